What follows belongs to an exercise in optimizing a design on an open flow for small area, a short achievable clock period and few clock cycles per item; a production flow would make more cautious choices. At most, simulation tests tie the RTL to the original design; equivalence was not proved. Order is by start time. A run may have started before the one above it ended, and the first run may already hold edits. Some runs may be left out. An edit can pass the tests and still lose a function that they never use. Only the layout flow was run in runs 2 to 8, 20 and 25; the RTL was not checked for function there.

==> design.v <==
module tea_cipher_engine #(
  parameter int          ROUNDS           = 32,
  parameter int          ROUNDS_PER_CYCLE = 1,
  parameter logic [31:0] DELTA            = 32'h9E3779B9
) (
  input  logic         clk,
  input  logic         reset,
  input  logic         in_valid,
  output logic         in_ready,
  input  logic         in_mode,
  input  logic [63:0]  in_data,
  input  logic [127:0] in_key,
  output logic         out_valid,
  input  logic         out_ready,
  output logic [63:0]  out_data,
  output logic         out_mode,
  output logic         busy
);
  localparam int N     = ROUNDS / ROUNDS_PER_CYCLE;
  localparam int CNT_W = (N > 1) ? $clog2(N) : 1;
  localparam logic [CNT_W-1:0] LAST_CNT = CNT_W'(N - 1);
  localparam logic [31:0] DEC_SUM_INIT = 32'(64'(DELTA) * 64'(ROUNDS));
  if (ROUNDS < 1) begin : g_bad_rounds
    $error("tea_cipher_engine: ROUNDS must be >= 1");
  end
  if (ROUNDS_PER_CYCLE < 1 || (ROUNDS % ROUNDS_PER_CYCLE) != 0) begin : g_bad_unroll
    $error("tea_cipher_engine: ROUNDS_PER_CYCLE must divide ROUNDS exactly");
  end
  typedef enum logic [1:0] {
    IDLE = 2'd0,
    RUN  = 2'd1,
    DONE = 2'd2
  } state_e;
  state_e           state_q, state_d;
  logic [CNT_W-1:0] cnt_q, cnt_d;
  logic [31:0]      v0_q, v0_d;
  logic [31:0]      v1_q, v1_d;
  logic [31:0]      sum_q, sum_d;
  logic [127:0]     key_q, key_d;
  logic             mode_q, mode_d;
  logic [63:0]      out_data_q, out_data_d;
  logic             out_mode_q, out_mode_d;
  logic [31:0] k0, k1, k2, k3;
  logic [31:0] rv0, rv1, rsum;
  assign k0 = key_q[127:96];
  assign k1 = key_q[95:64];
  assign k2 = key_q[63:32];
  assign k3 = key_q[31:0];
  function automatic logic [31:0] tea_mix(
    input logic [31:0] v,
    input logic [31:0] s,
    input logic [31:0] ka,
    input logic [31:0] kb
  );
    tea_mix = ((v << 4) + ka) ^ (v + s) ^ ((v >> 5) + kb);
  endfunction
  always_comb begin
    rv0  = v0_q;
    rv1  = v1_q;
    rsum = sum_q;
    for (int i = 0; i < ROUNDS_PER_CYCLE; i++) begin
      if (!mode_q) begin
        rsum = rsum + DELTA;
        rv0  = rv0 + tea_mix(rv1, rsum, k0, k1);
        rv1  = rv1 + tea_mix(rv0, rsum, k2, k3);
      end else begin
        rv1  = rv1 - tea_mix(rv0, rsum, k2, k3);
        rv0  = rv0 - tea_mix(rv1, rsum, k0, k1);
        rsum = rsum - DELTA;
      end
    end
  end
  always_ff @(posedge clk) begin
    if (reset) begin
      state_q    <= IDLE;
      cnt_q      <= '0;
      v0_q       <= '0;
      v1_q       <= '0;
      sum_q      <= '0;
      key_q      <= '0;
      mode_q     <= 1'b0;
      out_data_q <= '0;
      out_mode_q <= 1'b0;
    end else begin
      state_q    <= state_d;
      cnt_q      <= cnt_d;
      v0_q       <= v0_d;
      v1_q       <= v1_d;
      sum_q      <= sum_d;
      key_q      <= key_d;
      mode_q     <= mode_d;
      out_data_q <= out_data_d;
      out_mode_q <= out_mode_d;
    end
  end
  always_comb begin
    state_d = state_q;
    unique case (state_q)
      IDLE:    if (in_valid) state_d = RUN;
      RUN:     if (cnt_q == LAST_CNT) state_d = DONE;
      DONE:    if (out_ready) state_d = IDLE;
      default: state_d = IDLE;
    endcase
  end
  always_comb begin
    cnt_d      = cnt_q;
    v0_d       = v0_q;
    v1_d       = v1_q;
    sum_d      = sum_q;
    key_d      = key_q;
    mode_d     = mode_q;
    out_data_d = out_data_q;
    out_mode_d = out_mode_q;
    unique case (state_q)
      IDLE: begin
        if (in_valid) begin
          v0_d   = in_data[63:32];
          v1_d   = in_data[31:0];
          key_d  = in_key;
          mode_d = in_mode;
          cnt_d  = '0;
          sum_d  = in_mode ? DEC_SUM_INIT : 32'd0;
        end
      end
      RUN: begin
        v0_d  = rv0;
        v1_d  = rv1;
        sum_d = rsum;
        cnt_d = cnt_q + 1'b1;
        if (cnt_q == LAST_CNT) begin
          out_data_d = {rv0, rv1};
          out_mode_d = mode_q;
        end
      end
      default: ;
    endcase
  end
  always_comb begin
    in_ready  = (state_q == IDLE);
    out_valid = (state_q == DONE);
    busy      = (state_q != IDLE);
    out_data  = out_data_q;
    out_mode  = out_mode_q;
  end
endmodule
==> run.sh <==
#!/bin/bash
# synth_recipe.tcl (not shown) runs the flow's synth.tcl, then flattens the netlist and writes it again
# the make line also repeats each setting of config.mk as NAME=value (left out here)
make -C /OpenROAD-flow-scripts/flow DESIGN_CONFIG=/design/flow/config.mk WORK_HOME=/design/flow/orfs CLKGATE_MAP_FILE= SYNTH_SCRIPT=/design/flow/synth_recipe.tcl finish
==> config.mk <==
export PLATFORM = sky130hd
export DESIGN_NAME = tea_cipher_engine
export DESIGN_NICKNAME = tea_cipher_engine
export VERILOG_FILES = /design/flow/design.v
export SDC_FILE = /design/flow/constraint.sdc
export NUM_CORES = 4
export LEC_CHECK = 0
export CAP_MARGIN = 20
export CORE_MARGIN = 2
export CORE_UTILIZATION = 40
export SLEW_MARGIN = 20
==> constraint.sdc <==
create_clock -name core_clock -period 12.0 [get_ports {clk}]
set_input_delay 2.4000 -clock core_clock [delete_from_list [all_inputs] [get_ports {clk}]]
set_output_delay 2.4000 -clock core_clock [all_outputs]
set_load 0.01 [all_outputs]
==> summary.txt, run 1 <==
Timing
  • Total Neg Setup Slack: 0 ns
  • Actual transition at the worst max-transition pin: about 1.2 ns
  • Max Freq: 88.91 MHz
  • Final worst-path cycle share: 0.9373
  • Setup repair after global routing missed its margin: no
  • Final setup viols: 0
  • Final-report hold violation count: 0
  • Max-slew violation total from the final report: 0
  • Fin worst setup slack: between 0.7 and 0.8 ns
  • Relative max-transition margin: 0.2130
  • Clock Skews: 0.02963 ns
  • Min cycle time layout: 11.25 ns

Synth
  • Post-Syn Instances: between 4000 and 5000
  • Yosys warning total: 1
  • Register area share after synthesis: 0.1652
  • Fraction of registers with async set or reset after synthesis: 0
  • EDFF count, synth: 0
  • Post-synthesis average cell area: 7.672 um2
  • Post-synthesis sequential element count: slightly below 300
  • Library cells used by synthesis: slightly below 100
  • Cell area after technology mapping: 35990 um2
  • Commonest register cell after synthesis: sky130_fd_sc_hd__dfxtp_1

Layout
  • Filler cell count: 9111
  • NumNets Final: roughly 5600
  • Most frequent standard cell in the layout excluding fill and tap cells: sky130_fd_sc_hd__xnor2_1
  • Leading cell types in the layout, fill and taps excluded: sky130_fd_sc_hd__xnor2_1 (595), sky130_fd_sc_hd__a21oi_1 (548), sky130_fd_sc_hd__nand2_1 (539)
  • Post-route cell area: between 40000 and 50000 um2
  • Inserted Diodes: 0
  • Multi-input gate area in the final layout: about 29000 um2
  • Ratio of cells with drive above 1 in the final layout: 0.03830
  • Final cell count without fillers: about 6100
  • Area grow syn2layout: 14.49%
  • Area taken by flip-flops and latches: 5949 um2

Critical path
  • Data required, critical path: 12.41 ns
  • WP data arrival: 11.65 ns
  • Critical path startpoint category: register
  • Peak per-stage delay on the critical path: 0.54 ns
  • Top fanout value on the critical path: 9
  • Crit-path leading delay family: compound AO/OA/AOI/OAI gates
  • Startpoint-to-endpoint class of the critical path: register to register
  • Setup crit end kind: register
  • CP max-delay cell: sky130_fd_sc_hd__a2111oi_1
  • Combined buffer and inverter count along the critical path: 1

Clock network
  • Number of buffers on the longest clock path: 3
  • CTS root buf: sky130_fd_sc_hd__clkbuf_16
  • Buffers inserted during post-CTS setup optimization: 0
  • Clk slew on worst S/H paths: approximately 0.06 ns
  • CTS H-tree depth: 2
  • Hold-fix buffers at CTS: 0
  • Sinks on Clock Net: between 200 and 300
  • Clk latency of the worst-skew pair: 0.59 ns
  • TritonCTS buffer count: 38
  • TritonCTS clock tree: built
  • Number of instances resized during post-cts repair: 0

GRT
  • Number of antenna violations at the first check in global routing: 2
  • Total congestion overflow after global routing: 0
  • Vias in the first global route: 32791
  • Pin count of the biggest net entering global routing: 80
  • GRT Total Usage: 0.3083
  • Grt met3 use: 0.03656
  • Met2 Use GR: 0.5051
  • Fraction of met1 tracks used by global routing: 0.3828
  • Global-route wire length before repair: approximately 220000 um
  • Most heavily used metal layer in global routing: met2

Placement
  • Routability-driven placement congestion ratio: 0.9735
  • Dpl hpwl: 119600 um
  • Post-Place Setup Slack: between 0.3 and 0.4 ns
  • Area post-placement: 39910 um2
  • Port-buffer cells: 264
  • Placed cells: 6018

Routing
  • Via count of the routed design: 35366
  • Avg Vias per Cell: 5.812
  • Routed length per placed instance: 24.18 um
  • Detailed router's first-iteration violation count: about 3100
  • Number of detailed-route iterations in the first pass: 7
  • Post-route antenna net violation count: 0
  • Remaining routing DRC violations: 0
  • Total wire length after detailed routing: between 100000 and 150000 um

Floorplanning
  • Die Y: about 300 um
  • Placement row count: 110
  • Total die area: 92390 um2
  • CORE AREA: about 90000 um2
  • Horiz. Die Dim: 304.0 um
  • Ports placed on the boundary: 265
  • Initial Util: 0.4017

Outcome
  • Status: complete, no violations

Flow run
  • Max-capacitance violation count: 0

Hold path
  • Hold/Removal Path Class: register to register
cells in the mapped netlist, types with 9 or more instances:
master / instances / share of area
sky130_fd_sc_hd__a22oi_1: 38 / 0.0079
sky130_fd_sc_hd__a31o_2: 12 / 0.0029
sky130_fd_sc_hd__or2_2: 13 / 0.0023
sky130_fd_sc_hd__nor2b_1: 51 / 0.0089
sky130_fd_sc_hd__and3_1: 44 / 0.0076
sky130_fd_sc_hd__o211ai_1: 18 / 0.0038
sky130_fd_sc_hd__nor2_1: 361 / 0.038
sky130_fd_sc_hd__ha_1: 485 / 0.17
sky130_fd_sc_hd__a211o_1: 11 / 0.0027
sky130_fd_sc_hd__and2_1: 19 / 0.0033
sky130_fd_sc_hd__o21a_1: 60 / 0.013
sky130_fd_sc_hd__nand2b_1: 46 / 0.0080
sky130_fd_sc_hd__a221oi_1: 50 / 0.012
sky130_fd_sc_hd__dfxtp_1: 297 / 0.17
sky130_fd_sc_hd__a211oi_1: 66 / 0.014
sky130_fd_sc_hd__nor3_1: 53 / 0.0074
sky130_fd_sc_hd__inv_1: 128 / 0.013
sky130_fd_sc_hd__xnor2_1: 595 / 0.14
sky130_fd_sc_hd__a21o_1: 235 / 0.049
sky130_fd_sc_hd__a41oi_1: 9 / 0.0022
sky130_fd_sc_hd__nand3_1: 72 / 0.010
sky130_fd_sc_hd__a31oi_1: 37 / 0.0064
sky130_fd_sc_hd__or3_1: 19 / 0.0033
sky130_fd_sc_hd__o21bai_1: 64 / 0.013
sky130_fd_sc_hd__a311oi_1: 14 / 0.0034
sky130_fd_sc_hd__mux2i_1: 19 / 0.0053
sky130_fd_sc_hd__clkbuf_1: 141 / 0.015
sky130_fd_sc_hd__nand2_1: 541 / 0.056
sky130_fd_sc_hd__o31a_1: 10 / 0.0024
sky130_fd_sc_hd__fa_1: 16 / 0.0089
sky130_fd_sc_hd__o31ai_1: 16 / 0.0033
sky130_fd_sc_hd__o21ai_0: 239 / 0.033
sky130_fd_sc_hd__buf_1: 19 / 0.0020
sky130_fd_sc_hd__nand4_1: 31 / 0.0054
sky130_fd_sc_hd__a21oi_1: 548 / 0.076
sky130_fd_sc_hd__a21boi_0: 16 / 0.0033
sky130_fd_sc_hd__xor2_1: 129 / 0.031
sky130_fd_sc_hd__o22ai_1: 11 / 0.0019
metrics by stage:
stage | utilization | hold WS, ns
detailed placement | 0.4455 | 0.4489
CTS | 0.4597 | 0.4571
floorplan | - | 0.4395
finish | 0.4599 | 0.4570
global route | 0.4599 | 0.4808
global placement | 0.4455 | 0.4423
state kept, by name, indices dropped and copies added (netlist names):
| register | count |
|---|---|
| key_q | 128 |
| out_data_q | 64 |
| sum_q | 32 |
| v0_q | 32 |
| v1_q | 32 |
| cnt_q | 5 |
| state_q | 2 |
| mode_q | 1 |
| out_mode_q | 1 |
path summary, 6_finish.rpt:
check | slack [ns] | from | cells after the start | end
max | 0.75 | sum_q[1] | 41 | v1_q[31]
min | 0.46 | out_data_q[34] | 2 | out_data_q[34]
max reg2reg | 0.75 | sum_q[1] | 41 | v1_q[31]
min reg2reg | 0.46 | out_data_q[34] | 2 | out_data_q[34]
cells by family (layout without fill, tap and decap cells):
kind of cell / count (synthesis) / count (layout) / synth area share
flops: 297 / 297 / 0.1652
simple gates: 1285 / 1285 / 0.1584
buf+inv: 293 / 511 / 0.03070
fa+ha+maj: 501 / 501 / 0.1775
xor+xnor: 732 / 732 / 0.1811
compound gates: 1558 / 1558 / 0.2800
mux: 25 / 25 / 0.007161
worst register-to-register path: cells and delay by family (launching register included):
kind	cells	cell delay, ns
adder cells (fa/ha/maj)	5	1.73
flip-flops	1	0.42
buffers and inverters	1	0.07
AND/OR/NAND/NOR	7	1.18
XOR/XNOR	8	2.28
AO/OA/AOI/OAI	20	5.41
cell type report:
| cell class | instances | area share |
|---|---|---|
| multi-input combinational | 4101 | 0.7037 |
| sequential | 297 | 0.1444 |
| clock inverter | 15 | 0.004372 |
| timing repair buffer | 315 | 0.07354 |
| inverter | 129 | 0.01175 |
| tap | 1176 | 0.03571 |
| clock buffer | 52 | 0.02657 |
routing by layer:
metal | wire length, um | vias to the layer above | share of wire
met3 | 8091 | 304 | 0.055
li1 | - | 17294 | -
met2 | 66210 | 1308 | 0.45
met4 | 11150 | 0 | 0.076
met1 | 61700 | 16460 | 0.42
met5 | 0 | - | 0
Testbench counts, summed over its fixed seeds: cycles 43,520, items 1,280.
Power of run 1 is left out: the tool's default activity adds up to more than one toggle a clock period on the data nets, which glitch-free logic cannot reach.
==> inputs of run 2 (changes only) <==
==> design.v (replaced) <==
module tea_cipher_engine #(
  parameter int          ROUNDS      = 32,
  parameter int          HPC         = 1,      
  parameter bit          READY_COMB  = 1'b1,   
  parameter logic [31:0] DELTA       = 32'h9E3779B9
) (
  input  logic         clk,
  input  logic         reset,
  input  logic         in_valid,
  output logic         in_ready,
  input  logic         in_mode,
  input  logic [63:0]  in_data,
  input  logic [127:0] in_key,
  output logic         out_valid,
  input  logic         out_ready,
  output logic [63:0]  out_data,
  output logic         out_mode,
  output logic         busy
);
  localparam int HALVES = 2 * ROUNDS;
  localparam int NCYC   = HALVES / HPC;
  localparam int CNT_W  = (NCYC > 1) ? $clog2(NCYC) : 1;
  localparam int HC_W   = $clog2(HALVES);
  localparam int SIDX_W = HC_W - 1;
  localparam logic [CNT_W-1:0] LAST_CNT = CNT_W'(NCYC - 1);
  if (ROUNDS < 2 || (ROUNDS & (ROUNDS - 1)) != 0) begin : g_bad_rounds
    $error("tea_cipher_engine: ROUNDS must be a power of two >= 2");
  end
  if (HPC < 1 || (HALVES % HPC) != 0 || (HPC & (HPC - 1)) != 0) begin : g_bad_hpc
    $error("tea_cipher_engine: HPC must be a power of two dividing 2 * ROUNDS");
  end
  logic [31:0]      a_q, b_q;
  logic [127:0]     key_q;
  logic             mode_q;
  logic             run_q;
  logic [CNT_W-1:0] cnt_q;
  logic             ov_q;
  function automatic logic [31:0] tea_mix(
    input logic [31:0] v,
    input logic [31:0] s,
    input logic [31:0] ka,
    input logic [31:0] kb
  );
    tea_mix = ((v << 4) + ka) ^ (v + s) ^ ((v >> 5) + kb);
  endfunction
  function automatic logic [31:0] round_sum(input logic [SIDX_W-1:0] idx);
    round_sum = DELTA * (32'(idx) + 32'd1);
  endfunction
  logic [31:0] na, nb;
  always_comb begin
    logic [31:0]       x, y, m, s, ka, kb;
    logic [HC_W-1:0]   g;
    logic              ksel;
    x = b_q;
    y = a_q;
    for (int h = 0; h < HPC; h++) begin
      g    = HC_W'(cnt_q) * HC_W'(HPC) + HC_W'(h);
      ksel = g[0] ^ mode_q;
      ka   = ksel ? key_q[63:32] : key_q[127:96];
      kb   = ksel ? key_q[31:0]  : key_q[95:64];
      s    = round_sum(g[HC_W-1:1] ^ {SIDX_W{mode_q}});
      m    = tea_mix(x, s, ka, kb) ^ {32{mode_q}};
      m    = y + m + {31'd0, mode_q};
      y    = x;
      x    = m;
    end
    na = y;
    nb = x;
  end
  logic last, accept;
  assign last   = run_q && (cnt_q == LAST_CNT);
  assign accept = in_valid && in_ready;
  always_ff @(posedge clk) begin
    if (run_q) begin
      a_q <= na;
      b_q <= nb;
    end else if (accept) begin
      a_q    <= in_mode ? in_data[31:0]  : in_data[63:32];
      b_q    <= in_mode ? in_data[63:32] : in_data[31:0];
      key_q  <= in_key;
      mode_q <= in_mode;
    end
  end
  always_ff @(posedge clk) begin
    if (reset) begin
      run_q <= 1'b0;
      cnt_q <= '0;
      ov_q  <= 1'b0;
    end else begin
      if (run_q) begin
        cnt_q <= cnt_q + 1'b1;
        if (last) begin
          run_q <= 1'b0;
          ov_q  <= 1'b1;
        end
      end else begin
        if (out_ready) ov_q <= 1'b0;
        if (accept) run_q <= 1'b1;
      end
    end
  end
  if (READY_COMB) begin : g_ready_comb
    assign in_ready = !run_q && (!ov_q || out_ready);
  end else begin : g_ready_reg
    assign in_ready = !run_q && !ov_q;
  end
  assign out_valid = ov_q;
  assign busy      = run_q || ov_q;
  assign out_data  = mode_q ? {b_q, a_q} : {a_q, b_q};
  assign out_mode  = mode_q;
endmodule
==> run 2 against run 1 <==
Non-clock buffer count is 41 lower. Still clean. Critical path type unchanged. Maximum frequency rose by 28%. Worst setup slack gained 2.4 ns.
==> summary.txt, run 2 <==
Placement
  • Dpl hpwl: 41070 um
  • Post-Place Setup Slack: between 3 and 4 ns
  • Port-buffer cells: about 260
  • Routability-driven placement congestion ratio: approximately 0.95

Critical path
  • CP startpoint: cnt_q[1]
  • Top fanout value on the critical path: 9
  • End point of the critical path: b_q[30]
  • CP max-delay cell: sky130_fd_sc_hd__o311ai_0
  • Critical path startpoint category: register
  • Setup crit end kind: register
  • WP data arrival: 9.05 ns
  • Startpoint-to-endpoint class of the critical path: register to register
  • Data required, critical path: 12.24 ns
  • Cells on worst reg2reg path: 32
  • Peak per-stage delay on the critical path: 0.65 ns
  • R2r endpoint: b_q[30]
  • Reg2Reg Launch Point: cnt_q[1]
  • Critical Path Most Common Cell: sky130_fd_sc_hd__o21ai_0
  • Flop-to-flop setup slack: 3.19 ns

Synth
  • Fraction of registers with async set or reset after synthesis: 0
  • Most frequent cells after synthesis: sky130_fd_sc_hd__edfxtp_1 (193), sky130_fd_sc_hd__xnor2_1 (185), sky130_fd_sc_hd__ha_1 (153), sky130_fd_sc_hd__inv_1 (147), sky130_fd_sc_hd__o21ai_0 (133)
  • Post-synthesis sequential element count: 201
  • Area share of the largest cell type after synthesis: 0.3349
  • Library cell with the highest instance count after synthesis: sky130_fd_sc_hd__edfxtp_1
  • Largest cells by area after synthesis: sky130_fd_sc_hd__edfxtp_1 (33%), sky130_fd_sc_hd__ha_1 (11%), sky130_fd_sc_hd__xnor2_1 (9.4%)
  • Post-Syn Instances: ~1700
  • Library cell occupying the most area in the post-synthesis netlist: sky130_fd_sc_hd__edfxtp_1
  • Library cells used by synthesis: 61
  • Cell area after technology mapping: 17310 um2
  • Yosys warning total: 1
  • Post-synthesis average cell area: 10.19 um2
  • EDFF count, synth: 193
  • Register area share after synthesis: 0.3441
  • Commonest register cell after synthesis: sky130_fd_sc_hd__edfxtp_1

Clock network
  • Number of buffers on the longest clock path: 3
  • CTS root buf: sky130_fd_sc_hd__clkbuf_16
  • Hold-fix buffers at CTS: 0
  • Sinks on Clock Net: 201
  • CTS H-tree depth: 1
  • Clk slew on worst S/H paths: 0.06 ns
  • Clk latency of the worst-skew pair: 0.56 ns
  • TritonCTS buffer count: 25
  • Buffers inserted during post-CTS setup optimization: 0
  • Number of instances resized during post-cts repair: 0
  • TritonCTS clock tree: built

Floorplanning
  • Horiz. Die Dim: 212.0 um
  • Ports placed on the boundary: ~270
  • Total die area: ~45000 um2
  • Placement row count: 76
  • CORE AREA: between 40000 and 50000 um2
  • Die Y: 212.0 um
  • Initial Util: 0.4036

Routing
  • Post-route antenna net violation count: 0
  • Routed length per placed instance: 20.10 um
  • Number of detailed-route iterations in the first pass: 5
  • Via count of the routed design: 13326
  • Avg Vias per Cell: ~5.2
  • Detailed router's first-iteration violation count: 901
  • Total wire length after detailed routing: 51130 um
  • Remaining routing DRC violations: 0

Timing
  • Max Freq: 113.5 MHz
  • Max-slew violation total from the final report: 0
  • Relative max-transition margin: 0.3117
  • Final-report hold violation count: 0
  • Total Neg Setup Slack: 0 ns
  • Final setup viols: 0
  • Clock Skews: 0.03061 ns
  • Setup repair after global routing missed its margin: no
  • Fin worst setup slack: 3.190 ns
  • Min cycle time layout: 8.810 ns
  • Actual transition at the worst max-transition pin: 1.030 ns
  • Final worst-path cycle share: 0.7342

GRT
  • Pin count of the biggest net entering global routing: 74
  • Vias in the first global route: roughly 14000
  • Number of antenna violations at the first check in global routing: 0
  • Total congestion overflow after global routing: 0
  • GRT Total Usage: 0.2293
  • Global-route wire length before repair: 78290 um

Flow run
  • Max-capacitance violation count: 0

Outcome
  • Status: complete, no violations

Layout
  • Ratio of cells with drive above 1 in the final layout: 0.08427
  • Max reg flops: 128
  • Most frequent standard cell in the layout excluding fill and tap cells: sky130_fd_sc_hd__clkdlybuf4s50_1
  • Inserted Diodes: 0
  • Largest registers: key_q (128), a_q (32), b_q (32)
  • Leading cell types in the layout, fill and taps excluded: sky130_fd_sc_hd__clkdlybuf4s50_1 (263), sky130_fd_sc_hd__edfxtp_1 (193), sky130_fd_sc_hd__xnor2_1 (185)
  • Filler cell count: 4017
  • Largest reg by FF count: key_q
  • Area grow syn2layout: 23.22%
  • NumNets Final: 2347
  • Final Util: 0.4973

Hold path
  • Hold/Removal Path Class: register to register
==> run 2: worst max-delay path: cells and delay by family (launching register included) <==
family	cells	cell delay, ns
AO/OA/AOI/OAI	17	4.01
adder cells (fa/ha/maj)	6	2.30
XOR/XNOR	2	0.68
AND/OR/NAND/NOR	3	0.58
flip-flops	1	0.52
buffers and inverters	4	0.41
==> run 2: final cells by class <==
type	instances	area [um2]	area share
flip-flops and latches	201	5959	0.2794
inverters	147	553.0	0.02593
repair buffers	274	2715	0.1273
clock inverters	13	118.9	0.005573
multi-input cells	1295	10610	0.4976
well taps	585	732.0	0.03432
clock buffers	28	636.9	0.02986
==> run 2: through the flow <==
step | cell area, um2 | hold slack [ns] | cells
after floorplan | 17310 | 0.5720 | 1699
after global placement | 20570 | 0.5922 | 2502
after detailed placement | 20570 | 0.6128 | 2502
after CTS | 21330 | 0.6218 | 2543
after global routing | 21330 | 0.6590 | 2543
final | 21330 | 0.6204 | 2543
==> run 2: cell families after synthesis <==
group	after synthesis	synth area share
multiplexers	169	0.1050
AND/OR/NAND/NOR	294	0.07836
AO/OA/AOI/OAI	403	0.1421
adder cells (fa/ha/maj)	206	0.1719
flip-flops	201	0.3441
XOR/XNOR	223	0.1144
buffers and inverters	203	0.04403
==> run 2: routing by layer <==
metal	vias to the layer above	GRT usage	wire, um
li1	6553	-	-
met1	6301	0.3142	23200
met2	392	0.3747	23380
met3	80	0.03530	3029
met4	0	0.06727	1523
met5	-	0	0
==> run 2: how the worst min path moves through the flow <==
stage	startpoint	end	slack (ns)	cells after the start
2_1_floorplan	b_q[29]	a_q[29]	0.57	2
3_3_place_gp	ov_q	ov_q	0.59	3
3_5_place_dp	ov_q	ov_q	0.61	3
4_1_cts	ov_q	ov_q	0.62	3
5_1_grt	cnt_q[4]	cnt_q[4]	0.66	2
6_report	ov_q	ov_q	0.62	3
Power of run 2 is left out for the same reason.
==> inputs of run 3 (changes only) <==
--- a/design.v
+++ b/design.v
@@ -2,3 +2,3 @@
   parameter int          ROUNDS      = 32,
-  parameter int          HPC         = 1,      
+  parameter int          HPC         = 2,      
   parameter bit          READY_COMB  = 1'b1,   
==> run 3 against run 2 <==
Still clean. Global-route usage grew 6.6 points. Critical path depth grew 22. Register-to-register slack lost 2.7 ns. Critical path type unchanged. Highest routed layer unchanged.
==> summary.txt, run 3 <==
Hold path
  • Hold/Removal Path Class: register to register
  • Hold path startpoint: ov_q

Synth
  • Post-synthesis sequential element count: 200
  • Main combinational cell family by area after synthesis: adder cells
  • Commonest register cell after synthesis: sky130_fd_sc_hd__edfxtp_1
  • EDFF count, synth: 193
  • Compound-cell area share of the yosys netlist: 0.1751
  • Most frequent cells after synthesis: sky130_fd_sc_hd__xnor2_1 (334), sky130_fd_sc_hd__ha_1 (271), sky130_fd_sc_hd__inv_1 (227), sky130_fd_sc_hd__a21oi_1 (218), sky130_fd_sc_hd__edfxtp_1 (193)
  • Largest cells by area after synthesis: sky130_fd_sc_hd__edfxtp_1 (23%), sky130_fd_sc_hd__ha_1 (14%), sky130_fd_sc_hd__xnor2_1 (12%)
  • Register area share after synthesis: 0.2386
  • Library cell with the highest instance count after synthesis: sky130_fd_sc_hd__xnor2_1
  • Fraction of registers with async set or reset after synthesis: 0
  • Yosys warning total: 1
  • Post-synthesis average cell area: 9.378 um2
  • Post-Syn Instances: 2653
  • Library cell occupying the most area in the post-synthesis netlist: sky130_fd_sc_hd__edfxtp_1
  • Xor and xnor area share after synthesis: 0.1457
  • Library cells used by synthesis: between 70 and 80
  • Mux share of post-synthesis cell area: 0.09801
  • Adder-cell share of the synthesized area: 0.2047
  • Cell area after technology mapping: between 20000 and 25000 um2
  • Area share of and/or/nand/nor cells after synthesis: 0.09439
  • Area share of the largest cell type after synthesis: 0.2329

Routing
  • Total wire length after detailed routing: ~95000 um
  • Routed length per placed instance: roughly 23 um
  • Remaining routing DRC violations: 0
  • Via count of the routed design: 22433
  • Top metal layer carrying routed signals: met4
  • Detailed router's first-iteration violation count: 2129
  • Avg Vias per Cell: 5.531
  • Post-route antenna net violation count: 0
  • Met1 WL: 46850 um
  • Number of detailed-route iterations in the first pass: 6
  • Total met3 wirelength after detailed routing: 7158 um
  • Total met2 wirelength after detailed routing: 39600 um

Critical path
  • Reg2Reg Launch Point: mode_q
  • Critical path startpoint category: register
  • Data required, critical path: 12.38 ns
  • Top fanout value on the critical path: 5
  • Flop-to-flop setup slack: approximately 0.46 ns
  • Peak per-stage delay on the critical path: slightly above 0.6 ns
  • WP data arrival: 11.92 ns
  • Cells on worst reg2reg path: 54
  • Setup crit end kind: register
  • CP max-delay cell: sky130_fd_sc_hd__fa_1
  • End point of the critical path: b_q[31]
  • R2r endpoint: b_q[31]
  • CP startpoint: mode_q
  • Critical Path Most Common Cell: sky130_fd_sc_hd__buf_4
  • Startpoint-to-endpoint class of the critical path: register to register

GRT
  • Number of antenna violations at the first check in global routing: 2
  • Pin count of the biggest net entering global routing: 87
  • GRT Total Usage: 0.2954
  • Vias in the first global route: 22012
  • Global-route wire length before repair: about 140000 um
  • Total congestion overflow after global routing: 0

Clock network
  • TritonCTS clock tree: built
  • Clk slew on worst S/H paths: 0.09 ns
  • TritonCTS buffer count: 17
  • Sinks on Clock Net: 200
  • Clk latency of the worst-skew pair: 0.52 ns
  • Hold-fix buffers at CTS: 0
  • CTS H-tree depth: 4
  • Number of buffers on the longest clock path: 2
  • CTS root buf: sky130_fd_sc_hd__clkbuf_16

Layout
  • Most frequent standard cell in the layout excluding fill and tap cells: sky130_fd_sc_hd__buf_4
  • Filler cell count: 5666
  • Post-route cell area: ~32000 um2
  • Ratio of cells with drive above 1 in the final layout: 0.1989
  • Max reg flops: between 100 and 150
  • Largest registers: key_q (128), a_q (32), b_q (32)
  • Leading cell types in the layout, fill and taps excluded: sky130_fd_sc_hd__buf_4 (326), sky130_fd_sc_hd__xnor2_1 (320), sky130_fd_sc_hd__clkdlybuf4s50_1 (263)
  • Largest reg by FF count: key_q
  • NumNets Final: roughly 3800
  • Area grow syn2layout: 28.56%

Floorplanning
  • Initial Util: 0.4039
  • Die Y: around 250 um
  • Placement row count: 91
  • Ports placed on the boundary: 265
  • CORE AREA: 61600 um2
  • Total die area: 64210 um2
  • Horiz. Die Dim: 253.4 um

Timing
  • Final-report hold violation count: 0
  • Final worst-path cycle share: 0.9618
  • Clock Skews: 0.02374 ns
  • Min cycle time layout: 11.54 ns
  • Max Freq: 86.64 MHz
  • Max-slew violation total from the final report: 0
  • Relative max-transition margin: 0.3704
  • Final setup viols: 0
  • Actual transition at the worst max-transition pin: ~0.94 ns

Placement
  • Dpl hpwl: 79560 um
  • Area post-placement: 30770 um2
  • Routability-driven placement congestion ratio: 0.9778
  • Port-buffer cells: 264

Outcome
  • Status: complete, no violations

Flow run
  • Max-capacitance violation count: 0
## run 3: cell families after synthesis
| family | Yosys count |
|---|---|
| compound gates | 696 |
| simple gates | 481 |
| xor+xnor | 409 |
| fa+ha+maj | 356 |
| buf+inv | 288 |
| mux | 223 |
| flops | 200 |
## run 3: per-stage QoR
stage               TNS [ns]    util  setup slack (ns)  instances  hold WS [ns]
finish                     0  0.5193            0.4583       4056        0.5188
global route         -0.4698  0.5192           -0.1110       4055        0.5497
CTS                        0  0.5097           0.01614       4040        0.5241
detailed placement    -1.377  0.4995           -0.4209       4008        0.5117
global placement     -0.5526  0.4995           -0.2607       4008        0.4985
floorplan                  0       -          0.005865       2653        0.5147
## run 3: per-layer routing
metal	vias up	global-route usage
met5	-	0
met4	0	0.07084
met3	77	0.04513
met2	775	0.4268
met1	10958	0.4543
li1	10623	-
## run 3: worst max-delay path: cells and delay by family (launching register included)
kind / cells / cell delay [ns]
fa+ha+maj: 8 / 2.86
flops: 1 / 0.45
simple gates: 11 / 1.61
buf+inv: 8 / 1.16
xor+xnor: 8 / 1.65
compound gates: 19 / 3.67
## run 3: worst min path at each step
stage	end	slack, ns	cells past startpoint
3_5_place_dp	ov_q	0.51	2
4_1_cts	ov_q	0.52	2
5_1_grt	ov_q	0.55	2
2_1_floorplan	ov_q	0.51	2
3_3_place_gp	ov_q	0.50	2
6_report	ov_q	0.52	2
## run 3: final cells by class
cell class                      instances  area [um2]  area share
Tap cell                              837        1047     0.03274
Multi-Input combinational cell       2165       18410      0.5755
Timing Repair Buffer                  594        5139      0.1606
Antenna cell                            1       2.502  0.00007823
Sequential cell                       200        5943      0.1858
Clock inverter                         15       166.4    0.005202
Clock buffer                           17       425.4     0.01330
Inverter                              227       854.6     0.02672
## run 3: timing repair
action                                  4_1_cts  5_1_grt
cloned                                        0        1
pin swaps                                     0       39
endpoints found under the hold margin         0        0
resized for setup                             7       96
endpoints found under the setup margin        7       12
setup buffers                                 0       14
Power of run 3 is left out for the same reason.
==> inputs of run 4 (changes only) <==
--- a/design.v
+++ b/design.v
@@ -2,3 +2,3 @@
   parameter int          ROUNDS      = 32,
-  parameter int          HPC         = 2,      
+  parameter int          HPC         = 1,      
   parameter bit          READY_COMB  = 1'b1,   
--- a/config.mk
+++ b/config.mk
@@ -10,2 +10,3 @@
 export CORE_UTILIZATION = 40
+export SETUP_SLACK_MARGIN = 5
 export SLEW_MARGIN = 20
==> run 4 against run 3 <==
Still clean on timing, DRC and antenna. Clock skew down 0.011 ns. Global-route usage down 6.5 points. Via count is 38% lower. Hold slack gained 0.075 ns. Worst setup slack better by 4.4 ns. Critical path type unchanged. Critical endpoint unchanged. Largest cell class unchanged. Highest routed layer unchanged.
==> summary.txt, run 4 <==
Timing
  • Setup repair after global routing missed its margin: yes
  • Max-slew violation total from the final report: 0
  • Final setup viols: 0
  • Relative max-transition margin: 0.3391
  • Max Freq: 140.1 MHz
  • Final worst-path cycle share: 0.5950
  • Final-report hold violation count: 0
  • Actual transition at the worst max-transition pin: 0.9914 ns
  • Total Neg Setup Slack: 0 ns
  • Min cycle time layout: 7.140 ns
  • Clock Skews: 0.01226 ns

Synth
  • Fraction of registers with async set or reset after synthesis: 0
  • Area share of the largest cell type after synthesis: 0.3349
  • EDFF count, synth: just under 200
  • Post-synthesis average cell area: 10.19 um2
  • Post-synthesis sequential element count: about 200
  • Yosys warning total: 1
  • Post-Syn Instances: 1699
  • Cell area after technology mapping: between 15000 and 20000 um2
  • Commonest register cell after synthesis: sky130_fd_sc_hd__edfxtp_1
  • Largest cells by area after synthesis: sky130_fd_sc_hd__edfxtp_1 (33%), sky130_fd_sc_hd__ha_1 (11%), sky130_fd_sc_hd__xnor2_1 (9.4%)
  • Library cells used by synthesis: 61
  • Register area share after synthesis: 0.3441
  • Library cell occupying the most area in the post-synthesis netlist: sky130_fd_sc_hd__edfxtp_1
  • Most frequent cells after synthesis: sky130_fd_sc_hd__edfxtp_1 (193), sky130_fd_sc_hd__xnor2_1 (185), sky130_fd_sc_hd__ha_1 (153), sky130_fd_sc_hd__inv_1 (147), sky130_fd_sc_hd__o21ai_0 (133)
  • Library cell with the highest instance count after synthesis: sky130_fd_sc_hd__edfxtp_1

Critical path
  • Critical path startpoint category: register
  • CP max-delay cell: sky130_fd_sc_hd__fa_1
  • Reg2Reg Launch Point: mode_q
  • Flop-to-flop setup slack: 4.86 ns
  • R2r endpoint: b_q[31]
  • Critical Path Most Common Cell: sky130_fd_sc_hd__fa_1
  • WP data arrival: 7.41 ns
  • Top fanout value on the critical path: 6
  • Setup crit end kind: register
  • Peak per-stage delay on the critical path: 0.53 ns
  • Data required, critical path: between 10 and 15 ns
  • Cells on worst reg2reg path: 31
  • Startpoint-to-endpoint class of the critical path: register to register

Layout
  • Area grow syn2layout: 31.02%
  • Inserted Diodes: 0
  • Max reg flops: 128
  • Area taken by flip-flops and latches: 5976 um2
  • Filler cell count: 3837
  • Most frequent standard cell in the layout excluding fill and tap cells: sky130_fd_sc_hd__clkdlybuf4s50_1
  • Leading cell types in the layout, fill and taps excluded: sky130_fd_sc_hd__clkdlybuf4s50_1 (263), sky130_fd_sc_hd__edfxtp_1 (193), sky130_fd_sc_hd__xnor2_1 (181)
  • Largest reg by FF count: key_q
  • Multi-input gate area in the final layout: around 11000 um2
  • NumNets Final: 2411
  • Ratio of cells with drive above 1 in the final layout: 0.1603
  • Largest registers: key_q (128), a_q (32), b_q (32)

Routing
  • Total wire length after detailed routing: between 50000 and 60000 um
  • Routed length per placed instance: just over 20 um
  • Avg Vias per Cell: between 5 and 6
  • Detailed router's first-iteration violation count: ~870
  • Post-route antenna net violation count: 0
  • Number of detailed-route iterations in the first pass: 5
  • Remaining routing DRC violations: 0
  • Via count of the routed design: 13815

Floorplanning
  • CORE AREA: roughly 43000 um2
  • Total die area: 44950 um2
  • Horiz. Die Dim: 212.0 um
  • Initial Util: 0.4036
  • Ports placed on the boundary: ~270
  • Die Y: 212.0 um
  • Placement row count: 76

Clock network
  • TritonCTS clock tree: built
  • TritonCTS buffer count: 26
  • CTS H-tree depth: 1
  • CTS root buf: sky130_fd_sc_hd__clkbuf_16
  • Clk slew on worst S/H paths: 0.06 ns
  • Clk latency of the worst-skew pair: ~0.55 ns
  • Hold-fix buffers at CTS: 0
  • Number of buffers on the longest clock path: 3
  • Sinks on Clock Net: roughly 200

Hold path
  • Min-Delay Path Depth: 2
  • Hold endpoint: cnt_q[1]
  • Hold path startpoint: cnt_q[1]
  • Hold/Removal Path Class: register to register

Placement
  • Routability-driven placement congestion ratio: 0.9532
  • Dpl hpwl: between 40000 and 50000 um
  • Port-buffer cells: between 200 and 300

GRT
  • Global-route wire length before repair: 79050 um
  • Total congestion overflow after global routing: 0
  • Number of antenna violations at the first check in global routing: 0
  • Pin count of the biggest net entering global routing: 81
  • Vias in the first global route: 13865
  • GRT Total Usage: 0.2307

Outcome
  • Status: complete, no violations

Flow run
  • Max-capacitance violation count: 0
[run 4: cell count changes after synthesis, moves of 24 or more]
cell                      delta
sky130_fd_sc_hd__xnor2_1   -149
sky130_fd_sc_hd__ha_1      -118
sky130_fd_sc_hd__a21oi_1   -106
sky130_fd_sc_hd__inv_1      -80
sky130_fd_sc_hd__mux2_2     -64
sky130_fd_sc_hd__a21o_1     -63
sky130_fd_sc_hd__xor2_1     -35
sky130_fd_sc_hd__fa_1       -32
sky130_fd_sc_hd__nor2b_1    -31
sky130_fd_sc_hd__nand2_1    -28
sky130_fd_sc_hd__nor2_1     -26
sky130_fd_sc_hd__nand3_1    -24
[run 4: area by class of cell]
class / count / area share
Multi-Input combinational cell: 1295 / 0.4948
Sequential cell: 201 / 0.2635
Timing Repair Buffer: 337 / 0.1446
Tap cell: 585 / 0.03228
Clock buffer: 28 / 0.02902
Inverter: 147 / 0.02433
Clock inverter: 20 / 0.01153
[run 4: logic make-up after synthesis]
family,count (synthesis),synth area share
fa+ha+maj,206,0.1719
compound gates,403,0.1421
xor+xnor,223,0.1144
simple gates,294,0.07836
flops,201,0.3441
buf+inv,203,0.04403
mux,169,0.1050
[run 4: how the worst max path moves through the flow]
| stage | startpoint | end |
|---|---|---|
| 2_1_floorplan | mode_q | b_q[28] |
| 3_3_place_gp | mode_q | b_q[28] |
| 3_5_place_dp | mode_q | b_q[28] |
| 4_1_cts | mode_q | b_q[28] |
| 5_1_grt | mode_q | b_q[28] |
| 6_report | mode_q | b_q[31] |
[run 4: per-layer routing]
layer  vias to the layer above  global-route usage  part of all wire
li1                       6695                   -                 -
met1                      6612              0.3083              0.43
met2                       439              0.3925              0.48
met3                        69             0.03634             0.065
met4                         0             0.05294             0.026
met5                         -                   0                 0
[run 4: worst max-delay path, delay by kind of cell, from the launching register on]
family | cells | cell delay, ns
xor+xnor | 4 | 0.63
compound gates | 11 | 2.28
simple gates | 4 | 0.70
buf+inv | 6 | 0.51
fa+ha+maj | 6 | 2.30
flops | 1 | 0.45
[run 4: what timing repair did]
item                       in CTS  in global routing
setup buffers                  35                 26
gates cloned                    2                  0
setup endpoints to repair      20                 16
pin swaps                      27                 74
gates resized for setup        52                 59
[run 4: metrics by stage]
step	utilization	hold slack [ns]	setup WS, ns	instance area (um2)	cells
global placement	0.4833	0.5904	4.100	20730	2502
floorplan	-	0.5720	4.668	17520	1699
CTS	0.5177	0.5954	4.975	22200	2587
finish	0.5288	0.5937	4.860	22680	2613
detailed placement	0.4833	0.5981	3.892	20730	2502
global route	0.5288	0.6285	4.613	22680	2613
Power of run 4 is left out for the same reason.
==> inputs of run 5 (changes only) <==
--- a/design.v
+++ b/design.v
@@ -4,2 +4,3 @@
   parameter bit          READY_COMB  = 1'b1,   
+  parameter int          ADDER       = 2,
   parameter logic [31:0] DELTA       = 32'h9E3779B9
@@ -37,2 +38,53 @@
   logic             ov_q;
+  function automatic logic [31:0] add32(input logic [31:0] a, input logic [31:0] b, input logic cin);
+    logic [31:0] p, g, G, P;
+    logic [31:0] c;
+    if (ADDER == 0) begin
+      add32 = a + b + {31'd0, cin};
+    end else begin
+      p = a ^ b;
+      g = a & b;
+      g[0] = g[0] | (p[0] & cin);
+      G = g; P = p;
+      if (ADDER == 1) begin
+        for (int d = 1; d < 32; d = d * 2)
+          for (int i = 2 * d - 1; i < 32; i = i + 2 * d) begin
+            G[i] = G[i] | (P[i] & G[i - d]);
+            P[i] = P[i] & P[i - d];
+          end
+        for (int d = 8; d >= 1; d = d / 2)
+          for (int i = 3 * d - 1; i < 32; i = i + 2 * d) begin
+            G[i] = G[i] | (P[i] & G[i - d]);
+            P[i] = P[i] & P[i - d];
+          end
+      end else if (ADDER == 2) begin
+        for (int d = 1; d < 32; d = d * 2)
+          for (int i = 0; i < 32; i++)
+            if ((i & d) != 0) begin
+              G[i] = G[i] | (P[i] & G[(i & ~(2 * d - 1)) + d - 1]);
+              P[i] = P[i] & P[(i & ~(2 * d - 1)) + d - 1];
+            end
+      end else if (ADDER == 3) begin
+        for (int i = 1; i < 32; i++) begin
+          G[i] = G[i] | (P[i] & G[i - 1]);
+        end
+      end else begin
+        for (int d = 1; d < 32; d = d * 2) begin
+          logic [31:0] G2, P2;
+          G2 = G; P2 = P;
+          for (int i = 1; i < 32; i = i + 2)
+            if (i - d >= 0 && (d == 1 || ((i - d) % 2) == 1)) begin
+              G2[i] = G[i] | (P[i] & G[i - d]);
+              P2[i] = P[i] & P[i - d];
+            end
+          G = G2; P = P2;
+        end
+        for (int i = 2; i < 32; i = i + 2) begin
+          G[i] = G[i] | (P[i] & G[i - 1]);
+        end
+      end
+      c = {G[30:0], cin};
+      add32 = p ^ c;
+    end
+  endfunction
   function automatic logic [31:0] tea_mix(
@@ -43,3 +95,3 @@
   );
-    tea_mix = ((v << 4) + ka) ^ (v + s) ^ ((v >> 5) + kb);
+    tea_mix = add32(v << 4, ka, 1'b0) ^ add32(v, s, 1'b0) ^ add32(v >> 5, kb, 1'b0);
   endfunction
@@ -62,3 +114,3 @@
       m    = tea_mix(x, s, ka, kb) ^ {32{mode_q}};
-      m    = y + m + {31'd0, mode_q};
+      m    = add32(y, m, mode_q);
       y    = x;
==> run 5 against run 4 <==
Still clean on timing, DRC and antenna. Cell area down 2.4%. Wire length decreased by 2.8%. Maximum frequency is 13% lower. Via count is 3.4% lower. Worst setup slack got worse by 1.1 ns. Hold slack better by 0.011 ns. Critical path depth rose by 10. First-iteration DRC count fell by 16%. Register-to-register slack worse by 1.1 ns. Critical path type unchanged.
==> summary.txt, run 5 <==
Clock network
  • Number of buffers on the longest clock path: 3
  • TritonCTS buffer count: 25
  • CTS H-tree depth: 1
  • CTS root buf: sky130_fd_sc_hd__clkbuf_16
  • Clk slew on worst S/H paths: 0.06 ns
  • Clk latency of the worst-skew pair: 0.54 ns
  • TritonCTS clock tree: built
  • Sinks on Clock Net: roughly 200

Critical path
  • Flop-to-flop setup slack: 3.76 ns
  • Total number of cells along the worst setup path: 41
  • WP data arrival: 8.63 ns
  • Setup crit end kind: register
  • Cells on worst reg2reg path: 41
  • Crit-path leading delay family: compound AO/OA/AOI/OAI gates
  • Combined buffer and inverter count along the critical path: 6
  • CP startpoint: mode_q
  • R2r endpoint: b_q[31]
  • Critical path startpoint category: register
  • Top fanout value on the critical path: 4
  • Reg2Reg Launch Point: mode_q
  • Peak per-stage delay on the critical path: 0.53 ns
  • Critical Path Most Common Cell: sky130_fd_sc_hd__a21oi_2
  • Startpoint-to-endpoint class of the critical path: register to register
  • CP max-delay cell: sky130_fd_sc_hd__fa_1
  • Data required, critical path: around 12 ns

Timing
  • Relative max-transition margin: 0.2778
  • Clock Skews: about 0.016 ns
  • Max Freq: 121.4 MHz
  • Total Neg Setup Slack: 0 ns
  • Max-slew violation total from the final report: 0
  • Actual transition at the worst max-transition pin: 1.083 ns
  • Final-report hold violation count: 0
  • Setup repair after global routing missed its margin: yes
  • Min cycle time layout: ~8 ns
  • Final worst-path cycle share: 0.6863
  • Final setup viols: 0

Synth
  • Post-synthesis sequential element count: about 200
  • Register area share after synthesis: 0.3558
  • Cell area after technology mapping: 16740 um2
  • Post-Syn Instances: around 1700
  • Post-synthesis average cell area: a little under 10 um2
  • EDFF count, synth: ~190
  • Yosys warning total: 1
  • Largest cells by area after synthesis: sky130_fd_sc_hd__edfxtp_1 (35%), sky130_fd_sc_hd__ha_1 (12%), sky130_fd_sc_hd__xnor2_1 (9.6%)
  • Library cells used by synthesis: 63
  • Library cell with the highest instance count after synthesis: sky130_fd_sc_hd__nand2_1
  • Library cell occupying the most area in the post-synthesis netlist: sky130_fd_sc_hd__edfxtp_1
  • Fraction of registers with async set or reset after synthesis: 0
  • Area share of the largest cell type after synthesis: 0.3462
  • Commonest register cell after synthesis: sky130_fd_sc_hd__edfxtp_1
  • Most frequent cells after synthesis: sky130_fd_sc_hd__nand2_1 (276), sky130_fd_sc_hd__edfxtp_1 (193), sky130_fd_sc_hd__xnor2_1 (184), sky130_fd_sc_hd__ha_1 (165), sky130_fd_sc_hd__o21ai_0 (116)

Floorplanning
  • Ports placed on the boundary: 265
  • Initial Util: 0.4072
  • Die Y: about 210 um
  • CORE AREA: 41110 um2
  • Horiz. Die Dim: 208.6 um
  • Total die area: 43500 um2
  • Placement row count: 74

Outcome
  • Status: complete, no violations

Layout
  • NumNets Final: 2414
  • Largest registers: key_q (128), a_q (32), b_q (32)
  • Most frequent standard cell in the layout excluding fill and tap cells: sky130_fd_sc_hd__nand2_1
  • Leading cell types in the layout, fill and taps excluded: sky130_fd_sc_hd__nand2_1 (272), sky130_fd_sc_hd__clkdlybuf4s50_1 (263), sky130_fd_sc_hd__edfxtp_1 (193)
  • Area grow syn2layout: 32.20%
  • Ratio of cells with drive above 1 in the final layout: 0.1487
  • Inserted Diodes: 0
  • Max reg flops: 128
  • Largest reg by FF count: key_q

GRT
  • Pin count of the biggest net entering global routing: 83
  • Number of antenna violations at the first check in global routing: 1
  • Total congestion overflow after global routing: 0
  • Vias in the first global route: ~14000
  • GRT Total Usage: 0.2332
  • Global-route wire length before repair: 78850 um

Routing
  • Total wire length after detailed routing: 51080 um
  • Routed length per placed instance: 19.98 um
  • Number of detailed-route iterations in the first pass: 7
  • Avg Vias per Cell: 5.223
  • Post-route antenna net violation count: 0
  • Detailed router's first-iteration violation count: 734
  • Via count of the routed design: 13349
  • Remaining routing DRC violations: 0

Hold path
  • Hold path startpoint: ov_q
  • Hold endpoint: ov_q
  • Min-Delay Path Depth: 3
  • Hold/Removal Path Class: register to register

Flow run
  • Max-capacitance violation count: 0

Placement
  • Routability-driven placement congestion ratio: roughly 0.88
  • Dpl hpwl: about 39000 um
  • Port-buffer cells: between 200 and 300
## run 5: cell count changes after synthesis, moves of 11 or more
| cell | before | now |
|---|---|---|
| sky130_fd_sc_hd__a21oi_1 | 112 | 101 |
| sky130_fd_sc_hd__ha_1 | 153 | 165 |
| sky130_fd_sc_hd__inv_1 | 147 | 101 |
| sky130_fd_sc_hd__mux2_2 | 101 | 54 |
| sky130_fd_sc_hd__nand2_1 | 122 | 276 |
| sky130_fd_sc_hd__nor2_1 | 62 | 47 |
| sky130_fd_sc_hd__nor3_1 | 20 | 7 |
| sky130_fd_sc_hd__o21ai_0 | 133 | 116 |
| sky130_fd_sc_hd__xor2_1 | 36 | 48 |
## run 5: worst max-delay path by stage
stage	slack (ns)	to
after floorplan	3.66	b_q[31]
after global placement	3.13	b_q[31]
after detailed placement	3.00	b_q[31]
after global routing	3.32	b_q[31]
after CTS	3.83	b_q[31]
final	3.76	b_q[31]
## run 5: cell families (layout without fill, tap and decap cells)
kind of cell | after synthesis | count (layout) | synth area share
and+or+nand+nor | 424 | 424 | 0.1102
muxes | 122 | 122 | 0.07699
buffers and inverters | 158 | 497 | 0.03573
AOI/OAI and AO/OA | 336 | 336 | 0.1208
xor gates and xnor gates | 233 | 233 | 0.1227
adders and majority gates | 211 | 211 | 0.1778
DFF | 201 | 201 | 0.3558
## run 5: timing repair
item | 4_1_cts | 5_1_grt
pin swaps | 89 | 52
hold buffers | 0 | 0
setup endpoints to repair | 22 | 21
setup buffers | 57 | 17
gates cloned | 2 | 0
resized for setup | 73 | 38
## run 5: tightest hold or removal path, stage by stage, from the launching register on
cell,delay [ns]
sky130_fd_sc_hd__dfxtp_1,0.33
sky130_fd_sc_hd__o21ai_0,0.07
sky130_fd_sc_hd__nor2b_1,0.12
sky130_fd_sc_hd__nor2_1,0.04
## run 5: per-layer routing
metal | track usage | vias to the layer above | part of all wire
li1 | - | 6568 | -
met1 | 0.3172 | 6404 | 0.46
met2 | 0.3891 | 312 | 0.47
met3 | 0.03109 | 65 | 0.042
met4 | 0.06626 | 0 | 0.026
met5 | 0 | - | 0
## run 5: stage by stage
step           worst slack [ns]  area [um2]  hold slack [ns]  cells    util
6_report                  3.765       22130           0.6043   2556  0.5383
4_1_cts                   3.829       21800           0.6168   2538  0.5302
2_1_floorplan             3.657       17010           0.5405   1685       -
5_1_grt                   3.321       22130           0.6427   2556  0.5383
3_5_place_dp              2.999       20170           0.5789   2435  0.4906
3_3_place_gp              3.133       20170           0.5990   2435  0.4906
## run 5: final cells by class
class	count	area, um2
well taps	532	665.6
clock buffers	36	676.9
fillers	3693	18980
clock inverters	8	145.1
multi-input cells	1326	10880
flip-flops and latches	201	5967
repair buffers	352	3417
inverters	101	379.1
Power of run 5 is left out for the same reason.
==> inputs of run 6 (changes only) <==
--- a/design.v
+++ b/design.v
@@ -4,3 +4,2 @@
   parameter bit          READY_COMB  = 1'b1,   
-  parameter int          ADDER       = 2,
   parameter logic [31:0] DELTA       = 32'h9E3779B9
@@ -38,53 +37,2 @@
   logic             ov_q;
-  function automatic logic [31:0] add32(input logic [31:0] a, input logic [31:0] b, input logic cin);
-    logic [31:0] p, g, G, P;
-    logic [31:0] c;
-    if (ADDER == 0) begin
-      add32 = a + b + {31'd0, cin};
-    end else begin
-      p = a ^ b;
-      g = a & b;
-      g[0] = g[0] | (p[0] & cin);
-      G = g; P = p;
-      if (ADDER == 1) begin
-        for (int d = 1; d < 32; d = d * 2)
-          for (int i = 2 * d - 1; i < 32; i = i + 2 * d) begin
-            G[i] = G[i] | (P[i] & G[i - d]);
-            P[i] = P[i] & P[i - d];
-          end
-        for (int d = 8; d >= 1; d = d / 2)
-          for (int i = 3 * d - 1; i < 32; i = i + 2 * d) begin
-            G[i] = G[i] | (P[i] & G[i - d]);
-            P[i] = P[i] & P[i - d];
-          end
-      end else if (ADDER == 2) begin
-        for (int d = 1; d < 32; d = d * 2)
-          for (int i = 0; i < 32; i++)
-            if ((i & d) != 0) begin
-              G[i] = G[i] | (P[i] & G[(i & ~(2 * d - 1)) + d - 1]);
-              P[i] = P[i] & P[(i & ~(2 * d - 1)) + d - 1];
-            end
-      end else if (ADDER == 3) begin
-        for (int i = 1; i < 32; i++) begin
-          G[i] = G[i] | (P[i] & G[i - 1]);
-        end
-      end else begin
-        for (int d = 1; d < 32; d = d * 2) begin
-          logic [31:0] G2, P2;
-          G2 = G; P2 = P;
-          for (int i = 1; i < 32; i = i + 2)
-            if (i - d >= 0 && (d == 1 || ((i - d) % 2) == 1)) begin
-              G2[i] = G[i] | (P[i] & G[i - d]);
-              P2[i] = P[i] & P[i - d];
-            end
-          G = G2; P = P2;
-        end
-        for (int i = 2; i < 32; i = i + 2) begin
-          G[i] = G[i] | (P[i] & G[i - 1]);
-        end
-      end
-      c = {G[30:0], cin};
-      add32 = p ^ c;
-    end
-  endfunction
   function automatic logic [31:0] tea_mix(
@@ -95,3 +43,3 @@
   );
-    tea_mix = add32(v << 4, ka, 1'b0) ^ add32(v, s, 1'b0) ^ add32(v >> 5, kb, 1'b0);
+    tea_mix = ((v << 4) + ka) ^ (v + s) ^ ((v >> 5) + kb);
   endfunction
@@ -114,3 +62,3 @@
       m    = tea_mix(x, s, ka, kb) ^ {32{mode_q}};
-      m    = add32(y, m, mode_q);
+      m    = y + m + {31'd0, mode_q};
       y    = x;
==> flow/run.sh (new file) <==
#!/bin/bash
# Standard ORFS layout with two changes: no full/half-adder cell extraction before ABC
# (ABC then sees and times the whole datapath), and timing repair aimed at a tighter
# setup margin than the 12 ns clock needs. Each step's full log is under orfs/logs/.
set -euo pipefail
MARGIN=${MARGIN:-7}
bash standard.sh ADDER_MAP_FILE= SETUP_SLACK_MARGIN=$MARGIN finish > make_finish.log 2>&1
==> standard.sh (new file) <==
#!/bin/bash
# synth_recipe.tcl (not shown) runs the flow's synth.tcl, then flattens the netlist and writes it again
# the make line also repeats each setting of config.mk as NAME=value (left out here)
make -C /OpenROAD-flow-scripts/flow DESIGN_CONFIG=/design/flow/config.mk WORK_HOME=/design/flow/orfs CLKGATE_MAP_FILE= SYNTH_SCRIPT=/design/flow/synth_recipe.tcl "${@:-finish}"
--- a/config.mk
+++ b/config.mk
@@ -10,3 +10,2 @@
 export CORE_UTILIZATION = 40
-export SETUP_SLACK_MARGIN = 5
 export SLEW_MARGIN = 20
removed: run.sh
==> run 6 against run 5 <==
First-iteration DRC count rose to 2.6 times the previous value. Clock skew hardly changed. Largest cell class unchanged. Hold slack worse by 0.038 ns. Worst setup slack better by 1.2 ns. Wire length is 50% higher. Sequential cell count stayed put. Sequential share of layout area fell by 3.8 points. Synthesized cell count up 28%. Critical path depth shrank 14. Area after synthesis rose by 16%. Maximum frequency up 17%.
==> summary.txt, run 6 <==
Clock network
  • TritonCTS clock tree: built
  • CTS H-tree depth: 1
  • CTS root buf: sky130_fd_sc_hd__clkbuf_16
  • Hold-fix buffers at CTS: 0
  • Clk latency of the worst-skew pair: 0.55 ns
  • Clk slew on worst S/H paths: 0.07 ns
  • TritonCTS buffer count: 25
  • Number of buffers on the longest clock path: 3
  • Sinks on Clock Net: roughly 200

Critical path
  • Setup crit end kind: register
  • R2r endpoint: b_q[31]
  • Flop-to-flop setup slack: 4.98 ns
  • Critical path startpoint category: register
  • Data required, critical path: 12.30 ns
  • Critical Path Most Common Cell: sky130_fd_sc_hd__maj3_2
  • CP max-delay cell: sky130_fd_sc_hd__o41ai_4
  • Startpoint-to-endpoint class of the critical path: register to register
  • Peak per-stage delay on the critical path: ~0.44 ns
  • Cells on worst reg2reg path: 27
  • WP data arrival: 7.32 ns
  • Top fanout value on the critical path: 5
  • Total number of cells along the worst setup path: 27
  • Combined buffer and inverter count along the critical path: 5
  • Reg2Reg Launch Point: mode_q
  • Crit-path leading delay family: adder cells

Synth
  • Commonest register cell after synthesis: sky130_fd_sc_hd__edfxtp_1
  • Fraction of registers with async set or reset after synthesis: 0
  • Most frequent cells after synthesis: sky130_fd_sc_hd__xnor2_1 (282), sky130_fd_sc_hd__nand2_1 (248), sky130_fd_sc_hd__edfxtp_1 (193), sky130_fd_sc_hd__o21ai_0 (166), sky130_fd_sc_hd__nor2_1 (117)
  • EDFF count, synth: 193
  • Cell area after technology mapping: about 19000 um2
  • Library cells used by synthesis: ~110
  • Largest cells by area after synthesis: sky130_fd_sc_hd__edfxtp_1 (30%), sky130_fd_sc_hd__xnor2_1 (13%), sky130_fd_sc_hd__mux2i_1 (4.9%)
  • Post-Syn Instances: 2149
  • Area share of and/or/nand/nor cells after synthesis: 0.1339
  • Post-synthesis sequential element count: between 200 and 250
  • Area share of the largest cell type after synthesis: 0.2994
  • Xor and xnor area share after synthesis: 0.1762
  • Library cell with the highest instance count after synthesis: sky130_fd_sc_hd__xnor2_1
  • Mux share of post-synthesis cell area: 0.08417
  • Library cell occupying the most area in the post-synthesis netlist: sky130_fd_sc_hd__edfxtp_1
  • Compound-cell area share of the yosys netlist: 0.2021
  • Register area share after synthesis: 0.3077
  • Main combinational cell family by area after synthesis: compound AO/OA/AOI/OAI gates
  • Yosys warning total: 1
  • Adder-cell share of the synthesized area: 0.04118
  • Post-synthesis average cell area: 9.006 um2

Layout
  • Largest registers: key_q (128), a_q (32), b_q (32)
  • Leading cell types in the layout, fill and taps excluded: sky130_fd_sc_hd__clkdlybuf4s50_1 (259), sky130_fd_sc_hd__xnor2_1 (250), sky130_fd_sc_hd__nand2_1 (241)
  • Largest reg by FF count: key_q
  • Max reg flops: 128
  • Ratio of cells with drive above 1 in the final layout: 0.2083
  • Inserted Diodes: 0
  • Area grow syn2layout: 33.06%
  • NumNets Final: 2637
  • Most frequent standard cell in the layout excluding fill and tap cells: sky130_fd_sc_hd__clkdlybuf4s50_1

Floorplanning
  • Placement row count: 80
  • Initial Util: 0.4054
  • Horiz. Die Dim: ~220 um
  • CORE AREA: around 48000 um2
  • Total die area: 50160 um2
  • Ports placed on the boundary: 265
  • Die Y: 224.0 um

GRT
  • Vias in the first global route: 17952
  • Pin count of the biggest net entering global routing: 87
  • Number of antenna violations at the first check in global routing: 2
  • Global-route wire length before repair: 112300 um
  • GRT Total Usage: 0.2918
  • Total congestion overflow after global routing: 0

Hold path
  • Hold/Removal Path Class: register to register
  • Min-Delay Path Depth: 2
  • Hold path startpoint: ov_q
  • Hold endpoint: ov_q

Outcome
  • Status: complete, no violations

Timing
  • Clock Skews: 0.01614 ns
  • Max Freq: ~140 MHz
  • Final setup viols: 0
  • Relative max-transition margin: 0.2949
  • Setup repair after global routing missed its margin: yes
  • Final-report hold violation count: 0
  • Actual transition at the worst max-transition pin: 1.058 ns
  • Max-slew violation total from the final report: 0
  • Total Neg Setup Slack: 0 ns
  • Min cycle time layout: approximately 7.0 ns
  • Final worst-path cycle share: 0.5853

Routing
  • Remaining routing DRC violations: 0
  • Post-route antenna net violation count: 0
  • Total wire length after detailed routing: 76840 um
  • Avg Vias per Cell: 5.982
  • Via count of the routed design: between 15000 and 20000
  • Detailed router's first-iteration violation count: 1919
  • Routed length per placed instance: 25.00 um
  • Number of detailed-route iterations in the first pass: 6

Flow run
  • Max-capacitance violation count: 0

Placement
  • Dpl hpwl: 50830 um
  • Routability-driven placement congestion ratio: 0.9737
  • Port-buffer cells: between 200 and 300
## run 6: final cells by class
cell class | count | area (um2)
fill | 4312 | 21990
sequential | 201 | 5977
clock inverter | 14 | 181.4
timing repair buffer | 419 | 4447
tap | 615 | 769.5
timing repair inverter | 1 | 5.005
clock buffer | 31 | 658.1
multi-input combinational | 1725 | 13440
inverter | 67 | 272.8
## run 6: worst max path at each step
stage | from | slack, ns | endpoint
after CTS | mode_q | 5.13 | b_q[31]
after global placement | mode_q | 3.66 | b_q[31]
final | mode_q | 4.98 | b_q[31]
after floorplan | mode_q | 5.53 | b_q[31]
after detailed placement | mode_q | 3.59 | b_q[31]
after global routing | mode_q | 4.88 | b_q[31]
## run 6: what timing repair did
item,in CTS,in global routing
resized for setup,183,69
gates cloned,12,4
setup buffers,86,35
pin swaps,67,33
endpoints found under the setup margin,92,162
## run 6: through the flow
step	utilization	instances	cell area (um2)	setup WS, ns	hold slack [ns]
2_1_floorplan	-	2149	19610	5.527	0.5322
3_3_place_gp	0.4674	2891	22320	3.660	0.5031
3_5_place_dp	0.4676	2891	22320	3.588	0.5244
4_1_cts	0.5245	3034	25040	5.135	0.5298
5_1_grt	0.5394	3073	25750	4.876	0.6141
6_report	0.5394	3073	25750	4.976	0.5660
## run 6: kinds of logic after synthesis
family | Yosys count
xor gates and xnor gates | 355
AOI/OAI and AO/OA | 579
DFF | 201
and+or+nand+nor | 560
adders and majority gates | 76
buffers and inverters | 224
muxes | 154
## run 6: worst min-delay path: stages (launching register included)
cell and delay [ns]:
sky130_fd_sc_hd__dfxtp_1 0.35, sky130_fd_sc_hd__o21ai_0 0.10, sky130_fd_sc_hd__a21oi_1 0.07
## run 6: routing by layer
layer	vias up	share of wire	global-route usage
met1	8961	0.43	0.3950
met3	177	0.084	0.05233
met4	2	0.038	0.1043
met5	-	0.00022	0
li1	8405	-	-
met2	839	0.45	0.4668
Power of run 6 is not shown: the default activity estimate is doubtful for this run.
==> inputs of run 7 (changes only) <==
--- a/design.v
+++ b/design.v
@@ -4,2 +4,3 @@
   parameter bit          READY_COMB  = 1'b1,   
+  parameter int          ADDER       = 2,
   parameter logic [31:0] DELTA       = 32'h9E3779B9
@@ -37,2 +38,53 @@
   logic             ov_q;
+  function automatic logic [31:0] add32(input logic [31:0] a, input logic [31:0] b, input logic cin);
+    logic [31:0] p, g, G, P;
+    logic [31:0] c;
+    if (ADDER == 0) begin
+      add32 = a + b + {31'd0, cin};
+    end else begin
+      p = a ^ b;
+      g = a & b;
+      g[0] = g[0] | (p[0] & cin);
+      G = g; P = p;
+      if (ADDER == 1) begin
+        for (int d = 1; d < 32; d = d * 2)
+          for (int i = 2 * d - 1; i < 32; i = i + 2 * d) begin
+            G[i] = G[i] | (P[i] & G[i - d]);
+            P[i] = P[i] & P[i - d];
+          end
+        for (int d = 8; d >= 1; d = d / 2)
+          for (int i = 3 * d - 1; i < 32; i = i + 2 * d) begin
+            G[i] = G[i] | (P[i] & G[i - d]);
+            P[i] = P[i] & P[i - d];
+          end
+      end else if (ADDER == 2) begin
+        for (int d = 1; d < 32; d = d * 2)
+          for (int i = 0; i < 32; i++)
+            if ((i & d) != 0) begin
+              G[i] = G[i] | (P[i] & G[(i & ~(2 * d - 1)) + d - 1]);
+              P[i] = P[i] & P[(i & ~(2 * d - 1)) + d - 1];
+            end
+      end else if (ADDER == 3) begin
+        for (int i = 1; i < 32; i++) begin
+          G[i] = G[i] | (P[i] & G[i - 1]);
+        end
+      end else begin
+        for (int d = 1; d < 32; d = d * 2) begin
+          logic [31:0] G2, P2;
+          G2 = G; P2 = P;
+          for (int i = 1; i < 32; i = i + 2)
+            if (i - d >= 0 && (d == 1 || ((i - d) % 2) == 1)) begin
+              G2[i] = G[i] | (P[i] & G[i - d]);
+              P2[i] = P[i] & P[i - d];
+            end
+          G = G2; P = P2;
+        end
+        for (int i = 2; i < 32; i = i + 2) begin
+          G[i] = G[i] | (P[i] & G[i - 1]);
+        end
+      end
+      c = {G[30:0], cin};
+      add32 = p ^ c;
+    end
+  endfunction
   function automatic logic [31:0] tea_mix(
@@ -43,3 +95,3 @@
   );
-    tea_mix = ((v << 4) + ka) ^ (v + s) ^ ((v >> 5) + kb);
+    tea_mix = add32(v << 4, ka, 1'b0) ^ add32(v, s, 1'b0) ^ add32(v >> 5, kb, 1'b0);
   endfunction
@@ -62,3 +114,3 @@
       m    = tea_mix(x, s, ka, kb) ^ {32{mode_q}};
-      m    = y + m + {31'd0, mode_q};
+      m    = add32(y, m, mode_q);
       y    = x;
==> run 7 against run 6 <==
Via count is 8.3% lower. Final cell count is 5.1% lower. Sequential cell count did not move. Largest cell class unchanged. Highest routed layer is now met4.
==> summary.txt, run 7 <==
Placement
  • Port-buffer cells: 264
  • Dpl hpwl: 44650 um
  • Area post-placement: 21010 um2
  • Routability-driven placement congestion ratio: 0.9196

Timing
  • Clock Skews: 0.02398 ns
  • Total Neg Setup Slack: 0 ns
  • Actual transition at the worst max-transition pin: 1.078 ns
  • Min cycle time layout: 5.981 ns
  • Final-report hold violation count: 0
  • Relative max-transition margin: 0.2816
  • Setup repair after global routing missed its margin: yes
  • Max Freq: ~170 MHz
  • Max-slew violation total from the final report: 0
  • Final worst-path cycle share: 0.4984
  • Final setup viols: 0

Floorplanning
  • CORE AREA: 44320 um2
  • Die Y: 216.1 um
  • Total die area: 46700 um2
  • Horiz. Die Dim: roughly 220 um
  • Ports placed on the boundary: approximately 270
  • Placement row count: 77
  • Initial Util: 0.4060

Layout
  • Ratio of cells with drive above 1 in the final layout: 0.2299
  • Most frequent standard cell in the layout excluding fill and tap cells: sky130_fd_sc_hd__clkdlybuf4s50_1
  • Inserted Diodes: 0
  • Max reg flops: 128
  • Post-route cell area: 24930 um2
  • Largest registers: key_q (128), a_q (32), b_q (32)
  • NumNets Final: approximately 2500
  • Area grow syn2layout: 38.52%
  • Leading cell types in the layout, fill and taps excluded: sky130_fd_sc_hd__clkdlybuf4s50_1 (259), sky130_fd_sc_hd__nand2_1 (224), sky130_fd_sc_hd__xnor2_1 (223)
  • Largest reg by FF count: key_q

Routing
  • Avg Vias per Cell: approximately 5.8
  • Number of detailed-route iterations in the first pass: 6
  • Via count of the routed design: 16849
  • Remaining routing DRC violations: 0
  • Detailed router's first-iteration violation count: 1321
  • Post-route antenna net violation count: 0
  • Total wire length after detailed routing: about 65000 um
  • Routed length per placed instance: 22.46 um

Critical path
  • Top fanout value on the critical path: 8
  • List of cells traversed by the critical path: buf_12 -> xor2_4 -> buf_6 -> buf_12 -> mux2_4 -> xnor2_4 -> buf_6 -> a2111oi_4 -> a211oi_4 -> buf_6 -> a211oi_4 -> o211ai_2 -> a32oi_2 -> a21bo_1 -> a211o_1 -> a21oi_2 -> o32ai_2 -> maj3_2 -> a211oi_4 -> o211ai_4 -> a221oi_2 -> nor4_4 -> a211o_1 -> nor3_2
  • WP data arrival: 6.37 ns
  • R2r endpoint: b_q[31]
  • CP max-delay cell: sky130_fd_sc_hd__edfxtp_1
  • Data required, critical path: between 10 and 15 ns
  • Combined buffer and inverter count along the critical path: 5
  • Crit-path leading delay family: compound AO/OA/AOI/OAI gates
  • Peak per-stage delay on the critical path: 0.45 ns
  • Flop-to-flop setup slack: about 6 ns
  • Cells on worst reg2reg path: 24
  • CP startpoint: mode_q
  • End point of the critical path: b_q[31]
  • Total number of cells along the worst setup path: 24
  • Critical path startpoint category: register
  • Startpoint-to-endpoint class of the critical path: register to register
  • Reg2Reg Launch Point: mode_q
  • Setup crit end kind: register

Clock network
  • Sinks on Clock Net: 201
  • TritonCTS clock tree: built
  • Number of buffers on the longest clock path: 3
  • CTS root buf: sky130_fd_sc_hd__clkbuf_16
  • CTS H-tree depth: 1
  • Clk latency of the worst-skew pair: roughly 0.55 ns
  • TritonCTS buffer count: 24
  • Clk slew on worst S/H paths: ~0.06 ns

Synth
  • EDFF count, synth: a little under 200
  • Most frequent cells after synthesis: sky130_fd_sc_hd__xnor2_1 (253), sky130_fd_sc_hd__nand2_1 (226), sky130_fd_sc_hd__edfxtp_1 (193), sky130_fd_sc_hd__o21ai_0 (157), sky130_fd_sc_hd__nor2_1 (102)
  • Commonest register cell after synthesis: sky130_fd_sc_hd__edfxtp_1
  • Post-synthesis sequential element count: 201
  • Library cell occupying the most area in the post-synthesis netlist: sky130_fd_sc_hd__edfxtp_1
  • Yosys warning total: 1
  • Post-Syn Instances: 1989
  • Area share of the largest cell type after synthesis: 0.3221
  • Cell area after technology mapping: roughly 18000 um2
  • Fraction of registers with async set or reset after synthesis: 0
  • Register area share after synthesis: 0.3310
  • Largest cells by area after synthesis: sky130_fd_sc_hd__edfxtp_1 (32%), sky130_fd_sc_hd__xnor2_1 (12%), sky130_fd_sc_hd__mux2i_1 (5.0%)
  • Library cells used by synthesis: roughly 110
  • Library cell with the highest instance count after synthesis: sky130_fd_sc_hd__xnor2_1
  • Post-synthesis average cell area: 9.047 um2

GRT
  • Fraction of met1 tracks used by global routing: 0.3674
  • Total congestion overflow after global routing: 0
  • Number of antenna violations at the first check in global routing: 0
  • Global-route wire length before repair: a little under 100000 um
  • GRT Total Usage: 0.2671
  • Grt met3 use: 0.03551
  • Most heavily used metal layer in global routing: met2
  • Met2 Use GR: 0.4407
  • Vias in the first global route: around 16000
  • Pin count of the biggest net entering global routing: a little under 80

Flow run
  • Max-capacitance violation count: 0

Outcome
  • Status: complete, no violations

Hold path
  • Hold/Removal Path Class: register to register
[run 7: cell types whose count changed in the layout (fill, tap and decap cells not counted), sizes merged, moves of 12 or more]
| cell | change |
|---|---|
| nand2 | -22 |
| maj3 | -18 |
| buf | +12 |
| nor2 | -16 |
| o21ai | -22 |
| xnor2 | -34 |
[run 7: worst min path at each step]
stage          start   end  slack, ns  cells after the start
6_report        ov_q  ov_q       0.55                      2
5_1_grt         ov_q  ov_q       0.61                      2
2_1_floorplan   ov_q  ov_q       0.53                      2
3_3_place_gp    ov_q  ov_q       0.52                      2
4_1_cts         ov_q  ov_q       0.53                      2
3_5_place_dp    ov_q  ov_q       0.53                      2
[run 7: repair_timing]
| item | CTS | global route |
|---|---|---|
| gates cloned | 13 | 1 |
| pin swaps | 78 | 94 |
| endpoints found under the setup margin | 79 | 37 |
| hold buffers | 0 | 0 |
| setup buffers | 84 | 51 |
| resized for setup | 195 | 148 |
[run 7: area by class of cell]
class                           count  area [um2]
Inverter                           60       241.5
Multi-Input combinational cell   1585       12700
Clock buffer                       27       633.1
Fill cell                        3920       19390
Sequential cell                   201        5961
Timing Repair Buffer              431        4449
Timing Repair inverter              2       10.01
Clock inverter                     17       187.7
Tap cell                          592       740.7
[run 7: logic make-up after synthesis]
| logic type | share of synthesized area |
|---|---|
| xor gates and xnor gates | 0.1656 |
| AOI/OAI and AO/OA | 0.1907 |
| buffers and inverters | 0.04909 |
| adders and majority gates | 0.03337 |
| and+or+nand+nor | 0.1439 |
| muxes | 0.08643 |
| DFF | 0.3310 |
[run 7: through the flow]
| step | utilization | instances | worst slack [ns] | hold slack (ns) |
|---|---|---|---|---|
| after floorplan | - | 1989 | 6.593 | 0.5317 |
| final | 0.5625 | 2915 | 6.019 | 0.5493 |
| after CTS | 0.5368 | 2863 | 6.060 | 0.5321 |
| after global placement | 0.4741 | 2722 | 4.770 | 0.5157 |
| after global routing | 0.5625 | 2915 | 5.833 | 0.6116 |
| after detailed placement | 0.4741 | 2722 | 4.556 | 0.5262 |
[run 7: worst register-to-register path, cell delays in order, from the launching register on]
cell                        delay (ns)
sky130_fd_sc_hd__edfxtp_1         0.45
sky130_fd_sc_hd__buf_12           0.20
sky130_fd_sc_hd__xor2_4           0.21
sky130_fd_sc_hd__buf_6            0.17
sky130_fd_sc_hd__buf_12           0.15
sky130_fd_sc_hd__mux2_4           0.35
sky130_fd_sc_hd__xnor2_4          0.17
sky130_fd_sc_hd__buf_6            0.13
sky130_fd_sc_hd__a2111oi_4        0.30
sky130_fd_sc_hd__a211oi_4         0.09
sky130_fd_sc_hd__buf_6            0.15
sky130_fd_sc_hd__a211oi_4         0.32
sky130_fd_sc_hd__o211ai_2         0.18
sky130_fd_sc_hd__a32oi_2          0.29
sky130_fd_sc_hd__a21bo_1          0.25
sky130_fd_sc_hd__a211o_1          0.33
sky130_fd_sc_hd__a21oi_2          0.21
sky130_fd_sc_hd__o32ai_2          0.11
sky130_fd_sc_hd__maj3_2           0.35
sky130_fd_sc_hd__a211oi_4         0.32
sky130_fd_sc_hd__o211ai_4         0.15
sky130_fd_sc_hd__a221oi_2         0.35
sky130_fd_sc_hd__nor4_4           0.11
sky130_fd_sc_hd__a211o_1          0.32
sky130_fd_sc_hd__nor3_2           0.19
[run 7: routing by layer]
| metal | part of all wire | wire length, um |
|---|---|---|
| met3 | 0.070 | 4570 |
| met1 | 0.43 | 28180 |
| met4 | 0.029 | 1918 |
| met2 | 0.47 | 30810 |
| met5 | 0 | 0 |
Power of run 7 is not shown: the default activity estimate is doubtful for this run.
==> inputs of run 8 (changes only) <==
--- a/design.v
+++ b/design.v
@@ -1,7 +1,6 @@
 module tea_cipher_engine #(
-  parameter int          ROUNDS      = 32,
-  parameter int          HPC         = 1,      
-  parameter bit          READY_COMB  = 1'b1,   
-  parameter int          ADDER       = 2,
-  parameter logic [31:0] DELTA       = 32'h9E3779B9
+  parameter int          ROUNDS     = 32,
+  parameter bit          READY_COMB = 1'b1,   
+  parameter int          ADDER      = 2,
+  parameter logic [31:0] DELTA      = 32'h9E3779B9
 ) (
@@ -21,7 +20,5 @@
   localparam int HALVES = 2 * ROUNDS;
-  localparam int NCYC   = HALVES / HPC;
-  localparam int CNT_W  = (NCYC > 1) ? $clog2(NCYC) : 1;
-  localparam int HC_W   = $clog2(HALVES);
-  localparam int SIDX_W = HC_W - 1;
-  localparam logic [CNT_W-1:0] LAST_CNT = CNT_W'(NCYC - 1);
+  localparam int CNT_W  = $clog2(HALVES);
+  localparam int SIDX_W = CNT_W - 1;
+  localparam logic [CNT_W-1:0] LAST_CNT = CNT_W'(HALVES - 1);
   if (ROUNDS < 2 || (ROUNDS & (ROUNDS - 1)) != 0) begin : g_bad_rounds
@@ -29,10 +26,8 @@
   end
-  if (HPC < 1 || (HALVES % HPC) != 0 || (HPC & (HPC - 1)) != 0) begin : g_bad_hpc
-    $error("tea_cipher_engine: HPC must be a power of two dividing 2 * ROUNDS");
-  end
   logic [31:0]      a_q, b_q;
-  logic [127:0]     key_q;
+  logic [127:0]     key_q;       
   logic             mode_q;
   logic             run_q;
-  logic [CNT_W-1:0] cnt_q;
+  logic             pre_q;       
+  logic [CNT_W-1:0] cnt_q;       
   logic             ov_q;
@@ -100,35 +95,27 @@
   endfunction
-  logic [31:0] na, nb;
-  always_comb begin
-    logic [31:0]       x, y, m, s, ka, kb;
-    logic [HC_W-1:0]   g;
-    logic              ksel;
-    x = b_q;
-    y = a_q;
-    for (int h = 0; h < HPC; h++) begin
-      g    = HC_W'(cnt_q) * HC_W'(HPC) + HC_W'(h);
-      ksel = g[0] ^ mode_q;
-      ka   = ksel ? key_q[63:32] : key_q[127:96];
-      kb   = ksel ? key_q[31:0]  : key_q[95:64];
-      s    = round_sum(g[HC_W-1:1] ^ {SIDX_W{mode_q}});
-      m    = tea_mix(x, s, ka, kb) ^ {32{mode_q}};
-      m    = add32(y, m, mode_q);
-      y    = x;
-      x    = m;
-    end
-    na = y;
-    nb = x;
-  end
-  logic last, accept;
-  assign last   = run_q && (cnt_q == LAST_CNT);
+  logic [31:0] sum, mix, nb;
+  assign sum = round_sum(cnt_q[CNT_W-1:1] ^ {SIDX_W{mode_q}});
+  assign mix = tea_mix(b_q, sum, key_q[127:96], key_q[95:64]);
+  assign nb  = add32(a_q, mix ^ {32{mode_q}}, mode_q);
+  logic step, last, accept;
+  assign step   = run_q && !pre_q;
+  assign last   = step && (cnt_q == LAST_CNT);
   assign accept = in_valid && in_ready;
   always_ff @(posedge clk) begin
-    if (run_q) begin
-      a_q <= na;
+    if (accept) key_q <= in_key;
+    else        key_q <= {key_q[63:0], key_q[127:64]};
+  end
+  always_ff @(posedge clk) begin
+    if (accept) begin
+      a_q    <= in_data[63:32];
+      b_q    <= in_data[31:0];
+      mode_q <= in_mode;
+    end else if (pre_q) begin
+      a_q <= b_q;
+      b_q <= a_q;
+    end else if (last && mode_q) begin
+      a_q <= nb;
+    end else if (step) begin
+      a_q <= b_q;
       b_q <= nb;
-    end else if (accept) begin
-      a_q    <= in_mode ? in_data[31:0]  : in_data[63:32];
-      b_q    <= in_mode ? in_data[63:32] : in_data[31:0];
-      key_q  <= in_key;
-      mode_q <= in_mode;
     end
@@ -138,2 +125,3 @@
       run_q <= 1'b0;
+      pre_q <= 1'b0;
       cnt_q <= '0;
@@ -141,12 +129,13 @@
     end else begin
-      if (run_q) begin
-        cnt_q <= cnt_q + 1'b1;
-        if (last) begin
-          run_q <= 1'b0;
-          ov_q  <= 1'b1;
-        end
+      if (accept) begin
+        run_q <= 1'b1;
+        pre_q <= in_mode;
+        cnt_q <= '0;
       end else begin
-        if (out_ready) ov_q <= 1'b0;
-        if (accept) run_q <= 1'b1;
+        pre_q <= 1'b0;
+        if (step) cnt_q <= cnt_q + 1'b1;
+        if (last) run_q <= 1'b0;
       end
+      if (last) ov_q <= 1'b1;
+      else if (out_ready) ov_q <= 1'b0;
     end
@@ -160,3 +149,3 @@
   assign busy      = run_q || ov_q;
-  assign out_data  = mode_q ? {b_q, a_q} : {a_q, b_q};
+  assign out_data  = {a_q, b_q};
   assign out_mode  = mode_q;
--- a/flow/run.sh
+++ b/flow/run.sh
@@ -5,3 +5,3 @@
 set -euo pipefail
-MARGIN=${MARGIN:-7}
+MARGIN=3
 bash standard.sh ADDER_MAP_FILE= SETUP_SLACK_MARGIN=$MARGIN finish > make_finish.log 2>&1
==> run 8 against run 7 <==
Highest routed layer is now met5. Still clean. Maximum frequency decreased by 24%. Die area shrank 11%. Sequential share of layout area about the same. First-iteration DRC count fell by 13%. Critical path type unchanged. Largest cell class unchanged. Critical path depth shrank 1. Clock-buffer cell count is 10 higher.
==> summary.txt, run 8 <==
Timing
  • Setup repair after global routing missed its margin: no
  • Relative max-transition margin: 0.3475
  • Max Freq: 126.7 MHz
  • Min cycle time layout: approximately 7.9 ns
  • Max-slew violation total from the final report: 0
  • Final-report hold violation count: 0
  • Clock Skews: approximately 0.015 ns
  • Actual transition at the worst max-transition pin: 0.9788 ns
  • Total Neg Setup Slack: 0 ns
  • Final setup viols: 0
  • Final worst-path cycle share: 0.6579

Layout
  • Max reg flops: 128
  • Largest registers: key_q (128), a_q (32), b_q (32)
  • Filler cell count: 3921
  • Largest reg by FF count: key_q
  • Area grow syn2layout: 23.29%
  • Ratio of cells with drive above 1 in the final layout: 0.05932
  • Post-route cell area: 19630 um2
  • NumNets Final: 2439
  • Leading cell types in the layout, fill and taps excluded: sky130_fd_sc_hd__nand2_1 (500), sky130_fd_sc_hd__xnor2_1 (273), sky130_fd_sc_hd__clkdlybuf4s50_1 (264)
  • Final Util: 0.4964
  • Inserted Diodes: 0
  • Most frequent standard cell in the layout excluding fill and tap cells: sky130_fd_sc_hd__nand2_1

Placement
  • Dpl hpwl: 43090 um
  • Area post-placement: 18830 um2
  • Routability-driven placement congestion ratio: roughly 0.97
  • Port-buffer cells: 264

Floorplanning
  • Total die area: 41420 um2
  • Initial Util: 0.4026
  • Die Y: 203.5 um
  • Horiz. Die Dim: 203.5 um
  • Ports placed on the boundary: 265
  • Placement row count: 73
  • CORE AREA: a little under 40000 um2

GRT
  • GRT Total Usage: 0.2724
  • Pin count of the biggest net entering global routing: 117
  • Global-route wire length before repair: 87850 um
  • Total congestion overflow after global routing: 0
  • Grt met3 use: 0.03100
  • Fraction of met1 tracks used by global routing: 0.3634
  • Vias in the first global route: 14906
  • Number of antenna violations at the first check in global routing: 2
  • Most heavily used metal layer in global routing: met2
  • Met2 Use GR: 0.4551

Flow run
  • Max-capacitance violation count: 0

Synth
  • Post-synthesis average cell area: 7.689 um2
  • Commonest register cell after synthesis: sky130_fd_sc_hd__dfxtp_1
  • Library cells used by synthesis: 97
  • Register area share after synthesis: 0.2948
  • Post-synthesis sequential element count: 202
  • Fraction of registers with async set or reset after synthesis: 0
  • Library cell with the highest instance count after synthesis: sky130_fd_sc_hd__nand2_1
  • Library cell occupying the most area in the post-synthesis netlist: sky130_fd_sc_hd__dfxtp_1
  • Most frequent cells after synthesis: sky130_fd_sc_hd__nand2_1 (501), sky130_fd_sc_hd__xnor2_1 (273), sky130_fd_sc_hd__dfxtp_1 (137), sky130_fd_sc_hd__nor2_1 (136), sky130_fd_sc_hd__a21oi_1 (108)
  • Area share of the largest cell type after synthesis: 0.1722
  • EDFF count, synth: 65
  • Yosys warning total: 1
  • Post-Syn Instances: slightly above 2000
  • Largest cells by area after synthesis: sky130_fd_sc_hd__dfxtp_1 (17%), sky130_fd_sc_hd__xnor2_1 (15%), sky130_fd_sc_hd__edfxtp_1 (12%)
  • Cell area after technology mapping: 15920 um2

Routing
  • Remaining routing DRC violations: 0
  • Detailed router's first-iteration violation count: between 1000 and 1500
  • Post-route antenna net violation count: 0
  • Routed length per placed instance: 20.64 um
  • Via count of the routed design: 15352
  • Total wire length after detailed routing: 57470 um
  • Avg Vias per Cell: 5.514
  • Number of detailed-route iterations in the first pass: 5

Clock network
  • Number of instances resized during post-cts repair: 0
  • Buffers inserted during post-CTS setup optimization: 0
  • Number of buffers on the longest clock path: 3
  • TritonCTS clock tree: built
  • TritonCTS buffer count: 24
  • CTS root buf: sky130_fd_sc_hd__clkbuf_16
  • Sinks on Clock Net: between 200 and 250
  • Clk slew on worst S/H paths: 0.07 ns
  • CTS H-tree depth: 1
  • Clk latency of the worst-skew pair: about 0.54 ns
  • Hold-fix buffers at CTS: 0

Hold path
  • Hold path startpoint: key_q[35]
  • Min-Delay Path Depth: 2
  • Hold endpoint: key_q[99]
  • Hold/Removal Path Class: register to register

Outcome
  • Status: complete, no violations

Critical path
  • Data required, critical path: 12.28 ns
  • Cells on worst reg2reg path: 23
  • Critical path startpoint category: register
  • Top fanout value on the critical path: 35
  • R2r endpoint: a_q[30]
  • Flop-to-flop setup slack: roughly 4.1 ns
  • Setup crit end kind: register
  • WP data arrival: 8.18 ns
  • Reg2Reg Launch Point: cnt_q[1]
  • Startpoint-to-endpoint class of the critical path: register to register
## run 8: cell types whose count changed after synthesis, moves of 13 or more
| cell | before | now |
|---|---|---|
| sky130_fd_sc_hd__mux2_2 | 57 | 0 |
| sky130_fd_sc_hd__nand3_1 | 31 | 15 |
| sky130_fd_sc_hd__nand2_1 | 226 | 501 |
| sky130_fd_sc_hd__inv_1 | 58 | 36 |
| sky130_fd_sc_hd__nand2b_1 | 37 | 24 |
| sky130_fd_sc_hd__maj3_1 | 42 | 62 |
| sky130_fd_sc_hd__dfxtp_1 | 8 | 137 |
| sky130_fd_sc_hd__a31oi_1 | 22 | 35 |
| sky130_fd_sc_hd__o21ai_0 | 157 | 91 |
| sky130_fd_sc_hd__xnor2_1 | 253 | 273 |
| sky130_fd_sc_hd__mux2i_1 | 89 | 16 |
| sky130_fd_sc_hd__edfxtp_1 | 193 | 65 |
| sky130_fd_sc_hd__nor2_1 | 102 | 136 |
## run 8: layer usage
layer / share of wire / wire length (um) / vias to the layer above
met5: 0.00050 / 29 / -
met4: 0.037 / 2102 / 4
met3: 0.048 / 2768 / 104
met2: 0.47 / 27010 / 456
met1: 0.44 / 25560 / 7383
li1: - / - / 7405
## run 8: worst max-delay path, cell delays in order, from the launching register on
cell                      delay (ns)
sky130_fd_sc_hd__dfxtp_1        0.90
sky130_fd_sc_hd__buf_4          0.49
sky130_fd_sc_hd__inv_2          0.24
sky130_fd_sc_hd__a31o_1         0.26
sky130_fd_sc_hd__or4_1          0.42
sky130_fd_sc_hd__a31o_1         0.23
sky130_fd_sc_hd__maj3_1         0.35
sky130_fd_sc_hd__o31a_2         0.18
sky130_fd_sc_hd__a21oi_4        0.25
sky130_fd_sc_hd__a41oi_2        0.23
sky130_fd_sc_hd__a32oi_1        0.31
sky130_fd_sc_hd__a21oi_1        0.19
sky130_fd_sc_hd__a221o_1        0.38
sky130_fd_sc_hd__maj3_2         0.34
sky130_fd_sc_hd__maj3_2         0.33
sky130_fd_sc_hd__maj3_2         0.33
sky130_fd_sc_hd__maj3_1         0.40
sky130_fd_sc_hd__xnor2_1        0.17
sky130_fd_sc_hd__xnor2_1        0.72
sky130_fd_sc_hd__nand2_1        0.13
sky130_fd_sc_hd__nor2_1         0.13
sky130_fd_sc_hd__nor3_1         0.06
sky130_fd_sc_hd__a311o_1        0.32
sky130_fd_sc_hd__a32o_1         0.24
## run 8: logic make-up after synthesis
logic type                 count (synthesis)  synth area share
AOI/OAI and AO/OA                        412            0.1703
adders and majority gates                 84           0.05453
and+or+nand+nor                          835            0.2298
buffers and inverters                    184           0.04793
muxes                                     17           0.01147
xor gates and xnor gates                 337            0.1911
DFF                                      202            0.2948
## run 8: worst max path at each step
stage	startpoint	to	slack [ns]	cells after the start
4_1_cts	cnt_q[1]	a_q[30]	4.18	23
5_1_grt	cnt_q[2]	a_q[30]	3.50	23
2_1_floorplan	mode_q	b_q[26]	5.75	23
6_report	cnt_q[1]	a_q[30]	4.10	23
3_3_place_gp	cnt_q[1]	a_q[30]	4.35	23
3_5_place_dp	cnt_q[1]	a_q[30]	4.23	23
## run 8: cell type report
type,count,area (um2),area share
clock buffer,37,740.7,0.03773
inverter,40,155.1,0.007903
tap,525,656.9,0.03346
sequential,202,4698,0.2393
clock inverter,6,58.81,0.002995
multi-input combinational,1685,10490,0.5344
timing repair buffer,289,2830,0.1442
## run 8: through the flow
step	worst slack (ns)	hold WS (ns)	std cells
6_report	4.105	0.4129	2784
3_3_place_gp	4.352	0.4040	2741
4_1_cts	4.176	0.4114	2784
2_1_floorplan	5.747	0.3988	2071
3_5_place_dp	4.233	0.4055	2741
5_1_grt	3.500	0.4187	2784
Power of run 8 is not shown: the default activity estimate is doubtful for this run.
==> inputs of run 9 (changes only) <==
--- a/design.v
+++ b/design.v
@@ -2,3 +2,3 @@
   parameter int          ROUNDS     = 32,
-  parameter bit          READY_COMB = 1'b1,   
+  parameter bit          READY_COMB = 1'b0,   
   parameter int          ADDER      = 2,
@@ -28,2 +28,3 @@
   logic [127:0]     key_q;       
+  logic [31:0]      sum_q;       
   logic             mode_q;
@@ -95,5 +96,4 @@
   endfunction
-  logic [31:0] sum, mix, nb;
-  assign sum = round_sum(cnt_q[CNT_W-1:1] ^ {SIDX_W{mode_q}});
-  assign mix = tea_mix(b_q, sum, key_q[127:96], key_q[95:64]);
+  logic [31:0] mix, nb;
+  assign mix = tea_mix(b_q, sum_q, key_q[127:96], key_q[95:64]);
   assign nb  = add32(a_q, mix ^ {32{mode_q}}, mode_q);
@@ -103,11 +103,20 @@
   assign accept = in_valid && in_ready;
+  logic [CNT_W-1:0] cnt_next;
+  assign cnt_next = cnt_q + 1'b1;
   always_ff @(posedge clk) begin
-    if (accept) key_q <= in_key;
-    else        key_q <= {key_q[63:0], key_q[127:64]};
+    if (!run_q) begin
+      key_q <= in_key;
+      sum_q <= in_mode ? round_sum('1) : round_sum('0);
+    end else begin
+      key_q <= {key_q[63:0], key_q[127:64]};
+      sum_q <= round_sum(cnt_next[CNT_W-1:1] ^ {SIDX_W{mode_q}});
+    end
   end
   always_ff @(posedge clk) begin
-    if (accept) begin
-      a_q    <= in_data[63:32];
-      b_q    <= in_data[31:0];
-      mode_q <= in_mode;
+    if (!run_q) begin
+      if (in_ready) begin
+        a_q    <= in_data[63:32];
+        b_q    <= in_data[31:0];
+        mode_q <= in_mode;
+      end
     end else if (pre_q) begin
@@ -117,3 +126,3 @@
       a_q <= nb;
-    end else if (step) begin
+    end else begin
       a_q <= b_q;
@@ -135,3 +144,3 @@
         pre_q <= 1'b0;
-        if (step) cnt_q <= cnt_q + 1'b1;
+        if (step) cnt_q <= cnt_next;
         if (last) run_q <= 1'b0;
==> flow/run.sh (replaced) <==
#!/bin/bash
# Standard ORFS layout with three changes:
# - synthesis is synth_recipe.tcl with ABC run on flow/map.abc (delay-targeted mapping),
# - no full/half-adder cell extraction before ABC, so ABC sees the whole datapath,
# - timing repair aims at a setup margin of 8 ns, well past what the 12 ns clock needs.
# The make output goes to make_finish.log; each step's full log is under orfs/logs/.
set -euo pipefail
W=$(pwd)
export MY_ABC_SCRIPT=$W/flow/map.abc
export MY_ABC_D=3000
bash standard.sh SYNTH_SCRIPT=$W/flow/synth.tcl ADDER_MAP_FILE= SETUP_SLACK_MARGIN=8 finish > $W/make_finish.log 2>&1
==> flow/map.abc (new file) <==
strash
dch
map -D 3000
topo
buffer -c
upsize -c
dnsize -c
==> flow/synth.tcl (new file) <==
proc synth {args} { yosys synth -nofsm -noshare {*}$args }
# ABC with yosys's own delay-driven script (no -script) and the delay target MY_ABC_D ps.
proc abc {args} {
  set out {}
  set skip 0
  foreach a $args {
    if {$skip} { set skip 0; continue }
    if {$a eq "-script" || $a eq "-D"} { set skip 1; continue }
    lappend out $a
  }
  if {[info exists ::env(MY_ABC_SCRIPT)] && $::env(MY_ABC_SCRIPT) ne ""} { lappend out -script $::env(MY_ABC_SCRIPT) }
  lappend out -D $::env(MY_ABC_D)
  puts "abc override: $out"
  yosys abc {*}$out
}
source $::env(SCRIPTS_DIR)/synth.tcl
# left out here: clear keep_hierarchy, flatten, clean up, hide names made inside functions, write 1_2_yosys.v
==> run 9 against run 8 <==
Still clean. Hold slack improved by 0.0086 ns. Via count increased by 11%. Wire length increased by 6.8%. Sequential share of layout area decreased by 0.53 points. Utilization increased by 7.8 points. Critical path depth unchanged. Synthesized cell count increased by 17%. Die area increased by 0.96%. Area after synthesis increased by 0.98%. Non-clock buffer count increased by 162. Clock skew increased by 0.0069 ns. Highest routed layer is now met4.
==> summary.txt, run 9 <==
Layout
  • NumNets Final: 3026
  • Most frequent standard cell in the layout excluding fill and tap cells: sky130_fd_sc_hd__nand2_1
  • Area grow syn2layout: 41.95%
  • Max reg flops: ~130
  • Filler cell count: 3873
  • Ratio of cells with drive above 1 in the final layout: 0.1778
  • Inserted Diodes: 0
  • Largest reg by FF count: key_q
  • Post-route cell area: 22830 um2
  • Leading cell types in the layout, fill and taps excluded: sky130_fd_sc_hd__nand2_1 (579), sky130_fd_sc_hd__nor2_1 (387), sky130_fd_sc_hd__inv_1 (228)

Synth
  • EDFF count, synth: 65
  • Largest cells by area after synthesis: sky130_fd_sc_hd__dfxtp_1 (21%), sky130_fd_sc_hd__nand2_1 (14%), sky130_fd_sc_hd__edfxtp_1 (12%)
  • Adder-cell share of the synthesized area: 0.002568
  • Post-synthesis sequential element count: 234
  • Fraction of registers with async set or reset after synthesis: 0
  • Main combinational cell family by area after synthesis: simple AND/OR/NAND/NOR gates
  • Compound-cell area share of the yosys netlist: 0.1516
  • Post-Syn Instances: 2418
  • Register area share after synthesis: 0.3318
  • Library cell with the highest instance count after synthesis: sky130_fd_sc_hd__nand2_1
  • Most frequent cells after synthesis: sky130_fd_sc_hd__nand2_1 (618), sky130_fd_sc_hd__nor2_1 (432), sky130_fd_sc_hd__inv_1 (242), sky130_fd_sc_hd__a21oi_1 (188), sky130_fd_sc_hd__xor2_1 (182)
  • Yosys warning total: 1
  • Library cell occupying the most area in the post-synthesis netlist: sky130_fd_sc_hd__dfxtp_1
  • Cell area after technology mapping: 16080 um2
  • Library cells used by synthesis: between 70 and 80
  • Mux share of post-synthesis cell area: 0
  • Area share of and/or/nand/nor cells after synthesis: 0.3030
  • Xor and xnor area share after synthesis: 0.1344
  • Area share of the largest cell type after synthesis: 0.2104
  • Post-synthesis average cell area: 6.650 um2
  • Commonest register cell after synthesis: sky130_fd_sc_hd__dfxtp_1

GRT
  • Vias in the first global route: between 15000 and 20000
  • GRT Total Usage: 0.2855
  • Number of antenna violations at the first check in global routing: 0
  • Total congestion overflow after global routing: 0
  • Pin count of the biggest net entering global routing: 101
  • Global-route wire length before repair: between 90000 and 100000 um

Critical path
  • Critical path startpoint category: register
  • WP data arrival: 4.86 ns
  • Data required, critical path: 12.32 ns
  • Crit-path leading delay family: compound AO/OA/AOI/OAI gates
  • CP startpoint: b_q[6]
  • Setup crit end kind: register
  • CP max-delay cell: sky130_fd_sc_hd__edfxtp_1
  • Startpoint-to-endpoint class of the critical path: register to register
  • Combined buffer and inverter count along the critical path: 2
  • Top fanout value on the critical path: 12
  • Reg2Reg Launch Point: b_q[6]
  • List of cells traversed by the critical path: xor2_2 -> nand2_1 -> o21ai_2 -> nand2_2 -> o21ai_4 -> o21bai_4 -> nor3_4 -> nor2_4 -> inv_1 -> a21oi_2 -> xor2_1 -> xnor2_1 -> nor2_1 -> o21bai_2 -> a311o_1 -> a21oi_4 -> o21ai_4 -> buf_12 -> nand3_1 -> o211ai_1 -> o21ai_1 -> nand3_1 -> a22o_1
  • Peak per-stage delay on the critical path: 0.53 ns

Hold path
  • Hold/Removal Path Class: register to register
  • Hold path startpoint: key_q[8]

Timing
  • Max-slew violation total from the final report: 0
  • Relative max-transition margin: 0.2875
  • Final-report hold violation count: 0
  • Final worst-path cycle share: 0.3781
  • Clock Skews: 0.02233 ns
  • Setup repair after global routing missed its margin: yes
  • Max Freq: roughly 220 MHz
  • Actual transition at the worst max-transition pin: about 1.1 ns
  • Min cycle time layout: 4.537 ns
  • Final setup viols: 0
  • Total Neg Setup Slack: 0 ns

Floorplanning
  • Ports placed on the boundary: 265
  • Placement row count: 73
  • Initial Util: 0.4047
  • Die Y: approximately 200 um
  • Horiz. Die Dim: 204.5 um
  • CORE AREA: between 30000 and 40000 um2
  • Total die area: 41820 um2

Placement
  • Area post-placement: ~19000 um2
  • Routability-driven placement congestion ratio: roughly 0.9
  • Dpl hpwl: 43000 um
  • Port-buffer cells: ~260

Clock network
  • Clk slew on worst S/H paths: ~0.070 ns
  • CTS H-tree depth: 1
  • CTS root buf: sky130_fd_sc_hd__clkbuf_16
  • Sinks on Clock Net: roughly 230
  • TritonCTS clock tree: built
  • TritonCTS buffer count: 28
  • Clk latency of the worst-skew pair: just under 0.6 ns
  • Number of buffers on the longest clock path: 3

Routing
  • Avg Vias per Cell: 5.064
  • Post-route antenna net violation count: 0
  • Routed length per placed instance: 18.19 um
  • Total wire length after detailed routing: 61400 um
  • Number of detailed-route iterations in the first pass: 5
  • Detailed router's first-iteration violation count: 1294
  • Via count of the routed design: 17096
  • Remaining routing DRC violations: 0

Flow run
  • Max-capacitance violation count: 0

Outcome
  • Status: complete, no violations
==> run 9: cell types whose count changed after synthesis, sizes merged, moves of 31 or more <==
| cell | previous run | this run |
|---|---|---|
| maj3 | 84 | 4 |
| clkbuf | 97 | 55 |
| xnor2 | 276 | 61 |
| dfxtp | 137 | 169 |
| nand3 | 15 | 69 |
| buf | 47 | 16 |
| inv | 39 | 249 |
| xor2 | 56 | 184 |
| nand2 | 501 | 627 |
| a21oi | 109 | 190 |
| nor2 | 136 | 441 |
==> run 9: kinds of logic (layout without fill, tap and decap cells) <==
kind of cell | after synthesis | after routing
compound gates | 408 | 408
flops | 234 | 234
fa+ha+maj | 4 | 4
simple gates | 1206 | 1207
buf+inv | 321 | 753
xor+xnor | 245 | 245
==> run 9: layout make-up <==
type | instances | area (um2) | area share
inverters | 250 | 957.2 | 0.04193
clock inverters | 13 | 132.6 | 0.005810
clock buffers | 39 | 845.8 | 0.03705
multi-input cells | 1864 | 10630 | 0.4658
well taps | 525 | 656.9 | 0.02878
flip-flops and latches | 234 | 5341 | 0.2340
repair buffers | 451 | 4259 | 0.1866
==> run 9: final timing paths <==
| kind | to | slack [ns] | cells past startpoint |
|---|---|---|---|
| worst max-delay path | a_q[26] | 7.46 | 23 |
| worst min-delay path | key_q[72] | 0.42 | 2 |
| worst max register to register | a_q[26] | 7.46 | 23 |
| worst min register to register | key_q[72] | 0.42 | 2 |
==> run 9: tightest hold or removal path, delay by kind of cell (launching register included) <==
kind | cells | cell delay (ns)
DFF | 1 | 0.30
and+or+nand+nor | 2 | 0.09
==> run 9: per-layer routing <==
layer / wire (um) / share of wire / global-route usage / vias up
li1: - / - / - / 8520
met4: 1923 / 0.031 / 0.08049 / 0
met2: 27150 / 0.44 / 0.4576 / 519
met5: 0 / 0 / 0 / -
met1: 28670 / 0.47 / 0.4022 / 7956
met3: 3653 / 0.059 / 0.03659 / 101
==> run 9: what timing repair did <==
item / CTS / global route
pin swaps: 69 / 84
setup buffers: 127 / 47
cloned: 4 / 0
endpoints found under the setup margin: 129 / 86
resized for setup: 222 / 141
hold buffers: 0 / 0
endpoints found under the hold margin: 0 / 0
==> run 9: per-stage QoR <==
stage                 util  worst slack, ns  instances  hold WS (ns)
floorplan                -            8.006       2418        0.4030
global placement    0.4829            6.861       3146        0.4067
detailed placement  0.4829            6.791       3146        0.4077
CTS                 0.5538            7.483       3329        0.4222
global route        0.5745            7.223       3376        0.4373
finish              0.5745            7.463       3376        0.4216
Testbench counts for the RTL of run 9, summed over its fixed seeds: cycles 85,105, items 1,280.
Power of run 9 is not shown: default switching activity piles up to over one toggle a cycle in this logic, so the estimate is an artifact.
==> inputs of run 10 (changes only) <==
==> flow/run.sh (replaced) <==
#!/bin/bash
# Standard ORFS layout with three changes:
# - synthesis is synth_recipe.tcl with ABC run on flow/map.abc (delay-targeted mapping),
# - no full/half-adder cell extraction before ABC, so ABC sees the whole datapath,
# - timing repair aims at a setup margin of 7 ns, well past what the 12 ns clock needs.
# The make output goes to make_finish.log; each step's full log is under orfs/logs/.
set -euo pipefail
W=$(pwd)
export MY_ABC_SCRIPT=$W/flow/map.abc
export MY_ABC_D=3000
bash standard.sh SYNTH_SCRIPT=$W/flow/synth.tcl ADDER_MAP_FILE= SETUP_SLACK_MARGIN=7 finish > $W/make_finish.log 2>&1
==> run 10 against run 9 <==
Global-route usage shrank 1.8 points. Worst setup slack worse by 0.26 ns. Critical endpoint is now busy. Area after synthesis unchanged. Via count fell by 5.1%. Cell area down 10%. Register-to-register slack got worse by 0.18 ns. Critical path type is now register to output port. Synthesized cell count is the same. Wire length is 7.1% lower. Clock skew fell by 0.0011 ns. Utilization is 5.8 points lower. Still clean. Largest cell class unchanged. Clock-buffer cell count unchanged.
==> summary.txt, run 10 <==
Critical path
  • Peak per-stage delay on the critical path: 0.60 ns
  • Data required, critical path: between 9 and 10 ns
  • Combined buffer and inverter count along the critical path: 3
  • WP data arrival: about 2.4 ns
  • Critical path startpoint category: register
  • Setup crit end kind: output port
  • CP max-delay cell: sky130_fd_sc_hd__dfxtp_4
  • Crit-path leading delay family: buffers and inverters
  • Top fanout value on the critical path: 61
  • Startpoint-to-endpoint class of the critical path: register to output port
  • List of cells traversed by the critical path: buf_6 -> nor2_1 -> inv_1 -> clkdlybuf4s50_1

Routing
  • Avg Vias per Cell: 5.034
  • Total wire length after detailed routing: roughly 57000 um
  • Routed length per placed instance: 17.68 um
  • Total met2 wirelength after detailed routing: 25080 um
  • Via count of the routed design: 16229
  • Remaining routing DRC violations: 0
  • Total met3 wirelength after detailed routing: 3451 um
  • Detailed router's first-iteration violation count: 1204
  • Post-route antenna net violation count: 0
  • Number of detailed-route iterations in the first pass: 5
  • Top metal layer carrying routed signals: met4
  • Met1 WL: 27250 um

Hold path
  • Hold/Removal Path Class: register to register

Synth
  • Post-synthesis average cell area: 6.650 um2
  • Post-synthesis sequential element count: about 230
  • Commonest register cell after synthesis: sky130_fd_sc_hd__dfxtp_1
  • Post-Syn Instances: ~2400
  • Largest cells by area after synthesis: sky130_fd_sc_hd__dfxtp_1 (21%), sky130_fd_sc_hd__nand2_1 (14%), sky130_fd_sc_hd__edfxtp_1 (12%)
  • Library cells used by synthesis: 74
  • Cell area after technology mapping: 16080 um2
  • Fraction of registers with async set or reset after synthesis: 0
  • Register area share after synthesis: 0.3318
  • Yosys warning total: 1
  • Library cell with the highest instance count after synthesis: sky130_fd_sc_hd__nand2_1
  • Library cell occupying the most area in the post-synthesis netlist: sky130_fd_sc_hd__dfxtp_1
  • EDFF count, synth: 65
  • Most frequent cells after synthesis: sky130_fd_sc_hd__nand2_1 (618), sky130_fd_sc_hd__nor2_1 (432), sky130_fd_sc_hd__inv_1 (242), sky130_fd_sc_hd__a21oi_1 (188), sky130_fd_sc_hd__xor2_1 (182)
  • Area share of the largest cell type after synthesis: 0.2104

Placement
  • Routability-driven placement congestion ratio: 0.9243
  • Dpl hpwl: 43000 um
  • Port-buffer cells: approximately 260

Layout
  • Area grow syn2layout: 27.62%
  • Most frequent standard cell in the layout excluding fill and tap cells: sky130_fd_sc_hd__nand2_1
  • Max reg flops: 128
  • Leading cell types in the layout, fill and taps excluded: sky130_fd_sc_hd__nand2_1 (617), sky130_fd_sc_hd__nor2_1 (425), sky130_fd_sc_hd__clkdlybuf4s50_1 (264)
  • Inserted Diodes: 0
  • Ratio of cells with drive above 1 in the final layout: 0.06447
  • NumNets Final: 2874
  • Largest reg by FF count: key_q

Timing
  • Max Freq: 208.4 MHz
  • Min cycle time layout: 4.799 ns
  • Max-slew violation total from the final report: 0
  • Final worst-path cycle share: 0.3999
  • Final-report hold violation count: 0
  • Actual transition at the worst max-transition pin: 1.045 ns
  • Final setup viols: 0
  • Relative max-transition margin: 0.3036
  • Total Neg Setup Slack: 0 ns
  • Clock Skews: between 0.02 and 0.025 ns
  • Setup repair after global routing missed its margin: no

Clock network
  • Sinks on Clock Net: between 200 and 250
  • CTS H-tree depth: 1
  • TritonCTS clock tree: built
  • Clk slew on worst S/H paths: 0.06 ns
  • Number of buffers on the longest clock path: 3
  • Clk latency of the worst-skew pair: 0.58 ns
  • TritonCTS buffer count: 28
  • CTS root buf: sky130_fd_sc_hd__clkbuf_16

Floorplanning
  • Total die area: 41820 um2
  • Horiz. Die Dim: 204.5 um
  • Placement row count: 73
  • Ports placed on the boundary: between 200 and 300
  • CORE AREA: 39730 um2
  • Die Y: just over 200 um
  • Initial Util: 0.4047

GRT
  • Pin count of the biggest net entering global routing: just over 100
  • Number of antenna violations at the first check in global routing: 1
  • GRT Total Usage: 0.2672
  • Total congestion overflow after global routing: 0
  • Vias in the first global route: 15271
  • Global-route wire length before repair: around 86000 um

Flow run
  • Max-capacitance violation count: 0

Outcome
  • Status: complete, no violations
## run 10: cell counts after synthesis
No cell type changed its count.
## run 10: logic make-up (layout without fill, tap and decap cells)
group | count (synthesis) | count (layout) | share of synthesized area
xor+xnor | 245 | 245 | 0.1344
buf+inv | 321 | 602 | 0.07664
simple gates | 1206 | 1206 | 0.3030
flops | 234 | 234 | 0.3318
compound gates | 408 | 408 | 0.1517
fa+ha+maj | 4 | 4 | 0.002568
## run 10: worst reg2reg max path, cell delays in order (launching register included)
cell                       delay, ns
sky130_fd_sc_hd__edfxtp_1       0.36
sky130_fd_sc_hd__buf_4          0.19
sky130_fd_sc_hd__inv_2          0.08
sky130_fd_sc_hd__nor2_1         0.05
sky130_fd_sc_hd__or2_1          0.27
sky130_fd_sc_hd__or2_2          0.32
sky130_fd_sc_hd__nor2_2         0.15
sky130_fd_sc_hd__nand3_1        0.14
sky130_fd_sc_hd__nand3_1        0.17
sky130_fd_sc_hd__nand2_1        0.15
sky130_fd_sc_hd__nand2_2        0.14
sky130_fd_sc_hd__inv_1          0.04
sky130_fd_sc_hd__o21ai_0        0.18
sky130_fd_sc_hd__xor2_1         0.35
sky130_fd_sc_hd__xnor2_1        0.21
sky130_fd_sc_hd__xnor2_1        0.16
sky130_fd_sc_hd__xor2_1         0.21
sky130_fd_sc_hd__nand2_1        0.11
sky130_fd_sc_hd__and2_1         0.20
sky130_fd_sc_hd__nand3_1        0.08
sky130_fd_sc_hd__nand2_1        0.16
sky130_fd_sc_hd__o21ai_1        0.22
sky130_fd_sc_hd__nand3_1        0.10
sky130_fd_sc_hd__nand2_1        0.10
sky130_fd_sc_hd__nand3_1        0.09
sky130_fd_sc_hd__a22o_1         0.23
## run 10: what timing repair did
action,CTS,global route
gates resized for setup,5,21
pin swaps,0,8
endpoints found under the setup margin,22,40
hold buffers,0,0
setup buffers,0,26
## run 10: path summary, 6_finish.rpt
kind | from | end | slack (ns) | cells after the start
hold reg to reg | key_q[27] | key_q[91] | 0.42 | 2
setup / recovery | run_q | busy | 7.20 | 4
setup reg to reg | b_q[6] | a_q[29] | 7.28 | 25
hold / removal | key_q[27] | key_q[91] | 0.42 | 2
## run 10: layer usage
metal | GRT usage | vias to the layer above
met2 | 0.4306 | 510
met4 | 0.05590 | 0
li1 | - | 8200
met1 | 0.3820 | 7459
met3 | 0.03388 | 60
met5 | 0 | -
## run 10: area by class of cell
class,count,area (um2)
clock buffer,39,845.8
clock inverter,13,132.6
fill,4024,19210
inverter,250,947.2
multi-input combinational,1863,9643
sequential,234,5339
tap,525,656.9
timing repair buffer,300,2958
## run 10: per-stage QoR
step / cells / instance area [um2] / utilization / setup slack [ns] / hold WS, ns
detailed placement: 3146 / 19190 / 0.4829 / 6.791 / 0.4077
global route: 3224 / 20520 / 0.5165 / 6.998 / 0.4374
CTS: 3198 / 20200 / 0.5083 / 6.999 / 0.4222
finish: 3224 / 20520 / 0.5165 / 7.201 / 0.4228
floorplan: 2418 / 16080 / - / 8.006 / 0.4030
global placement: 3146 / 19190 / 0.4829 / 6.861 / 0.4067
Power of run 10 is not shown: the default activity estimate is doubtful for this run.
==> inputs of run 11 (changes only) <==
==> flow/run.sh (replaced) <==
#!/bin/bash
# Standard ORFS layout with these changes:
# - synthesis is synth_recipe.tcl with ABC run on flow/map.abc (delay-targeted mapping),
# - no full/half-adder cell extraction before ABC, so ABC sees the whole datapath,
# - ports are buffered with the smallest buffer, buf_1,
# - timing repair aims at a setup margin of 6 ns, well past what the 12 ns clock needs.
# The make output goes to make_finish.log; each step's full log is under orfs/logs/.
set -euo pipefail
W=$(pwd)
export MY_ABC_SCRIPT=$W/flow/map.abc
export MY_ABC_D=3000
bash standard.sh SYNTH_SCRIPT=$W/flow/synth.tcl ADDER_MAP_FILE= SETUP_SLACK_MARGIN=6 \
  "BUFFER_PORTS_ARGS=-buffer_cell sky130_fd_sc_hd__buf_1" finish > $W/make_finish.log 2>&1
==> run 11 against run 10 <==
Maximum frequency decreased by 7.6%. Hold slack lost 0.0053 ns. Utilization is 5.1 points lower.
==> summary.txt, run 11 <==
Outcome
  • Status: complete, no violations

GRT
  • Pin count of the biggest net entering global routing: 142
  • Total congestion overflow after global routing: 0
  • GRT Total Usage: 0.2564
  • Number of antenna violations at the first check in global routing: 1
  • Vias in the first global route: 15129
  • Global-route wire length before repair: roughly 84000 um

Timing
  • Total Neg Setup Slack: 0 ns
  • Setup repair after global routing missed its margin: no
  • Actual transition at the worst max-transition pin: 1.092 ns
  • Relative max-transition margin: 0.2721
  • Max-slew violation total from the final report: 0
  • Final-report hold violation count: 0
  • Final setup viols: 0
  • Final worst-path cycle share: 0.4330
  • Min cycle time layout: 5.196 ns
  • Clock Skews: 0.02137 ns
  • Max Freq: 192.5 MHz

Clock network
  • CTS root buf: sky130_fd_sc_hd__clkbuf_16
  • Sinks on Clock Net: 234
  • TritonCTS buffer count: 29
  • TritonCTS clock tree: built
  • Number of buffers on the longest clock path: 3
  • Buffers inserted during post-CTS setup optimization: 0
  • CTS H-tree depth: 1
  • Clk latency of the worst-skew pair: 0.58 ns
  • Hold-fix buffers at CTS: 0
  • Clk slew on worst S/H paths: 0.06 ns
  • Number of instances resized during post-cts repair: 0

Placement
  • Dpl hpwl: 41190 um
  • Routability-driven placement congestion ratio: 0.9246
  • Port-buffer cells: 264

Synth
  • Post-synthesis sequential element count: 234
  • Area share of and/or/nand/nor cells after synthesis: 0.3030
  • Yosys warning total: 1
  • Fraction of registers with async set or reset after synthesis: 0
  • Commonest register cell after synthesis: sky130_fd_sc_hd__dfxtp_1
  • EDFF count, synth: 65
  • Mux share of post-synthesis cell area: 0
  • Adder-cell share of the synthesized area: 0.002568
  • Post-Syn Instances: roughly 2400
  • Library cell occupying the most area in the post-synthesis netlist: sky130_fd_sc_hd__dfxtp_1
  • Xor and xnor area share after synthesis: 0.1344
  • Cell area after technology mapping: around 16000 um2
  • Compound-cell area share of the yosys netlist: 0.1516
  • Main combinational cell family by area after synthesis: simple AND/OR/NAND/NOR gates
  • Library cells used by synthesis: 74
  • Largest cells by area after synthesis: sky130_fd_sc_hd__dfxtp_1 (21%), sky130_fd_sc_hd__nand2_1 (14%), sky130_fd_sc_hd__edfxtp_1 (12%)
  • Register area share after synthesis: 0.3318
  • Most frequent cells after synthesis: sky130_fd_sc_hd__nand2_1 (618), sky130_fd_sc_hd__nor2_1 (432), sky130_fd_sc_hd__inv_1 (242), sky130_fd_sc_hd__a21oi_1 (188), sky130_fd_sc_hd__xor2_1 (182)
  • Area share of the largest cell type after synthesis: 0.2104
  • Post-synthesis average cell area: between 6 and 7 um2
  • Library cell with the highest instance count after synthesis: sky130_fd_sc_hd__nand2_1

Critical path
  • Setup crit end kind: register
  • Top fanout value on the critical path: 13
  • Cells on worst reg2reg path: 21
  • Flop-to-flop setup slack: 6.80 ns
  • Startpoint-to-endpoint class of the critical path: register to register
  • Critical path startpoint category: register
  • R2r endpoint: a_q[22]
  • WP data arrival: 5.52 ns
  • Data required, critical path: 12.32 ns
  • Reg2Reg Launch Point: b_q[6]

Floorplanning
  • CORE AREA: 39730 um2
  • Horiz. Die Dim: 204.5 um
  • Ports placed on the boundary: about 270
  • Initial Util: 0.4047
  • Total die area: 41820 um2
  • Die Y: 204.5 um
  • Placement row count: 73

Routing
  • Via count of the routed design: 16085
  • Detailed router's first-iteration violation count: 1268
  • Remaining routing DRC violations: 0
  • Routed length per placed instance: around 17 um
  • Avg Vias per Cell: 5.028
  • Total wire length after detailed routing: about 55000 um
  • Post-route antenna net violation count: 0
  • Number of detailed-route iterations in the first pass: 5

Layout
  • Leading cell types in the layout, fill and taps excluded: sky130_fd_sc_hd__nand2_1 (617), sky130_fd_sc_hd__nor2_1 (431), sky130_fd_sc_hd__buf_1 (264)
  • Ratio of cells with drive above 1 in the final layout: 0.04936
  • Area grow syn2layout: 14.97%
  • Largest reg by FF count: key_q
  • NumNets Final: 2848
  • Most frequent standard cell in the layout excluding fill and tap cells: sky130_fd_sc_hd__nand2_1
  • Max reg flops: 128
  • Inserted Diodes: 0

Hold path
  • Hold path startpoint: key_q[62]
  • Hold/Removal Path Class: register to register
  • Hold endpoint: key_q[126]
  • Min-Delay Path Depth: 2

Flow run
  • Max-capacitance violation count: 0
[run 11: cell counts after synthesis]
Identical to the previous run, type by type.
[run 11: per-stage QoR]
stage | setup WS (ns) | util | cells | instance area, um2 | hold WS (ns)
floorplan | 8.006 | - | 2418 | 16080 | 0.4030
global placement | 7.016 | 0.4413 | 3145 | 17530 | 0.4050
detailed placement | 6.878 | 0.4414 | 3145 | 17540 | 0.4113
CTS | 6.856 | 0.4653 | 3199 | 18490 | 0.4192
global route | 6.402 | 0.4653 | 3199 | 18490 | 0.4367
finish | 6.804 | 0.4653 | 3199 | 18490 | 0.4175
[run 11: layout make-up]
type | count | area (um2)
fill | 4205 | 21240
multi-input combinational | 1863 | 9539
sequential | 234 | 5340
timing repair buffer | 273 | 1059
inverter | 250 | 943.4
clock buffer | 44 | 885.9
tap | 525 | 656.9
clock inverter | 10 | 63.81
[run 11: cell families (layout without fill, tap and decap cells)]
family / after synthesis / after routing
xor gates and xnor gates: 245 / 245
DFF: 234 / 234
AOI/OAI and AO/OA: 408 / 408
and+or+nand+nor: 1206 / 1206
buffers and inverters: 321 / 577
adders and majority gates: 4 / 4
[run 11: worst max-delay path, cell delays in order (launching register included)]
cell and delay, ns:
sky130_fd_sc_hd__edfxtp_1 0.56, sky130_fd_sc_hd__xor2_2 0.22, sky130_fd_sc_hd__nand2_1 0.10, sky130_fd_sc_hd__o21ai_2 0.07
sky130_fd_sc_hd__nand2_2 0.06, sky130_fd_sc_hd__o21ai_2 0.11, sky130_fd_sc_hd__o21bai_4 0.24, sky130_fd_sc_hd__o21a_1 0.18
sky130_fd_sc_hd__nor2_1 0.05, sky130_fd_sc_hd__nor2_1 0.13, sky130_fd_sc_hd__xor2_1 0.36, sky130_fd_sc_hd__xor2_1 0.28
sky130_fd_sc_hd__xor2_1 0.27, sky130_fd_sc_hd__nand2_1 0.10, sky130_fd_sc_hd__o221ai_2 0.34, sky130_fd_sc_hd__a21oi_1 0.23
sky130_fd_sc_hd__o21ai_2 0.67, sky130_fd_sc_hd__nand2_1 0.29, sky130_fd_sc_hd__o21ai_1 0.26, sky130_fd_sc_hd__or2_1 0.15
sky130_fd_sc_hd__nand3_1 0.07, sky130_fd_sc_hd__a22o_1 0.20
[run 11: worst max path at each step]
stage	start	end	slack, ns	depth (start not counted)
6_report	b_q[6]	a_q[22]	6.80	21
5_1_grt	b_q[6]	a_q[22]	6.40	24
4_1_cts	b_q[6]	a_q[22]	6.86	21
3_5_place_dp	b_q[6]	b_q[22]	6.88	21
3_3_place_gp	b_q[6]	b_q[22]	7.02	21
2_1_floorplan	b_q[6]	a_q[27]	8.01	23
[run 11: layer usage]
layer,global-route usage,share of wire,up-vias
met5,0,0,-
met4,0.04891,0.014,0
met3,0.03198,0.058,55
met2,0.4222,0.45,426
met1,0.3614,0.47,7429
li1,-,-,8175
Power of run 11 is not shown: the default activity estimate is doubtful for this run.
==> inputs of run 12 (changes only) <==
--- a/flow/run.sh
+++ b/flow/run.sh
@@ -5,3 +5,3 @@
 # - ports are buffered with the smallest buffer, buf_1,
-# - timing repair aims at a setup margin of 6 ns, well past what the 12 ns clock needs.
+# - timing repair aims at a setup margin of 7 ns, well past what the 12 ns clock needs.
 # The make output goes to make_finish.log; each step's full log is under orfs/logs/.
@@ -11,3 +11,3 @@
 export MY_ABC_D=3000
-bash standard.sh SYNTH_SCRIPT=$W/flow/synth.tcl ADDER_MAP_FILE= SETUP_SLACK_MARGIN=6 \
+bash standard.sh SYNTH_SCRIPT=$W/flow/synth.tcl ADDER_MAP_FILE= SETUP_SLACK_MARGIN=7 \
   "BUFFER_PORTS_ARGS=-buffer_cell sky130_fd_sc_hd__buf_1" finish > $W/make_finish.log 2>&1
==> run 12 against run 11 <==
Critical path type unchanged. Synthesized cell count stayed put. Wire length is 0.21% higher. Register-to-register slack better by 0.47 ns. Highest routed layer unchanged. Critical path depth is 2 higher.
==> summary.txt, run 12 <==
Timing
  • Clock Skews: roughly 0.022 ns
  • Setup repair after global routing missed its margin: yes
  • Final-report hold violation count: 0
  • Total Neg Setup Slack: 0 ns
  • Actual transition at the worst max-transition pin: 1.064 ns
  • Final setup viols: 0
  • Min cycle time layout: 4.730 ns
  • Final worst-path cycle share: 0.3941
  • Relative max-transition margin: 0.2909
  • Max-slew violation total from the final report: 0
  • Max Freq: ~210 MHz

Floorplanning
  • CORE AREA: 39730 um2
  • Die Y: 204.5 um
  • Ports placed on the boundary: 265
  • Horiz. Die Dim: 204.5 um
  • Initial Util: 0.4047
  • Placement row count: 73
  • Total die area: approximately 42000 um2

Routing
  • Detailed router's first-iteration violation count: 1283
  • Remaining routing DRC violations: 0
  • Routed length per placed instance: roughly 17 um
  • Via count of the routed design: 16099
  • Avg Vias per Cell: 5.003
  • Post-route antenna net violation count: 0
  • Number of detailed-route iterations in the first pass: 5
  • Total wire length after detailed routing: between 50000 and 60000 um

Synth
  • Post-synthesis sequential element count: approximately 230
  • Area share of the largest cell type after synthesis: 0.2104
  • Fraction of registers with async set or reset after synthesis: 0
  • Commonest register cell after synthesis: sky130_fd_sc_hd__dfxtp_1
  • Yosys warning total: 1
  • EDFF count, synth: 65
  • Cell area after technology mapping: 16080 um2
  • Library cell occupying the most area in the post-synthesis netlist: sky130_fd_sc_hd__dfxtp_1
  • Most frequent cells after synthesis: sky130_fd_sc_hd__nand2_1 (618), sky130_fd_sc_hd__nor2_1 (432), sky130_fd_sc_hd__inv_1 (242), sky130_fd_sc_hd__a21oi_1 (188), sky130_fd_sc_hd__xor2_1 (182)
  • Post-Syn Instances: 2418
  • Library cell with the highest instance count after synthesis: sky130_fd_sc_hd__nand2_1
  • Post-synthesis average cell area: 6.650 um2
  • Library cells used by synthesis: between 70 and 80
  • Register area share after synthesis: 0.3318
  • Largest cells by area after synthesis: sky130_fd_sc_hd__dfxtp_1 (21%), sky130_fd_sc_hd__nand2_1 (14%), sky130_fd_sc_hd__edfxtp_1 (12%)

Clock network
  • TritonCTS buffer count: 29
  • Sinks on Clock Net: about 230
  • Number of buffers on the longest clock path: 3
  • CTS root buf: sky130_fd_sc_hd__clkbuf_16
  • Clk latency of the worst-skew pair: 0.58 ns
  • TritonCTS clock tree: built
  • CTS H-tree depth: 1
  • Hold-fix buffers at CTS: 0
  • Clk slew on worst S/H paths: 0.07 ns

Layout
  • Largest reg by FF count: key_q
  • NumNets Final: roughly 2900
  • Inserted Diodes: 0
  • Area grow syn2layout: 17.05%
  • Most frequent standard cell in the layout excluding fill and tap cells: sky130_fd_sc_hd__nand2_1
  • Leading cell types in the layout, fill and taps excluded: sky130_fd_sc_hd__nand2_1 (615), sky130_fd_sc_hd__nor2_1 (428), sky130_fd_sc_hd__buf_1 (264)
  • Max reg flops: 128
  • Post-route cell area: roughly 19000 um2
  • Ratio of cells with drive above 1 in the final layout: 0.06498

GRT
  • GRT Total Usage: 0.2565
  • Vias in the first global route: 15130
  • Number of antenna violations at the first check in global routing: 1
  • Global-route wire length before repair: 83630 um
  • Pin count of the biggest net entering global routing: 142
  • Total congestion overflow after global routing: 0

Hold path
  • Min-Delay Path Depth: 2
  • Hold/Removal Path Class: register to register

Critical path
  • Data required, critical path: 12.32 ns
  • Cells on worst reg2reg path: 23
  • Startpoint-to-endpoint class of the critical path: register to register
  • WP data arrival: 5.05 ns
  • Top fanout value on the critical path: 10
  • Setup crit end kind: register
  • Critical path startpoint category: register

Outcome
  • Status: complete, no violations

Placement
  • Dpl hpwl: 41190 um
  • Routability-driven placement congestion ratio: 0.9246
  • Area post-placement: 17540 um2
  • Port-buffer cells: 264

Flow run
  • Max-capacitance violation count: 0
==> run 12: changes by cell type in the layout (fill, tap and decap cells not counted), moves of 3 or more <==
| cell | delta |
|---|---|
| sky130_fd_sc_hd__a21oi_1 | -4 |
| sky130_fd_sc_hd__xor2_2 | +8 |
| sky130_fd_sc_hd__xor2_1 | -8 |
| sky130_fd_sc_hd__a21oi_2 | +3 |
| sky130_fd_sc_hd__nor2_1 | -3 |
| sky130_fd_sc_hd__buf_4 | +17 |
==> run 12: logic make-up after synthesis <==
group	after synthesis	share of synthesized area
simple gates	1206	0.3030
compound gates	408	0.1517
buf+inv	321	0.07664
xor+xnor	245	0.1344
flops	234	0.3318
fa+ha+maj	4	0.002568
==> run 12: cell type report <==
cell class / instances / area, um2
clock buffers: 44 / 885.9
well taps: 525 / 656.9
multi-input cells: 1863 / 9714
clock inverters: 10 / 63.81
flip-flops and latches: 234 / 5340
fillers: 4174 / 20910
repair buffers: 292 / 1217
inverters: 250 / 943.4
==> run 12: critical path, cell delays in order (launching register included) <==
cell,delay (ns)
sky130_fd_sc_hd__edfxtp_1,0.50
sky130_fd_sc_hd__xor2_2,0.22
sky130_fd_sc_hd__nand2_1,0.09
sky130_fd_sc_hd__o21ai_2,0.09
sky130_fd_sc_hd__nand2_2,0.07
sky130_fd_sc_hd__o21ai_2,0.13
sky130_fd_sc_hd__o21bai_4,0.14
sky130_fd_sc_hd__nor3_2,0.14
sky130_fd_sc_hd__nor2_2,0.10
sky130_fd_sc_hd__o31ai_4,0.42
sky130_fd_sc_hd__nand2_1,0.13
sky130_fd_sc_hd__nand2_1,0.14
sky130_fd_sc_hd__nand3_1,0.08
sky130_fd_sc_hd__nand2_1,0.09
sky130_fd_sc_hd__xor2_1,0.21
sky130_fd_sc_hd__xor2_1,0.29
sky130_fd_sc_hd__nor2_1,0.12
sky130_fd_sc_hd__nor2_2,0.22
sky130_fd_sc_hd__inv_1,0.12
sky130_fd_sc_hd__o31ai_4,0.44
sky130_fd_sc_hd__nor2_4,0.15
sky130_fd_sc_hd__o2111ai_1,0.28
sky130_fd_sc_hd__nand3_1,0.11
sky130_fd_sc_hd__a22o_1,0.20
==> run 12: final timing paths <==
| path | slack [ns] | startpoint | end |
|---|---|---|---|
| worst min register to register | 0.42 | key_q[62] | key_q[126] |
| worst max register to register | 7.27 | b_q[6] | a_q[25] |
| worst max-delay path | 7.27 | b_q[6] | a_q[25] |
| worst min-delay path | 0.42 | key_q[62] | key_q[126] |
==> run 12: through the flow <==
step	hold slack [ns]	std cells	setup slack (ns)	util
2_1_floorplan	0.4030	2418	8.006	-
3_3_place_gp	0.4050	3145	7.016	0.4413
3_5_place_dp	0.4113	3145	6.878	0.4414
4_1_cts	0.4192	3199	7.044	0.4655
5_1_grt	0.4367	3218	6.972	0.4737
6_report	0.4182	3218	7.270	0.4737
==> run 12: what timing repair did <==
item	4_1_cts	5_1_grt
setup endpoints to repair	7	43
pin swaps	0	5
setup buffers	0	19
resized for setup	1	33
==> run 12: metal layers <==
| metal | wire (um) | vias up | GRT usage |
|---|---|---|---|
| met3 | 3263 | 52 | 0.03198 |
| met4 | 730 | 0 | 0.04891 |
| met1 | 25920 | 7431 | 0.3615 |
| li1 | - | 8199 | - |
| met2 | 25170 | 417 | 0.4222 |
| met5 | 0 | - | 0 |
Power of run 12 is not shown: default switching activity piles up to over one toggle a cycle in this logic, so the estimate is an artifact.
==> inputs of run 13 (changes only) <==
--- a/config.mk
+++ b/config.mk
@@ -9,3 +9,4 @@
 export CORE_MARGIN = 2
-export CORE_UTILIZATION = 40
+export CORE_UTILIZATION = 55
+export CTS_BUF_LIST = sky130_fd_sc_hd__clkbuf_4 sky130_fd_sc_hd__clkbuf_8
 export SLEW_MARGIN = 20
==> run 13 against run 12 <==
Die area decreased by 27%. Hold slack better by 0.0062 ns. Sequential share of layout area rose by 0.72 points. Synthesized cell count did not move. Non-clock buffer count fell by 13. Clock skew increased by 0.0056 ns. Highest routed layer unchanged.
==> summary.txt, run 13 <==
Layout
  • Leading cell types in the layout, fill and taps excluded: sky130_fd_sc_hd__nand2_1 (617), sky130_fd_sc_hd__nor2_1 (431), sky130_fd_sc_hd__buf_1 (264)
  • Inserted Diodes: 0
  • Filler cell count: 2811
  • Area grow syn2layout: 14.14%
  • Final cell count without fillers: 3086
  • Most frequent standard cell in the layout excluding fill and tap cells: sky130_fd_sc_hd__nand2_1
  • Ratio of cells with drive above 1 in the final layout: 0.06366
  • Post-route cell area: around 18000 um2
  • Area taken by flip-flops and latches: 5339 um2
  • NumNets Final: 2867
  • Largest reg by FF count: key_q
  • Max reg flops: 128
  • Multi-input gate area in the final layout: between 9000 and 10000 um2

Clock network
  • Clk slew on worst S/H paths: roughly 0.06 ns
  • Sinks on Clock Net: 234
  • Clk latency of the worst-skew pair: 0.57 ns
  • Number of buffers on the longest clock path: 3
  • TritonCTS buffer count: 42
  • TritonCTS clock tree: built
  • CTS root buf: sky130_fd_sc_hd__clkbuf_8
  • CTS H-tree depth: 2

Routing
  • Routed length per placed instance: ~16 um
  • Detailed router's first-iteration violation count: around 1200
  • Via count of the routed design: 16214
  • Total wire length after detailed routing: 49830 um
  • Remaining routing DRC violations: 0
  • Post-route antenna net violation count: 0
  • Avg Vias per Cell: 5.254
  • Number of detailed-route iterations in the first pass: 5

GRT
  • Pin count of the biggest net entering global routing: around 130
  • Total congestion overflow after global routing: 0
  • Number of antenna violations at the first check in global routing: 0
  • Global-route wire length before repair: just under 80000 um
  • Vias in the first global route: 14993
  • GRT Total Usage: 0.3178

Synth
  • EDFF count, synth: 65
  • Library cell occupying the most area in the post-synthesis netlist: sky130_fd_sc_hd__dfxtp_1
  • Largest cells by area after synthesis: sky130_fd_sc_hd__dfxtp_1 (21%), sky130_fd_sc_hd__nand2_1 (14%), sky130_fd_sc_hd__edfxtp_1 (12%)
  • Yosys warning total: 1
  • Most frequent cells after synthesis: sky130_fd_sc_hd__nand2_1 (618), sky130_fd_sc_hd__nor2_1 (432), sky130_fd_sc_hd__inv_1 (242), sky130_fd_sc_hd__a21oi_1 (188), sky130_fd_sc_hd__xor2_1 (182)
  • Fraction of registers with async set or reset after synthesis: 0
  • Area share of the largest cell type after synthesis: 0.2104
  • Commonest register cell after synthesis: sky130_fd_sc_hd__dfxtp_1
  • Library cell with the highest instance count after synthesis: sky130_fd_sc_hd__nand2_1
  • Register area share after synthesis: 0.3318
  • Post-synthesis average cell area: 6.650 um2
  • Library cells used by synthesis: 74
  • Post-Syn Instances: 2418
  • Cell area after technology mapping: 16080 um2
  • Post-synthesis sequential element count: 234

Flow run
  • Max-capacitance violation count: 0

Placement
  • Placed cells: 3003
  • Area post-placement: 17340 um2
  • Routability-driven placement congestion ratio: 0.9874
  • Port-buffer cells: 264
  • Dpl hpwl: approximately 37000 um

Timing
  • Final-report hold violation count: 0
  • Clock Skews: 0.02732 ns
  • Min cycle time layout: ~4.8 ns
  • Actual transition at the worst max-transition pin: 1.066 ns
  • Final worst-path cycle share: 0.3966
  • Max-slew violation total from the final report: 0
  • Setup repair after global routing missed its margin: no
  • Total Neg Setup Slack: 0 ns
  • Relative max-transition margin: 0.2865
  • Max Freq: 210.1 MHz
  • Final setup viols: 0

Floorplanning
  • Placement row count: 62
  • Horiz. Die Dim: 175.0 um
  • CORE AREA: ~29000 um2
  • Die Y: 175.0 um
  • Ports placed on the boundary: ~270
  • Total die area: 30620 um2
  • Initial Util: 0.5587

Hold path
  • Hold/Removal Path Class: register to register

Outcome
  • Status: complete, no violations

Critical path
  • Data required, critical path: 12.30 ns
  • Flop-to-flop setup slack: ~7.2 ns
  • WP data arrival: 5.06 ns
  • Startpoint-to-endpoint class of the critical path: register to register
  • Setup crit end kind: register
  • Critical path startpoint category: register
  • Top fanout value on the critical path: 10
[run 13: area by class of cell]
class                      instances  share of cell area
clock buffer                      65             0.04397
clock inverter                    11            0.004772
inverter                         250             0.05161
multi-input combinational       1863              0.5225
sequential                       234              0.2909
tap                              384             0.02618
timing repair buffer             279             0.06013
[run 13: metal layers]
metal	routed length, um	part of all wire	track usage	up-vias
met5	0	0	0	-
met1	22380	0.45	0.4386	7321
met3	3794	0.076	0.04373	114
met2	21930	0.44	0.5049	575
met4	1730	0.035	0.1243	0
li1	-	-	-	8204
[run 13: cell families after synthesis]
kind of cell | Yosys count | share of synthesized area
compound gates | 408 | 0.1517
xor+xnor | 245 | 0.1344
fa+ha+maj | 4 | 0.002568
buf+inv | 321 | 0.07664
flops | 234 | 0.3318
simple gates | 1206 | 0.3030
[run 13: worst max-delay path, cell delays in order, from the launching register on]
cell and delay (ns):
sky130_fd_sc_hd__edfxtp_1 0.53, sky130_fd_sc_hd__inv_2 0.12, sky130_fd_sc_hd__nor2_1 0.08, sky130_fd_sc_hd__or2_1 0.28, sky130_fd_sc_hd__or2_2 0.31, sky130_fd_sc_hd__nor2_1 0.18, sky130_fd_sc_hd__nand3_1 0.15, sky130_fd_sc_hd__and3_4 0.20
sky130_fd_sc_hd__o21ai_2 0.19, sky130_fd_sc_hd__o21ai_0 0.14, sky130_fd_sc_hd__nand2_1 0.11, sky130_fd_sc_hd__xnor2_1 0.13, sky130_fd_sc_hd__xor2_1 0.24, sky130_fd_sc_hd__xor2_2 0.27, sky130_fd_sc_hd__xor2_1 0.10, sky130_fd_sc_hd__nand2_1 0.10
sky130_fd_sc_hd__nand2_1 0.09, sky130_fd_sc_hd__nor2_1 0.22, sky130_fd_sc_hd__nand3_2 0.17, sky130_fd_sc_hd__nor2_4 0.20, sky130_fd_sc_hd__nor2_4 0.09, sky130_fd_sc_hd__o2111ai_1 0.27, sky130_fd_sc_hd__nand3_1 0.12, sky130_fd_sc_hd__a22o_1 0.23
[run 13: final timing paths]
kind                            cells after the start         end       from
worst min register to register                      2  key_q[107]  key_q[43]
worst min-delay path                                2  key_q[107]  key_q[43]
worst max register to register                     23     b_q[26]     b_q[6]
worst max-delay path                               23     b_q[26]     b_q[6]
[run 13: timing repair]
action,in CTS,in global routing
endpoints found under the setup margin,0,33
hold buffers,0,0
hold endpoints to repair,0,0
resized for setup,0,10
setup buffers,0,7
[run 13: through the flow]
stage	hold WS, ns	utilization	setup slack, ns
after detailed placement	0.4121	0.6026	7.119
after global placement	0.4039	0.6026	7.282
after global routing	0.4363	0.6377	6.963
after floorplan	0.4030	-	8.006
after CTS	0.4260	0.6337	7.092
final	0.4244	0.6377	7.241
Power of run 13 is not shown: the default activity estimate is doubtful for this run.
==> inputs of run 14 (changes only) <==
--- a/config.mk
+++ b/config.mk
@@ -9,4 +9,3 @@
 export CORE_MARGIN = 2
-export CORE_UTILIZATION = 55
-export CTS_BUF_LIST = sky130_fd_sc_hd__clkbuf_4 sky130_fd_sc_hd__clkbuf_8
+export CORE_UTILIZATION = 70
 export SLEW_MARGIN = 20
==> run 14 against run 13 <==
Wire length is 7.7% higher. First-iteration DRC count up 76%. Maximum frequency shrank 2.2%. Register-to-register slack lost 0.11 ns. Global-route usage rose by 9.9 points. Via count grew 7.9%. Sequential share of layout area increased by 0.070 points. Cell area down 0.24%. Critical path depth up 1. Sequential cell count stayed put. Final cell count is 3.9% lower. Largest cell class unchanged.
==> summary.txt, run 14 <==
Placement
  • Placed cells: 2905
  • Port-buffer cells: around 260
  • Dpl hpwl: ~37000 um
  • Routability-driven placement congestion ratio: 1.014

Timing
  • Final worst-path cycle share: 0.4057
  • Final-report hold violation count: 0
  • Relative max-transition margin: 0.2038
  • Clock Skews: 0.009149 ns
  • Setup repair after global routing missed its margin: no
  • Max Freq: around 210 MHz
  • Min cycle time layout: 4.868 ns
  • Actual transition at the worst max-transition pin: 1.193 ns
  • Hold Slack: 0.4294 ns
  • Max-slew violation total from the final report: 0
  • Total Neg Setup Slack: 0 ns
  • Final setup viols: 0

Synth
  • Register area share after synthesis: 0.3318
  • Library cell occupying the most area in the post-synthesis netlist: sky130_fd_sc_hd__dfxtp_1
  • Yosys warning total: 1
  • Library cell with the highest instance count after synthesis: sky130_fd_sc_hd__nand2_1
  • Post-synthesis average cell area: 6.650 um2
  • Post-synthesis sequential element count: 234
  • Fraction of registers with async set or reset after synthesis: 0
  • Post-Syn Instances: 2418
  • Cell area after technology mapping: 16080 um2
  • EDFF count, synth: 65
  • Largest cells by area after synthesis: sky130_fd_sc_hd__dfxtp_1 (21%), sky130_fd_sc_hd__nand2_1 (14%), sky130_fd_sc_hd__edfxtp_1 (12%)
  • Most frequent cells after synthesis: sky130_fd_sc_hd__nand2_1 (618), sky130_fd_sc_hd__nor2_1 (432), sky130_fd_sc_hd__inv_1 (242), sky130_fd_sc_hd__a21oi_1 (188), sky130_fd_sc_hd__xor2_1 (182)
  • Commonest register cell after synthesis: sky130_fd_sc_hd__dfxtp_1
  • Library cells used by synthesis: 74
  • Area share of the largest cell type after synthesis: 0.2104

Layout
  • Area grow syn2layout: 13.87%
  • Largest reg by FF count: key_q
  • NumNets Final: about 2900
  • Max reg flops: 128
  • Most frequent standard cell in the layout excluding fill and tap cells: sky130_fd_sc_hd__nand2_1
  • Filler cell count: between 1500 and 2000
  • Inserted Diodes: 0
  • Leading cell types in the layout, fill and taps excluded: sky130_fd_sc_hd__nand2_1 (618), sky130_fd_sc_hd__nor2_1 (430), sky130_fd_sc_hd__buf_1 (264)
  • Ratio of cells with drive above 1 in the final layout: 0.05595
  • Final cell count without fillers: 2966

Critical path
  • Peak per-stage delay on the critical path: 0.51 ns
  • WP data arrival: about 5.2 ns
  • Critical path startpoint category: register
  • CP max-delay cell: sky130_fd_sc_hd__edfxtp_1
  • Startpoint-to-endpoint class of the critical path: register to register
  • Data required, critical path: 12.29 ns
  • Top fanout value on the critical path: 8
  • List of cells traversed by the critical path: buf_4 -> xor2_2 -> nand2_1 -> o21ai_2 -> nand2_2 -> o21ai_2 -> o21bai_4 -> nor3_2 -> nor2_2 -> inv_1 -> a21oi_1 -> xor2_2 -> xnor2_1 -> and2_1 -> o21bai_1 -> a311o_1 -> a21oi_2 -> o21ai_4 -> buf_4 -> nand3_1 -> o211ai_1 -> o21ai_1 -> nand3_1 -> a22o_1
  • Setup crit end kind: register

Floorplanning
  • Horiz. Die Dim: 155.6 um
  • Total die area: between 20000 and 25000 um2
  • CORE AREA: 22570 um2
  • Ports placed on the boundary: 265
  • Initial Util: 0.7124
  • Die Y: 155.6 um
  • Placement row count: 55

Clock network
  • CTS root buf: sky130_fd_sc_hd__clkbuf_16
  • CTS H-tree depth: 1
  • Clk latency of the worst-skew pair: 0.54 ns
  • Hold-fix buffers at CTS: 0
  • TritonCTS clock tree: built
  • TritonCTS buffer count: 25
  • Number of buffers on the longest clock path: 3
  • Sinks on Clock Net: 234
  • Clk slew on worst S/H paths: roughly 0.070 ns

GRT
  • Total congestion overflow after global routing: 0
  • Fraction of met1 tracks used by global routing: 0.5306
  • Most heavily used metal layer in global routing: met2
  • Pin count of the biggest net entering global routing: 122
  • Vias in the first global route: 16372
  • Number of antenna violations at the first check in global routing: 0
  • GRT Total Usage: 0.4168
  • Grt met3 use: 0.06250
  • Global-route wire length before repair: between 80000 and 90000 um
  • Met2 Use GR: 0.6983

Routing
  • Post-route antenna net violation count: 0
  • Remaining routing DRC violations: 0
  • Detailed router's first-iteration violation count: 2046
  • Avg Vias per Cell: 5.899
  • Routed length per placed instance: 18.09 um
  • Number of detailed-route iterations in the first pass: 8
  • Total wire length after detailed routing: 53660 um
  • Via count of the routed design: 17495

Flow run
  • Max-capacitance violation count: 0

Outcome
  • Status: complete, no violations

Hold path
  • Hold/Removal Path Class: register to register
run 14: cell counts after synthesis:
No cell type changed its count.
run 14: cell families after synthesis:
family / after synthesis / synth area share
fa+ha+maj: 4 / 0.002568
buf+inv: 321 / 0.07664
flops: 234 / 0.3318
xor+xnor: 245 / 0.1344
simple gates: 1206 / 0.3030
compound gates: 408 / 0.1517
run 14: worst paths after layout:
| kind | from | endpoint | cells after the start | slack [ns] |
|---|---|---|---|---|
| worst min-delay path | key_q[29] | key_q[93] | 2 | 0.43 |
| worst max-delay path | b_q[6] | b_q[26] | 24 | 7.13 |
| worst max register to register | b_q[6] | b_q[26] | 24 | 7.13 |
| worst min register to register | key_q[29] | key_q[93] | 2 | 0.43 |
run 14: final cells by class:
| type | instances | area [um2] | share of cell area |
|---|---|---|---|
| clock buffers | 31 | 710.7 | 0.03881 |
| multi-input cells | 1863 | 9594 | 0.5240 |
| well taps | 285 | 356.6 | 0.01948 |
| inverters | 250 | 943.4 | 0.05152 |
| clock inverters | 14 | 175.2 | 0.009567 |
| flip-flops and latches | 234 | 5339 | 0.2916 |
| repair buffers | 289 | 1191 | 0.06505 |
run 14: worst max-delay path: cells and delay by family, from the launching register on:
| family | cells | cell delay [ns] |
|---|---|---|
| xor gates and xnor gates | 3 | 0.60 |
| buffers and inverters | 3 | 0.53 |
| AOI/OAI and AO/OA | 11 | 2.07 |
| DFF | 1 | 0.51 |
| and+or+nand+nor | 7 | 0.92 |
run 14: timing repair:
item                       4_1_cts  5_1_grt
setup endpoints to repair        3       28
setup buffers                    0       16
hold endpoints to repair         0        0
gates resized for setup          1       11
pin swaps                        0        3
cloned                           0        0
run 14: routing by layer:
layer  routed length [um]  up-vias
met5                    0        -
met4                 2846        0
met3                 6328      270
met2                24620     1208
met1                19870     7849
li1                     -     8168
run 14: metrics by stage:
stage / cell area [um2] / util / setup WS, ns
floorplan: 16080 / - / 8.006
global placement: 17240 / 0.7636 / 7.272
detailed placement: 17240 / 0.7636 / 6.979
CTS: 18130 / 0.8032 / 7.089
global route: 18310 / 0.8112 / 6.919
finish: 18310 / 0.8112 / 7.132
Power of run 14 is not shown: default switching activity piles up to over one toggle a cycle in this logic, so the estimate is an artifact.
==> inputs of run 15 (changes only) <==
--- a/config.mk
+++ b/config.mk
@@ -9,3 +9,5 @@
 export CORE_MARGIN = 2
-export CORE_UTILIZATION = 70
+export CORE_UTILIZATION = 55
+export CTS_CLUSTER_DIAMETER = 60
+export CTS_CLUSTER_SIZE = 20
 export SLEW_MARGIN = 20
==> run 15 against run 14 <==
Cell area down 0.29%. Highest routed layer unchanged. Wire length down 7.8%. Global-route usage down 10 points. Clock skew up 0.019 ns. Critical endpoint is now a_q[31]. Largest cell class unchanged. Hold slack worse by 0.013 ns. Maximum frequency up 2.2%. Worst setup slack better by 0.11 ns. Utilization down 18 points. Non-clock buffer count down 10. Via count down 7.9%. First-iteration DRC count down 46%. Die area up 27%.
==> summary.txt, run 15 <==
Layout
  • Filler cell count: 2818
  • Most frequent standard cell in the layout excluding fill and tap cells: sky130_fd_sc_hd__nand2_1
  • Largest reg by FF count: key_q
  • Max reg flops: approximately 130
  • Final Util: 0.6343
  • NumNets Final: ~2800
  • Leading cell types in the layout, fill and taps excluded: sky130_fd_sc_hd__nand2_1 (617), sky130_fd_sc_hd__nor2_1 (430), sky130_fd_sc_hd__buf_1 (264)
  • Ratio of cells with drive above 1 in the final layout: 0.05172
  • Area grow syn2layout: 13.53%
  • Inserted Diodes: 0

Synth
  • Register area share after synthesis: 0.3318
  • EDFF count, synth: 65
  • Area share of the largest cell type after synthesis: 0.2104
  • Library cells used by synthesis: 74
  • Yosys warning total: 1
  • Largest cells by area after synthesis: sky130_fd_sc_hd__dfxtp_1 (21%), sky130_fd_sc_hd__nand2_1 (14%), sky130_fd_sc_hd__edfxtp_1 (12%)
  • Most frequent cells after synthesis: sky130_fd_sc_hd__nand2_1 (618), sky130_fd_sc_hd__nor2_1 (432), sky130_fd_sc_hd__inv_1 (242), sky130_fd_sc_hd__a21oi_1 (188), sky130_fd_sc_hd__xor2_1 (182)
  • Commonest register cell after synthesis: sky130_fd_sc_hd__dfxtp_1
  • Fraction of registers with async set or reset after synthesis: 0
  • Library cell occupying the most area in the post-synthesis netlist: sky130_fd_sc_hd__dfxtp_1
  • Post-Syn Instances: around 2400
  • Post-synthesis sequential element count: between 200 and 250
  • Library cell with the highest instance count after synthesis: sky130_fd_sc_hd__nand2_1
  • Post-synthesis average cell area: 6.650 um2
  • Cell area after technology mapping: around 16000 um2

Floorplanning
  • Placement row count: 62
  • Ports placed on the boundary: 265
  • Total die area: about 31000 um2
  • Die Y: 175.0 um
  • Horiz. Die Dim: between 150 and 200 um
  • Initial Util: 0.5587
  • CORE AREA: 28780 um2

GRT
  • Total congestion overflow after global routing: 0
  • Number of antenna violations at the first check in global routing: 0
  • GRT Total Usage: 0.3143
  • Vias in the first global route: 14770
  • Global-route wire length before repair: around 77000 um
  • Pin count of the biggest net entering global routing: 126

Hold path
  • Hold/Removal Path Class: register to register

Placement
  • Post-Place Setup Slack: 7.119 ns
  • Dpl hpwl: 37480 um
  • Port-buffer cells: 264
  • Routability-driven placement congestion ratio: 0.9874

Routing
  • Post-route antenna net violation count: 0
  • Detailed router's first-iteration violation count: 1095
  • Number of detailed-route iterations in the first pass: 5
  • Avg Vias per Cell: 5.280
  • Total wire length after detailed routing: 49460 um
  • Remaining routing DRC violations: 0
  • Via count of the routed design: ~16000
  • Routed length per placed instance: 16.21 um

Critical path
  • Setup crit end kind: register
  • WP data arrival: 5.04 ns
  • Crit-path leading delay family: simple AND/OR/NAND/NOR gates
  • Combined buffer and inverter count along the critical path: 2
  • Critical path startpoint category: register
  • Top fanout value on the critical path: 7
  • Critical Path Most Common Cell: sky130_fd_sc_hd__nand3_1
  • Peak per-stage delay on the critical path: ~0.54 ns
  • List of cells traversed by the critical path: inv_1 -> nor2_1 -> or2_1 -> or2_2 -> nor2_1 -> nand3_1 -> and3_4 -> o21ai_2 -> a31oi_1 -> xor2_1 -> xor2_1 -> xnor2_1 -> xor2_1 -> nand2_1 -> nand2_2 -> inv_2 -> nand3_1 -> nor2_4 -> o211ai_1 -> nand3_1 -> nand2_1 -> nand3_1 -> a22o_1
  • CP max-delay cell: sky130_fd_sc_hd__edfxtp_1
  • Startpoint-to-endpoint class of the critical path: register to register
  • Data required, critical path: 12.28 ns

Clock network
  • CTS root buf: sky130_fd_sc_hd__clkbuf_16
  • CTS H-tree depth: 1
  • TritonCTS buffer count: 23
  • TritonCTS clock tree: built
  • Clk slew on worst S/H paths: ~0.080 ns
  • Number of buffers on the longest clock path: 3
  • Clk latency of the worst-skew pair: 0.55 ns
  • Sinks on Clock Net: ~230

Timing
  • Setup repair after global routing missed its margin: yes
  • Min cycle time layout: 4.761 ns
  • Hold Slack: 0.4164 ns
  • Max Freq: 210.0 MHz
  • Clock Skews: 0.02855 ns
  • Final-report hold violation count: 0
  • Fin worst setup slack: 7.239 ns
  • Final worst-path cycle share: 0.3968
  • Total Neg Setup Slack: 0 ns
  • Relative max-transition margin: 0.2923
  • Actual transition at the worst max-transition pin: 1.058 ns
  • Max-slew violation total from the final report: 0
  • Final setup viols: 0

Outcome
  • Status: complete, no violations

Flow run
  • Max-capacitance violation count: 0
[run 15: cell counts after synthesis]
Identical to the previous run, type by type.
[run 15: cells by family after synthesis]
group                      share of synthesized area
DFF                                           0.3318
buffers and inverters                        0.07664
AOI/OAI and AO/OA                             0.1517
xor gates and xnor gates                      0.1344
and+or+nand+nor                               0.3030
adders and majority gates                   0.002568
[run 15: area by class of cell]
cell class              count  area, um2  share of cell area
clock inverters            17      198.9             0.01090
inverters                 250      947.2             0.05188
clock buffers              25      614.3             0.03365
multi-input cells        1863       9573              0.5244
repair buffers            279       1104             0.06045
well taps                 384      480.5             0.02632
flip-flops and latches    234       5339              0.2924
[run 15: per-layer routing]
metal / wire [um] / GRT usage
met1: 22100 / 0.4421
met3: 3926 / 0.03655
met5: 0 / 0
met2: 21900 / 0.5069
met4: 1533 / 0.09653
[run 15: path summary, 6_finish.rpt]
path | startpoint | endpoint | slack, ns | depth (start not counted)
setup / recovery | b_q[7] | a_q[31] | 7.24 | 23
hold / removal | key_q[45] | key_q[109] | 0.42 | 2
setup reg to reg | b_q[7] | a_q[31] | 7.24 | 23
hold reg to reg | key_q[45] | key_q[109] | 0.42 | 2
[run 15: stage by stage]
| step | instances | cell area, um2 |
|---|---|---|
| final | 3052 | 18260 |
| after global routing | 3052 | 18260 |
| after CTS | 3045 | 18160 |
| after detailed placement | 3003 | 17340 |
| after global placement | 3003 | 17340 |
| after floorplan | 2418 | 16080 |
[run 15: what timing repair did]
action,4_1_cts,5_1_grt
hold buffers,0,0
setup endpoints to repair,0,33
setup buffers,0,7
resized for setup,0,9
[run 15: worst reg2reg max path: cells and delay by family, from the launching register on]
family | cells | cell delay, ns
compound gates | 4 | 0.78
xor+xnor | 4 | 1.01
buf+inv | 2 | 0.21
flops | 1 | 0.54
simple gates | 13 | 1.97
Power of run 15 is not shown: the default activity estimate is doubtful for this run.
==> inputs of run 16 (changes only) <==
--- a/flow/run.sh
+++ b/flow/run.sh
@@ -10,3 +10,3 @@
 export MY_ABC_SCRIPT=$W/flow/map.abc
-export MY_ABC_D=3000
+export MY_ABC_D=2500
 bash standard.sh SYNTH_SCRIPT=$W/flow/synth.tcl ADDER_MAP_FILE= SETUP_SLACK_MARGIN=7 \
==> flow/map.abc (replaced) <==
strash
dch
map -D 2500
topo
buffer -c
upsize -c
dnsize -c
--- a/config.mk
+++ b/config.mk
@@ -10,4 +10,2 @@
 export CORE_UTILIZATION = 55
-export CTS_CLUSTER_DIAMETER = 60
-export CTS_CLUSTER_SIZE = 20
 export SLEW_MARGIN = 20
==> run 16 against run 15 <==
Via count is 11% higher. Hold slack better by 0.0045 ns. Synthesized cell count grew 6.9%. Cell area up 6.0%. Wire length increased by 11%.
==> summary.txt, run 16 <==
Critical path
  • R2r endpoint: a_q[27]
  • Reg2Reg Launch Point: b_q[4]
  • Setup crit end kind: register
  • CP startpoint: b_q[4]
  • Cells on worst reg2reg path: 17
  • Data required, critical path: 12.27 ns
  • End point of the critical path: a_q[27]
  • Peak per-stage delay on the critical path: ~0.55 ns
  • Critical path startpoint category: register
  • Flop-to-flop setup slack: 7.29 ns
  • WP data arrival: 4.98 ns
  • Top fanout value on the critical path: 12
  • CP max-delay cell: sky130_fd_sc_hd__o31ai_1
  • Startpoint-to-endpoint class of the critical path: register to register
  • List of cells traversed by the critical path: inv_1 -> nor2_1 -> nor2_1 -> o31ai_1 -> nand2_1 -> nand3_2 -> nand3_1 -> nand2_2 -> xor2_1 -> xor2_1 -> xnor3_1 -> nand4_1 -> a21oi_1 -> nor2_4 -> o2111ai_1 -> nand3_1 -> o2bb2ai_1

Timing
  • Total Neg Setup Slack: 0 ns
  • Max-slew violation total from the final report: 0
  • Final worst-path cycle share: 0.3925
  • Final setup viols: 0
  • Relative max-transition margin: 0.4112
  • Setup repair after global routing missed its margin: no
  • Clock Skews: ~0.022 ns
  • Final-report hold violation count: 0
  • Min cycle time layout: 4.710 ns
  • Max Freq: 212.3 MHz
  • Actual transition at the worst max-transition pin: 0.8832 ns

Synth
  • Cell area after technology mapping: 17130 um2
  • EDFF count, synth: 65
  • Fraction of registers with async set or reset after synthesis: 0
  • Library cell occupying the most area in the post-synthesis netlist: sky130_fd_sc_hd__dfxtp_1
  • Library cell with the highest instance count after synthesis: sky130_fd_sc_hd__nand2_1
  • Commonest register cell after synthesis: sky130_fd_sc_hd__dfxtp_1
  • Post-synthesis average cell area: 6.626 um2
  • Area share of the largest cell type after synthesis: 0.1975
  • Register area share after synthesis: 0.3115
  • Largest cells by area after synthesis: sky130_fd_sc_hd__dfxtp_1 (20%), sky130_fd_sc_hd__nand2_1 (16%), sky130_fd_sc_hd__edfxtp_1 (11%)
  • Post-Syn Instances: ~2600
  • Most frequent cells after synthesis: sky130_fd_sc_hd__nand2_1 (709), sky130_fd_sc_hd__nor2_1 (383), sky130_fd_sc_hd__inv_1 (254), sky130_fd_sc_hd__a21oi_1 (213), sky130_fd_sc_hd__dfxtp_1 (169)
  • Library cells used by synthesis: 78
  • Yosys warning total: 1
  • Post-synthesis sequential element count: 234

GRT
  • Grt met3 use: 0.04891
  • Most heavily used metal layer in global routing: met2
  • Fraction of met1 tracks used by global routing: 0.4465
  • Total congestion overflow after global routing: 0
  • Number of antenna violations at the first check in global routing: 0
  • Met2 Use GR: 0.5340
  • Global-route wire length before repair: 86490 um
  • GRT Total Usage: 0.3274
  • Vias in the first global route: between 15000 and 20000
  • Pin count of the biggest net entering global routing: 88

Routing
  • Remaining routing DRC violations: 0
  • Detailed router's first-iteration violation count: 1678
  • Via count of the routed design: 17863
  • Total wire length after detailed routing: 54970 um
  • Avg Vias per Cell: 5.518
  • Post-route antenna net violation count: 0
  • Routed length per placed instance: approximately 17 um
  • Number of detailed-route iterations in the first pass: 6

Hold path
  • Hold/Removal Path Class: register to register

Floorplanning
  • Ports placed on the boundary: 265
  • Placement row count: 64
  • Horiz. Die Dim: around 180 um
  • Initial Util: 0.5600
  • Total die area: 32570 um2
  • Die Y: about 180 um
  • CORE AREA: 30590 um2

Clock network
  • CTS root buf: sky130_fd_sc_hd__clkbuf_16
  • TritonCTS clock tree: built
  • Clk latency of the worst-skew pair: around 0.56 ns
  • Sinks on Clock Net: ~230
  • CTS H-tree depth: 1
  • TritonCTS buffer count: 27
  • Number of buffers on the longest clock path: 3
  • Clk slew on worst S/H paths: 0.06 ns

Layout
  • Inserted Diodes: 0
  • Max reg flops: 128
  • Most frequent standard cell in the layout excluding fill and tap cells: sky130_fd_sc_hd__nand2_1
  • Ratio of cells with drive above 1 in the final layout: 0.05209
  • Leading cell types in the layout, fill and taps excluded: sky130_fd_sc_hd__nand2_1 (709), sky130_fd_sc_hd__nor2_1 (382), sky130_fd_sc_hd__buf_1 (264)
  • NumNets Final: around 3000
  • Area grow syn2layout: 12.93%
  • Largest reg by FF count: key_q
  • Area taken by flip-flops and latches: 5339 um2
  • Multi-input gate area in the final layout: roughly 11000 um2
  • Filler cell count: slightly below 3000

Placement
  • Routability-driven placement congestion ratio: a little under 1
  • Dpl hpwl: ~42000 um
  • Port-buffer cells: 264

Flow run
  • Max-capacitance violation count: 0

Outcome
  • Status: complete, no violations
==> run 16: cell count changes in the layout (fill, tap and decap cells not counted), sizes merged, moves of 8 or more <==
cell,previous run,this run
a21boi,7,15
a21oi,190,218
clkbuf,25,38
nand2,627,723
nand3,69,141
nand4,12,30
nor2,441,395
o21ai,128,120
o2bb2ai,0,8
xnor3,0,20
xor2,184,128
==> run 16: routing by layer <==
layer / routed length, um / up-vias / share of wire
li1: - / 8850 / -
met1: 24450 / 8141 / 0.44
met2: 24510 / 745 / 0.45
met3: 4150 / 127 / 0.075
met4: 1858 / 0 / 0.034
met5: 0 / - / 0
==> run 16: kinds of logic (layout without fill, tap and decap cells) <==
family	after synthesis	after routing	synth area share
simple gates	1352	1352	0.3283
compound gates	455	455	0.1610
fa+ha+maj	1	1	0.0005844
xor+xnor	208	208	0.1239
buf+inv	335	591	0.07473
flops	234	234	0.3115
==> run 16: worst min path at each step <==
stage                     startpoint          to  slack [ns]  cells past startpoint
after floorplan            key_q[36]  key_q[100]        0.40                      2
after global placement     key_q[37]  key_q[101]        0.40                      2
after detailed placement    key_q[5]   key_q[69]        0.41                      2
after CTS                   key_q[5]   key_q[69]        0.42                      2
after global routing        key_q[4]   key_q[68]        0.43                      2
final                       key_q[5]   key_q[69]        0.42                      2
==> run 16: cell type report <==
class / count / area share
Timing Repair Buffer: 276 / 0.05589
Clock buffer: 38 / 0.04023
Sequential cell: 234 / 0.2760
Multi-Input combinational cell: 2016 / 0.5445
Inverter: 266 / 0.05188
Tap cell: 396 / 0.02561
Clock inverter: 11 / 0.005886
==> run 16: stage by stage <==
step                        util  worst slack [ns]  cells  area [um2]  hold WS (ns)
after global routing      0.6324             7.027   3237       19340        0.4340
after global placement    0.6030             7.519   3188       18450        0.4049
final                     0.6324             7.290   3237       19340        0.4209
after CTS                 0.6322             7.395   3237       19340        0.4224
after floorplan                -             8.301   2585       17130        0.4030
after detailed placement  0.6030             7.437   3188       18450        0.4087
==> run 16: critical path: cells and delay by family (launching register included) <==
| family | cells | cell delay [ns] |
|---|---|---|
| AOI/OAI and AO/OA | 4 | 1.53 |
| xor gates and xnor gates | 3 | 0.88 |
| buffers and inverters | 1 | 0.08 |
| DFF | 1 | 0.43 |
| and+or+nand+nor | 9 | 1.48 |
==> run 16: timing repair <==
action / CTS / global route
endpoints found under the setup margin: 0 / 2
gates resized for setup: 0 / 1
hold buffers: 0 / 0
setup buffers: 0 / 0
Power of run 16 is not shown: the default activity estimate is doubtful for this run.
==> inputs of run 17 (changes only) <==
--- a/flow/run.sh
+++ b/flow/run.sh
@@ -10,3 +10,3 @@
 export MY_ABC_SCRIPT=$W/flow/map.abc
-export MY_ABC_D=2500
+export MY_ABC_D=3000
 bash standard.sh SYNTH_SCRIPT=$W/flow/synth.tcl ADDER_MAP_FILE= SETUP_SLACK_MARGIN=7 \
==> flow/map.abc (replaced) <==
strash
dch
map -D 3000
topo
buffer -c
upsize -c
dnsize -c
--- a/config.mk
+++ b/config.mk
@@ -11 +11,2 @@
 export SLEW_MARGIN = 20
+export TNS_END_PERCENT = 5
==> run 17 against run 16 <==
Still clean on timing, DRC and antenna. Sequential cell count did not move. Via count fell by 9.6%. Utilization barely moved. Global-route usage fell by 1.1 points. Sequential share of layout area rose by 1.7 points. Non-clock buffer count fell by 4. Maximum frequency fell by 2.9%. Critical path depth rose by 5. Critical path type unchanged. Critical endpoint is now b_q[28].
==> summary.txt, run 17 <==
Synth
  • Largest cells by area after synthesis: sky130_fd_sc_hd__dfxtp_1 (21%), sky130_fd_sc_hd__nand2_1 (14%), sky130_fd_sc_hd__edfxtp_1 (12%)
  • Post-synthesis sequential element count: between 200 and 250
  • Register area share after synthesis: 0.3318
  • EDFF count, synth: 65
  • Library cells used by synthesis: 74
  • Commonest register cell after synthesis: sky130_fd_sc_hd__dfxtp_1
  • Cell area after technology mapping: 16080 um2
  • Fraction of registers with async set or reset after synthesis: 0
  • Yosys warning total: 1
  • Most frequent cells after synthesis: sky130_fd_sc_hd__nand2_1 (618), sky130_fd_sc_hd__nor2_1 (432), sky130_fd_sc_hd__inv_1 (242), sky130_fd_sc_hd__a21oi_1 (188), sky130_fd_sc_hd__xor2_1 (182)
  • Library cell with the highest instance count after synthesis: sky130_fd_sc_hd__nand2_1
  • Post-synthesis average cell area: ~6.7 um2
  • Post-Syn Instances: 2418
  • Area share of the largest cell type after synthesis: 0.2104
  • Library cell occupying the most area in the post-synthesis netlist: sky130_fd_sc_hd__dfxtp_1

Layout
  • Ratio of cells with drive above 1 in the final layout: 0.04685
  • Multi-input gate area in the final layout: about 9500 um2
  • Largest reg by FF count: key_q
  • Inserted Diodes: 0
  • Max reg flops: 128
  • Leading cell types in the layout, fill and taps excluded: sky130_fd_sc_hd__nand2_1 (617), sky130_fd_sc_hd__nor2_1 (431), sky130_fd_sc_hd__buf_1 (264)
  • Most frequent standard cell in the layout excluding fill and tap cells: sky130_fd_sc_hd__nand2_1
  • Area taken by flip-flops and latches: 5339 um2
  • Area grow syn2layout: 13.14%
  • NumNets Final: 2845
  • Final cell count without fillers: between 3000 and 4000
  • Filler cell count: 2824

Critical path
  • Critical Path Most Common Cell: sky130_fd_sc_hd__nand2_1
  • Flop-to-flop setup slack: 7.15 ns
  • WP data arrival: 5.15 ns
  • Critical path startpoint category: register
  • Total number of cells along the worst setup path: 22
  • Top fanout value on the critical path: 10
  • Startpoint-to-endpoint class of the critical path: register to register
  • Combined buffer and inverter count along the critical path: 1
  • CP max-delay cell: sky130_fd_sc_hd__edfxtp_1
  • Peak per-stage delay on the critical path: 0.55 ns
  • Setup crit end kind: register
  • Crit-path leading delay family: simple AND/OR/NAND/NOR gates
  • List of cells traversed by the critical path: inv_2 -> nor2_1 -> or2_1 -> or2_2 -> nor2_1 -> nand3_1 -> and3_4 -> o21ai_2 -> o21ai_0 -> nand2_1 -> xnor2_1 -> xor2_1 -> xor2_1 -> xor2_1 -> nand2_1 -> nand2_1 -> nand2_1 -> o31ai_2 -> nor2_4 -> o2111ai_1 -> nand3_1 -> a22o_1
  • Cells on worst reg2reg path: 22
  • Data required, critical path: 12.30 ns

Clock network
  • Sinks on Clock Net: 234
  • Number of instances resized during post-cts repair: 0
  • Buffers inserted during post-CTS setup optimization: 0
  • Hold-fix buffers at CTS: 0
  • CTS H-tree depth: 1
  • CTS root buf: sky130_fd_sc_hd__clkbuf_16
  • Clk slew on worst S/H paths: 0.06 ns
  • Number of buffers on the longest clock path: 3
  • Clk latency of the worst-skew pair: 0.54 ns
  • TritonCTS clock tree: built
  • TritonCTS buffer count: 27

Timing
  • Final worst-path cycle share: 0.4042
  • Total Neg Setup Slack: 0 ns
  • Max-slew violation total from the final report: 0
  • Max Freq: just over 200 MHz
  • Clock Skews: 0.01091 ns
  • Relative max-transition margin: 0.2707
  • Hold Slack: approximately 0.42 ns
  • Actual transition at the worst max-transition pin: roughly 1.1 ns
  • Min cycle time layout: 4.850 ns
  • Final setup viols: 0
  • Final-report hold violation count: 0
  • Setup repair after global routing missed its margin: yes

Routing
  • Avg Vias per Cell: around 5.3
  • Post-route antenna net violation count: 0
  • Total wire length after detailed routing: about 50000 um
  • Via count of the routed design: 16153
  • Remaining routing DRC violations: 0
  • Detailed router's first-iteration violation count: 1300
  • Number of detailed-route iterations in the first pass: 5
  • Routed length per placed instance: approximately 16 um

GRT
  • Pin count of the biggest net entering global routing: 126
  • Global-route wire length before repair: slightly below 80000 um
  • GRT Total Usage: 0.3163
  • Number of antenna violations at the first check in global routing: 0
  • Total congestion overflow after global routing: 0
  • Vias in the first global route: ~15000

Placement
  • Port-buffer cells: 264
  • Dpl hpwl: 37480 um
  • Placed cells: 3003
  • Routability-driven placement congestion ratio: about 0.99

Floorplanning
  • Placement row count: 62
  • Initial Util: 0.5587
  • CORE AREA: 28780 um2
  • Total die area: between 30000 and 40000 um2
  • Ports placed on the boundary: 265
  • Die Y: 175.0 um
  • Horiz. Die Dim: 175.0 um

Hold path
  • Hold/Removal Path Class: register to register
  • Min-Delay Path Depth: 2

Outcome
  • Status: complete, no violations

Flow run
  • Max-capacitance violation count: 0
==> run 17: changes by cell type after synthesis, sizes merged, moves of 14 or more <==
cell,before,now
inv,263,249
nor2,395,441
a21oi,218,190
nand2,723,627
nand4,30,12
nand3,141,69
xor2,128,184
xnor3,20,0
==> run 17: cells by family (layout without fill, tap and decap cells) <==
group | after synthesis | count (layout) | share of synthesized area
AND/OR/NAND/NOR | 1206 | 1206 | 0.3030
AO/OA/AOI/OAI | 408 | 408 | 0.1517
buffers and inverters | 321 | 571 | 0.07664
XOR/XNOR | 245 | 245 | 0.1344
flip-flops | 234 | 234 | 0.3318
adder cells (fa/ha/maj) | 4 | 4 | 0.002568
==> run 17: worst register-to-register path, stage by stage (launching register included) <==
cell and delay (ns):
sky130_fd_sc_hd__edfxtp_1 0.55, sky130_fd_sc_hd__inv_2 0.12, sky130_fd_sc_hd__nor2_1 0.08, sky130_fd_sc_hd__or2_1 0.26, sky130_fd_sc_hd__or2_2 0.31, sky130_fd_sc_hd__nor2_1 0.18
sky130_fd_sc_hd__nand3_1 0.15, sky130_fd_sc_hd__and3_4 0.20, sky130_fd_sc_hd__o21ai_2 0.19, sky130_fd_sc_hd__o21ai_0 0.14, sky130_fd_sc_hd__nand2_1 0.10, sky130_fd_sc_hd__xnor2_1 0.13
sky130_fd_sc_hd__xor2_1 0.19, sky130_fd_sc_hd__xor2_1 0.36, sky130_fd_sc_hd__xor2_1 0.18, sky130_fd_sc_hd__nand2_1 0.09, sky130_fd_sc_hd__nand2_1 0.06, sky130_fd_sc_hd__nand2_1 0.08
sky130_fd_sc_hd__o31ai_2 0.45, sky130_fd_sc_hd__nor2_4 0.15, sky130_fd_sc_hd__o2111ai_1 0.29, sky130_fd_sc_hd__nand3_1 0.13, sky130_fd_sc_hd__a22o_1 0.22
==> run 17: layout make-up <==
type / count / share of cell area
multi-input cells: 1863 / 0.5247
clock buffers: 36 / 0.04071
repair buffers: 272 / 0.05777
flip-flops and latches: 234 / 0.2934
well taps: 384 / 0.02641
inverters: 250 / 0.05206
clock inverters: 13 / 0.004952
==> run 17: worst paths after layout <==
kind,startpoint,endpoint
worst min register to register,key_q[47],key_q[111]
worst max register to register,b_q[6],b_q[28]
worst max-delay path,b_q[6],b_q[28]
worst min-delay path,key_q[47],key_q[111]
==> run 17: layer usage <==
metal	vias to the layer above	global-route usage	wire length, um
li1	8159	-	-
met1	7304	0.4394	22170
met2	597	0.5082	21980
met3	93	0.03960	3811
met4	0	0.1104	1665
met5	-	0	0
==> run 17: stage by stage <==
step / worst slack (ns) / area, um2 / util
2_1_floorplan: 8.006 / 16080 / -
3_3_place_gp: 7.282 / 17340 / 0.6026
3_5_place_dp: 7.119 / 17340 / 0.6026
4_1_cts: 7.103 / 18170 / 0.6315
5_1_grt: 6.828 / 18190 / 0.6322
6_report: 7.150 / 18190 / 0.6322
Power of run 17 is not shown: the default activity estimate is doubtful for this run.
==> inputs of run 18 (changes only) <==
--- a/flow/run.sh
+++ b/flow/run.sh
@@ -10,3 +10,3 @@
 export MY_ABC_SCRIPT=$W/flow/map.abc
-export MY_ABC_D=3000
+export MY_ABC_D=4000
 bash standard.sh SYNTH_SCRIPT=$W/flow/synth.tcl ADDER_MAP_FILE= SETUP_SLACK_MARGIN=7 \
==> flow/map.abc (replaced) <==
strash
dch
map -D 4000
topo
buffer -c
upsize -c
dnsize -c
--- a/config.mk
+++ b/config.mk
@@ -11,2 +11 @@
 export SLEW_MARGIN = 20
-export TNS_END_PERCENT = 5
==> run 18 against run 17 <==
Wire length shrank 1.4%. Die area shrank 1.5%. Clock-buffer cell count grew 2. Cell area grew 2.8%. Largest cell class unchanged.
==> summary.txt, run 18 <==
Synth
  • Commonest register cell after synthesis: sky130_fd_sc_hd__dfxtp_1
  • Yosys warning total: 1
  • Largest cells by area after synthesis: sky130_fd_sc_hd__dfxtp_1 (21%), sky130_fd_sc_hd__nor2_1 (14%), sky130_fd_sc_hd__nand2_1 (12%)
  • Fraction of registers with async set or reset after synthesis: 0
  • Post-synthesis sequential element count: 234
  • EDFF count, synth: 65
  • Register area share after synthesis: 0.3370
  • Most frequent cells after synthesis: sky130_fd_sc_hd__nor2_1 (575), sky130_fd_sc_hd__nand2_1 (524), sky130_fd_sc_hd__inv_1 (274), sky130_fd_sc_hd__a21oi_1 (201), sky130_fd_sc_hd__xor2_1 (185)
  • Library cells used by synthesis: 53
  • Post-Syn Instances: roughly 2400
  • Cell area after technology mapping: 15830 um2
  • Library cell occupying the most area in the post-synthesis netlist: sky130_fd_sc_hd__dfxtp_1
  • Library cell with the highest instance count after synthesis: sky130_fd_sc_hd__nor2_1
  • Area share of the largest cell type after synthesis: 0.2137
  • Post-synthesis average cell area: 6.480 um2

Clock network
  • Sinks on Clock Net: around 230
  • Clk slew on worst S/H paths: 0.06 ns
  • Hold-fix buffers at CTS: 0
  • TritonCTS clock tree: built
  • CTS root buf: sky130_fd_sc_hd__clkbuf_16
  • CTS H-tree depth: 1
  • TritonCTS buffer count: 27
  • Clk latency of the worst-skew pair: 0.55 ns
  • Number of buffers on the longest clock path: 3

Layout
  • Leading cell types in the layout, fill and taps excluded: sky130_fd_sc_hd__nor2_1 (547), sky130_fd_sc_hd__nand2_1 (519), sky130_fd_sc_hd__inv_1 (271)
  • NumNets Final: 2914
  • Ratio of cells with drive above 1 in the final layout: 0.08218
  • Max reg flops: 128
  • Most frequent standard cell in the layout excluding fill and tap cells: sky130_fd_sc_hd__nor2_1
  • Largest reg by FF count: key_q
  • Final cell count without fillers: 3122
  • Inserted Diodes: 0
  • Post-route cell area: 18700 um2
  • Area grow syn2layout: 18.12%

Timing
  • Max Freq: 196.9 MHz
  • Final worst-path cycle share: 0.4232
  • Clock Skews: ~0.018 ns
  • Min cycle time layout: 5.078 ns
  • Setup repair after global routing missed its margin: yes
  • Final-report hold violation count: 0
  • Total Neg Setup Slack: 0 ns
  • Max-slew violation total from the final report: 0
  • Final setup viols: 0
  • Relative max-transition margin: 0.3043
  • Actual transition at the worst max-transition pin: 1.042 ns

Routing
  • Detailed router's first-iteration violation count: 1278
  • Post-route antenna net violation count: 0
  • Number of detailed-route iterations in the first pass: 6
  • Via count of the routed design: approximately 16000
  • Avg Vias per Cell: 5.195
  • Routed length per placed instance: ~16 um
  • Remaining routing DRC violations: 0
  • Total wire length after detailed routing: 48910 um

GRT
  • Vias in the first global route: 15142
  • GRT Total Usage: 0.3142
  • Pin count of the biggest net entering global routing: 217
  • Number of antenna violations at the first check in global routing: 0
  • Global-route wire length before repair: 76960 um
  • Total congestion overflow after global routing: 0

Placement
  • Routability-driven placement congestion ratio: roughly 0.95
  • Area post-placement: 17140 um2
  • Port-buffer cells: about 260
  • Dpl hpwl: 36070 um
  • Placed cells: 3033

Critical path
  • Critical Path Most Common Cell: sky130_fd_sc_hd__xor2_1
  • Setup crit end kind: register
  • Critical path startpoint category: register
  • Top fanout value on the critical path: 5
  • Startpoint-to-endpoint class of the critical path: register to register
  • Peak per-stage delay on the critical path: 0.48 ns
  • WP data arrival: 5.34 ns
  • Data required, critical path: 12.26 ns
  • CP max-delay cell: sky130_fd_sc_hd__edfxtp_1

Flow run
  • Max-capacitance violation count: 0

Floorplanning
  • Die Y: between 150 and 200 um
  • Placement row count: just over 60
  • Initial Util: 0.5545
  • CORE AREA: approximately 29000 um2
  • Ports placed on the boundary: around 270
  • Total die area: 30160 um2
  • Horiz. Die Dim: 173.7 um

Hold path
  • Hold/Removal Path Class: register to register

Outcome
  • Status: complete, no violations
run 18: cell count changes in the layout (fill, tap and decap cells not counted), moves of 25 or more:
cell / change
sky130_fd_sc_hd__buf_4: +34
sky130_fd_sc_hd__inv_1: +30
sky130_fd_sc_hd__nand2_1: -98
sky130_fd_sc_hd__nand3_1: -47
sky130_fd_sc_hd__nor2_1: +116
sky130_fd_sc_hd__nor2_2: +25
run 18: timing repair:
| item | 4_1_cts | 5_1_grt |
|---|---|---|
| pin swaps | 6 | 34 |
| setup buffers | 16 | 23 |
| endpoints found under the setup margin | 26 | 42 |
| gates cloned | 0 | 0 |
| resized for setup | 18 | 62 |
run 18: through the flow:
| step | util | hold slack, ns | setup slack [ns] |
|---|---|---|---|
| after floorplan | - | 0.4030 | 7.679 |
| after global placement | 0.6005 | 0.4036 | 6.802 |
| after detailed placement | 0.6005 | 0.4073 | 6.762 |
| after CTS | 0.6399 | 0.4212 | 7.005 |
| after global routing | 0.6550 | 0.4398 | 6.590 |
| final | 0.6550 | 0.4224 | 6.922 |
run 18: path summary, 6_finish.rpt:
kind	slack, ns	cells after the start	start	endpoint
max	6.92	28	b_q[9]	a_q[31]
min	0.42	2	key_q[41]	key_q[105]
max reg2reg	6.92	28	b_q[9]	a_q[31]
min reg2reg	0.42	2	key_q[41]	key_q[105]
run 18: worst max-delay path: cells and delay by family, from the launching register on:
family | cells | cell delay, ns
buf+inv | 4 | 0.52
compound gates | 10 | 1.82
xor+xnor | 5 | 1.11
flops | 1 | 0.48
simple gates | 9 | 0.84
run 18: area by class of cell:
cell class                      instances  area (um2)
Timing Repair Buffer                  310        1360
Fill cell                            2678        9848
Sequential cell                       234        5340
Clock buffer                           38       809.5
Clock inverter                         12       123.9
Inverter                              297        1127
Tap cell                              384       480.5
Multi-Input combinational cell       1847        9458
run 18: cell families (layout without fill, tap and decap cells):
group	count (synthesis)	in the layout	synth area share
compound gates	402	402	0.1411
xor+xnor	245	245	0.1356
fa+ha+maj	3	3	0.001897
buf+inv	362	657	0.08631
flops	234	234	0.3370
simple gates	1197	1197	0.2981
run 18: per-layer routing:
| layer | vias to the layer above | track usage | share of wire |
|---|---|---|---|
| li1 | 8183 | - | - |
| met1 | 7376 | 0.4471 | 0.46 |
| met2 | 572 | 0.5098 | 0.45 |
| met3 | 87 | 0.03333 | 0.068 |
| met4 | 0 | 0.08438 | 0.026 |
| met5 | - | 0 | 0 |
Power of run 18 is left out: the tool's default activity adds up to more than one toggle a clock period on the data nets, which glitch-free logic cannot reach.
==> inputs of run 19 (changes only) <==
==> flow/run.sh (replaced) <==
#!/bin/bash
# Standard ORFS layout with these changes:
# - synthesis is synth_recipe.tcl with ABC run on flow/map.abc (delay-targeted mapping),
# - no full/half-adder cell extraction before ABC, so ABC sees the whole datapath,
# - ports are buffered with the smallest buffer, buf_1,
# - timing repair aims at a setup margin of 7.5 ns, well past what the 12 ns clock needs.
# The make output goes to make_finish.log; each step's full log is under orfs/logs/.
set -euo pipefail
W=$(pwd)
export MY_ABC_SCRIPT=$W/flow/map.abc
export MY_ABC_D=3000
bash standard.sh SYNTH_SCRIPT=$W/flow/synth.tcl ADDER_MAP_FILE= SETUP_SLACK_MARGIN=7.5 \
  "BUFFER_PORTS_ARGS=-buffer_cell sky130_fd_sc_hd__buf_1" finish > $W/make_finish.log 2>&1
==> flow/map.abc (replaced) <==
strash
dch
map -D 3000
topo
buffer -c
upsize -c
dnsize -c
==> run 19 against run 18 <==
Synthesized cell count is 1.0% lower. Clock skew is 0.0069 ns lower. Non-clock buffer count is 42 higher. Largest cell class unchanged. First-iteration DRC count is 6.4% higher. Global-route usage is 0.74 points higher. Die area is 1.5% higher. Hold slack hardly changed. Via count is 3.4% higher. Still clean on timing, DRC and antenna. Cell area is 5.2% higher.
==> summary.txt, run 19 <==
Routing
  • Avg Vias per Cell: roughly 5.4
  • Number of detailed-route iterations in the first pass: 7
  • Remaining routing DRC violations: 0
  • Post-route antenna net violation count: 0
  • Detailed router's first-iteration violation count: 1360
  • Via count of the routed design: 16770
  • Total wire length after detailed routing: 52380 um
  • Routed length per placed instance: 16.71 um

Critical path
  • Top fanout value on the critical path: 6
  • Startpoint-to-endpoint class of the critical path: register to register
  • Setup crit end kind: register
  • Critical path startpoint category: register
  • Data required, critical path: 12.30 ns
  • WP data arrival: 5.04 ns

Timing
  • Relative max-transition margin: 0.2456
  • Final worst-path cycle share: 0.3952
  • Clock Skews: 0.01146 ns
  • Final-report hold violation count: 0
  • Min cycle time layout: ~4.7 ns
  • Max-slew violation total from the final report: 0
  • Actual transition at the worst max-transition pin: around 1.1 ns
  • Max Freq: 210.9 MHz
  • Total Neg Setup Slack: 0 ns
  • Setup repair after global routing missed its margin: yes
  • Hold Slack: 0.4225 ns
  • Final setup viols: 0

Clock network
  • CTS H-tree depth: 1
  • Clk slew on worst S/H paths: 0.06 ns
  • TritonCTS buffer count: 27
  • Clk latency of the worst-skew pair: between 0.5 and 0.6 ns
  • Number of buffers on the longest clock path: 3
  • Sinks on Clock Net: 234
  • CTS root buf: sky130_fd_sc_hd__clkbuf_16
  • TritonCTS clock tree: built

Synth
  • Yosys warning total: 1
  • Most frequent cells after synthesis: sky130_fd_sc_hd__nand2_1 (618), sky130_fd_sc_hd__nor2_1 (432), sky130_fd_sc_hd__inv_1 (242), sky130_fd_sc_hd__a21oi_1 (188), sky130_fd_sc_hd__xor2_1 (182)
  • EDFF count, synth: 65
  • Post-Syn Instances: roughly 2400
  • Fraction of registers with async set or reset after synthesis: 0
  • Largest cells by area after synthesis: sky130_fd_sc_hd__dfxtp_1 (21%), sky130_fd_sc_hd__nand2_1 (14%), sky130_fd_sc_hd__edfxtp_1 (12%)
  • Post-synthesis sequential element count: 234
  • Library cell with the highest instance count after synthesis: sky130_fd_sc_hd__nand2_1
  • Register area share after synthesis: 0.3318
  • Commonest register cell after synthesis: sky130_fd_sc_hd__dfxtp_1
  • Cell area after technology mapping: 16080 um2
  • Post-synthesis average cell area: 6.650 um2
  • Library cell occupying the most area in the post-synthesis netlist: sky130_fd_sc_hd__dfxtp_1
  • Library cells used by synthesis: 74
  • Area share of the largest cell type after synthesis: 0.2104

Hold path
  • Hold/Removal Path Class: register to register

Layout
  • Leading cell types in the layout, fill and taps excluded: sky130_fd_sc_hd__nand2_1 (599), sky130_fd_sc_hd__nor2_1 (408), sky130_fd_sc_hd__buf_1 (264)
  • Area grow syn2layout: 22.32%
  • Max reg flops: 128
  • Final cell count without fillers: between 3000 and 4000
  • Largest reg by FF count: key_q
  • Ratio of cells with drive above 1 in the final layout: 0.1204
  • Most frequent standard cell in the layout excluding fill and tap cells: sky130_fd_sc_hd__nand2_1
  • Inserted Diodes: 0
  • NumNets Final: 2927

Placement
  • Routability-driven placement congestion ratio: just under 1
  • Port-buffer cells: around 260
  • Dpl hpwl: 37480 um
  • Placed cells: around 3000

GRT
  • Grt met3 use: 0.04091
  • GRT Total Usage: 0.3216
  • Pin count of the biggest net entering global routing: 126
  • Global-route wire length before repair: ~78000 um
  • Fraction of met1 tracks used by global routing: 0.4422
  • Number of antenna violations at the first check in global routing: 0
  • Met2 Use GR: 0.5175
  • Total congestion overflow after global routing: 0
  • Most heavily used metal layer in global routing: met2
  • Vias in the first global route: ~15000

Floorplanning
  • Die Y: 175.0 um
  • Ports placed on the boundary: 265
  • Initial Util: 0.5587
  • CORE AREA: 28780 um2
  • Horiz. Die Dim: between 150 and 200 um
  • Total die area: 30620 um2
  • Placement row count: 62

Outcome
  • Status: complete, no violations

Flow run
  • Max-capacitance violation count: 0
[run 19: changes by cell type in the layout (fill, tap and decap cells not counted), moves of 20 or more]
cell                      delta
sky130_fd_sc_hd__nand3_1    +39
sky130_fd_sc_hd__a21oi_1    -27
sky130_fd_sc_hd__a22o_1     +20
sky130_fd_sc_hd__nor2_1    -139
sky130_fd_sc_hd__o21ai_1    -21
sky130_fd_sc_hd__nand2_1    +80
sky130_fd_sc_hd__inv_1      -32
sky130_fd_sc_hd__buf_4      +33
[run 19: what timing repair did]
item,in CTS,in global routing
setup endpoints to repair,33,50
pin swaps,14,72
resized for setup,30,157
hold buffers,0,0
setup buffers,13,67
gates cloned,2,0
[run 19: stage by stage]
stage          area [um2]    util  worst slack [ns]
6_report            19670  0.6835             7.258
5_1_grt             19670  0.6835             7.084
4_1_cts             18480  0.6420             7.473
3_5_place_dp        17340  0.6026             7.119
3_3_place_gp        17340  0.6026             7.282
2_1_floorplan       16080       -             8.006
[run 19: layout make-up]
cell class	count	area [um2]
tap	384	480.5
fill	2620	9110
timing repair buffer	352	1727
sequential	234	5339
clock buffer	36	740.7
clock inverter	13	90.09
multi-input combinational	1865	10350
inverter	250	945.9
[run 19: logic make-up (layout without fill, tap and decap cells)]
| kind of cell | count (synthesis) | after routing | share of synthesized area |
|---|---|---|---|
| DFF | 234 | 234 | 0.3318 |
| AOI/OAI and AO/OA | 408 | 409 | 0.1517 |
| buffers and inverters | 321 | 651 | 0.07664 |
| xor gates and xnor gates | 245 | 245 | 0.1344 |
| and+or+nand+nor | 1206 | 1207 | 0.3030 |
| adders and majority gates | 4 | 4 | 0.002568 |
[run 19: routing by layer]
layer  routed length [um]  vias to the layer above  share of wire
li1                     -                     8317              -
met1                22700                     7620           0.43
met2                23520                      700           0.45
met3                 3987                      133          0.076
met4                 2178                        0          0.042
met5                    0                        -              0
[run 19: critical path: stages (launching register included)]
cell and delay, ns:
sky130_fd_sc_hd__edfxtp_1 0.55, sky130_fd_sc_hd__inv_1 0.20, sky130_fd_sc_hd__nor2_1 0.20, sky130_fd_sc_hd__nor2_1 0.16
sky130_fd_sc_hd__a21oi_1 0.20, sky130_fd_sc_hd__inv_1 0.11, sky130_fd_sc_hd__a21oi_1 0.28, sky130_fd_sc_hd__inv_1 0.12
sky130_fd_sc_hd__a211oi_2 0.40, sky130_fd_sc_hd__nand2_4 0.12, sky130_fd_sc_hd__nand4_4 0.12, sky130_fd_sc_hd__a21oi_4 0.10
sky130_fd_sc_hd__xor2_2 0.21, sky130_fd_sc_hd__xor2_1 0.19, sky130_fd_sc_hd__xor2_1 0.30, sky130_fd_sc_hd__xor2_1 0.23
sky130_fd_sc_hd__nand3_1 0.14, sky130_fd_sc_hd__nor2_2 0.20, sky130_fd_sc_hd__nand4_1 0.18, sky130_fd_sc_hd__nand4_1 0.19
sky130_fd_sc_hd__nand3_1 0.08, sky130_fd_sc_hd__a22o_1 0.20
[run 19: final timing paths]
path	start	end	slack, ns	cells past startpoint
worst min register to register	key_q[47]	key_q[111]	0.42	2
worst max register to register	b_q[22]	a_q[31]	7.26	21
worst min-delay path	key_q[47]	key_q[111]	0.42	2
worst max-delay path	b_q[22]	a_q[31]	7.26	21
Power of run 19 is left out for the same reason.
==> inputs of run 20 (changes only) <==
--- a/design.v
+++ b/design.v
@@ -3,3 +3,3 @@
   parameter bit          READY_COMB = 1'b0,   
-  parameter int          ADDER      = 2,
+  parameter int          ADDER      = 4,
   parameter logic [31:0] DELTA      = 32'h9E3779B9
--- a/flow/run.sh
+++ b/flow/run.sh
@@ -5,3 +5,3 @@
 # - ports are buffered with the smallest buffer, buf_1,
-# - timing repair aims at a setup margin of 7.5 ns, well past what the 12 ns clock needs.
+# - timing repair aims at a setup margin of 7 ns, well past what the 12 ns clock needs.
 # The make output goes to make_finish.log; each step's full log is under orfs/logs/.
@@ -11,3 +11,3 @@
 export MY_ABC_D=3000
-bash standard.sh SYNTH_SCRIPT=$W/flow/synth.tcl ADDER_MAP_FILE= SETUP_SLACK_MARGIN=7.5 \
+bash standard.sh SYNTH_SCRIPT=$W/flow/synth.tcl ADDER_MAP_FILE= SETUP_SLACK_MARGIN=7 \
   "BUFFER_PORTS_ARGS=-buffer_cell sky130_fd_sc_hd__buf_1" finish > $W/make_finish.log 2>&1
==> run 20 against run 19 <==
Still clean on timing, DRC and antenna. Utilization shrank 4.9 points. Clock skew up 0.0043 ns. Sequential share of layout area rose by 1.5 points. Critical endpoint is now b_q[24].
==> summary.txt, run 20 <==
Outcome
  • Status: complete, no violations

Layout
  • NumNets Final: 2895
  • Ratio of cells with drive above 1 in the final layout: 0.06287
  • Leading cell types in the layout, fill and taps excluded: sky130_fd_sc_hd__nand2_1 (576), sky130_fd_sc_hd__nor2_1 (479), sky130_fd_sc_hd__buf_1 (264)
  • Inserted Diodes: 0
  • Max reg flops: about 130
  • Area grow syn2layout: 14.43%
  • Most frequent standard cell in the layout excluding fill and tap cells: sky130_fd_sc_hd__nand2_1
  • Largest reg by FF count: key_q

Synth
  • Library cells used by synthesis: 67
  • Fraction of registers with async set or reset after synthesis: 0
  • Library cell with the highest instance count after synthesis: sky130_fd_sc_hd__nand2_1
  • Main combinational cell family by area after synthesis: simple AND/OR/NAND/NOR gates
  • Area share of the largest cell type after synthesis: 0.2075
  • Most frequent cells after synthesis: sky130_fd_sc_hd__nand2_1 (577), sky130_fd_sc_hd__nor2_1 (483), sky130_fd_sc_hd__inv_1 (237), sky130_fd_sc_hd__a21oi_1 (227), sky130_fd_sc_hd__xor2_1 (176)
  • Cell area after technology mapping: approximately 16000 um2
  • Area share of and/or/nand/nor cells after synthesis: 0.2969
  • Register area share after synthesis: 0.3272
  • Library cell occupying the most area in the post-synthesis netlist: sky130_fd_sc_hd__dfxtp_1
  • Mux share of post-synthesis cell area: 0
  • Commonest register cell after synthesis: sky130_fd_sc_hd__dfxtp_1
  • Largest cells by area after synthesis: sky130_fd_sc_hd__dfxtp_1 (21%), sky130_fd_sc_hd__nand2_1 (13%), sky130_fd_sc_hd__edfxtp_1 (12%)
  • Post-synthesis sequential element count: between 200 and 250
  • Xor and xnor area share after synthesis: 0.1357
  • Post-Syn Instances: 2454
  • Post-synthesis average cell area: 6.643 um2
  • Adder-cell share of the synthesized area: 0.002533
  • Compound-cell area share of the yosys netlist: 0.1645
  • Yosys warning total: 1
  • EDFF count, synth: 65

Hold path
  • Hold/Removal Path Class: register to register
  • Hold path startpoint: key_q[28]
  • Hold endpoint: key_q[92]
  • Min-Delay Path Depth: 2

Floorplanning
  • Ports placed on the boundary: 265
  • Total die area: 31040 um2
  • CORE AREA: 29400 um2
  • Placement row count: 63
  • Initial Util: 0.5545
  • Die Y: 176.2 um
  • Horiz. Die Dim: 176.2 um

Critical path
  • Setup crit end kind: register
  • Reg2Reg Launch Point: b_q[6]
  • List of cells traversed by the critical path: xor2_1 -> nand2_1 -> o21ai_2 -> a21oi_2 -> o21bai_4 -> a31o_4 -> a21oi_1 -> xor2_1 -> xor2_1 -> xor2_1 -> inv_1 -> nor2_1 -> o21ai_0 -> a31oi_2 -> o21ai_2 -> a21boi_2 -> o21ai_2 -> a21oi_1 -> or2_1 -> nand3_1 -> nand2_1 -> nand2_1
  • R2r endpoint: b_q[24]
  • Peak per-stage delay on the critical path: 0.49 ns
  • Startpoint-to-endpoint class of the critical path: register to register
  • Cells on worst reg2reg path: 22
  • Top fanout value on the critical path: 6
  • CP max-delay cell: sky130_fd_sc_hd__edfxtp_1
  • WP data arrival: 5.02 ns
  • Critical Path Most Common Cell: sky130_fd_sc_hd__xor2_1
  • Critical path startpoint category: register
  • Flop-to-flop setup slack: about 7.3 ns
  • Data required, critical path: 12.30 ns

Timing
  • Total Neg Setup Slack: 0 ns
  • Actual transition at the worst max-transition pin: 0.9934 ns
  • Final-report hold violation count: 0
  • Max-slew violation total from the final report: 0
  • Final setup viols: 0
  • Final worst-path cycle share: 0.3936
  • Setup repair after global routing missed its margin: no
  • Clock Skews: between 0.015 and 0.02 ns
  • Relative max-transition margin: 0.3378
  • Max Freq: 211.7 MHz
  • Min cycle time layout: 4.723 ns

Clock network
  • CTS root buf: sky130_fd_sc_hd__clkbuf_16
  • TritonCTS clock tree: built
  • Clk latency of the worst-skew pair: 0.56 ns
  • TritonCTS buffer count: 28
  • Sinks on Clock Net: 234
  • CTS H-tree depth: 1
  • Clk slew on worst S/H paths: 0.06 ns
  • Number of buffers on the longest clock path: 3
  • Hold-fix buffers at CTS: 0

Routing
  • Met1 WL: around 22000 um
  • Via count of the routed design: 16446
  • Total wire length after detailed routing: 51250 um
  • Number of detailed-route iterations in the first pass: 12
  • Total met3 wirelength after detailed routing: roughly 4200 um
  • Remaining routing DRC violations: 0
  • Top metal layer carrying routed signals: met4
  • Detailed router's first-iteration violation count: 1390
  • Total met2 wirelength after detailed routing: 23190 um
  • Routed length per placed instance: 16.48 um
  • Post-route antenna net violation count: 0
  • Avg Vias per Cell: about 5.3

GRT
  • Number of antenna violations at the first check in global routing: 0
  • GRT Total Usage: 0.3182
  • Vias in the first global route: around 15000
  • Total congestion overflow after global routing: 0
  • Pin count of the biggest net entering global routing: 104
  • Global-route wire length before repair: 77900 um

Placement
  • Dpl hpwl: between 30000 and 40000 um
  • Routability-driven placement congestion ratio: 1.009
  • Port-buffer cells: approximately 260

Flow run
  • Max-capacitance violation count: 0
run 20: how the worst max path moves through the flow:
stage	start	to	cells past startpoint
floorplan	b_q[6]	a_q[31]	24
global placement	b_q[5]	b_q[31]	22
detailed placement	b_q[5]	b_q[31]	22
CTS	b_q[5]	b_q[31]	22
global route	b_q[7]	a_q[31]	22
finish	b_q[6]	b_q[24]	22
run 20: kinds of logic (layout without fill, tap and decap cells):
kind of cell / count (synthesis) / count (layout)
compound gates: 453 / 453
xor+xnor: 246 / 246
fa+ha+maj: 4 / 4
buf+inv: 314 / 580
flops: 234 / 234
simple gates: 1203 / 1203
run 20: repair_timing:
item / in CTS / in global routing
setup endpoints to repair: 0 / 4
hold endpoints to repair: 0 / 0
setup buffers: 0 / 7
resized for setup: 0 / 8
run 20: through the flow:
| stage | hold WS [ns] | instance area [um2] | std cells | util | setup slack (ns) |
|---|---|---|---|---|---|
| after global placement | 0.4047 | 17620 | 3051 | 0.5991 | 7.320 |
| after global routing | 0.4385 | 18660 | 3110 | 0.6345 | 6.957 |
| final | 0.4198 | 18660 | 3110 | 0.6345 | 7.277 |
| after floorplan | 0.4030 | 16300 | 2454 | - | 8.142 |
| after CTS | 0.4206 | 18570 | 3103 | 0.6316 | 7.305 |
| after detailed placement | 0.4073 | 17620 | 3051 | 0.5991 | 7.351 |
run 20: critical path: cells and delay by family, from the launching register on:
family / cells / cell delay, ns
AND/OR/NAND/NOR: 6 / 0.62
buffers and inverters: 1 / 0.05
AO/OA/AOI/OAI: 11 / 2.24
XOR/XNOR: 4 / 1.08
flip-flops: 1 / 0.49
run 20: metal layers:
metal | up-vias | global-route usage
met5 | - | 0
met4 | 0 | 0.1050
met3 | 120 | 0.03575
met2 | 674 | 0.5302
met1 | 7355 | 0.4312
li1 | 8297 | -
run 20: layout make-up:
type                       count  area, um2
clock inverter                 9      83.83
inverter                     247      932.1
clock buffer                  43      869.6
sequential                   234       5340
tap                          390      488.0
multi-input combinational   1906       9823
fill                        2867      10750
timing repair buffer         281       1119
Power of run 20 is left out for the same reason.
==> inputs of run 21 (changes only) <==
--- a/design.v
+++ b/design.v
@@ -3,3 +3,3 @@
   parameter bit          READY_COMB = 1'b0,   
-  parameter int          ADDER      = 4,
+  parameter int          ADDER      = 2,
   parameter logic [31:0] DELTA      = 32'h9E3779B9
--- a/config.mk
+++ b/config.mk
@@ -10,2 +10,3 @@
 export CORE_UTILIZATION = 55
+export PLACE_DENSITY = 0.75
 export SLEW_MARGIN = 20
==> run 21 against run 20 <==
Critical endpoint is now a_q[26]. Clock skew about the same. Sequential share of layout area increased by 0.33 points. First-iteration DRC count decreased by 18%. Clock-buffer cell count decreased by 11. Cell area decreased by 1.2%. Final cell count decreased by 1.5%. Non-clock buffer count increased by 3. Still clean on timing, DRC and antenna. Worst setup slack got worse by 0.022 ns. Sequential cell count unchanged. Area after synthesis decreased by 1.4%. Wire length increased by 0.16%. Register-to-register slack got worse by 0.02 ns.
==> summary.txt, run 21 <==
Outcome
  • Status: complete, no violations

Critical path
  • Critical path startpoint category: register
  • WP data arrival: 5.05 ns
  • Top fanout value on the critical path: 10
  • Startpoint-to-endpoint class of the critical path: register to register
  • Combined buffer and inverter count along the critical path: 1
  • Setup crit end kind: register
  • List of cells traversed by the critical path: xor2_1 -> nand2_2 -> a31oi_4 -> nand2_2 -> nand2_1 -> nand2_1 -> and2_1 -> nor3_2 -> a21boi_1 -> a21oi_1 -> xor2_1 -> xor2_1 -> xor2_1 -> nand2_1 -> inv_1 -> nor2_2 -> a21boi_4 -> nor2_4 -> nor2_4 -> o211ai_1 -> o21ai_1 -> nand3_1 -> a22o_1
  • Data required, critical path: 12.30 ns
  • CP max-delay cell: sky130_fd_sc_hd__edfxtp_1
  • Critical Path Most Common Cell: sky130_fd_sc_hd__xor2_1
  • Peak per-stage delay on the critical path: 0.51 ns
  • Crit-path leading delay family: simple AND/OR/NAND/NOR gates

Synth
  • EDFF count, synth: 65
  • Largest cells by area after synthesis: sky130_fd_sc_hd__dfxtp_1 (21%), sky130_fd_sc_hd__nand2_1 (14%), sky130_fd_sc_hd__edfxtp_1 (12%)
  • Library cells used by synthesis: 74
  • Post-Syn Instances: 2418
  • Post-synthesis average cell area: 6.650 um2
  • Post-synthesis sequential element count: ~230
  • Cell area after technology mapping: 16080 um2
  • Commonest register cell after synthesis: sky130_fd_sc_hd__dfxtp_1
  • Most frequent cells after synthesis: sky130_fd_sc_hd__nand2_1 (618), sky130_fd_sc_hd__nor2_1 (432), sky130_fd_sc_hd__inv_1 (242), sky130_fd_sc_hd__a21oi_1 (188), sky130_fd_sc_hd__xor2_1 (182)
  • Register area share after synthesis: 0.3318
  • Area share of the largest cell type after synthesis: 0.2104
  • Fraction of registers with async set or reset after synthesis: 0
  • Library cell with the highest instance count after synthesis: sky130_fd_sc_hd__nand2_1
  • Yosys warning total: 1
  • Library cell occupying the most area in the post-synthesis netlist: sky130_fd_sc_hd__dfxtp_1

Clock network
  • Sinks on Clock Net: 234
  • Hold-fix buffers at CTS: 0
  • TritonCTS clock tree: built
  • Clk slew on worst S/H paths: 0.07 ns
  • TritonCTS buffer count: 27
  • CTS root buf: sky130_fd_sc_hd__clkbuf_16
  • CTS H-tree depth: 1
  • Clk latency of the worst-skew pair: about 0.55 ns
  • Number of buffers on the longest clock path: 3

Timing
  • Actual transition at the worst max-transition pin: 1.052 ns
  • Clock Skews: ~0.016 ns
  • Total Neg Setup Slack: 0 ns
  • Max-slew violation total from the final report: 0
  • Setup repair after global routing missed its margin: no
  • Final-report hold violation count: 0
  • Final setup viols: 0
  • Final worst-path cycle share: 0.3955
  • Min cycle time layout: 4.746 ns
  • Max Freq: about 210 MHz
  • Relative max-transition margin: 0.2979

Routing
  • Detailed router's first-iteration violation count: 1138
  • Number of detailed-route iterations in the first pass: 5
  • Total wire length after detailed routing: 51330 um
  • Avg Vias per Cell: 5.326
  • Routed length per placed instance: 16.75 um
  • Remaining routing DRC violations: 0
  • Post-route antenna net violation count: 0
  • Via count of the routed design: 16319

Placement
  • Area post-placement: about 17000 um2
  • Port-buffer cells: 264
  • Routability-driven placement congestion ratio: a little under 1
  • Dpl hpwl: about 39000 um

Floorplanning
  • Placement row count: 62
  • Ports placed on the boundary: around 270
  • CORE AREA: about 29000 um2
  • Die Y: about 170 um
  • Initial Util: 0.5587
  • Total die area: 30620 um2
  • Horiz. Die Dim: approximately 170 um

GRT
  • Total congestion overflow after global routing: 0
  • Vias in the first global route: 15245
  • Pin count of the biggest net entering global routing: 86
  • Number of antenna violations at the first check in global routing: 0
  • Global-route wire length before repair: 78950 um
  • GRT Total Usage: 0.3246

Layout
  • Area grow syn2layout: 14.66%
  • Largest reg by FF count: key_q
  • Leading cell types in the layout, fill and taps excluded: sky130_fd_sc_hd__nand2_1 (618), sky130_fd_sc_hd__nor2_1 (430), sky130_fd_sc_hd__buf_1 (264)
  • Most frequent standard cell in the layout excluding fill and tap cells: sky130_fd_sc_hd__nand2_1
  • Ratio of cells with drive above 1 in the final layout: 0.05485
  • Post-route cell area: approximately 18000 um2
  • Inserted Diodes: 0
  • Filler cell count: ~2700
  • Max reg flops: 128
  • NumNets Final: ~2900

Flow run
  • Max-capacitance violation count: 0

Hold path
  • Hold/Removal Path Class: register to register
==> run 21: cells by family (layout without fill, tap and decap cells) <==
logic type	after synthesis	in the layout	share of synthesized area
and+or+nand+nor	1206	1206	0.3030
AOI/OAI and AO/OA	408	408	0.1517
buffers and inverters	321	583	0.07664
xor gates and xnor gates	245	245	0.1344
DFF	234	234	0.3318
adders and majority gates	4	4	0.002568
==> run 21: repair_timing <==
item | in CTS | in global routing
setup buffers | 0 | 9
resized for setup | 0 | 7
setup endpoints to repair | 0 | 30
==> run 21: layout make-up <==
type,instances,area [um2],share of cell area
multi-input combinational,1863,9562,0.5186
sequential,234,5339,0.2896
timing repair buffer,284,1161,0.06297
inverter,250,943.4,0.05117
clock buffer,32,745.7,0.04045
tap,384,480.5,0.02606
clock inverter,17,206.4,0.01120
==> run 21: path summary, 6_finish.rpt <==
check                                from         to  slack [ns]  cells past startpoint
worst max register to register     b_q[2]    a_q[26]        7.25                     23
worst max-delay path               b_q[2]    a_q[26]        7.25                     23
worst min register to register  key_q[31]  key_q[95]        0.42                      2
worst min-delay path            key_q[31]  key_q[95]        0.42                      2
==> run 21: worst reg2reg max path: cells and delay by family, from the launching register on <==
kind / cells / cell delay [ns]
buffers and inverters: 1 / 0.10
AOI/OAI and AO/OA: 7 / 1.28
xor gates and xnor gates: 4 / 1.07
DFF: 1 / 0.51
and+or+nand+nor: 11 / 1.54
==> run 21: per-stage QoR <==
step / instances / hold WS [ns] / worst slack [ns] / util
2_1_floorplan: 2418 / 0.4030 / 8.006 / -
3_3_place_gp: 3005 / 0.4065 / 7.162 / 0.6030
3_5_place_dp: 3005 / 0.4090 / 7.026 / 0.6030
4_1_cts: 3054 / 0.4231 / 7.001 / 0.6361
5_1_grt: 3064 / 0.4301 / 6.981 / 0.6406
6_report: 3064 / 0.4216 / 7.254 / 0.6406
==> run 21: per-layer routing <==
layer | global-route usage | part of all wire | wire length [um]
met5 | 0 | 0 | 0
met4 | 0.1118 | 0.036 | 1847
met3 | 0.05635 | 0.082 | 4186
met2 | 0.5239 | 0.45 | 22950
met1 | 0.4396 | 0.44 | 22350
Testbench counts for the RTL of run 21, summed over its fixed seeds: cycles 85,105, items 1,280.
Power of run 21 is left out for the same reason.
==> inputs of run 22 (changes only) <==
--- a/config.mk
+++ b/config.mk
@@ -10,3 +10,2 @@
 export CORE_UTILIZATION = 55
-export PLACE_DENSITY = 0.75
 export SLEW_MARGIN = 20
==> run 22 against run 21 <==
First-iteration DRC count increased by 11%. Utilization decreased by 0.43 points. Via count decreased by 0.51%. Clock-buffer cell count increased by 4. Synthesized cell count unchanged. Worst setup slack improved by 0.034 ns. Maximum frequency increased by 0.71%. Sequential share of layout area increased by 0.19 points. Clock skew decreased by 0.0038 ns. Register-to-register slack improved by 0.03 ns. Critical endpoint is now b_q[22]. Largest cell class unchanged.
==> summary.txt, run 22 <==
Routing
  • Remaining routing DRC violations: 0
  • Detailed router's first-iteration violation count: ~1300
  • Routed length per placed instance: roughly 16 um
  • Number of detailed-route iterations in the first pass: 8
  • Via count of the routed design: ~16000
  • Total wire length after detailed routing: ~50000 um
  • Avg Vias per Cell: ~5.3
  • Post-route antenna net violation count: 0

Timing
  • Clock Skews: around 0.012 ns
  • Final setup viols: 0
  • Actual transition at the worst max-transition pin: between 1 and 1.5 ns
  • Final-report hold violation count: 0
  • Final worst-path cycle share: 0.3927
  • Total Neg Setup Slack: 0 ns
  • Max Freq: approximately 210 MHz
  • Setup repair after global routing missed its margin: yes
  • Relative max-transition margin: 0.2760
  • Max-slew violation total from the final report: 0
  • Min cycle time layout: 4.712 ns

GRT
  • GRT Total Usage: 0.3163
  • Most heavily used metal layer in global routing: met2
  • Fraction of met1 tracks used by global routing: 0.4394
  • Pin count of the biggest net entering global routing: 126
  • Total congestion overflow after global routing: 0
  • Met2 Use GR: 0.5082
  • Grt met3 use: 0.03960
  • Global-route wire length before repair: ~77000 um
  • Number of antenna violations at the first check in global routing: 0
  • Vias in the first global route: around 15000

Synth
  • EDFF count, synth: 65
  • Fraction of registers with async set or reset after synthesis: 0
  • Post-synthesis sequential element count: 234
  • Area share of the largest cell type after synthesis: 0.2104
  • Yosys warning total: 1
  • Largest cells by area after synthesis: sky130_fd_sc_hd__dfxtp_1 (21%), sky130_fd_sc_hd__nand2_1 (14%), sky130_fd_sc_hd__edfxtp_1 (12%)
  • Library cell with the highest instance count after synthesis: sky130_fd_sc_hd__nand2_1
  • Library cells used by synthesis: 74
  • Post-synthesis average cell area: 6.650 um2
  • Cell area after technology mapping: 16080 um2
  • Most frequent cells after synthesis: sky130_fd_sc_hd__nand2_1 (618), sky130_fd_sc_hd__nor2_1 (432), sky130_fd_sc_hd__inv_1 (242), sky130_fd_sc_hd__a21oi_1 (188), sky130_fd_sc_hd__xor2_1 (182)
  • Library cell occupying the most area in the post-synthesis netlist: sky130_fd_sc_hd__dfxtp_1
  • Commonest register cell after synthesis: sky130_fd_sc_hd__dfxtp_1
  • Register area share after synthesis: 0.3318
  • Post-Syn Instances: 2418

Hold path
  • Hold/Removal Path Class: register to register
  • Min-Delay Path Depth: 2

Critical path
  • Critical path startpoint category: register
  • Cells on worst reg2reg path: 25
  • Setup crit end kind: register
  • Top fanout value on the critical path: 11
  • WP data arrival: 5.00 ns
  • Startpoint-to-endpoint class of the critical path: register to register
  • Data required, critical path: roughly 12 ns

Layout
  • Leading cell types in the layout, fill and taps excluded: sky130_fd_sc_hd__nand2_1 (617), sky130_fd_sc_hd__nor2_1 (429), sky130_fd_sc_hd__buf_1 (264)
  • Inserted Diodes: 0
  • Most frequent standard cell in the layout excluding fill and tap cells: sky130_fd_sc_hd__nand2_1
  • Area grow syn2layout: 13.90%
  • Largest reg by FF count: key_q
  • Final cell count without fillers: slightly above 3000
  • Ratio of cells with drive above 1 in the final layout: 0.05265
  • NumNets Final: 2855
  • Max reg flops: 128

Clock network
  • Number of buffers on the longest clock path: 3
  • Clk slew on worst S/H paths: 0.06 ns
  • TritonCTS clock tree: built
  • TritonCTS buffer count: 27
  • CTS root buf: sky130_fd_sc_hd__clkbuf_16
  • Clk latency of the worst-skew pair: 0.54 ns
  • CTS H-tree depth: 1
  • Sinks on Clock Net: 234

Placement
  • Placed cells: 3003
  • Port-buffer cells: 264
  • Routability-driven placement congestion ratio: approximately 0.99
  • Dpl hpwl: 37480 um

Outcome
  • Status: complete, no violations

Floorplanning
  • Horiz. Die Dim: 175.0 um
  • Initial Util: 0.5587
  • Die Y: 175.0 um
  • CORE AREA: 28780 um2
  • Ports placed on the boundary: 265
  • Placement row count: 62
  • Total die area: between 30000 and 40000 um2

Flow run
  • Max-capacitance violation count: 0
-- run 22: cell count changes in the layout (fill, tap and decap cells not counted), moves of 2 or more --
cell                        change
sky130_fd_sc_hd__clkbuf_8       -2
sky130_fd_sc_hd__clkinv_4       -2
sky130_fd_sc_hd__inv_4          -2
sky130_fd_sc_hd__bufinv_16      -3
sky130_fd_sc_hd__clkinv_2       +2
sky130_fd_sc_hd__inv_6          -2
sky130_fd_sc_hd__clkbuf_1       +6
-- run 22: critical path, cell delays in order, from the launching register on --
cell and delay [ns]:
sky130_fd_sc_hd__edfxtp_1 0.51, sky130_fd_sc_hd__inv_2 0.12, sky130_fd_sc_hd__nor2_2 0.15, sky130_fd_sc_hd__nand2_1 0.09, sky130_fd_sc_hd__o21ai_2 0.09, sky130_fd_sc_hd__nand2_2 0.07
sky130_fd_sc_hd__o21ai_2 0.11, sky130_fd_sc_hd__o21bai_4 0.12, sky130_fd_sc_hd__nor3_2 0.14, sky130_fd_sc_hd__nor2_2 0.09, sky130_fd_sc_hd__inv_1 0.08, sky130_fd_sc_hd__nand2_1 0.07
sky130_fd_sc_hd__a21oi_1 0.21, sky130_fd_sc_hd__a21oi_1 0.11, sky130_fd_sc_hd__xnor2_1 0.37, sky130_fd_sc_hd__xor2_1 0.15, sky130_fd_sc_hd__and2_1 0.18, sky130_fd_sc_hd__nor2_1 0.20
sky130_fd_sc_hd__and3_1 0.23, sky130_fd_sc_hd__a21oi_2 0.12, sky130_fd_sc_hd__o21ai_4 0.39, sky130_fd_sc_hd__nand2_1 0.21, sky130_fd_sc_hd__o21ai_1 0.20, sky130_fd_sc_hd__or2_1 0.14
sky130_fd_sc_hd__nand3_1 0.07, sky130_fd_sc_hd__a22o_1 0.23
-- run 22: final cells by class --
type                       count  area (um2)
inverter                     250       947.2
clock buffer                  36       740.7
clock inverter                13       90.09
sequential                   234        5339
timing repair buffer         282        1126
multi-input combinational   1863        9592
fill                        2812       10470
tap                          384       480.5
-- run 22: per-stage QoR --
step / hold WS (ns) / area [um2] / setup WS (ns) / utilization
floorplan: 0.4030 / 16080 / 8.006 / -
global placement: 0.4039 / 17340 / 7.282 / 0.6026
detailed placement: 0.4121 / 17340 / 7.119 / 0.6026
CTS: 0.4230 / 18170 / 7.103 / 0.6315
global route: 0.4362 / 18320 / 6.986 / 0.6364
finish: 0.4213 / 18320 / 7.288 / 0.6364
-- run 22: layer usage --
metal / vias to the layer above / share of wire
met5: - / 0
met4: 0 / 0.032
met3: 84 / 0.077
met2: 646 / 0.44
met1: 7323 / 0.45
li1: 8182 / -
-- run 22: worst paths after layout --
check	from	endpoint	slack, ns
setup / recovery	b_q[5]	b_q[22]	7.29
setup reg to reg	b_q[5]	b_q[22]	7.29
hold / removal	key_q[47]	key_q[111]	0.42
hold reg to reg	key_q[47]	key_q[111]	0.42
-- run 22: cell families after synthesis --
family | share of synthesized area
AOI/OAI and AO/OA | 0.1517
xor gates and xnor gates | 0.1344
adders and majority gates | 0.002568
buffers and inverters | 0.07664
DFF | 0.3318
and+or+nand+nor | 0.3030
-- run 22: repair_timing --
| item | 4_1_cts | 5_1_grt |
|---|---|---|
| setup buffers | 0 | 10 |
| hold buffers | 0 | 0 |
| resized for setup | 0 | 12 |
| endpoints found under the setup margin | 0 | 31 |
Power of run 22 is left out for the same reason.
==> inputs of run 23 (changes only) <==
--- a/config.mk
+++ b/config.mk
@@ -9,3 +9,3 @@
 export CORE_MARGIN = 2
-export CORE_UTILIZATION = 55
+export CORE_UTILIZATION = 62
 export SLEW_MARGIN = 20
==> run 23 against run 22 <==
Critical path depth is 6 lower. Sequential cell count stayed put. Clock-buffer cell count is 2 higher. Cell area hardly changed. Largest cell class unchanged. Still clean. Area after synthesis stayed put. Critical endpoint unchanged.
==> summary.txt, run 23 <==
Timing
  • Max-slew violation total from the final report: 0
  • Clock Skews: 0.01103 ns
  • Final setup viols: 0
  • Final-report hold violation count: 0
  • Max Freq: 212.1 MHz
  • Min cycle time layout: 4.715 ns
  • Final worst-path cycle share: 0.3929
  • Setup repair after global routing missed its margin: yes
  • Total Neg Setup Slack: 0 ns
  • Actual transition at the worst max-transition pin: 1.137 ns
  • Relative max-transition margin: 0.2396
  • Hold Slack: 0.4206 ns

GRT
  • GRT Total Usage: 0.3515
  • Number of antenna violations at the first check in global routing: 1
  • Global-route wire length before repair: 75310 um
  • Pin count of the biggest net entering global routing: ~130
  • Vias in the first global route: 15227
  • Total congestion overflow after global routing: 0

Floorplanning
  • Total die area: 27240 um2
  • Horiz. Die Dim: 165.0 um
  • CORE AREA: 25330 um2
  • Ports placed on the boundary: 265
  • Die Y: 165.0 um
  • Placement row count: slightly below 60
  • Initial Util: 0.6349

Hold path
  • Min-Delay Path Depth: 2
  • Hold/Removal Path Class: register to register

Synth
  • Register area share after synthesis: 0.3318
  • Post-synthesis average cell area: ~6.7 um2
  • Commonest register cell after synthesis: sky130_fd_sc_hd__dfxtp_1
  • Library cell occupying the most area in the post-synthesis netlist: sky130_fd_sc_hd__dfxtp_1
  • Most frequent cells after synthesis: sky130_fd_sc_hd__nand2_1 (618), sky130_fd_sc_hd__nor2_1 (432), sky130_fd_sc_hd__inv_1 (242), sky130_fd_sc_hd__a21oi_1 (188), sky130_fd_sc_hd__xor2_1 (182)
  • Area share of the largest cell type after synthesis: 0.2104
  • Library cell with the highest instance count after synthesis: sky130_fd_sc_hd__nand2_1
  • Post-synthesis sequential element count: roughly 230
  • Fraction of registers with async set or reset after synthesis: 0
  • Post-Syn Instances: 2418
  • Cell area after technology mapping: ~16000 um2
  • Library cells used by synthesis: 74
  • EDFF count, synth: 65
  • Largest cells by area after synthesis: sky130_fd_sc_hd__dfxtp_1 (21%), sky130_fd_sc_hd__nand2_1 (14%), sky130_fd_sc_hd__edfxtp_1 (12%)
  • Yosys warning total: 1

Clock network
  • Number of buffers on the longest clock path: 3
  • TritonCTS buffer count: 26
  • TritonCTS clock tree: built
  • Hold-fix buffers at CTS: 0
  • Clk slew on worst S/H paths: 0.06 ns
  • Sinks on Clock Net: approximately 230
  • CTS H-tree depth: 1
  • CTS root buf: sky130_fd_sc_hd__clkbuf_16
  • Clk latency of the worst-skew pair: between 0.5 and 0.6 ns

Placement
  • Port-buffer cells: ~260
  • Dpl hpwl: between 30000 and 40000 um
  • Routability-driven placement congestion ratio: 1.003

Critical path
  • Setup crit end kind: register
  • Top fanout value on the critical path: 11
  • WP data arrival: 5.02 ns
  • Cells on worst reg2reg path: 19
  • Data required, critical path: 12.30 ns
  • Startpoint-to-endpoint class of the critical path: register to register
  • Critical path startpoint category: register

Outcome
  • Status: complete, no violations

Layout
  • Max reg flops: 128
  • NumNets Final: 2854
  • Most frequent standard cell in the layout excluding fill and tap cells: sky130_fd_sc_hd__nand2_1
  • Inserted Diodes: 0
  • Area grow syn2layout: 13.98%
  • Largest reg by FF count: key_q
  • Ratio of cells with drive above 1 in the final layout: 0.05379
  • Leading cell types in the layout, fill and taps excluded: sky130_fd_sc_hd__nand2_1 (617), sky130_fd_sc_hd__nor2_1 (430), sky130_fd_sc_hd__buf_1 (264)

Routing
  • Avg Vias per Cell: 5.518
  • Detailed router's first-iteration violation count: 1572
  • Number of detailed-route iterations in the first pass: 9
  • Remaining routing DRC violations: 0
  • Post-route antenna net violation count: 0
  • Via count of the routed design: 16592
  • Routed length per placed instance: 16.51 um
  • Total wire length after detailed routing: 49650 um

Flow run
  • Max-capacitance violation count: 0
run 23: cell counts after synthesis:
Identical to the previous run, type by type.
run 23: cells by family after synthesis:
| logic type | after synthesis | share of synthesized area |
|---|---|---|
| xor+xnor | 245 | 0.1344 |
| compound gates | 408 | 0.1517 |
| simple gates | 1206 | 0.3030 |
| fa+ha+maj | 4 | 0.002568 |
| flops | 234 | 0.3318 |
| buf+inv | 321 | 0.07664 |
run 23: path summary, 6_finish.rpt:
kind | slack (ns) | end | from
worst max-delay path | 7.29 | b_q[22] | b_q[2]
worst min-delay path | 0.42 | key_q[83] | key_q[19]
worst max register to register | 7.29 | b_q[22] | b_q[2]
worst min register to register | 0.42 | key_q[83] | key_q[19]
run 23: worst max-delay path: stages, from the launching register on:
cell                       delay (ns)
sky130_fd_sc_hd__edfxtp_1        0.54
sky130_fd_sc_hd__xor2_1          0.35
sky130_fd_sc_hd__nand2_2         0.12
sky130_fd_sc_hd__a31oi_4         0.21
sky130_fd_sc_hd__a31o_1          0.20
sky130_fd_sc_hd__xor2_1          0.20
sky130_fd_sc_hd__xor2_1          0.20
sky130_fd_sc_hd__xor2_1          0.22
sky130_fd_sc_hd__xor2_1          0.28
sky130_fd_sc_hd__nor2_1          0.10
sky130_fd_sc_hd__nor2_1          0.19
sky130_fd_sc_hd__nand2_1         0.09
sky130_fd_sc_hd__o221ai_2        0.36
sky130_fd_sc_hd__a21oi_2         0.18
sky130_fd_sc_hd__o21ai_4         0.39
sky130_fd_sc_hd__nand2_1         0.22
sky130_fd_sc_hd__o21ai_1         0.19
sky130_fd_sc_hd__or2_1           0.14
sky130_fd_sc_hd__nand3_1         0.06
sky130_fd_sc_hd__a22o_1          0.22
run 23: final cells by class:
type	count	area, um2
clock inverters	10	85.08
clock buffers	38	812.0
flip-flops and latches	234	5339
repair buffers	282	1130
multi-input cells	1863	9603
fillers	2153	6998
inverters	250	947.2
well taps	330	412.9
run 23: metrics by stage:
step / instance area, um2 / instances / utilization / setup slack [ns]
CTS: 18170 / 2997 / 0.7175 / 7.091
global placement: 17280 / 2949 / 0.6821 / 7.258
floorplan: 16080 / 2418 / - / 8.006
finish: 18330 / 3007 / 0.7237 / 7.286
global route: 18330 / 3007 / 0.7237 / 6.972
detailed placement: 17280 / 2949 / 0.6821 / 7.104
run 23: layer usage:
| layer | up-vias | global-route usage | routed length (um) |
|---|---|---|---|
| met2 | 810 | 0.5831 | 22300 |
| met1 | 7463 | 0.4697 | 20920 |
| met3 | 144 | 0.04018 | 4382 |
| met5 | - | 0 | 13 |
| met4 | 2 | 0.1356 | 2033 |
| li1 | 8173 | - | - |
run 23: what timing repair did:
action                                 in CTS  in global routing
setup endpoints to repair                   0                 34
setup buffers                               0                 10
resized for setup                           0                 14
endpoints found under the hold margin       0                  0
Power of run 23 is left out for the same reason.
==> inputs of run 24 (changes only) <==
--- a/flow/run.sh
+++ b/flow/run.sh
@@ -10,3 +10,3 @@
 export MY_ABC_SCRIPT=$W/flow/map.abc
-export MY_ABC_D=3000
+export MY_ABC_D=3250
 bash standard.sh SYNTH_SCRIPT=$W/flow/synth.tcl ADDER_MAP_FILE= SETUP_SLACK_MARGIN=7 \
==> flow/map.abc (replaced) <==
strash
dch
map -D 3250
topo
buffer -c
upsize -c
dnsize -c
--- a/config.mk
+++ b/config.mk
@@ -9,3 +9,3 @@
 export CORE_MARGIN = 2
-export CORE_UTILIZATION = 62
+export CORE_UTILIZATION = 55
 export SLEW_MARGIN = 20
==> run 24 against run 23 <==
Die area grew 12%. Utilization fell by 8.4 points. Hold slack about the same. Worst setup slack got worse by 0.017 ns. Area after synthesis shrank 0.41%. Global-route usage fell by 3.6 points. Critical path depth grew 3. Sequential share of layout area down 0.053 points. Final cell count is 1.9% higher. Clock-buffer cell count shrank 2. Register-to-register slack lost 0.02 ns. Cell area is 0.21% higher.
==> summary.txt, run 24 <==
Routing
  • Detailed router's first-iteration violation count: around 1100
  • Routed length per placed instance: 16.16 um
  • Avg Vias per Cell: 5.260
  • Number of detailed-route iterations in the first pass: 6
  • Via count of the routed design: roughly 16000
  • Post-route antenna net violation count: 0
  • Remaining routing DRC violations: 0
  • Total wire length after detailed routing: a little under 50000 um

Clock network
  • Clk slew on worst S/H paths: 0.07 ns
  • Clk latency of the worst-skew pair: 0.55 ns
  • Hold-fix buffers at CTS: 0
  • Sinks on Clock Net: ~230
  • Number of buffers on the longest clock path: 3
  • CTS H-tree depth: 1
  • TritonCTS clock tree: built
  • TritonCTS buffer count: 26
  • CTS root buf: sky130_fd_sc_hd__clkbuf_16

Synth
  • Most frequent cells after synthesis: sky130_fd_sc_hd__nand2_1 (604), sky130_fd_sc_hd__nor2_1 (470), sky130_fd_sc_hd__inv_1 (237), sky130_fd_sc_hd__a21oi_1 (185), sky130_fd_sc_hd__xor2_1 (178)
  • Cell area after technology mapping: roughly 16000 um2
  • Commonest register cell after synthesis: sky130_fd_sc_hd__dfxtp_1
  • Area share of the largest cell type after synthesis: 0.2113
  • Library cell with the highest instance count after synthesis: sky130_fd_sc_hd__nand2_1
  • EDFF count, synth: 65
  • Register area share after synthesis: 0.3332
  • Post-synthesis sequential element count: around 230
  • Fraction of registers with async set or reset after synthesis: 0
  • Yosys warning total: 1
  • Library cells used by synthesis: 69
  • Post-synthesis average cell area: 6.639 um2
  • Library cell occupying the most area in the post-synthesis netlist: sky130_fd_sc_hd__dfxtp_1
  • Largest cells by area after synthesis: sky130_fd_sc_hd__dfxtp_1 (21%), sky130_fd_sc_hd__nand2_1 (14%), sky130_fd_sc_hd__edfxtp_1 (12%)
  • Post-Syn Instances: 2412

Layout
  • Ratio of cells with drive above 1 in the final layout: 0.06047
  • Area grow syn2layout: 14.69%
  • Inserted Diodes: 0
  • Largest reg by FF count: key_q
  • NumNets Final: roughly 2900
  • Leading cell types in the layout, fill and taps excluded: sky130_fd_sc_hd__nand2_1 (603), sky130_fd_sc_hd__nor2_1 (466), sky130_fd_sc_hd__buf_1 (264)
  • Max reg flops: 128
  • Most frequent standard cell in the layout excluding fill and tap cells: sky130_fd_sc_hd__nand2_1

Timing
  • Max-slew violation total from the final report: 0
  • Final worst-path cycle share: 0.3943
  • Final setup viols: 0
  • Actual transition at the worst max-transition pin: 1.117 ns
  • Min cycle time layout: 4.731 ns
  • Total Neg Setup Slack: 0 ns
  • Max Freq: roughly 210 MHz
  • Hold Slack: 0.4206 ns
  • Relative max-transition margin: 0.2545
  • Final-report hold violation count: 0
  • Clock Skews: 0.02440 ns
  • Setup repair after global routing missed its margin: yes

Critical path
  • Setup crit end kind: register
  • List of cells traversed by the critical path: inv_1 -> nor2_1 -> nor2_2 -> nand2_1 -> nor2_1 -> a211oi_1 -> nand3_2 -> inv_1 -> o21ai_4 -> a31oi_1 -> xor2_1 -> xor2_1 -> xor2_1 -> xor2_1 -> nor2_1 -> nor2_4 -> nand4_1 -> o211a_4 -> o311ai_2 -> xor2_1 -> nand2_1 -> a22o_1
  • Data required, critical path: 12.28 ns
  • WP data arrival: around 5.0 ns
  • CP max-delay cell: sky130_fd_sc_hd__edfxtp_1
  • Startpoint-to-endpoint class of the critical path: register to register
  • Peak per-stage delay on the critical path: 0.51 ns
  • Top fanout value on the critical path: 8
  • Critical path startpoint category: register
  • Critical Path Most Common Cell: sky130_fd_sc_hd__xor2_1

Floorplanning
  • CORE AREA: 28700 um2
  • Initial Util: 0.5579
  • Horiz. Die Dim: approximately 170 um
  • Placement row count: 62
  • Total die area: between 30000 and 40000 um2
  • Die Y: 174.6 um
  • Ports placed on the boundary: 265

GRT
  • GRT Total Usage: 0.3152
  • Vias in the first global route: around 15000
  • Total congestion overflow after global routing: 0
  • Pin count of the biggest net entering global routing: 119
  • Global-route wire length before repair: 77110 um
  • Number of antenna violations at the first check in global routing: 0

Hold path
  • Hold/Removal Path Class: register to register

Outcome
  • Status: complete, no violations

Placement
  • Port-buffer cells: roughly 260
  • Routability-driven placement congestion ratio: 0.9528
  • Dpl hpwl: approximately 37000 um

Flow run
  • Max-capacitance violation count: 0
run 24: changes by cell type in the layout (fill, tap and decap cells not counted), sizes merged, moves of 6 or more:
cell   change
a22o      -15
nand2     -10
nand3     -33
nor3      +10
xnor2      +8
nor2      +41
o21ai     +18
inv        -6
run 24: cell type report:
cell class,count,area [um2]
Fill cell,2754,10340
Sequential cell,234,5340
Tap cell,384,480.5
Clock buffer,36,793.3
Multi-Input combinational cell,1863,9580
Timing Repair Buffer,287,1167
Clock inverter,12,72.57
Inverter,247,932.1
run 24: path summary, 6_finish.rpt:
kind,startpoint,slack (ns),cells past startpoint,end
setup / recovery,b_q[11],7.27,22,b_q[30]
setup reg to reg,b_q[11],7.27,22,b_q[30]
hold reg to reg,key_q[7],0.42,2,key_q[71]
hold / removal,key_q[7],0.42,2,key_q[71]
run 24: kinds of logic after synthesis:
family                   Yosys count  share of synthesized area
AND/OR/NAND/NOR                 1208                     0.3036
AO/OA/AOI/OAI                    400                     0.1434
adder cells (fa/ha/maj)            4                   0.002734
XOR/XNOR                         251                     0.1392
flip-flops                       234                     0.3332
buffers and inverters            315                    0.07797
run 24: worst max-delay path: cells and delay by family (launching register included):
kind	cells	cell delay, ns
XOR/XNOR	5	1.16
AND/OR/NAND/NOR	9	1.14
flip-flops	1	0.51
AO/OA/AOI/OAI	6	1.37
buffers and inverters	2	0.26
run 24: metal layers:
metal	part of all wire	vias to the layer above	GRT usage
met2	0.47	557	0.5499
li1	-	8107	-
met4	0.029	0	0.08750
met5	0	-	0
met1	0.43	7363	0.4166
met3	0.069	85	0.03155
run 24: stage by stage:
step | utilization | worst slack, ns | instances | cell area (um2)
floorplan | - | 7.918 | 2412 | 16010
global placement | 0.6011 | 7.255 | 3001 | 17250
detailed placement | 0.6011 | 7.191 | 3001 | 17250
CTS | 0.6314 | 7.165 | 3049 | 18120
global route | 0.6399 | 6.879 | 3063 | 18370
finish | 0.6399 | 7.269 | 3063 | 18370
run 24: what timing repair did:
item / CTS / global route
endpoints found under the setup margin: 1 / 36
resized for setup: 1 / 28
setup buffers: 0 / 14
pin swaps: 0 / 7
cloned: 0 / 0
Power of run 24 is left out for the same reason.
==> inputs of run 25 (changes only) <==
--- a/design.v
+++ b/design.v
@@ -1,6 +1,5 @@
 module tea_cipher_engine #(
-  parameter int          ROUNDS     = 32,
-  parameter bit          READY_COMB = 1'b0,   
-  parameter int          ADDER      = 2,
-  parameter logic [31:0] DELTA      = 32'h9E3779B9
+  parameter int          ROUNDS = 32,
+  parameter int          ADDER  = 2,
+  parameter logic [31:0] DELTA  = 32'h9E3779B9
 ) (
@@ -20,5 +19,5 @@
   localparam int HALVES = 2 * ROUNDS;
-  localparam int CNT_W  = $clog2(HALVES);
-  localparam int SIDX_W = CNT_W - 1;
-  localparam logic [CNT_W-1:0] LAST_CNT = CNT_W'(HALVES - 1);
+  localparam int CNT_W  = $clog2(HALVES) + 1;
+  localparam int SIDX_W = CNT_W - 2;
+  localparam logic [CNT_W-1:0] LAST_T = CNT_W'(HALVES);
   if (ROUNDS < 2 || (ROUNDS & (ROUNDS - 1)) != 0) begin : g_bad_rounds
@@ -27,9 +26,12 @@
   logic [31:0]      a_q, b_q;
-  logic [127:0]     key_q;       
-  logic [31:0]      sum_q;       
+  logic [31:0]      t1_q, t2_q, t3_q;   
+  logic [127:0]     key_q;              
+  logic [31:0]      sum_q;              
   logic             mode_q;
   logic             run_q;
-  logic             pre_q;       
-  logic [CNT_W-1:0] cnt_q;       
+  logic             setup_q;            
+  logic             dsetup_q;           
+  logic [CNT_W-1:0] tcnt_q;             
   logic             ov_q;
+  logic             busy_q, ready_q;
   function automatic logic [31:0] add32(input logic [31:0] a, input logic [31:0] b, input logic cin);
@@ -85,10 +87,2 @@
   endfunction
-  function automatic logic [31:0] tea_mix(
-    input logic [31:0] v,
-    input logic [31:0] s,
-    input logic [31:0] ka,
-    input logic [31:0] kb
-  );
-    tea_mix = add32(v << 4, ka, 1'b0) ^ add32(v, s, 1'b0) ^ add32(v >> 5, kb, 1'b0);
-  endfunction
   function automatic logic [31:0] round_sum(input logic [SIDX_W-1:0] idx);
@@ -96,11 +90,36 @@
   endfunction
-  logic [31:0] mix, nb;
-  assign mix = tea_mix(b_q, sum_q, key_q[127:96], key_q[95:64]);
-  assign nb  = add32(a_q, mix ^ {32{mode_q}}, mode_q);
-  logic step, last, accept;
-  assign step   = run_q && !pre_q;
-  assign last   = step && (cnt_q == LAST_CNT);
-  assign accept = in_valid && in_ready;
-  logic [CNT_W-1:0] cnt_next;
-  assign cnt_next = cnt_q + 1'b1;
+  logic [31:0] ka, kb, n, z;
+  logic        c, ovf, c5;
+  assign ka = key_q[127:96];
+  assign kb = key_q[95:64];
+  assign c  = mode_q;
+  assign n  = t1_q ^ t2_q ^ t3_q;
+  logic [5:0] lo;
+  assign z   = add32(a_q, n, c);
+  assign ovf = (a_q[31] & n[31]) | ((a_q[31] ^ n[31]) & ~z[31]);
+  assign lo  = {1'b0, a_q[4:0]} + {1'b0, n[4:0]} + {5'd0, c};
+  assign c5  = lo[5];
+  logic [31:0] a4, n4, a5, n5;
+  logic [31:0] s1, k1, s2, k2, s3, k3, t1n, t2n, t3s, t3n;
+  assign a4  = a_q << 4;
+  assign n4  = n << 4;
+  assign a5  = a_q >> 5;
+  assign n5  = n >> 5;
+  assign s1  = a4 ^ n4 ^ ka;
+  assign k1  = (a4 & n4) | (a4 & ka) | (n4 & ka);
+  assign s2  = a_q ^ n ^ sum_q;
+  assign k2  = (a_q & n) | (a_q & sum_q) | (n & sum_q);
+  assign s3  = a5 ^ n5 ^ kb;
+  assign k3  = (a5 & n5) | (a5 & kb) | (n5 & kb);
+  assign t1n = add32(s1, {k1[30:4], c, k1[2:0], 1'b0}, 1'b0);
+  assign t2n = add32(s2, {k2[30:0], c}, 1'b0);
+  assign t3s = add32(s3, {k3[30:0], c5}, 1'b0);
+  assign t3n = {t3s[31:27] - {4'd0, ovf}, t3s[26:0]};
+  logic step, last, accept, zero;
+  assign step   = run_q && !setup_q;
+  assign last   = step && (tcnt_q == LAST_T);
+  assign accept = in_valid && ready_q;
+  assign zero   = !run_q || dsetup_q;
+  logic [CNT_W-1:0] tcnt_next;
+  assign tcnt_next = dsetup_q ? tcnt_q : tcnt_q + 1'b1;
   always_ff @(posedge clk) begin
@@ -111,4 +130,9 @@
       key_q <= {key_q[63:0], key_q[127:64]};
-      sum_q <= round_sum(cnt_next[CNT_W-1:1] ^ {SIDX_W{mode_q}});
+      sum_q <= round_sum(tcnt_next[SIDX_W:1] ^ {SIDX_W{mode_q}});
     end
+    t1_q <= zero ? 32'd0 : t1n;
+    t3_q <= zero ? 32'd0 : t3n;
+    if (!run_q)        t2_q <= {32{in_mode}};
+    else if (dsetup_q) t2_q <= {32{mode_q}};
+    else               t2_q <= t2n ^ {32{mode_q}};
   end
@@ -116,15 +140,24 @@
     if (!run_q) begin
-      if (in_ready) begin
-        a_q    <= in_data[63:32];
-        b_q    <= in_data[31:0];
+      if (ready_q) begin
+        a_q    <= in_data[31:0];
+        b_q    <= in_data[63:32];
         mode_q <= in_mode;
       end
-    end else if (pre_q) begin
-      a_q <= b_q;
-      b_q <= a_q;
     end else if (last && mode_q) begin
-      a_q <= nb;
+      a_q <= z;
     end else begin
       a_q <= b_q;
-      b_q <= nb;
+      b_q <= z;
+    end
+  end
+  logic run_n, ov_n;
+  always_comb begin
+    run_n = run_q;
+    ov_n  = ov_q;
+    if (accept) run_n = 1'b1;
+    if (last) begin
+      run_n = 1'b0;
+      ov_n  = 1'b1;
+    end else if (out_ready) begin
+      ov_n = 1'b0;
     end
@@ -133,27 +166,28 @@
     if (reset) begin
-      run_q <= 1'b0;
-      pre_q <= 1'b0;
-      cnt_q <= '0;
-      ov_q  <= 1'b0;
+      run_q    <= 1'b0;
+      setup_q  <= 1'b0;
+      dsetup_q <= 1'b0;
+      tcnt_q   <= '0;
+      ov_q     <= 1'b0;
+      busy_q   <= 1'b0;
+      ready_q  <= 1'b1;
     end else begin
+      run_q   <= run_n;
+      ov_q    <= ov_n;
+      busy_q  <= run_n || ov_n;
+      ready_q <= !run_n && !ov_n;
       if (accept) begin
-        run_q <= 1'b1;
-        pre_q <= in_mode;
-        cnt_q <= '0;
-      end else begin
-        pre_q <= 1'b0;
-        if (step) cnt_q <= cnt_next;
-        if (last) run_q <= 1'b0;
+        setup_q  <= 1'b1;
+        dsetup_q <= in_mode;
+        tcnt_q   <= '0;
+      end else if (run_q) begin
+        dsetup_q <= 1'b0;
+        if (!dsetup_q) setup_q <= 1'b0;
+        tcnt_q <= tcnt_next;
       end
-      if (last) ov_q <= 1'b1;
-      else if (out_ready) ov_q <= 1'b0;
     end
   end
-  if (READY_COMB) begin : g_ready_comb
-    assign in_ready = !run_q && (!ov_q || out_ready);
-  end else begin : g_ready_reg
-    assign in_ready = !run_q && !ov_q;
-  end
+  assign in_ready  = ready_q;
   assign out_valid = ov_q;
-  assign busy      = run_q || ov_q;
+  assign busy      = busy_q;
   assign out_data  = {a_q, b_q};
==> flow/run.sh (replaced) <==
#!/bin/bash
# Standard ORFS layout with these changes:
# - synthesis is synth_recipe.tcl with ABC run on flow/map.abc (delay-targeted mapping),
# - no full/half-adder cell extraction before ABC, so ABC sees the whole datapath,
# - ports are buffered with the smallest buffer, buf_1,
# - timing repair aims at a setup margin of 8.4 ns, well past what the 12 ns clock needs.
# The make output goes to make_finish.log; each step's full log is under orfs/logs/.
set -euo pipefail
W=$(pwd)
export MY_ABC_SCRIPT=$W/flow/map.abc
export MY_ABC_D=2500
bash standard.sh SYNTH_SCRIPT=$W/flow/synth.tcl ADDER_MAP_FILE= SETUP_SLACK_MARGIN=8.4 \
  "BUFFER_PORTS_ARGS=-buffer_cell sky130_fd_sc_hd__buf_1" finish > $W/make_finish.log 2>&1
==> flow/map.abc (replaced) <==
strash
dch
map -D 2500
topo
buffer -c
upsize -c
dnsize -c
==> run 25 against run 24 <==
Still clean. Wire length increased by 35%. Maximum frequency increased by 27%. Clock-buffer cell count grew 19. Area after synthesis up 28%. Largest cell class unchanged. Highest routed layer unchanged.
==> summary.txt, run 25 <==
Outcome
  • Status: complete, no violations

Timing
  • Min cycle time layout: 3.732 ns
  • Actual transition at the worst max-transition pin: 1.121 ns
  • Final setup viols: 0
  • Setup repair after global routing missed its margin: yes
  • Fin worst setup slack: 8.268 ns
  • Clock Skews: between 0.01 and 0.015 ns
  • Total Neg Setup Slack: 0 ns
  • Final-report hold violation count: 0
  • Relative max-transition margin: 0.2509
  • Max-slew violation total from the final report: 0
  • Final worst-path cycle share: 0.3110
  • Max Freq: 267.9 MHz

Layout
  • Ratio of cells with drive above 1 in the final layout: 0.1639
  • Max reg flops: 128
  • Most frequent standard cell in the layout excluding fill and tap cells: sky130_fd_sc_hd__nand2_1
  • Area taken by flip-flops and latches: 7362 um2
  • Filler cell count: 3141
  • Area grow syn2layout: 23.32%
  • NumNets Final: 3481
  • Multi-input gate area in the final layout: 12920 um2
  • Leading cell types in the layout, fill and taps excluded: sky130_fd_sc_hd__nand2_1 (757), sky130_fd_sc_hd__nor2_1 (289), sky130_fd_sc_hd__inv_1 (261)
  • Largest reg by FF count: key_q

Clock network
  • TritonCTS buffer count: 38
  • Sinks on Clock Net: 334
  • Clk slew on worst S/H paths: 0.06 ns
  • Clk latency of the worst-skew pair: 0.56 ns
  • CTS H-tree depth: 2
  • Number of buffers on the longest clock path: 3
  • CTS root buf: sky130_fd_sc_hd__clkbuf_16
  • TritonCTS clock tree: built

Critical path
  • Startpoint-to-endpoint class of the critical path: register to output port
  • Critical path startpoint category: register
  • Crit-path leading delay family: flip-flops
  • Peak per-stage delay on the critical path: 0.58 ns
  • Combined buffer and inverter count along the critical path: 1
  • Data required, critical path: ~9.6 ns
  • List of cells traversed by the critical path: buf_1
  • WP data arrival: 1.33 ns
  • Setup crit end kind: output port
  • Top fanout value on the critical path: 3
  • CP max-delay cell: sky130_fd_sc_hd__edfxtp_1

Synth
  • Cell area after technology mapping: around 21000 um2
  • Library cells used by synthesis: 78
  • Commonest register cell after synthesis: sky130_fd_sc_hd__dfxtp_1
  • Post-synthesis sequential element count: 334
  • Fraction of registers with async set or reset after synthesis: 0
  • EDFF count, synth: 65
  • Post-synthesis average cell area: 6.940 um2
  • Post-Syn Instances: 2955
  • Register area share after synthesis: 0.3578
  • Yosys warning total: 1
  • Area share of the largest cell type after synthesis: 0.2626
  • Largest cells by area after synthesis: sky130_fd_sc_hd__dfxtp_1 (26%), sky130_fd_sc_hd__nand2_1 (14%), sky130_fd_sc_hd__edfxtp_1 (9.5%)
  • Library cell occupying the most area in the post-synthesis netlist: sky130_fd_sc_hd__dfxtp_1
  • Library cell with the highest instance count after synthesis: sky130_fd_sc_hd__nand2_1
  • Most frequent cells after synthesis: sky130_fd_sc_hd__nand2_1 (789), sky130_fd_sc_hd__nor2_1 (322), sky130_fd_sc_hd__dfxtp_1 (269), sky130_fd_sc_hd__inv_1 (267), sky130_fd_sc_hd__a21oi_1 (240)

Routing
  • Routed length per placed instance: 17.67 um
  • Detailed router's first-iteration violation count: 1621
  • Avg Vias per Cell: 5.507
  • Number of detailed-route iterations in the first pass: 8
  • Via count of the routed design: between 20000 and 25000
  • Post-route antenna net violation count: 0
  • Remaining routing DRC violations: 0
  • Total wire length after detailed routing: 66840 um

Placement
  • Dpl hpwl: roughly 48000 um
  • Post-Place Setup Slack: 7.820 ns
  • Routability-driven placement congestion ratio: a little under 1
  • Port-buffer cells: 264

Hold path
  • Hold/Removal Path Class: register to register

GRT
  • GRT Total Usage: 0.3282
  • Vias in the first global route: 18951
  • Total congestion overflow after global routing: 0
  • Pin count of the biggest net entering global routing: 100
  • Global-route wire length before repair: 100200 um
  • Number of antenna violations at the first check in global routing: 1

Floorplanning
  • Placement row count: 70
  • Initial Util: 0.5588
  • CORE AREA: 36700 um2
  • Total die area: 38850 um2
  • Horiz. Die Dim: a little under 200 um
  • Ports placed on the boundary: between 200 and 300
  • Die Y: 197.1 um

Flow run
  • Max-capacitance violation count: 0
-- run 25: timing repair --
| action | in CTS | in global routing |
|---|---|---|
| endpoints found under the setup margin | 86 | 106 |
| pin swaps | 17 | 76 |
| gates cloned | 4 | 1 |
| gates resized for setup | 64 | 230 |
| hold buffers | 0 | 0 |
| setup buffers | 26 | 71 |
-- run 25: final cells by class --
| type | instances | area share |
|---|---|---|
| multi-input combinational | 2252 | 0.5107 |
| timing repair buffer | 377 | 0.08094 |
| sequential | 334 | 0.2911 |
| clock buffer | 55 | 0.04462 |
| tap | 468 | 0.02315 |
| antenna | 2 | 0.0001979 |
| clock inverter | 14 | 0.005739 |
| inverter | 280 | 0.04319 |
| timing repair inverter | 1 | 0.0003463 |
-- run 25: through the flow --
| step | instance area [um2] | util | hold WS [ns] | std cells |
|---|---|---|---|---|
| after floorplan | 20510 | - | 0.4030 | 2955 |
| after global placement | 21840 | 0.5951 | 0.4049 | 3610 |
| after detailed placement | 21840 | 0.5951 | 0.4119 | 3610 |
| after CTS | 23760 | 0.6474 | 0.4219 | 3709 |
| after global routing | 25290 | 0.6890 | 0.4385 | 3781 |
| final | 25290 | 0.6892 | 0.4207 | 3783 |
-- run 25: path summary, 6_finish.rpt --
kind	from	end	slack [ns]	cells after the start
worst max-delay path	a_q[19]	out_data[51]	8.27	1
worst min-delay path	key_q[8]	key_q[72]	0.42	2
worst max register to register	t3_q[0]	t3_q[31]	8.35	26
worst min register to register	key_q[8]	key_q[72]	0.42	2
-- run 25: kinds of logic after synthesis --
family | after synthesis | synth area share
AND/OR/NAND/NOR | 1437 | 0.3034
AO/OA/AOI/OAI | 573 | 0.1619
buffers and inverters | 370 | 0.07016
flip-flops | 334 | 0.3578
XOR/XNOR | 241 | 0.1068
-- run 25: metal layers --
metal | wire [um] | vias up | GRT usage
li1 | - | 10207 | -
met3 | 5311 | 101 | 0.05310
met4 | 1683 | 0 | 0.09134
met2 | 29500 | 756 | 0.5159
met5 | 0 | - | 0
met1 | 30340 | 9769 | 0.4671
-- run 25: worst register-to-register path: stages, from the launching register on --
cell                       delay, ns
sky130_fd_sc_hd__dfxtp_4        0.36
sky130_fd_sc_hd__xnor2_4        0.15
sky130_fd_sc_hd__xor2_2         0.16
sky130_fd_sc_hd__buf_4          0.15
sky130_fd_sc_hd__nor2_2         0.13
sky130_fd_sc_hd__o21ai_2        0.07
sky130_fd_sc_hd__nand3_2        0.08
sky130_fd_sc_hd__nand2_2        0.07
sky130_fd_sc_hd__nand3_2        0.06
sky130_fd_sc_hd__nand2_2        0.06
sky130_fd_sc_hd__a21o_4         0.21
sky130_fd_sc_hd__nand3_2        0.08
sky130_fd_sc_hd__nand2_4        0.08
sky130_fd_sc_hd__buf_12         0.14
sky130_fd_sc_hd__nand2_4        0.08
sky130_fd_sc_hd__nor2_4         0.05
sky130_fd_sc_hd__nor2_4         0.13
sky130_fd_sc_hd__o21ai_4        0.09
sky130_fd_sc_hd__a21boi_4       0.27
sky130_fd_sc_hd__o21bai_4       0.11
sky130_fd_sc_hd__buf_12         0.15
sky130_fd_sc_hd__buf_4          0.14
sky130_fd_sc_hd__nand3_1        0.08
sky130_fd_sc_hd__nand3b_1       0.15
sky130_fd_sc_hd__a22oi_2        0.24
sky130_fd_sc_hd__nand4_1        0.14
sky130_fd_sc_hd__a21oi_1        0.15
Power of run 25 is not shown: the default activity estimate is doubtful for this run.
==> inputs of run 26 (changes only) <==
==> design.v: back to that of run 9 <==
==> flow/run.sh (replaced) <==
#!/bin/bash
# Standard ORFS layout with these changes:
# - synthesis is synth_recipe.tcl with ABC run on flow/map.abc (delay-targeted mapping),
# - no full/half-adder cell extraction before ABC, so ABC sees the whole datapath,
# - ports are buffered with the smallest buffer, buf_1,
# - the buffers ABC inserted are removed before placement,
# - timing repair aims at a setup margin of 7 ns, well past what the 12 ns clock needs.
# The make output goes to make_finish.log; each step's full log is under orfs/logs/.
set -euo pipefail
W=$(pwd)
export MY_ABC_SCRIPT=$W/flow/map.abc
export MY_ABC_D=3000
bash standard.sh SYNTH_SCRIPT=$W/flow/synth.tcl ADDER_MAP_FILE= REMOVE_ABC_BUFFERS=1 SETUP_SLACK_MARGIN=7 \
  "BUFFER_PORTS_ARGS=-buffer_cell sky130_fd_sc_hd__buf_1" finish > $W/make_finish.log 2>&1
==> flow/map.abc (replaced) <==
strash
dch
map -D 3000
topo
buffer -c
upsize -c
dnsize -c
==> run 26 against run 25 <==
Critical endpoint is now a_q[19]. Largest cell class unchanged. Via count fell by 23%. Critical path depth rose by 19. Utilization fell by 4.6 points. Highest routed layer unchanged. Area after synthesis fell by 22%. Register-to-register slack got worse by 1.2 ns.
==> summary.txt, run 26 <==
Outcome
  • Status: complete, no violations

Critical path
  • R2r endpoint: a_q[19]
  • Reg2Reg Launch Point: b_q[6]
  • Startpoint-to-endpoint class of the critical path: register to register
  • Critical path startpoint category: register
  • Cells on worst reg2reg path: 20
  • WP data arrival: a little over 5 ns
  • Flop-to-flop setup slack: 7.17 ns
  • Top fanout value on the critical path: 9
  • Setup crit end kind: register
  • Data required, critical path: 12.28 ns

Synth
  • Commonest register cell after synthesis: sky130_fd_sc_hd__dfxtp_1
  • Library cell with the highest instance count after synthesis: sky130_fd_sc_hd__nand2_1
  • Largest cells by area after synthesis: sky130_fd_sc_hd__dfxtp_1 (21%), sky130_fd_sc_hd__nand2_1 (14%), sky130_fd_sc_hd__edfxtp_1 (12%)
  • Fraction of registers with async set or reset after synthesis: 0
  • Cell area after technology mapping: 16080 um2
  • Register area share after synthesis: 0.3318
  • Library cells used by synthesis: 74
  • Area share of the largest cell type after synthesis: 0.2104
  • Yosys warning total: 1
  • Post-synthesis average cell area: 6.650 um2
  • Post-Syn Instances: between 2000 and 2500
  • Post-synthesis sequential element count: 234
  • EDFF count, synth: 65
  • Library cell occupying the most area in the post-synthesis netlist: sky130_fd_sc_hd__dfxtp_1
  • Most frequent cells after synthesis: sky130_fd_sc_hd__nand2_1 (618), sky130_fd_sc_hd__nor2_1 (432), sky130_fd_sc_hd__inv_1 (242), sky130_fd_sc_hd__a21oi_1 (188), sky130_fd_sc_hd__xor2_1 (182)

Layout
  • Largest reg by FF count: key_q
  • Inserted Diodes: 0
  • Max reg flops: 128
  • Final cell count without fillers: 3071
  • Leading cell types in the layout, fill and taps excluded: sky130_fd_sc_hd__nand2_1 (616), sky130_fd_sc_hd__nor2_1 (430), sky130_fd_sc_hd__buf_1 (264)
  • NumNets Final: between 2000 and 3000
  • Ratio of cells with drive above 1 in the final layout: 0.05731
  • Area grow syn2layout: 15.13%
  • Most frequent standard cell in the layout excluding fill and tap cells: sky130_fd_sc_hd__nand2_1

Floorplanning
  • Horiz. Die Dim: 175.0 um
  • Placement row count: 62
  • Initial Util: 0.5587
  • Ports placed on the boundary: around 270
  • CORE AREA: about 29000 um2
  • Die Y: 175.0 um
  • Total die area: around 30000 um2

Timing
  • Fin worst setup slack: 7.170 ns
  • Actual transition at the worst max-transition pin: 1.038 ns
  • Relative max-transition margin: 0.3077
  • Final worst-path cycle share: 0.4025
  • Final setup viols: 0
  • Max Freq: 207.1 MHz
  • Final-report hold violation count: 0
  • Hold Slack: 0.4190 ns
  • Setup repair after global routing missed its margin: no
  • Max-slew violation total from the final report: 0
  • Min cycle time layout: roughly 4.8 ns
  • Clock Skews: between 0.01 and 0.015 ns
  • Total Neg Setup Slack: 0 ns

Routing
  • Total met3 wirelength after detailed routing: 3341 um
  • Total met2 wirelength after detailed routing: 21190 um
  • Top metal layer carrying routed signals: met4
  • Total wire length after detailed routing: approximately 47000 um
  • Via count of the routed design: 16118
  • Number of detailed-route iterations in the first pass: 6
  • Avg Vias per Cell: 5.248
  • Met1 WL: 21490 um
  • Remaining routing DRC violations: 0
  • Post-route antenna net violation count: 0
  • Detailed router's first-iteration violation count: about 1300
  • Routed length per placed instance: 15.38 um

GRT
  • Number of antenna violations at the first check in global routing: 0
  • Total congestion overflow after global routing: 0
  • Vias in the first global route: 14710
  • GRT Total Usage: 0.2980
  • Pin count of the biggest net entering global routing: 135
  • Global-route wire length before repair: 73830 um

Clock network
  • Clk slew on worst S/H paths: 0.07 ns
  • CTS root buf: sky130_fd_sc_hd__clkbuf_16
  • TritonCTS clock tree: built
  • CTS H-tree depth: 1
  • Sinks on Clock Net: 234
  • Clk latency of the worst-skew pair: 0.55 ns
  • TritonCTS buffer count: 27
  • Number of buffers on the longest clock path: 3

Placement
  • Post-Place Setup Slack: 7.237 ns
  • Routability-driven placement congestion ratio: approximately 1.0
  • Dpl hpwl: 35140 um
  • Placed cells: 3004
  • Port-buffer cells: 264

Hold path
  • Min-Delay Path Depth: 2
  • Hold/Removal Path Class: register to register
  • Hold path startpoint: key_q[20]
  • Hold endpoint: key_q[84]

Flow run
  • Max-capacitance violation count: 0
[run 26: cell types whose count changed after synthesis, moves of 20 or more]
cell                      previous run  this run
sky130_fd_sc_hd__o21ai_0           161       104
sky130_fd_sc_hd__nand2_1           789       618
sky130_fd_sc_hd__a22o_1              0        20
sky130_fd_sc_hd__a21oi_1           240       188
sky130_fd_sc_hd__nand2_2            41         9
sky130_fd_sc_hd__or2_2              45        11
sky130_fd_sc_hd__nand3_1           112        68
sky130_fd_sc_hd__dfxtp_1           269       169
sky130_fd_sc_hd__nor2_1            322       432
sky130_fd_sc_hd__inv_1             267       242
[run 26: layout make-up]
class / count / area, um2
Multi-Input combinational cell: 1863 / 9580
Timing Repair Buffer: 290 / 1206
Clock inverter: 12 / 175.2
Tap cell: 384 / 480.5
Inverter: 250 / 943.4
Clock buffer: 38 / 788.3
Sequential cell: 234 / 5340
Fill cell: 2764 / 10270
[run 26: logic make-up (layout without fill, tap and decap cells)]
kind of cell,count (synthesis),count (layout),synth area share
flops,234,234,0.3318
xor+xnor,245,245,0.1344
compound gates,408,408,0.1517
buf+inv,321,590,0.07664
fa+ha+maj,4,4,0.002568
simple gates,1206,1206,0.3030
[run 26: worst max-delay path: stages (launching register included)]
cell	delay (ns)
sky130_fd_sc_hd__edfxtp_1	0.53
sky130_fd_sc_hd__xor2_2	0.23
sky130_fd_sc_hd__buf_4	0.15
sky130_fd_sc_hd__xnor2_1	0.30
sky130_fd_sc_hd__xor2_1	0.23
sky130_fd_sc_hd__xor2_1	0.13
sky130_fd_sc_hd__maj3_2	0.33
sky130_fd_sc_hd__maj3_1	0.37
sky130_fd_sc_hd__nand3_1	0.11
sky130_fd_sc_hd__nand2_1	0.13
sky130_fd_sc_hd__a31oi_2	0.35
sky130_fd_sc_hd__o221ai_2	0.22
sky130_fd_sc_hd__a21oi_1	0.47
sky130_fd_sc_hd__o21ai_4	0.15
sky130_fd_sc_hd__buf_4	0.20
sky130_fd_sc_hd__nand2_1	0.12
sky130_fd_sc_hd__nand2_1	0.07
sky130_fd_sc_hd__o21ai_1	0.11
sky130_fd_sc_hd__a21oi_1	0.09
sky130_fd_sc_hd__a21oi_1	0.19
sky130_fd_sc_hd__o21ai_1	0.08
[run 26: how the worst max path moves through the flow]
stage              end  startpoint  slack [ns]
6_report       a_q[19]      b_q[6]        7.17
5_1_grt        a_q[26]     b_q[12]        6.90
4_1_cts        b_q[22]      b_q[0]        7.22
3_5_place_dp   a_q[22]      b_q[0]        7.24
3_3_place_gp   a_q[30]     b_q[15]        7.37
2_1_floorplan   b_q[0]       run_q        0.82
[run 26: through the flow]
stage | util | cell area (um2)
CTS | 0.6364 | 18320
floorplan | - | 15790
detailed placement | 0.6029 | 17350
global placement | 0.6029 | 17350
global route | 0.6433 | 18510
finish | 0.6433 | 18510
[run 26: what timing repair did]
item,CTS,global route
setup buffers,0,16
resized for setup,0,10
endpoints found under the setup margin,0,31
hold buffers,0,0
[run 26: per-layer routing]
metal | vias up | global-route usage
met5 | - | 0
met4 | 0 | 0.08194
met3 | 80 | 0.04156
met2 | 569 | 0.4829
met1 | 7267 | 0.4168
li1 | 8202 | -
Testbench counts for the RTL of run 26, summed over its fixed seeds: cycles 85,105, items 1,280.
Power of run 26 is not shown: default switching activity piles up to over one toggle a cycle in this logic, so the estimate is an artifact.
==> inputs of run 27 (changes only) <==
--- a/flow/run.sh
+++ b/flow/run.sh
@@ -5,3 +5,2 @@
 # - ports are buffered with the smallest buffer, buf_1,
-# - the buffers ABC inserted are removed before placement,
 # - timing repair aims at a setup margin of 7 ns, well past what the 12 ns clock needs.
@@ -12,3 +11,3 @@
 export MY_ABC_D=3000
-bash standard.sh SYNTH_SCRIPT=$W/flow/synth.tcl ADDER_MAP_FILE= REMOVE_ABC_BUFFERS=1 SETUP_SLACK_MARGIN=7 \
+bash standard.sh SYNTH_SCRIPT=$W/flow/synth.tcl ADDER_MAP_FILE= SETUP_SLACK_MARGIN=7 \
   "BUFFER_PORTS_ARGS=-buffer_cell sky130_fd_sc_hd__buf_1" finish > $W/make_finish.log 2>&1
--- a/config.mk
+++ b/config.mk
@@ -10,2 +10,3 @@
 export CORE_UTILIZATION = 55
+export GPL_ROUTABILITY_DRIVEN = 0
 export SLEW_MARGIN = 20
==> run 27 against run 26 <==
Cell area decreased by 1.2%. Critical endpoint is now a_q[31]. Area after synthesis stayed put. Clock skew rose by 0.0065 ns. First-iteration DRC count is 14% higher. Synthesized cell count stayed put. Hold slack better by 0.0020 ns. Register-to-register slack better by 0.06 ns. Clock-buffer cell count grew 2.
==> summary.txt, run 27 <==
Synth
  • Yosys warning total: 1
  • Largest cells by area after synthesis: sky130_fd_sc_hd__dfxtp_1 (21%), sky130_fd_sc_hd__nand2_1 (14%), sky130_fd_sc_hd__edfxtp_1 (12%)
  • Library cell occupying the most area in the post-synthesis netlist: sky130_fd_sc_hd__dfxtp_1
  • Post-synthesis sequential element count: 234
  • Post-synthesis average cell area: 6.650 um2
  • Area share of the largest cell type after synthesis: 0.2104
  • Cell area after technology mapping: 16080 um2
  • Library cell with the highest instance count after synthesis: sky130_fd_sc_hd__nand2_1
  • Commonest register cell after synthesis: sky130_fd_sc_hd__dfxtp_1
  • Most frequent cells after synthesis: sky130_fd_sc_hd__nand2_1 (618), sky130_fd_sc_hd__nor2_1 (432), sky130_fd_sc_hd__inv_1 (242), sky130_fd_sc_hd__a21oi_1 (188), sky130_fd_sc_hd__xor2_1 (182)
  • EDFF count, synth: 65
  • Library cells used by synthesis: 74
  • Register area share after synthesis: 0.3318
  • Post-Syn Instances: approximately 2400
  • Fraction of registers with async set or reset after synthesis: 0

GRT
  • Pin count of the biggest net entering global routing: 130
  • Vias in the first global route: ~15000
  • GRT Total Usage: 0.3116
  • Total congestion overflow after global routing: 0
  • Number of antenna violations at the first check in global routing: 0
  • Global-route wire length before repair: roughly 77000 um

Timing
  • Final-report hold violation count: 0
  • Final setup viols: 0
  • Min cycle time layout: 4.774 ns
  • Relative max-transition margin: 0.2039
  • Actual transition at the worst max-transition pin: 1.193 ns
  • Setup repair after global routing missed its margin: yes
  • Max Freq: 209.5 MHz
  • Max-slew violation total from the final report: 0
  • Clock Skews: 0.01907 ns
  • Final worst-path cycle share: 0.3978
  • Total Neg Setup Slack: 0 ns

Layout
  • Multi-input gate area in the final layout: roughly 9600 um2
  • NumNets Final: 2855
  • Area grow syn2layout: 13.73%
  • Area taken by flip-flops and latches: 5339 um2
  • Ratio of cells with drive above 1 in the final layout: 0.05155
  • Largest reg by FF count: key_q
  • Filler cell count: 2799
  • Most frequent standard cell in the layout excluding fill and tap cells: sky130_fd_sc_hd__nand2_1
  • Inserted Diodes: 0
  • Final cell count without fillers: slightly above 3000
  • Max reg flops: 128
  • Leading cell types in the layout, fill and taps excluded: sky130_fd_sc_hd__nand2_1 (617), sky130_fd_sc_hd__nor2_1 (430), sky130_fd_sc_hd__buf_1 (264)

Clock network
  • Clk slew on worst S/H paths: 0.06 ns
  • TritonCTS buffer count: 27
  • Hold-fix buffers at CTS: 0
  • CTS root buf: sky130_fd_sc_hd__clkbuf_16
  • Number of buffers on the longest clock path: 3
  • Clk latency of the worst-skew pair: 0.55 ns
  • TritonCTS clock tree: built
  • Sinks on Clock Net: 234
  • CTS H-tree depth: 1

Floorplanning
  • CORE AREA: 28780 um2
  • Total die area: roughly 31000 um2
  • Initial Util: 0.5587
  • Die Y: 175.0 um
  • Placement row count: 62
  • Horiz. Die Dim: about 170 um
  • Ports placed on the boundary: 265

Critical path
  • R2r endpoint: a_q[31]
  • Flop-to-flop setup slack: 7.23 ns
  • Top fanout value on the critical path: 6
  • Setup crit end kind: register
  • Startpoint-to-endpoint class of the critical path: register to register
  • CP max-delay cell: sky130_fd_sc_hd__edfxtp_1
  • Total number of cells along the worst setup path: 24
  • Cells on worst reg2reg path: 24
  • List of cells traversed by the critical path: inv_2 -> nor2_2 -> nand2_1 -> o21ai_2 -> nand2_2 -> o21ai_2 -> o21bai_4 -> nor3_2 -> nor2_2 -> o31ai_4 -> nand3_2 -> nand2_2 -> nand4_2 -> a21oi_4 -> xor2_2 -> xor2_1 -> xor2_1 -> xor2_1 -> nand3_1 -> nor2_2 -> o211ai_1 -> nand4_1 -> nand3_1 -> a22o_1
  • CP startpoint: b_q[5]
  • WP data arrival: 5.07 ns
  • Reg2Reg Launch Point: b_q[5]
  • Crit-path leading delay family: simple AND/OR/NAND/NOR gates
  • Combined buffer and inverter count along the critical path: 1
  • Critical path startpoint category: register
  • End point of the critical path: a_q[31]
  • Data required, critical path: 12.30 ns
  • Peak per-stage delay on the critical path: ~0.50 ns

Hold path
  • Hold/Removal Path Class: register to register

Routing
  • Via count of the routed design: between 15000 and 20000
  • Routed length per placed instance: 16.08 um
  • Post-route antenna net violation count: 0
  • Remaining routing DRC violations: 0
  • Number of detailed-route iterations in the first pass: 5
  • Detailed router's first-iteration violation count: 1473
  • Total wire length after detailed routing: a little under 50000 um
  • Avg Vias per Cell: about 5.3

Placement
  • Port-buffer cells: around 260
  • Placed cells: 3003
  • Dpl hpwl: 36910 um

Flow run
  • Max-capacitance violation count: 0

Outcome
  • Status: complete, no violations
[run 27: cell counts after synthesis]
No cell type changed its count.
[run 27: what timing repair did]
item / 4_1_cts / 5_1_grt
resized for setup: 1 / 11
hold endpoints to repair: 0 / 0
pin swaps: 0 / 3
setup buffers: 0 / 10
endpoints found under the setup margin: 1 / 42
[run 27: final cells by class]
cell class,count,area share
clock buffer,40,0.04071
clock inverter,8,0.003352
multi-input combinational,1863,0.5239
timing repair buffer,282,0.06199
tap,384,0.02627
sequential,234,0.2919
inverter,250,0.05179
[run 27: how the worst min path moves through the flow]
stage	from	end	slack [ns]	depth (start not counted)
floorplan	key_q[36]	key_q[100]	0.40	2
global placement	key_q[60]	key_q[124]	0.41	2
detailed placement	key_q[27]	key_q[91]	0.41	2
CTS	key_q[27]	key_q[91]	0.42	2
global route	key_q[55]	key_q[119]	0.44	2
finish	key_q[27]	key_q[91]	0.42	2
[run 27: cell families after synthesis]
group | Yosys count | share of synthesized area
buffers and inverters | 321 | 0.07664
XOR/XNOR | 245 | 0.1344
AO/OA/AOI/OAI | 408 | 0.1517
adder cells (fa/ha/maj) | 4 | 0.002568
AND/OR/NAND/NOR | 1206 | 0.3030
flip-flops | 234 | 0.3318
[run 27: layer usage]
| metal | share of wire | global-route usage | vias to the layer above |
|---|---|---|---|
| met1 | 0.45 | 0.4388 | 7327 |
| met4 | 0.031 | 0.09201 | 0 |
| li1 | - | - | 8175 |
| met3 | 0.073 | 0.03721 | 111 |
| met5 | 0 | 0 | - |
| met2 | 0.44 | 0.5030 | 634 |
[run 27: worst reg2reg max path: stages, from the launching register on]
cell	delay, ns
sky130_fd_sc_hd__edfxtp_1	0.50
sky130_fd_sc_hd__inv_2	0.11
sky130_fd_sc_hd__nor2_2	0.15
sky130_fd_sc_hd__nand2_1	0.08
sky130_fd_sc_hd__o21ai_2	0.08
sky130_fd_sc_hd__nand2_2	0.07
sky130_fd_sc_hd__o21ai_2	0.11
sky130_fd_sc_hd__o21bai_4	0.12
sky130_fd_sc_hd__nor3_2	0.14
sky130_fd_sc_hd__nor2_2	0.10
sky130_fd_sc_hd__o31ai_4	0.43
sky130_fd_sc_hd__nand3_2	0.14
sky130_fd_sc_hd__nand2_2	0.12
sky130_fd_sc_hd__nand4_2	0.19
sky130_fd_sc_hd__a21oi_4	0.28
sky130_fd_sc_hd__xor2_2	0.23
sky130_fd_sc_hd__xor2_1	0.19
sky130_fd_sc_hd__xor2_1	0.29
sky130_fd_sc_hd__xor2_1	0.27
sky130_fd_sc_hd__nand3_1	0.16
sky130_fd_sc_hd__nor2_2	0.16
sky130_fd_sc_hd__o211ai_1	0.15
sky130_fd_sc_hd__nand4_1	0.17
sky130_fd_sc_hd__nand3_1	0.09
sky130_fd_sc_hd__a22o_1	0.19
[run 27: metrics by stage]
stage	util	instance area, um2	hold WS (ns)	worst slack (ns)
after floorplan	-	16080	0.4030	8.006
after global placement	0.6026	17340	0.4050	7.164
after detailed placement	0.6026	17340	0.4087	7.040
after CTS	0.6309	18160	0.4221	7.027
after global routing	0.6354	18290	0.4397	6.967
final	0.6354	18290	0.4209	7.226
Power of run 27 is left out for the same reason.

-- separate check: timing with driven ports --
No port has a modelled driver above. Below, the same layouts with a new extraction and two added sets of constraints. Step 1 sets driving cells, clkbuf_16 on the clock port and buf_2 on the other inputs (assumed; they add their load-dependent delay and slew). Step 2, shift: input delay + t, output delay - t, t = (earliest + latest rising clock arrival at the registers) / 2. This alone moves slack from input paths to output paths. Slacks: ideal ports / drivers / drivers and shift; pairs: ideal ports / drivers.
run	shift t [ns]	setup WS [ns]	worst setup path after step 2	worst register clock-pin slew, ns	worst data-port slew with drivers (ns)
run 1	0.638	0.753 / 0.753 / 0.753	register to register	0.07 / 0.07	0.07
run 2	0.599	3.190 / 3.190 / 3.190	register to register	0.06 / 0.06	0.06
run 3	0.573	0.458 / 0.458 / 0.458	register to register	0.09 / 0.09	0.08
run 4	0.601	4.860 / 4.860 / 4.860	register to register	0.07 / 0.07	0.05
run 5	0.592	3.765 / 3.765 / 3.765	register to register	0.06 / 0.06	0.06
run 6	0.593	4.976 / 4.976 / 4.976	register to register	0.07 / 0.07	0.09
run 7	0.592	6.019 / 6.019 / 6.019	register to register	0.06 / 0.06	0.05
run 8	0.592	4.105 / 4.105 / 4.105	register to register	0.07 / 0.07	0.09
run 9	0.626	7.463 / 7.463 / 7.463	register to register	0.07 / 0.07	0.08
run 10	0.625	7.201 / 7.145 / 7.282	register to register	0.07 / 0.07	0.07
run 11	0.625	6.804 / 6.804 / 6.804	register to register	0.06 / 0.06	0.07
run 12	0.623	7.270 / 7.270 / 7.270	register to register	0.07 / 0.07	0.07
run 13	0.607	7.241 / 7.241 / 7.241	register to register	0.07 / 0.07	0.05
run 14	0.581	7.132 / 7.132 / 7.132	register to register	0.07 / 0.07	0.06
run 15	0.583	7.239 / 7.239 / 7.239	register to register	0.08 / 0.08	0.05
run 16	0.602	7.290 / 7.290 / 7.290	register to register	0.06 / 0.06	0.05
run 17	0.587	7.150 / 7.150 / 7.150	register to register	0.06 / 0.06	0.05
run 18	0.597	6.922 / 6.922 / 6.922	register to register	0.06 / 0.06	0.05
run 19	0.590	7.258 / 7.258 / 7.258	register to register	0.06 / 0.06	0.05
run 20	0.601	7.277 / 7.277 / 7.277	register to register	0.06 / 0.06	0.04
run 21	0.595	7.254 / 7.254 / 7.254	register to register	0.07 / 0.07	0.06
run 22	0.585	7.288 / 7.288 / 7.288	register to register	0.06 / 0.06	0.05
run 23	0.594	7.285 / 7.285 / 7.285	register to register	0.07 / 0.07	0.05
run 24	0.591	7.269 / 7.235 / 7.269	register to register	0.07 / 0.07	0.04
run 25	0.610	8.268 / 8.211 / 8.351	register to register	0.07 / 0.07	0.06
run 26	0.595	7.170 / 7.170 / 7.170	register to register	0.07 / 0.07	0.04
run 27	0.591	7.226 / 7.226 / 7.226	register to register	0.07 / 0.07	0.05
After both steps every run listed still meets setup and hold.
